Source: an optimization exercise on an open RTL-to-GDS flow (aim: small area and few clock cycles). Production flows keep margins and buffers that such runs may drop. RTL that was checked went through simulation tests only; none was proved equivalent to the original. The runs stand in the order in which they began. Some may have run side by side, so a run need not build on the results above it, and the first need not be the original design. Some runs may be left out. An edit can pass the tests and still lose a function that they never use. Only the layout flow was run in runs 11, 12 and 15 to 17; the RTL was not checked for function there. No activity file was given, so power comes from the tool's default toggle rates. The clock port is modelled as an ideal driver; clocking choices that lean on that would not hold on a real chip.

$ cat flow/design.v
package nnd_pkg;
	localparam int DIM_W = 9;
	localparam int OY_W = 6;
	localparam int CH_W = 8;
	localparam int OP_W = 2;
	localparam int CFG_IDX_W = 1;
	localparam int OUT_SIZE_DEF = 50;
	localparam int MAX_SOURCE_DIM_DEF = 256;
	localparam int PW = 4 * CH_W;
	localparam int NS = OUT_SIZE_DEF;
	localparam logic [OP_W-1:0] OP_PUSH = 2'd0;
	localparam logic [OP_W-1:0] OP_REPLAY = 2'd1;
	localparam logic [OP_W-1:0] OP_RESTART = 2'd2;
endpackage
module nnd_ctrl (
	input  logic [8:0] d,
	output logic [7:0] vm1,
	output logic [2:0] q,
	output logic [5:0] r
);
	logic [8:0] v;
	always_comb begin
		if (d[8]) vm1 = 8'd255;
		else if (d[7:0] == 8'd0) vm1 = 8'd0;
		else vm1 = d[7:0] - 8'd1;
		q = 3'(vm1 >= 8'd49) + 3'(vm1 >= 8'd99) + 3'(vm1 >= 8'd149) +
			3'(vm1 >= 8'd199) + 3'(vm1 >= 8'd249);
		v = {1'b0, vm1} + 9'd1;
		r = 6'(v - 9'(q) * 9'd50);
	end
endmodule
module nnd_dp (
	input  logic        clk,
	input  logic        we,
	input  logic [5:0]  waddr,
	input  logic [31:0] wdata,
	input  logic [5:0]  raddr,
	output logic [31:0] rdata
);
	logic [31:0] mem [nnd_pkg::NS];
	always_ff @(posedge clk) begin
		if (we) mem[waddr] <= wdata;
	end
	assign rdata = mem[raddr];
endmodule
module nearest_neighbour_downscaler #(
	parameter int OUT_SIZE = nnd_pkg::OUT_SIZE_DEF,
	parameter int MAX_SOURCE_DIM = nnd_pkg::MAX_SOURCE_DIM_DEF
) (
	input  logic                            clk,
	input  logic                            arst_n,
	input  logic                            cfg_valid,
	output logic                            cfg_ready,
	input  logic [nnd_pkg::CFG_IDX_W-1:0]   cfg_index,
	input  logic [nnd_pkg::DIM_W-1:0]       cfg_data,
	input  logic                            in_valid,
	output logic                            in_ready,
	input  logic [nnd_pkg::OP_W-1:0]        operation,
	input  logic [nnd_pkg::CH_W-1:0]        red_in,
	input  logic [nnd_pkg::CH_W-1:0]        green_in,
	input  logic [nnd_pkg::CH_W-1:0]        blue_in,
	input  logic [nnd_pkg::CH_W-1:0]        alpha_in,
	output logic                            out_valid,
	input  logic                            out_ready,
	output logic [nnd_pkg::CH_W-1:0]        red_out,
	output logic [nnd_pkg::CH_W-1:0]        green_out,
	output logic [nnd_pkg::CH_W-1:0]        blue_out,
	output logic [nnd_pkg::CH_W-1:0]        alpha_out,
	output logic [nnd_pkg::OY_W-1:0]        out_column,
	output logic [nnd_pkg::OY_W-1:0]        out_line,
	output logic                            row_last,
	output logic                            replay_pending,
	output logic                            image_done
);
	logic [7:0] wm1_q;
	logic [2:0] qw_q, qh_q;
	logic [5:0] rw_q, rh_q;
	logic [7:0] cfg_vm1;
	logic [2:0] cfg_q;
	logic [5:0] cfg_r;
	logic big;
	logic [7:0] col_q;
	logic fin_q;
	logic [5:0] orow_q, hacc_q;
	logic [3:0] dr_q;
	logic [5:0] wp_q, wacc_q;
	logic [2:0] wd_q;
	logic e_act_q, epend_q;
	logic [5:0] ox_q, eoy_q, ridx_q, racc_q;
	logic op_push, op_rep, op_rst;
	logic col_last, emit_row, sampled, rep_ok, last_oy;
	logic xfer, ox_last, rc, rel, act_free, conflict, stall, acc;
	logic do_push, do_we, do_emit, do_rst;
	logic [6:0] hsum, wsum, rsum;
	logic hc, wc;
	logic [2:0] hstep;
	logic pend;
	logic [31:0] rdata;
	assign cfg_ready = 1'b1;
	nnd_ctrl u_cfg (
		.d   (cfg_data),
		.vm1 (cfg_vm1),
		.q   (cfg_q),
		.r   (cfg_r)
	);
	always_ff @(posedge clk or negedge arst_n) begin
		if (!arst_n) begin
			wm1_q <= 8'd255;
			qw_q <= 3'd5;
			rw_q <= 6'd6;
			qh_q <= 3'd5;
			rh_q <= 6'd6;
		end else if (cfg_valid) begin
			if (cfg_index == 1'b0) begin
				wm1_q <= cfg_vm1;
				qw_q <= cfg_q;
				rw_q <= cfg_r;
			end else begin
				qh_q <= cfg_q;
				rh_q <= cfg_r;
			end
		end
	end
	assign big = qw_q != 3'd0;
	assign xfer = e_act_q && out_ready;
	assign ox_last = ox_q == 6'd49;
	assign rsum = {1'b0, racc_q} + {1'b0, rw_q};
	assign rc = rsum >= 7'd50;
	assign rel = xfer && (big || rc || ox_last);
	assign act_free = !e_act_q || (xfer && ox_last);
	assign op_push = operation == nnd_pkg::OP_PUSH;
	assign op_rep = operation == nnd_pkg::OP_REPLAY;
	assign op_rst = operation == nnd_pkg::OP_RESTART;
	assign col_last = col_q == wm1_q;
	assign emit_row = dr_q == 4'd0;
	assign sampled = !big || wd_q == 3'd0;
	assign rep_ok = !fin_q && col_q == 8'd0 && dr_q == 4'hf;
	assign last_oy = orow_q == 6'd49;
	assign conflict = e_act_q && (wp_q > ridx_q || (wp_q == ridx_q && !rel));
	always_comb begin
		stall = 1'b0;
		if (op_push) stall = !fin_q && emit_row && ((sampled && conflict) || (col_last && !act_free));
		else if (op_rep) stall = rep_ok && !act_free;
	end
	assign in_ready = !stall;
	assign acc = in_valid && !stall;
	assign do_push = acc && op_push && !fin_q;
	assign do_we = do_push && emit_row && sampled;
	assign do_emit = (do_push && col_last && emit_row) || (acc && op_rep && rep_ok);
	assign do_rst = acc && op_rst;
	assign hsum = {1'b0, hacc_q} + {1'b0, rh_q};
	assign hc = hsum >= 7'd50;
	assign hstep = qh_q + 3'(hc);
	assign pend = !last_oy && hstep == 3'd0;
	assign wsum = {1'b0, wacc_q} + {1'b0, rw_q};
	assign wc = wsum >= 7'd50;
	always_ff @(posedge clk or negedge arst_n) begin
		if (!arst_n) begin
			col_q <= '0;
			fin_q <= 1'b0;
			orow_q <= '0;
			hacc_q <= '0;
			dr_q <= '0;
			wp_q <= '0;
			wd_q <= '0;
			wacc_q <= '0;
		end else if (do_rst) begin
			col_q <= '0;
			fin_q <= 1'b0;
			orow_q <= '0;
			hacc_q <= '0;
			dr_q <= '0;
			wp_q <= '0;
			wd_q <= '0;
			wacc_q <= '0;
		end else begin
			if (do_push) begin
				if (col_last) begin
					col_q <= '0;
					wp_q <= '0;
					wd_q <= '0;
					wacc_q <= '0;
					if (!emit_row && dr_q != 4'he) dr_q <= dr_q - 4'd1;
				end else begin
					col_q <= col_q + 8'd1;
					if (do_we) begin
						wp_q <= wp_q + 6'd1;
						wacc_q <= 6'(wc ? wsum - 7'd50 : wsum);
						wd_q <= qw_q + 3'(wc) - 3'd1;
					end else if (wd_q != 3'd0) begin
						wd_q <= wd_q - 3'd1;
					end
				end
			end
			if (do_emit) begin
				if (last_oy) begin
					fin_q <= 1'b1;
				end else begin
					orow_q <= orow_q + 6'd1;
					hacc_q <= 6'(hc ? hsum - 7'd50 : hsum);
					dr_q <= {1'b0, hstep} - 4'd1;
				end
			end
		end
	end
	always_ff @(posedge clk or negedge arst_n) begin
		if (!arst_n) begin
			e_act_q <= 1'b0;
		end else if (do_emit) begin
			e_act_q <= 1'b1;
		end else if (xfer && ox_last) begin
			e_act_q <= 1'b0;
		end
	end
	always_ff @(posedge clk) begin
		if (do_emit) begin
			ox_q <= '0;
			ridx_q <= '0;
			racc_q <= '0;
			eoy_q <= orow_q;
			epend_q <= pend;
		end else if (xfer) begin
			ox_q <= ox_q + 6'd1;
			racc_q <= 6'(rc ? rsum - 7'd50 : rsum);
			if (big || rc) ridx_q <= ridx_q + 6'd1;
		end
	end
	nnd_dp u_store (
		.clk   (clk),
		.we    (do_we),
		.waddr (wp_q),
		.wdata ({alpha_in, blue_in, green_in, red_in}),
		.raddr (ridx_q),
		.rdata (rdata)
	);
	assign out_valid = e_act_q;
	assign red_out = rdata[7:0];
	assign green_out = rdata[15:8];
	assign blue_out = rdata[23:16];
	assign alpha_out = rdata[31:24];
	assign out_column = ox_q;
	assign out_line = eoy_q;
	assign row_last = ox_last;
	assign replay_pending = epend_q;
	assign image_done = ox_last && eoy_q == 6'd49;
endmodule
$ cat flow/run.sh
#!/bin/bash
# synth_recipe.tcl (not shown) runs the flow's synth.tcl, then flattens the netlist and writes it again
# the make line also repeats each setting of config.mk as NAME=value (left out here)
make -C /OpenROAD-flow-scripts/flow DESIGN_CONFIG=/design/flow/config.mk WORK_HOME=/design/flow/orfs CLKGATE_MAP_FILE= SYNTH_SCRIPT=/design/flow/synth_recipe.tcl finish
$ cat flow/config.mk
export PLATFORM = sky130hd
export DESIGN_NAME = nearest_neighbour_downscaler
export DESIGN_NICKNAME = nearest_neighbour_downscaler
export VERILOG_FILES = /design/flow/design.v
export SDC_FILE = /design/flow/constraint.sdc
export NUM_CORES = 4
export LEC_CHECK = 0
export CAP_MARGIN = 20
export CORE_MARGIN = 2
export CORE_UTILIZATION = 40
export SLEW_MARGIN = 20
export SYNTH_MEMORY_MAX_BITS = 16384
$ cat flow/constraint.sdc
create_clock -name core_clock -period 10.0 [get_ports {clk}]
set_input_delay 2.0000 -clock core_clock [delete_from_list [all_inputs] [get_ports {clk}]]
set_output_delay 2.0000 -clock core_clock [all_outputs]
set_load 0.01 [all_outputs]
==> results of run 1 <==
==> cell usage in the layout, fill, tap and decap left out, types with 13 or more instances in the layout <==
cell type	instances
nand3_1	33
a21o_1	13
clkbuf_1	33
a21oi_1	31
nor2_4	50
nor2_1	52
dfstp_2	16
mux2_2	44
xor2_1	22
ha_1	59
clkbuf_16	176
clkinv_2	29
xnor2_1	28
inv_1	53
dfrtp_1	51
buf_4	90
clkinv_1	45
dfxtp_1	18
edfxtp_1	1607
o21ai_0	46
nand2_1	63
mux4_2	512
nand4_1	15
clkdlybuf4s50_1	94
==> cells by family (layout without fill, tap and decap cells) <==
| logic type | after synthesis | count (layout) | synth area share |
|---|---|---|---|
| DFF | 1698 | 1698 | 0.7500 |
| muxes | 562 | 562 | 0.1797 |
| and+or+nand+nor | 308 | 308 | 0.02264 |
| buffers and inverters | 198 | 559 | 0.01187 |
| AOI/OAI and AO/OA | 165 | 165 | 0.01641 |
| adders and majority gates | 65 | 65 | 0.01276 |
| xor gates and xnor gates | 50 | 50 | 0.006512 |
| other | 1 | 2 | 0.00005577 |
==> per-stage QoR <==
step	util	setup slack, ps	std cells	area [sq um]
after floorplan	-	3560	3047	67240
final	0.4608	3262	5613	76980
after CTS	0.4608	3141	5612	76970
after global routing	0.4608	2834	5612	76970
after global placement	0.4286	2548	5301	71590
after detailed placement	0.4286	2536	5301	71590
==> metal layers <==
metal  vias to the layer above  global-route usage  wire length, um
met5                         -                   0               13
met4                         2             0.06475             5254
met3                       265             0.03197            10200
met2                      1112              0.2987            77830
met1                     17320              0.2695            69930
li1                      13290                   -                -
==> state kept, by name (all words and copies together), names as in the netlist, named ones only <==
register,flops
eoy_q,6
rh_q,6
hacc_q,6
qw_q,3
u_store.mem,1600
col_q,8
fin_q,1
wacc_q,6
orow_q,6
racc_q,6
qh_q,3
dr_q,4
epend_q,1
e_act_q,1
wp_q,6
wd_q,3
rw_q,6
ridx_q,6
wm1_q,8
ox_q,6
==> layout make-up <==
type	instances	area share
tap	2204	0.03583
antenna	1	0.00003251
clock buffer	211	0.05918
clock inverter	100	0.01074
timing repair buffer	195	0.02328
sequential	1698	0.6555
multi-input combinational	1151	0.2129
inverter	53	0.002584
==> worst min-delay path: cells and delay by family, from the launching register on <==
kind	cells	cell delay, ps
flip-flops	1	310
AO/OA/AOI/OAI	1	60
AND/OR/NAND/NOR	1	50
==> power by group <==
| part | switching, W | leakage (nW) | internal, W | total [W] |
|---|---|---|---|---|
| Combinational | 0.000927 | 5.57 | 0.000845 | 0.00177 |
| Sequential | 0.000106 | 15.5 | 0.00789 | 0.00799 |
| Clock | 0.00275 | 2.62 | 0.00339 | 0.00615 |
| Total | 0.00379 | 23.7 | 0.0121 | 0.0159 |
==> worst paths after layout <==
check	from	endpoint	slack, ps
setup reg to reg	wp_q[2]$_DFFE_PN0P_	u_store.mem[0][14]$_DFFE_PP_	4590
max in group asynchronous	arst_n	orow_q[5]$_DFFE_PN0P_	8010
min in group asynchronous	arst_n	wacc_q[2]$_DFFE_PN0P_	1430
setup / recovery	cfg_data[5]	rw_q[5]$_DFFE_PN0P_	3260
hold / removal	racc_q[0]$_SDFFE_PN0P_	racc_q[0]$_SDFFE_PN0P_	470
hold reg to reg	racc_q[0]$_SDFFE_PN0P_	racc_q[0]$_SDFFE_PN0P_	470
==> results_dict.tcl, run 1 <==
set metrics [dict create \
    status "complete, no violations" \
    endpoint_kind "register" \
    die_area_sq_um 171400 \
    synth-edff-count 1607 \
    dp_hpwl_mm 90.88 \
    setup_viol 0 \
    synth-main-ff-cell "edfxtp_1" \
    ir_drop_uv 160.9 \
    path_cells "clkdlybuf4s50_1 > nor4_1 > nand3_1 > a21oi_1 > nor2_1 > o311ai_0 > nand2_1 > ha_1 > inv_1 > fa_1 > inv_1 > ha_1 > inv_1 > fa_1 > ha_1 > fa_1 > a21o_1 > a21oi_1 > xnor2_1 > xnor2_1 > o21ai_0" \
    core_sq_um 167000 \
    grt_pass1_vias 32380 \
    cpPeakStageDelay_ps 630 \
    cts_root_buf "clkbuf_16" \
    hold_violations 0 \
    drc 0 \
    final_layout_size_suffix_gt1_frac 0.2870 \
    hold_path_class "register to register" \
    die_w_um 414.0 \
    finalMaxSlewViolations 0 \
    synth_top_cell_by_area "edfxtp_1" \
    insertion_delay_ps 820 \
    drt_iter0_drc 3743 \
    rr_worst_depth 9 \
    register_area_sq_um 50450 \
    multi_input_area_sq_um 16390 \
    min_period_ps 6738 \
    path_depth 21 \
    grt_max_degree 137 \
    cp_max_fo 9 \
    rsz0062_at_grt "no" \
    yosysMostFrequentCell "edfxtp_1" \
    fmax_ghz 0.1484 \
    numCtsBuffers 174 \
    cts_resized 0 \
    area_delta_synth_final_pct 14.47 \
    io_buffers 97 \
    clock-sinks 1698 \
    ant_nets 0 \
    htree_levels 4 \
    fin_setup_tns_ps 0 \
    path_class "input port to register" \
    p_leak_nw 23.69 \
    crit_slowest_cell "fa_1" \
    drt_first_pass_iters 6 \
    post_cts_buffers 0 \
    synthArstFlopShare 0.03946 \
    antenna_found_initial 5 \
    synthesis.yosys.warnings 3 \
    grt_overflow 0 \
    cts_tree "built" \
    grt_use_total 0.1896 \
    cts_hold_buffers 0 \
    powerDensity_nw_per_um2 206.7 \
    ys_ff_latch 1698 \
    synth_area_leaders "edfxtp_1, mux4_2, dfrtp_1" \
    grt_pass1_wl_mm 235.3 \
    crit_path_start_kind "input port" \
    min_path_cells 2 \
    required_ps 10610 \
    die_h_um 414.0 \
    syn_avg_cell_area_sq_um 22.07 \
    seq_area_frac_synth 0.7500 \
    fin_nets 3387 \
    netlist_area_sq_um 67240 \
    cts.clk_slew.worst_paths_ps 50 \
    path_buf_inv 4 \
    worst_pin_slew_ps 1055 \
    rows 150 \
    io_pins 99 \
    min_period_over_period 0.6738 \
    whs_ps 466.9 \
    synth_cell_type_count 71 \
    relSlewSlack 0.2951 \
    synth_top_area_frac 0.7176 \
    maxCapViolations 0 \
    initial_core_util 0.4026 \
    syn_inst 3047 \
    dr_total_vias 31980 \
    synth_nets 3161 \
    fillers 13820 \
    fin_skew_ps 49.40 \
    viasPerCell 5.697 \
    gp_congestion 0.7835 \
    synth_common_cells "edfxtp_1, mux4_2, nor2_1" \
    path_delay_family "adder cells" \
    avgRoutedWirePerCell_um 29.08 \
    crit_arrival_ps 7350 \
    power.total_w 0.01591 \
    clk_path_buf_depth 3 \
    wirelength_mm 163.2 \
]
Testbench counts, summed over its fixed seeds: cycles 685,379.
==> run 2, diff against run 1 <==
--- a/flow/design.v
+++ b/flow/design.v
@@ -31,17 +31,38 @@
 endmodule
 module nnd_dp (
 	input  logic        clk,
-	input  logic        we,
-	input  logic [5:0]  waddr,
-	input  logic [31:0] wdata,
-	input  logic [5:0]  raddr,
-	output logic [31:0] rdata
+	input  logic        push,
+	input  logic [31:0] pdata,
+	input  logic        pop,
+	input  logic        flush,
+	output logic        room,
+	output logic        head_v,
+	output logic [31:0] head
 );
-	logic [31:0] mem [nnd_pkg::NS];
+	localparam int NS = nnd_pkg::NS;
+	logic [31:0] d [NS];
+	logic [NS-1:0] v, h, take;
+	always_comb begin
+		for (int i = 0; i < NS; i++) begin
+			h[i] = !v[i] || (i == 0 ? pop : h[i-1]);
+			if (i < NS - 1) take[i] = v[i+1] && h[i];
+			else take[i] = push && (h[i] || flush);
+		end
+	end
 	always_ff @(posedge clk) begin
-		if (we) mem[waddr] <= wdata;
-	end
-	assign rdata = mem[raddr];
+		for (int i = 0; i < NS; i++) begin
+			if (flush) v[i] <= take[i] && i == NS - 1;
+			else v[i] <= take[i] || (v[i] && !(i == 0 ? pop : h[i-1]));
+		end
+	end
+	always_ff @(posedge clk) begin
+		for (int i = 0; i < NS; i++) begin
+			if (take[i]) d[i] <= (i == NS - 1) ? pdata : d[(i + 1) % NS];
+		end
+	end
+	assign room = h[NS-1];
+	assign head_v = v[0];
+	assign head = d[0];
 endmodule
 module nearest_neighbour_downscaler #(
 	parameter int OUT_SIZE = nnd_pkg::OUT_SIZE_DEF,
@@ -81,21 +102,21 @@
 	logic big;
 	logic [7:0] col_q;
 	logic fin_q;
-	logic [5:0] orow_q, hacc_q;
+	logic [5:0] orow_q, hacc_q, acc_q;
 	logic [3:0] dr_q;
-	logic [5:0] wp_q, wacc_q;
 	logic [2:0] wd_q;
-	logic e_act_q, epend_q;
-	logic [5:0] ox_q, eoy_q, ridx_q, racc_q;
+	logic stale_q;
+	logic e_act_q;
+	logic [5:0] ox_q;
 	logic op_push, op_rep, op_rst;
-	logic col_last, emit_row, sampled, rep_ok, last_oy;
-	logic xfer, ox_last, rc, rel, act_free, conflict, stall, acc;
+	logic col_last, emit_row, sampled, rep_ok, last_oy, rep_may;
+	logic xfer, ox_last, pop, e_end, act_free, stall, acc;
 	logic do_push, do_we, do_emit, do_rst;
-	logic [6:0] hsum, wsum, rsum;
-	logic hc, wc;
+	logic [6:0] hsum, asum;
+	logic hc, ac;
 	logic [2:0] hstep;
-	logic pend;
-	logic [31:0] rdata;
+	logic room, head_v, fpush, flush;
+	logic [31:0] rdata, pdata;
 	assign cfg_ready = 1'b1;
 	nnd_ctrl u_cfg (
 		.d   (cfg_data),
@@ -122,25 +143,32 @@
 		end
 	end
 	assign big = qw_q != 3'd0;
-	assign xfer = e_act_q && out_ready;
+	assign out_valid = e_act_q && head_v;
+	assign xfer = out_valid && out_ready;
 	assign ox_last = ox_q == 6'd49;
-	assign rsum = {1'b0, racc_q} + {1'b0, rw_q};
-	assign rc = rsum >= 7'd50;
-	assign rel = xfer && (big || rc || ox_last);
-	assign act_free = !e_act_q || (xfer && ox_last);
+	assign asum = {1'b0, acc_q} + {1'b0, rw_q};
+	assign ac = asum >= 7'd50;
+	assign pop = xfer && (big || ac || ox_last);
+	assign e_end = xfer && ox_last;
+	assign act_free = !e_act_q || e_end;
 	assign op_push = operation == nnd_pkg::OP_PUSH;
 	assign op_rep = operation == nnd_pkg::OP_REPLAY;
 	assign op_rst = operation == nnd_pkg::OP_RESTART;
 	assign col_last = col_q == wm1_q;
 	assign emit_row = dr_q == 4'd0;
+	assign rep_may = dr_q == 4'hf;
 	assign sampled = !big || wd_q == 3'd0;
-	assign rep_ok = !fin_q && col_q == 8'd0 && dr_q == 4'hf;
+	assign rep_ok = !fin_q && col_q == 8'd0 && rep_may;
 	assign last_oy = orow_q == 6'd49;
-	assign conflict = e_act_q && (wp_q > ridx_q || (wp_q == ridx_q && !rel));
 	always_comb begin
 		stall = 1'b0;
-		if (op_push) stall = !fin_q && emit_row && ((sampled && conflict) || (col_last && !act_free));
-		else if (op_rep) stall = rep_ok && !act_free;
+		case (operation)
+			nnd_pkg::OP_PUSH: stall = !fin_q && (rep_may && e_act_q ||
+				emit_row && ((sampled && (stale_q ? e_act_q : !room)) || (col_last && !act_free)));
+			nnd_pkg::OP_REPLAY: stall = rep_ok && !act_free;
+			nnd_pkg::OP_RESTART: stall = e_act_q;
+			default: stall = 1'b0;
+		endcase
 	end
 	assign in_ready = !stall;
 	assign acc = in_valid && !stall;
@@ -151,9 +179,6 @@
 	assign hsum = {1'b0, hacc_q} + {1'b0, rh_q};
 	assign hc = hsum >= 7'd50;
 	assign hstep = qh_q + 3'(hc);
-	assign pend = !last_oy && hstep == 3'd0;
-	assign wsum = {1'b0, wacc_q} + {1'b0, rw_q};
-	assign wc = wsum >= 7'd50;
 	always_ff @(posedge clk or negedge arst_n) begin
 		if (!arst_n) begin
 			col_q <= '0;
@@ -161,35 +186,24 @@
 			orow_q <= '0;
 			hacc_q <= '0;
 			dr_q <= '0;
-			wp_q <= '0;
 			wd_q <= '0;
-			wacc_q <= '0;
 		end else if (do_rst) begin
 			col_q <= '0;
 			fin_q <= 1'b0;
 			orow_q <= '0;
 			hacc_q <= '0;
 			dr_q <= '0;
-			wp_q <= '0;
 			wd_q <= '0;
-			wacc_q <= '0;
 		end else begin
 			if (do_push) begin
 				if (col_last) begin
 					col_q <= '0;
-					wp_q <= '0;
 					wd_q <= '0;
-					wacc_q <= '0;
 					if (!emit_row && dr_q != 4'he) dr_q <= dr_q - 4'd1;
 				end else begin
 					col_q <= col_q + 8'd1;
-					if (do_we) begin
-						wp_q <= wp_q + 6'd1;
-						wacc_q <= 6'(wc ? wsum - 7'd50 : wsum);
-						wd_q <= qw_q + 3'(wc) - 3'd1;
-					end else if (wd_q != 3'd0) begin
-						wd_q <= wd_q - 3'd1;
-					end
+					if (do_we) wd_q <= qw_q + 3'(ac) - 3'd1;
+					else if (wd_q != 3'd0) wd_q <= wd_q - 3'd1;
 				end
 			end
 			if (do_emit) begin
@@ -204,43 +218,52 @@
 		end
 	end
 	always_ff @(posedge clk or negedge arst_n) begin
+		if (!arst_n) acc_q <= '0;
+		else if (big ? (do_rst || do_push && col_last) : do_emit) acc_q <= '0;
+		else if (big ? do_we : xfer) acc_q <= 6'(ac ? asum - 7'd50 : asum);
+	end
+	always_ff @(posedge clk or negedge arst_n) begin
 		if (!arst_n) begin
 			e_act_q <= 1'b0;
 		end else if (do_emit) begin
 			e_act_q <= 1'b1;
-		end else if (xfer && ox_last) begin
+		end else if (e_end) begin
 			e_act_q <= 1'b0;
 		end
 	end
 	always_ff @(posedge clk) begin
-		if (do_emit) begin
-			ox_q <= '0;
-			ridx_q <= '0;
-			racc_q <= '0;
-			eoy_q <= orow_q;
-			epend_q <= pend;
-		end else if (xfer) begin
-			ox_q <= ox_q + 6'd1;
-			racc_q <= 6'(rc ? rsum - 7'd50 : rsum);
-			if (big || rc) ridx_q <= ridx_q + 6'd1;
-		end
-	end
+		if (do_emit) ox_q <= '0;
+		else if (xfer) ox_q <= ox_q + 6'd1;
+	end
+	always_ff @(posedge clk or negedge arst_n) begin
+		if (!arst_n) begin
+			stale_q <= 1'b1;
+		end else if (do_rst || (e_end && rep_may)) begin
+			stale_q <= 1'b1;
+		end else if (do_emit || flush) begin
+			stale_q <= 1'b0;
+		end
+	end
+	assign flush = do_we && stale_q;
+	assign fpush = do_we || (pop && rep_may);
+	assign pdata = do_we ? {alpha_in, blue_in, green_in, red_in} : rdata;
 	nnd_dp u_store (
-		.clk   (clk),
-		.we    (do_we),
-		.waddr (wp_q),
-		.wdata ({alpha_in, blue_in, green_in, red_in}),
-		.raddr (ridx_q),
-		.rdata (rdata)
+		.clk    (clk),
+		.push   (fpush),
+		.pdata  (pdata),
+		.pop    (pop),
+		.flush  (flush),
+		.room   (room),
+		.head_v (head_v),
+		.head   (rdata)
 	);
-	assign out_valid = e_act_q;
 	assign red_out = rdata[7:0];
 	assign green_out = rdata[15:8];
 	assign blue_out = rdata[23:16];
 	assign alpha_out = rdata[31:24];
 	assign out_column = ox_q;
-	assign out_line = eoy_q;
+	assign out_line = fin_q ? 6'd49 : orow_q - 6'd1;
 	assign row_last = ox_last;
-	assign replay_pending = epend_q;
-	assign image_done = ox_last && eoy_q == 6'd49;
+	assign replay_pending = !fin_q && rep_may;
+	assign image_done = ox_last && fin_q;
 endmodule
==> results_dict.tcl, run 2 <==
set metrics [dict create \
    status "complete, no violations" \
    seq_area_frac_synth 0.9102 \
    synth-simple-area-share 0.02981 \
    die_h_um 377.3 \
    min_period_ps 7092 \
    dp_hpwl_mm 59.40 \
    worstHoldStart "u_store.d[15][22]$_DFFE_PP_" \
    synthesis.yosys.warnings 4 \
    reg_top3 "u_store.d: 1600 flops, u_store.v: 50 flops" \
    antenna_found_initial 4 \
    endpoint_kind "register" \
    setup_viol 0 \
    synth_top_area_frac 0.8619 \
    netlist_area_sq_um 55750 \
    crit_path_start_kind "input port" \
    clock-sinks 1718 \
    crit_slowest_cell "fa_1" \
    grt_pass1_wl_mm 142.7 \
    synth_comb_area_leader "simple AND/OR/NAND/NOR gates" \
    synth_area_leaders "edfxtp_1, dfrtp_1, dfxtp_1" \
    hold_path_class "register to register" \
    final_util 0.4713 \
    layout_common_cells "edfxtp_1, clkbuf_16, nor2_1" \
    grt_pass1_vias 23670 \
    min_path_cells 0 \
    syn_avg_cell_area_sq_um 22.36 \
    layout_commonest_cell "edfxtp_1" \
    synth_top_cell_by_area "edfxtp_1" \
    synthArstFlopShare 0.03609 \
    drt_first_pass_iters 5 \
    fmax_ghz 0.1410 \
    drt_iter0_drc 2004 \
    relSlewSlack 0.3342 \
    crit_path_start "cfg_data[0]" \
    ys_ff_latch 1718 \
    gp_congestion 0.8539 \
    wirelength_mm 95.62 \
    synth-edff-count 1600 \
    path_delay_family "adder cells" \
    grt_use_total 0.1339 \
    synth-main-ff-cell "edfxtp_1" \
    cts_root_buf "clkbuf_16" \
    clk_path_buf_depth 3 \
    post_cts_buffers 0 \
    io_buffers 97 \
    viasPerCell 4.861 \
    io_pins 99 \
    p_leak_nw 21.07 \
    rows 136 \
    r2r_slack_ps 5470 \
    critical_path.reg2reg.startpoint "rw_q[1]$_DFFE_PN1P_" \
    fin_skew_ps 43.84 \
    min_period_over_period 0.7092 \
    instances_no_fill 4704 \
    hold_end "u_store.d[14][22]$_DFFE_PP_" \
    synth_adder_area_share 0.01122 \
    ir_drop_uv 167.1 \
    path_buf_inv 7 \
    cpPeakStageDelay_ps 520 \
    cpMostUsedCell "inv_1" \
    path_class "input port to register" \
    insertion_delay_ps 760 \
    grt_max_degree 63 \
    initial_core_util 0.4045 \
    ant_nets 0 \
    cts_hold_buffers 0 \
    final_layout_size_suffix_gt1_frac 0.1386 \
    synth-xor-area-share 0.006599 \
    crit_arrival_ps 7690 \
    syn_inst 2493 \
    synth_common_cells "edfxtp_1, nor2_1, nand2_1" \
    drc 0 \
    numCtsBuffers 163 \
    finalMaxSlewViolations 0 \
    yosysMostFrequentCell "edfxtp_1" \
    cts_resized 0 \
    synth_cell_type_count 81 \
    die_area_sq_um 142400 \
    synth_nets 2589 \
    dr_total_vias 22870 \
    fin_nets 2876 \
    synth_compound_area_frac 0.02462 \
    required_ps 10600 \
    cts.clk_slew.worst_paths_ps 60 \
    placed_cells 4402 \
    rsz0062_at_grt "no" \
    area_delta_synth_final_pct 16.52 \
    cts_tree "built" \
    synth_mux_area_frac 0.01003 \
    avgRoutedWirePerCell_um 20.33 \
    core_sq_um 137800 \
    fin_setup_tns_ps 0 \
    largest_reg_flops 1600 \
    die_w_um 377.3 \
    rr_worst_depth 13 \
    htree_levels 4 \
    powerDensity_nw_per_um2 243.4 \
    maxCapViolations 0 \
    reg2reg_to "u_store.d[21][25]$_DFFE_PP_" \
    worst_pin_slew_ps 991.3 \
    grt_overflow 0 \
    cp_max_fo 8 \
    hold_violations 0 \
    top_register "u_store.d" \
]
run 2: cell types whose count changed in the layout (fill, tap and decap cells not counted), sizes merged, moves of 9 or more:
cell    delta
mux4     -512
buf       -40
dfxtp     +32
a21oi     +26
clkinv    -22
ha        -17
inv       +16
a21boi    +15
a31oi     +12
o31ai     -10
a211oi     -9
xnor2      -9
run 2: cell type report:
type                            instances  area [sq um]
Sequential cell                      1718         50740
Clock buffer                          209          4354
Antenna cell                            3         7.507
Multi-Input combinational cell        674          4906
Inverter                               66         247.7
Clock inverter                         83         726.9
Fill cell                           11160         72880
Timing Repair Buffer                  157          1729
Tap cell                             1794          2245
run 2: worst max-delay path by stage:
stage | cells past startpoint | slack, ps | endpoint
6_report | 26 | 2910 | rw_q[5]$_DFFE_PN0P_
3_3_place_gp | 26 | 2410 | rw_q[5]$_DFFE_PN0P_
3_5_place_dp | 26 | 2260 | rw_q[5]$_DFFE_PN0P_
5_1_grt | 26 | 2510 | rw_q[5]$_DFFE_PN0P_
2_1_floorplan | 26 | 3330 | rw_q[5]$_DFFE_PN0P_
4_1_cts | 10 | 2970 | in_ready
run 2: per-stage QoR:
stage               power, W  instance area (sq um)  setup WS, ps  hold WS, ps
floorplan           0.009602                  55750          3332        400.3
global placement     0.01005                  59430          2407        400.5
detailed placement   0.01012                  59680          2262        404.5
CTS                  0.01600                  64760          2966        397.9
global route         0.01646                  64950          2511        403.8
finish               0.01581                  64960          2908        400.6
run 2: worst reg2reg max path: stages, from the launching register on:
cell     delay (ps)
dfstp_2         580
inv_1            70
fa_1            450
xor2_1          300
ha_1            230
inv_1            60
a221o_1         300
a31oi_4         390
a31oi_2         180
buf_4           250
nor4b_4         640
nand3_1         230
o21a_1          220
buf_4           280
run 2: layer usage:
layer  GRT usage  share of wire  wire, um  up-vias
li1            -              -         -    10330
met1      0.1794           0.44     42300    11850
met2      0.2130           0.47     45220      521
met3     0.03446          0.061      5800      168
met4     0.04604          0.024      2298        0
met5           0              0         0        -
run 2: power breakdown:
group	total, W	switching [W]	internal [W]
clock network	0.00581	0.00247	0.00334
logic	0.00113	0.000734	0.000395
registers	0.00887	0.000268	0.00860
run 2: kinds of logic after synthesis:
| group | after synthesis |
|---|---|
| compound gates | 204 |
| xor+xnor | 42 |
| buf+inv | 101 |
| fa+ha+maj | 47 |
| simple gates | 329 |
| mux | 51 |
| flops | 1718 |
| other cells | 1 |
Testbench counts for the RTL of run 2, summed over its fixed seeds: cycles 685,379.
==> run 3, diff against run 2 <==
--- a/flow/config.mk
+++ b/flow/config.mk
@@ -8,5 +8,8 @@
 export CAP_MARGIN = 20
 export CORE_MARGIN = 2
 export CORE_UTILIZATION = 40
+export CTS_BUF_LIST = sky130_fd_sc_hd__clkbuf_16
+export CTS_CLUSTER_DIAMETER = 100
+export CTS_CLUSTER_SIZE = 30
 export SLEW_MARGIN = 20
 export SYNTH_MEMORY_MAX_BITS = 16384
==> results_dict.tcl, run 3 <==
set metrics [dict create \
    status "complete, no violations" \
    ys_ff_latch 1718 \
    antenna_found_initial 3 \
    grt_max_degree 63 \
    grt_pass1_wl_mm 138.3 \
    fin_setup_tns_ps 0 \
    synthesis.yosys.warnings 4 \
    ir_drop_uv 146.6 \
    fin_nets 2783 \
    synth-edff-count 1600 \
    synth_nets 2589 \
    synth-main-ff-cell "edfxtp_1" \
    required_ps 10510 \
    cts.clk_slew.worst_paths_ps 110 \
    die_area_sq_um 142400 \
    power.total_w 0.01339 \
    hold_path_class "register to register" \
    setup_ws_ps 2795 \
    layout_commonest_cell "edfxtp_1" \
    cts_resized 0 \
    die_w_um 377.3 \
    hold_violations 0 \
    io_pins 99 \
    seq_area_frac_synth 0.9102 \
    numCtsBuffers 70 \
    crit_arrival_ps 7720 \
    worst_pin_slew_ps 995.2 \
    viasPerCell 4.915 \
    clock-sinks 1718 \
    finalMaxSlewViolations 0 \
    p_leak_nw 19.68 \
    cpPeakStageDelay_ps 520 \
    htree_levels 3 \
    reg_top3 "u_store.d: 1600 flops, u_store.v: 50 flops" \
    setup_viol 0 \
    post-place-ws_ps 2262 \
    r2r_slack_ps 5450 \
    layout_common_cells "edfxtp_1, nor2_1, clkdlybuf4s50_1" \
    cp_max_fo 8 \
    grt_use_total 0.1290 \
    drc 0 \
    netlist_area_sq_um 55750 \
    cts_root_buf "clkbuf_16" \
    die_h_um 377.3 \
    min_period_ps 7205 \
    initial_core_util 0.4045 \
    drt_iter0_drc 1963 \
    rows 136 \
    whs_ps 410.7 \
    fmax_ghz 0.1388 \
    avgRoutedWirePerCell_um 20.65 \
    io_buffers 97 \
    path_class "input port to register" \
    synth_top_area_frac 0.8619 \
    yosysMostFrequentCell "edfxtp_1" \
    grt_pass1_vias 22600 \
    dr_total_vias 22220 \
    synthArstFlopShare 0.03609 \
    top_register "u_store.d" \
    ant_nets 0 \
    clk_path_buf_depth 3 \
    synth_top_cell_by_area "edfxtp_1" \
    area_delta_synth_final_pct 11.20 \
    synth_cell_type_count 81 \
    gp_congestion 0.8539 \
    final_layout_size_suffix_gt1_frac 0.1003 \
    crit_slowest_cell "fa_1" \
    largest_reg_flops 1600 \
    relSlewSlack 0.3316 \
    maxCapViolations 0 \
    post_cts_buffers 0 \
    synth_area_leaders "edfxtp_1, dfrtp_1, dfxtp_1" \
    syn_inst 2493 \
    endpoint_kind "register" \
    syn_avg_cell_area_sq_um 22.36 \
    crit_path_start_kind "input port" \
    dp_hpwl_mm 59.40 \
    synth_common_cells "edfxtp_1, nor2_1, nand2_1" \
    fin_skew_ps 46.30 \
    core_sq_um 137800 \
    min_period_over_period 0.7205 \
    insertion_delay_ps 690 \
    cpMostUsedCell "inv_1" \
    drt_first_pass_iters 5 \
    grt_overflow 0 \
    cts_hold_buffers 0 \
    powerDensity_nw_per_um2 216.1 \
    cts_tree "built" \
    wirelength_mm 93.35 \
    rsz0062_at_grt "no" \
]
[run 3: cell counts after synthesis]
No cell type changed its count.
[run 3: per-stage QoR]
step	util	cell area, sq um	instances
6_report	0.4497	61990	4521
5_1_grt	0.4496	61970	4515
2_1_floorplan	-	55750	2493
4_1_cts	0.4483	61790	4508
3_5_place_dp	0.4330	59680	4402
3_3_place_gp	0.4312	59430	4393
[run 3: routing by layer]
metal / up-vias / part of all wire / routed length, um / track usage
met4: 0 / 0.021 / 1966 / 0.03147
li1: 10040 / - / - / -
met1: 11630 / 0.45 / 41700 / 0.1768
met5: - / 0 / 0 / 0
met3: 124 / 0.054 / 5031 / 0.02736
met2: 433 / 0.48 / 44650 / 0.2113
[run 3: cell families after synthesis]
group / synth area share
adders and majority gates: 0.01122
and+or+nand+nor: 0.02981
buffers and inverters: 0.007474
other: 0.00006727
DFF: 0.9102
AOI/OAI and AO/OA: 0.02462
xor gates and xnor gates: 0.006599
muxes: 0.01003
[run 3: cell type report]
cell class | instances | area, sq um
multi-input cells | 674 | 4906
clock buffers | 71 | 1777
clock inverters | 35 | 330.3
flip-flops and latches | 1718 | 50740
well taps | 1794 | 2245
fillers | 11390 | 75840
repair buffers | 157 | 1729
diodes | 6 | 15.01
inverters | 66 | 247.7
[run 3: worst max-delay path: cells and delay by family]
| kind | cells | cell delay (ps) |
|---|---|---|
| xor+xnor | 2 | 350 |
| simple gates | 3 | 1180 |
| compound gates | 7 | 900 |
| fa+ha+maj | 7 | 2450 |
| buf+inv | 7 | 850 |
[run 3: final timing paths]
path / endpoint / cells after the start / start
setup reg to reg: u_store.d[19][8]$_DFFE_PP_ / 13 / rw_q[1]$_DFFE_PN1P_
hold reg to reg: u_store.d[47][29]$_DFFE_PP_ / 0 / u_store.d[48][29]$_DFFE_PP_
min in group asynchronous: orow_q[4]$_DFFE_PN0P_ / 2 / arst_n
hold / removal: u_store.d[47][29]$_DFFE_PP_ / 0 / u_store.d[48][29]$_DFFE_PP_
max in group asynchronous: acc_q[0]$_DFFE_PN0P_ / 2 / arst_n
setup / recovery: rw_q[5]$_DFFE_PN0P_ / 26 / cfg_data[0]
[run 3: where the power goes]
group / leakage [nW] / internal (W) / switching [W]
registers: 15.7 / 0.00859 / 0.000267
logic: 2.89 / 0.000396 / 0.000733
clock network: 1.10 / 0.00137 / 0.00204
==> run 4, diff against run 3 <==
--- a/flow/config.mk
+++ b/flow/config.mk
@@ -8,7 +8,7 @@
 export CAP_MARGIN = 20
 export CORE_MARGIN = 2
 export CORE_UTILIZATION = 40
-export CTS_BUF_LIST = sky130_fd_sc_hd__clkbuf_16
+export CTS_BUF_LIST = sky130_fd_sc_hd__clkbuf_8 sky130_fd_sc_hd__clkbuf_16
 export CTS_CLUSTER_DIAMETER = 100
 export CTS_CLUSTER_SIZE = 30
 export SLEW_MARGIN = 20
==> results_dict.tcl, run 4 <==
set metrics [dict create \
    synth-main-ff-cell "edfxtp_1" \
    synth_top_area_frac 0.8619 \
    synth_nets 2589 \
    final_area_sq_um 61990 \
    register_area_sq_um 50740 \
    grt_max_degree 63 \
    seq_area_frac_synth 0.9102 \
    clock-sinks 1718 \
    fin_skew_ps 46.30 \
    post_cts_buffers 0 \
    cpMostUsedCell "inv_1" \
    path_class "input port to register" \
    crit_slowest_cell "fa_1" \
    clk_path_buf_depth 3 \
    syn_avg_cell_area_sq_um 22.36 \
    setup_viol 0 \
    syn_inst 2493 \
    hold_violations 0 \
    fmax_ghz 0.1388 \
    avgRoutedWirePerCell_um 20.65 \
    htree_levels 3 \
    required_ps 10510 \
    initial_core_util 0.4045 \
    rows 136 \
    post_dp_cell_area_sq_um 59680 \
    p_leak_nw 19.68 \
    cts_resized 0 \
    grt_pass1_vias 22600 \
    top_register "u_store.d" \
    layout_common_cells "edfxtp_1, nor2_1, clkdlybuf4s50_1" \
    io_pins 99 \
    rsz0062_at_grt "no" \
    final_util 0.4497 \
    synth_cell_type_count 81 \
    drt_iter0_drc 1963 \
    cp_max_fo 8 \
    multi_input_area_sq_um 4906 \
    fillers 11390 \
    antenna_found_initial 3 \
    combPwrFrac 0.084 \
    cts_root_buf "clkbuf_16" \
    worst_pin_slew_ps 995.2 \
    endpoint_kind "register" \
    synthArstFlopShare 0.03609 \
    power.internal_w 0.01035 \
    cts_tree "built" \
    power.total_w 0.01339 \
    ant_nets 0 \
    powerDensity_nw_per_um2 216.1 \
    cts.clk_slew.worst_paths_ps 110 \
    yosysMostFrequentCell "edfxtp_1" \
    wirelength_mm 93.35 \
    status "complete, no violations" \
    die_area_sq_um 142400 \
    min_period_ps 7205 \
    cpPeakStageDelay_ps 520 \
    dp_hpwl_mm 59.40 \
    dr_total_vias 22220 \
    netlist_area_sq_um 55750 \
    largest_reg_flops 1600 \
    area_delta_synth_final_pct 11.20 \
    p_clk_frac 0.255 \
    finalMaxSlewViolations 0 \
    synth-edff-count 1600 \
    grt_pass1_wl_mm 138.3 \
    drt_first_pass_iters 5 \
    crit_path_start_kind "input port" \
    crit_arrival_ps 7720 \
    fin_nets 2783 \
    synthesis.yosys.warnings 4 \
    viasPerCell 4.915 \
    reg_top3 "u_store.d: 1600 flops, u_store.v: 50 flops" \
    numCtsBuffers 70 \
    ir_drop_uv 146.6 \
    cts_hold_buffers 0 \
    synth_common_cells "edfxtp_1, nor2_1, nand2_1" \
    maxCapViolations 0 \
    min_period_over_period 0.7205 \
    seq_power_share 0.661 \
    switching_share 0.2270 \
    p_switching_w 0.003041 \
    layout_commonest_cell "edfxtp_1" \
    fin_setup_tns_ps 0 \
    final_layout_size_suffix_gt1_frac 0.1003 \
    gp_congestion 0.8539 \
    die_w_um 377.3 \
    synth_top_cell_by_area "edfxtp_1" \
    ys_ff_latch 1718 \
    core_sq_um 137800 \
    grt_overflow 0 \
    die_h_um 377.3 \
    grt_use_total 0.1290 \
    synth_area_leaders "edfxtp_1, dfrtp_1, dfxtp_1" \
    hold_path_class "register to register" \
    relSlewSlack 0.3316 \
    io_buffers 97 \
    drc 0 \
    insertion_delay_ps 690 \
]
-- run 4: cell counts after synthesis --
No cell type changed its count.
-- run 4: area by class of cell --
cell class / instances / area share
sequential: 1718 / 0.8185
multi-input combinational: 674 / 0.07914
tap: 1794 / 0.03621
clock buffer: 71 / 0.02866
timing repair buffer: 157 / 0.02789
clock inverter: 35 / 0.005329
inverter: 66 / 0.003996
antenna: 6 / 0.0002422
-- run 4: logic make-up after synthesis --
| kind of cell | Yosys count | synth area share |
|---|---|---|
| flip-flops | 1718 | 0.9102 |
| AND/OR/NAND/NOR | 329 | 0.02981 |
| AO/OA/AOI/OAI | 204 | 0.02462 |
| buffers and inverters | 101 | 0.007474 |
| multiplexers | 51 | 0.01003 |
| adder cells (fa/ha/maj) | 47 | 0.01122 |
| XOR/XNOR | 42 | 0.006599 |
| other | 1 | 0.00006727 |
-- run 4: critical path: cells and delay by family --
family                   cells  cell delay, ps
buffers and inverters        7             850
AO/OA/AOI/OAI                7             900
adder cells (fa/ha/maj)      7            2450
XOR/XNOR                     2             350
AND/OR/NAND/NOR              3            1180
-- run 4: power by group through the flow --
stage                     clock (W)  combinational (W)  sequential [W]
after CTS                   0.00356            0.00111         0.00887
final                       0.00341            0.00113         0.00885
after floorplan                   0           0.000703         0.00890
after global routing        0.00381            0.00125         0.00890
after detailed placement          0            0.00111         0.00902
after global placement            0            0.00104         0.00901
-- run 4: routing by layer --
metal | track usage | vias to the layer above | share of wire
met4 | 0.03147 | 0 | 0.021
li1 | - | 10040 | -
met5 | 0 | - | 0
met1 | 0.1768 | 11630 | 0.45
met2 | 0.2113 | 433 | 0.48
met3 | 0.02736 | 124 | 0.054
-- run 4: per-stage QoR --
| stage | instances | hold slack (ps) | worst slack [ps] |
|---|---|---|---|
| global route | 4515 | 415.3 | 2408 |
| detailed placement | 4402 | 404.5 | 2262 |
| CTS | 4508 | 411.1 | 2939 |
| global placement | 4393 | 400.5 | 2407 |
| finish | 4521 | 410.7 | 2795 |
| floorplan | 2493 | 400.3 | 3332 |
-- run 4: path summary, 6_finish.rpt --
check | startpoint | end | slack (ps) | cells past startpoint
min in group asynchronous | arst_n | orow_q[4]$_DFFE_PN0P_ | 1520 | 2
max | cfg_data[0] | rw_q[5]$_DFFE_PN0P_ | 2800 | 26
max in group asynchronous | arst_n | acc_q[0]$_DFFE_PN0P_ | 7850 | 2
min reg2reg | u_store.d[48][29]$_DFFE_PP_ | u_store.d[47][29]$_DFFE_PP_ | 410 | 0
min | u_store.d[48][29]$_DFFE_PP_ | u_store.d[47][29]$_DFFE_PP_ | 410 | 0
max reg2reg | rw_q[1]$_DFFE_PN1P_ | u_store.d[19][8]$_DFFE_PP_ | 5450 | 13
==> run 5, diff against run 4 <==
==> flow/config.mk (replaced) <==
export PLATFORM = sky130hd
export DESIGN_NAME = nearest_neighbour_downscaler
export DESIGN_NICKNAME = nearest_neighbour_downscaler
export VERILOG_FILES = /design/flow/design.v
export SDC_FILE = /design/flow/constraint.sdc
export NUM_CORES = 4
export LEC_CHECK = 0
export CAP_MARGIN = 0
export CORE_MARGIN = 2
export CORE_UTILIZATION = 40
export CTS_BUF_LIST = sky130_fd_sc_hd__clkbuf_16
export CTS_CLUSTER_DIAMETER = 100
export CTS_CLUSTER_SIZE = 30
export SLEW_MARGIN = 0
export SYNTH_MEMORY_MAX_BITS = 16384
==> results_dict.tcl, run 5 <==
set metrics [dict create \
    synth-edff-count 1600 \
    p_switching_w 0.002990 \
    synth_top_area_frac 0.8619 \
    fmax_ghz 0.1404 \
    wirelength_mm 92.75 \
    path_class "input port to register" \
    grt_pass1_vias 22570 \
    switching_share 0.2258 \
    dr_total_vias 21950 \
    powerDensity_nw_per_um2 215.5 \
    avgRoutedWirePerCell_um 20.59 \
    synth_top_cell_by_area "edfxtp_1" \
    viasPerCell 4.873 \
    synth_cell_type_count 81 \
    grt_use_total 0.1282 \
    area_delta_synth_final_pct 10.27 \
    p_clk_frac 0.251 \
    drc 0 \
    power.internal_w 0.01026 \
    drt_iter0_drc 2021 \
    min_period_ps 7121 \
    dp_hpwl_mm 58.54 \
    final_layout_size_suffix_gt1_frac 0.09299 \
    cts_resized 0 \
    syn_inst 2493 \
    largest_reg_flops 1600 \
    combPwrFrac 0.080 \
    hold_end "u_store.d[27][27]$_DFFE_PP_" \
    required_ps 10510 \
    ys_ff_latch 1718 \
    post-place-ws_ps 2230 \
    layout_common_cells "edfxtp_1, nor2_1, clkdlybuf4s50_1" \
    min_period_over_period 0.7121 \
    synth_common_cells "edfxtp_1, nor2_1, nand2_1" \
    grt_pass1_wl_mm 137.9 \
    initial_core_util 0.4045 \
    cts.clk_slew.worst_paths_ps 110 \
    die_area_sq_um 142400 \
    synth_nets 2589 \
    relSlewSlack 0.1666 \
    cp_max_fo 8 \
    hold_violations 0 \
    grt_max_degree 63 \
    rows 136 \
    post_cts_buffers 0 \
    critical_path.reg2reg.startpoint "rw_q[1]$_DFFE_PN1P_" \
    crit_arrival_ps 7630 \
    ant_nets 0 \
    reg_top3 "u_store.d: 1600 flops, u_store.v: 50 flops" \
    netlist_area_sq_um 55750 \
    seq_area_frac_synth 0.9102 \
    endpoint_kind "register" \
    placed_cells 4393 \
    top_register "u_store.d" \
    status "complete, no violations" \
    die_h_um 377.3 \
    worst_pin_slew_ps 1247 \
    worstHoldStart "u_store.d[28][27]$_DFFE_PP_" \
    syn_avg_cell_area_sq_um 22.36 \
    final_area_sq_um 61470 \
    gp_congestion 0.8539 \
    whs_ps 415.6 \
    finalMaxSlewViolations 0 \
    grt_overflow 0 \
    setup_viol 0 \
    setup_ws_ps 2879 \
    cts_root_buf "clkbuf_16" \
    post_dp_cell_area_sq_um 59430 \
    synthArstFlopShare 0.03609 \
    cts_tree "built" \
    instances_no_fill 4504 \
    clock-sinks 1718 \
    core_sq_um 137800 \
    crit_path_start_kind "input port" \
    clk_path_buf_depth 3 \
    rsz0062_at_grt "no" \
    insertion_delay_ps 680 \
    seq_power_share 0.669 \
    maxCapViolations 0 \
    numCtsBuffers 68 \
    die_w_um 377.3 \
    fin_skew_ps 24.12 \
    fin_setup_tns_ps 0 \
    yosysMostFrequentCell "edfxtp_1" \
    reg2reg_to "u_store.d[47][7]$_DFFE_PP_" \
    fin_nets 2766 \
    io_pins 99 \
    r2r_slack_ps 5320 \
    hold_path_class "register to register" \
    antenna_cells 0 \
    p_leak_nw 19.51 \
    antenna_found_initial 4 \
    synth-main-ff-cell "edfxtp_1" \
    min_path_cells 0 \
    fillers 11430 \
    synthesis.yosys.warnings 4 \
    drt_first_pass_iters 5 \
    layout_commonest_cell "edfxtp_1" \
    rr_worst_depth 11 \
    io_buffers 97 \
    synth_area_leaders "edfxtp_1, dfrtp_1, dfxtp_1" \
    cts_hold_buffers 0 \
    ir_drop_uv 129.4 \
    htree_levels 3 \
]
[run 5: how the worst max path moves through the flow]
stage	slack (ps)	cells past startpoint	startpoint	end
2_1_floorplan	3330	26	cfg_data[0]	rw_q[5]$_DFFE_PN0P_
3_3_place_gp	2410	26	cfg_data[0]	rw_q[5]$_DFFE_PN0P_
3_5_place_dp	2230	26	cfg_data[0]	rw_q[5]$_DFFE_PN0P_
4_1_cts	2970	10	out_ready	in_ready
5_1_grt	2450	26	cfg_data[0]	rw_q[5]$_DFFE_PN0P_
6_report	2880	26	cfg_data[0]	rw_q[5]$_DFFE_PN0P_
[run 5: per-stage QoR]
step | utilization | total power, W
after global routing | 0.4460 | 0.01381
after global placement | 0.4312 | 0.01005
after detailed placement | 0.4312 | 0.01010
after floorplan | - | 0.009602
final | 0.4460 | 0.01325
after CTS | 0.4459 | 0.01344
[run 5: cells by family (layout without fill, tap and decap cells)]
logic type,after synthesis,in the layout,share of synthesized area
AND/OR/NAND/NOR,329,329,0.02981
XOR/XNOR,42,42,0.006599
flip-flops,1718,1718,0.9102
adder cells (fa/ha/maj),47,47,0.01122
other,1,1,0.00006727
AO/OA/AOI/OAI,204,204,0.02462
multiplexers,51,51,0.01003
buffers and inverters,101,318,0.007474
[run 5: cell type report]
class | count | area, sq um | area share
sequential | 1718 | 50740 | 0.8254
multi-input combinational | 674 | 4903 | 0.07977
tap | 1794 | 2245 | 0.03651
clock buffer | 69 | 1727 | 0.02809
timing repair buffer | 142 | 1316 | 0.02141
clock inverter | 41 | 294.0 | 0.004783
inverter | 66 | 247.7 | 0.004030
[run 5: power groups by stage]
stage	sequential [W]	combinational, W	clock [W]
2_1_floorplan	0.00890	0.000703	0
3_3_place_gp	0.00901	0.00104	0
3_5_place_dp	0.00902	0.00108	0
4_1_cts	0.00887	0.00108	0.00348
5_1_grt	0.00891	0.00119	0.00372
6_report	0.00886	0.00107	0.00332
[run 5: critical path, cell delays in order]
cell	delay, ps
clkdlybuf4s50_1	450
inv_1	80
ha_1	190
nor3b_1	420
and4_1	420
a21oi_1	80
nor2_1	290
o21ai_0	190
o21ai_0	190
a31oi_1	110
ha_1	300
inv_1	40
fa_1	470
inv_1	40
ha_1	200
fa_1	520
inv_1	80
ha_1	300
inv_1	60
fa_1	460
inv_1	70
a21o_1	120
a21oi_1	80
xnor2_1	190
xnor2_1	160
o21ai_0	110
[run 5: routing by layer]
layer  vias up  track usage  share of wire
met2       382       0.2131           0.48
met1     11480       0.1735           0.45
met5         -            0              0
met4         0      0.02906          0.018
li1       9986            -              -
met3       102      0.02777          0.052
==> run 6, diff against run 5 <==
--- a/flow/design.v
+++ b/flow/design.v
@@ -14,19 +14,12 @@
 endpackage
 module nnd_ctrl (
 	input  logic [8:0] d,
-	output logic [7:0] vm1,
-	output logic [2:0] q,
-	output logic [5:0] r
+	output logic [7:0] vm1
 );
-	logic [8:0] v;
 	always_comb begin
 		if (d[8]) vm1 = 8'd255;
 		else if (d[7:0] == 8'd0) vm1 = 8'd0;
 		else vm1 = d[7:0] - 8'd1;
-		q = 3'(vm1 >= 8'd49) + 3'(vm1 >= 8'd99) + 3'(vm1 >= 8'd149) +
-			3'(vm1 >= 8'd199) + 3'(vm1 >= 8'd249);
-		v = {1'b0, vm1} + 9'd1;
-		r = 6'(v - 9'(q) * 9'd50);
 	end
 endmodule
 module nnd_dp (
@@ -93,61 +86,49 @@
 	output logic                            replay_pending,
 	output logic                            image_done
 );
-	logic [7:0] wm1_q;
-	logic [2:0] qw_q, qh_q;
-	logic [5:0] rw_q, rh_q;
+	logic [7:0] wm1_q, hm1_q;
 	logic [7:0] cfg_vm1;
-	logic [2:0] cfg_q;
-	logic [5:0] cfg_r;
 	logic big;
-	logic [7:0] col_q;
+	logic [7:0] col_q, g_q;
 	logic fin_q;
-	logic [5:0] orow_q, hacc_q, acc_q;
-	logic [3:0] dr_q;
-	logic [2:0] wd_q;
+	logic [5:0] orow_q;
+	logic [8:0] e_q;
 	logic stale_q;
 	logic e_act_q;
 	logic [5:0] ox_q;
 	logic op_push, op_rep, op_rst;
-	logic col_last, emit_row, sampled, rep_ok, last_oy, rep_may;
+	logic col_last, emit_row, sampled, rep_ok, last_oy, rep_may, dead;
 	logic xfer, ox_last, pop, e_end, act_free, stall, acc;
 	logic do_push, do_we, do_emit, do_rst;
-	logic [6:0] hsum, asum;
-	logic hc, ac;
-	logic [2:0] hstep;
+	logic [8:0] gw, gw50, g50, eh;
+	logic ac;
 	logic room, head_v, fpush, flush;
 	logic [31:0] rdata, pdata;
 	assign cfg_ready = 1'b1;
 	nnd_ctrl u_cfg (
 		.d   (cfg_data),
-		.vm1 (cfg_vm1),
-		.q   (cfg_q),
-		.r   (cfg_r)
+		.vm1 (cfg_vm1)
 	);
 	always_ff @(posedge clk or negedge arst_n) begin
 		if (!arst_n) begin
 			wm1_q <= 8'd255;
-			qw_q <= 3'd5;
-			rw_q <= 6'd6;
-			qh_q <= 3'd5;
-			rh_q <= 6'd6;
+			hm1_q <= 8'd255;
 		end else if (cfg_valid) begin
 			if (cfg_index == 1'b0) begin
 				wm1_q <= cfg_vm1;
-				qw_q <= cfg_q;
-				rw_q <= cfg_r;
 			end else begin
-				qh_q <= cfg_q;
-				rh_q <= cfg_r;
+				hm1_q <= cfg_vm1;
 			end
 		end
 	end
-	assign big = qw_q != 3'd0;
+	assign big = wm1_q >= 8'd49;
 	assign out_valid = e_act_q && head_v;
 	assign xfer = out_valid && out_ready;
 	assign ox_last = ox_q == 6'd49;
-	assign asum = {1'b0, acc_q} + {1'b0, rw_q};
-	assign ac = asum >= 7'd50;
+	assign gw = {1'b0, g_q} + {1'b0, wm1_q} + 9'd1;
+	assign gw50 = gw - 9'd50;
+	assign g50 = {1'b0, g_q} - 9'd50;
+	assign ac = !gw50[8];
 	assign pop = xfer && (big || ac || ox_last);
 	assign e_end = xfer && ox_last;
 	assign act_free = !e_act_q || e_end;
@@ -155,9 +136,10 @@
 	assign op_rep = operation == nnd_pkg::OP_REPLAY;
 	assign op_rst = operation == nnd_pkg::OP_RESTART;
 	assign col_last = col_q == wm1_q;
-	assign emit_row = dr_q == 4'd0;
-	assign rep_may = dr_q == 4'hf;
-	assign sampled = !big || wd_q == 3'd0;
+	assign emit_row = !e_q[8] && e_q[7:0] < 8'd50;
+	assign rep_may = e_q >= 9'd462;
+	assign dead = e_q[8] && !rep_may;
+	assign sampled = !big || g50[8];
 	assign rep_ok = !fin_q && col_q == 8'd0 && rep_may;
 	assign last_oy = orow_q == 6'd49;
 	always_comb begin
@@ -176,34 +158,25 @@
 	assign do_we = do_push && emit_row && sampled;
 	assign do_emit = (do_push && col_last && emit_row) || (acc && op_rep && rep_ok);
 	assign do_rst = acc && op_rst;
-	assign hsum = {1'b0, hacc_q} + {1'b0, rh_q};
-	assign hc = hsum >= 7'd50;
-	assign hstep = qh_q + 3'(hc);
+	assign eh = e_q + {1'b0, hm1_q} + 9'd1;
 	always_ff @(posedge clk or negedge arst_n) begin
 		if (!arst_n) begin
 			col_q <= '0;
 			fin_q <= 1'b0;
 			orow_q <= '0;
-			hacc_q <= '0;
-			dr_q <= '0;
-			wd_q <= '0;
+			e_q <= '0;
 		end else if (do_rst) begin
 			col_q <= '0;
 			fin_q <= 1'b0;
 			orow_q <= '0;
-			hacc_q <= '0;
-			dr_q <= '0;
-			wd_q <= '0;
+			e_q <= '0;
 		end else begin
 			if (do_push) begin
 				if (col_last) begin
 					col_q <= '0;
-					wd_q <= '0;
-					if (!emit_row && dr_q != 4'he) dr_q <= dr_q - 4'd1;
+					if (!emit_row && !dead) e_q <= e_q - 9'd50;
 				end else begin
 					col_q <= col_q + 8'd1;
-					if (do_we) wd_q <= qw_q + 3'(ac) - 3'd1;
-					else if (wd_q != 3'd0) wd_q <= wd_q - 3'd1;
 				end
 			end
 			if (do_emit) begin
@@ -211,16 +184,15 @@
 					fin_q <= 1'b1;
 				end else begin
 					orow_q <= orow_q + 6'd1;
-					hacc_q <= 6'(hc ? hsum - 7'd50 : hsum);
-					dr_q <= {1'b0, hstep} - 4'd1;
+					e_q <= emit_row ? eh - 9'd50 : eh;
 				end
 			end
 		end
 	end
 	always_ff @(posedge clk or negedge arst_n) begin
-		if (!arst_n) acc_q <= '0;
-		else if (big ? (do_rst || do_push && col_last) : do_emit) acc_q <= '0;
-		else if (big ? do_we : xfer) acc_q <= 6'(ac ? asum - 7'd50 : asum);
+		if (!arst_n) g_q <= '0;
+		else if (big ? (do_rst || do_push && col_last) : do_emit) g_q <= '0;
+		else if (big ? do_push : xfer) g_q <= 8'(big ? (sampled ? gw50 : g50) : (ac ? gw50 : gw));
 	end
 	always_ff @(posedge clk or negedge arst_n) begin
 		if (!arst_n) begin
==> results_dict.tcl, run 6 <==
set metrics [dict create \
    synth_top_area_frac 0.8663 \
    synth_nets 2547 \
    post-place-ws_ps 3200 \
    post_cts_buffers 0 \
    area_delta_synth_final_pct 9.971 \
    register_area_sq_um 50440 \
    rsz0062_at_grt "no" \
    reg_top3 "u_store.d: 1600 flops, u_store.v: 50 flops, e_q: 9 flops" \
    avgRoutedWirePerCell_um 20.18 \
    fin_setup_tns_ps 0 \
    htree_levels 3 \
    crit_slowest_cell "a221oi_1" \
    cpPeakStageDelay_ps 630 \
    met1_length_mm 39.01 \
    clock-sinks 1706 \
    crit_path_start_kind "input port" \
    cts_root_buf "clkbuf_16" \
    ant_nets 0 \
    final_area_sq_um 60990 \
    endpoint_kind "output pin" \
    fillers 11420 \
    multi_input_area_sq_um 4871 \
    hold_path_class "register to register" \
    drt_iter0_drc 2256 \
    min_period_ps 6828 \
    synth_common_cells "edfxtp_1, nor2_1, a21oi_1" \
    setup_viol 0 \
    die_h_um 376.4 \
    min_period_over_period 0.6828 \
    synthArstFlopShare 0.02931 \
    path_cells "clkdlybuf4s50_1 > and3_1 > nand2_1 > a221oi_1 > nand3_1 > nand3b_1 > nand3_1 > clkdlybuf4s50_1" \
    relSlewSlack 0.1629 \
    cts.clk_slew.worst_paths_ps 100 \
    grt_pass1_wl_mm 134.6 \
    powerDensity_nw_per_um2 210.3 \
    synth-main-ff-cell "edfxtp_1" \
    synth_top_cell_by_area "edfxtp_1" \
    maxCapViolations 0 \
    dr_total_vias 21830 \
    hold_violations 0 \
    netlist_area_sq_um 55460 \
    required_ps 8000 \
    cts_hold_buffers 0 \
    setup_ws_ps 3172 \
    synthesis.yosys.warnings 4 \
    die_w_um 376.4 \
    dp_hpwl_mm 57.02 \
    dr.max_layer_used "met4" \
    wirelength_mm 90.31 \
    syn_inst 2465 \
    synth-edff-count 1600 \
    ir_drop_uv 154.1 \
    top_register "u_store.d" \
    final_layout_size_suffix_gt1_frac 0.09176 \
    fin_skew_ps 40.74 \
    drc 0 \
    crit_arrival_ps 4830 \
    grt_use_total 0.1257 \
    die_area_sq_um 141700 \
    drt_first_pass_iters 7 \
    power.total_w 0.01283 \
    path_class "input port to output pin" \
    wl_met3_mm 6.168 \
    cts_tree "built" \
    synth_cell_type_count 77 \
    insertion_delay_ps 670 \
    p_leak_nw 19.08 \
    worst_pin_slew_ps 1252 \
    layout_common_cells "edfxtp_1, clkdlybuf4s50_1, nor2_1" \
    syn_avg_cell_area_sq_um 22.50 \
    instances_no_fill 4475 \
    grt_overflow 0 \
    antenna_found_initial 8 \
    rows 136 \
    status "complete, no violations" \
    fin_nets 2737 \
    core_sq_um 137500 \
    io_buffers 97 \
    numCtsBuffers 69 \
    seq_area_frac_synth 0.9094 \
    initial_core_util 0.4034 \
    yosysMostFrequentCell "edfxtp_1" \
    cp_max_fo 13 \
    placed_cells 4378 \
    synth_area_leaders "edfxtp_1, dfxtp_1, dfrtp_1" \
    post_dp_cell_area_sq_um 59010 \
    io_pins 99 \
    routed-wl-met2_mm 43.31 \
    grt_pass1_vias 22080 \
    finalMaxSlewViolations 0 \
    grt_max_degree 51 \
    layout_commonest_cell "edfxtp_1" \
    cts_resized 0 \
    gp_congestion 0.8717 \
    antenna_cells 0 \
    ys_ff_latch 1706 \
    fmax_ghz 0.1464 \
    largest_reg_flops 1600 \
    viasPerCell 4.878 \
    clk_path_buf_depth 3 \
]
==> run 6: cells by family after synthesis <==
family                     count (synthesis)  share of synthesized area
DFF                                     1706                     0.9094
and+or+nand+nor                          375                    0.03846
AOI/OAI and AO/OA                        201                    0.02294
buffers and inverters                     57                   0.005256
xor gates and xnor gates                  55                   0.008685
muxes                                     37                   0.007445
adders and majority gates                 33                   0.007715
other                                      1                 0.00006761
==> run 6: per-stage QoR <==
stage / util / hold WS [ps]
after floorplan: - / 400.3
after global placement: 0.4292 / 400.4
after detailed placement: 0.4292 / 404.5
after CTS: 0.4436 / 410.4
after global routing: 0.4436 / 414.7
final: 0.4436 / 412.4
==> run 6: routing by layer <==
layer	GRT usage	vias to the layer above
li1	-	9905
met1	0.1699	11310
met2	0.2070	501
met3	0.02957	116
met4	0.02943	0
met5	0	-
==> run 6: report_power, final <==
group          switching (W)  internal [W]
sequential          0.000196       0.00829
combinational       0.000678      0.000348
clock                0.00199       0.00133
total                0.00286       0.00996
==> run 6: worst paths after layout <==
check,startpoint,end,slack (ps),cells past startpoint
worst max-delay path,out_ready,in_ready,3170,8
worst min-delay path,u_store.d[14][4]$_DFFE_PP_,u_store.d[13][4]$_DFFE_PP_,410,0
worst max register to register,wm1_q[0]$_DFFE_PN1P_,u_store.v[0]$_SDFF_PP0_,4610,13
worst min register to register,u_store.d[14][4]$_DFFE_PP_,u_store.d[13][4]$_DFFE_PP_,410,0
max in group asynchronous,arst_n,g_q[6]$_DFFE_PN0P_,8060,2
min in group asynchronous,arst_n,orow_q[4]$_DFFE_PN0P_,1440,2
==> run 6: cell type report <==
cell class / count / area share
clock buffer: 71 / 0.02913
clock inverter: 26 / 0.003467
inverter: 29 / 0.001785
multi-input combinational: 702 / 0.07986
sequential: 1706 / 0.8270
tap: 1794 / 0.03680
timing repair buffer: 147 / 0.02199
==> run 6: worst max-delay path: cells and delay by family <==
kind | cells | cell delay [ps]
simple gates | 5 | 1180
buf+inv | 2 | 1010
compound gates | 1 | 630
Testbench counts for the RTL of run 6, summed over its fixed seeds: cycles 685,379.
==> run 7, diff against run 6 <==
--- a/flow/config.mk
+++ b/flow/config.mk
@@ -7,7 +7,7 @@
 export LEC_CHECK = 0
 export CAP_MARGIN = 0
 export CORE_MARGIN = 2
-export CORE_UTILIZATION = 40
+export CORE_UTILIZATION = 60
 export CTS_BUF_LIST = sky130_fd_sc_hd__clkbuf_16
 export CTS_CLUSTER_DIAMETER = 100
 export CTS_CLUSTER_SIZE = 30
==> results_dict.tcl, run 7 <==
set metrics [dict create \
    viasPerCell 5.558 \
    synthArstFlopShare 0.02931 \
    min_period_over_period 0.6797 \
    cts_hold_buffers 0 \
    synth_comb_area_leader "simple AND/OR/NAND/NOR gates" \
    synth_compound_area_frac 0.02294 \
    synthesis.yosys.warnings 4 \
    ant_nets 0 \
    post_cts_buffers 0 \
    antenna_cells 0 \
    syn_avg_cell_area_sq_um 22.50 \
    insertion_delay_ps 670 \
    cts.clk_slew.worst_paths_ps 110 \
    core_sq_um 91660 \
    synth_area_leaders "edfxtp_1, dfxtp_1, dfrtp_1" \
    grt_pass1_wl_mm 132.1 \
    rows 111 \
    fin_setup_tns_ps 0 \
    synth_top_area_frac 0.8663 \
    cts_root_buf "clkbuf_16" \
    seq_area_frac_synth 0.9094 \
    clk_path_buf_depth 3 \
    synth_mux_area_frac 0.007445 \
    crit_path_start_kind "input port" \
    drt_first_pass_iters 5 \
    cts_tree "built" \
    htree_levels 3 \
    synth-main-ff-cell "edfxtp_1" \
    fin_nets 2738 \
    ys_ff_latch 1706 \
    die_h_um 308.0 \
    powerDensity_nw_per_um2 211.5 \
    drt_iter0_drc 2112 \
    setup_viol 0 \
    numCtsBuffers 67 \
    initial_core_util 0.6051 \
    fmax_ghz 0.1471 \
    dp_hpwl_mm 56.94 \
    cp_max_fo 13 \
    required_ps 8000 \
    relSlewSlack 0.3392 \
    antenna_found_initial 1 \
    reg_top3 "u_store.d: 1600 flops, u_store.v: 50 flops, e_q: 9 flops" \
    min_period_ps 6797 \
    avgRoutedWirePerCell_um 23.30 \
    grt_pass1_vias 21260 \
    power.internal_w 0.009910 \
    combPwrFrac 0.080 \
    final_layout_size_suffix_gt1_frac 0.08899 \
    hold_violations 0 \
    clock-sinks 1706 \
    finalMaxSlewViolations 0 \
    hold_path_class "register to register" \
    crit_arrival_ps 4800 \
    maxCapViolations 0 \
    endpoint_kind "output pin" \
    crit_slowest_cell "a221oi_1" \
    synth-edff-count 1600 \
    cts_resized 0 \
    path_cells "clkdlybuf4s50_1 > and3_1 > nand2_1 > a221oi_1 > nand3_1 > nand3b_1 > nand3_1 > clkdlybuf4s50_1" \
    path_class "input port to output pin" \
    die_area_sq_um 94890 \
    final_util 0.6567 \
    synth_adder_area_share 0.007715 \
    p_clk_frac 0.253 \
    synth_cell_type_count 77 \
    wirelength_mm 90.48 \
    worst_pin_slew_ps 984.6 \
    syn_inst 2465 \
    io_buffers 97 \
    dr_total_vias 21580 \
    layout_commonest_cell "edfxtp_1" \
    drc 0 \
    grt_use_total 0.1910 \
    yosysMostFrequentCell "edfxtp_1" \
    netlist_area_sq_um 55460 \
    synth_top_cell_by_area "edfxtp_1" \
    p_switching_w 0.002822 \
    die_w_um 308.0 \
    status "complete, no violations" \
    grt_max_degree 51 \
    rsz0062_at_grt "no" \
    synth-simple-area-share 0.03846 \
    ir_drop_uv 145.6 \
    io_pins 99 \
    synth-xor-area-share 0.008685 \
    top_register "u_store.d" \
    seq_power_share 0.667 \
    cpPeakStageDelay_ps 570 \
    layout_common_cells "edfxtp_1, clkdlybuf4s50_1, nor2_1" \
    p_leak_nw 19.14 \
    area_delta_synth_final_pct 8.527 \
    switching_share 0.2216 \
    fin_skew_ps 30.83 \
    gp_congestion 0.8266 \
    largest_reg_flops 1600 \
    synth_nets 2547 \
    grt_overflow 0 \
    synth_common_cells "edfxtp_1, nor2_1, a21oi_1" \
]
-- run 7: cell counts after synthesis --
Identical to the previous run, type by type.
-- run 7: power groups by stage --
stage	clock network, W	logic [W]	registers (W)
after global routing	0.00358	0.00114	0.00853
final	0.00322	0.00102	0.00849
after detailed placement	0	0.00103	0.00865
after CTS	0.00335	0.00103	0.00850
after floorplan	0	0.000735	0.00856
after global placement	0	0.00101	0.00864
-- run 7: path summary, 6_finish.rpt --
kind | from | to | slack (ps) | cells past startpoint
setup / recovery | out_ready | in_ready | 3200 | 8
hold / removal | u_store.d[33][17]$_DFFE_PP_ | u_store.d[32][17]$_DFFE_PP_ | 410 | 0
setup reg to reg | wm1_q[0]$_DFFE_PN1P_ | u_store.v[48]$_SDFF_PP0_ | 4820 | 13
hold reg to reg | u_store.d[33][17]$_DFFE_PP_ | u_store.d[32][17]$_DFFE_PP_ | 410 | 0
max in group asynchronous | arst_n | g_q[3]$_DFFE_PN0P_ | 8100 | 2
min in group asynchronous | arst_n | e_q[3]$_DFF_PN0_ | 1460 | 2
-- run 7: metrics by stage --
step,setup WS (ps),hold WS [ps],power [W],instance area [sq um],cells
2_1_floorplan,3939,400.3,0.009299,55460,2465
3_3_place_gp,3185,400.2,0.009650,58260,3773
3_5_place_dp,3237,404.5,0.009678,58260,3773
4_1_cts,3242,417.3,0.01288,60190,3883
5_1_grt,3051,417.2,0.01324,60190,3883
6_report,3203,408.4,0.01273,60190,3883
-- run 7: area by class of cell --
| class | instances | area, sq um |
|---|---|---|
| multi-input cells | 702 | 4863 |
| clock inverters | 42 | 231.5 |
| flip-flops and latches | 1706 | 50440 |
| inverters | 29 | 108.9 |
| well taps | 1186 | 1484 |
| repair buffers | 150 | 1364 |
| fillers | 5955 | 31470 |
| clock buffers | 68 | 1702 |
-- run 7: cells by family after synthesis --
group | count (synthesis)
simple gates | 375
fa+ha+maj | 33
xor+xnor | 55
mux | 37
other cells | 1
compound gates | 201
buf+inv | 57
flops | 1706
-- run 7: worst max-delay path, delay by kind of cell --
family / cells / cell delay [ps]
buf+inv: 2 / 1000
compound gates: 1 / 570
simple gates: 5 / 1220
-- run 7: layer usage --
| metal | up-vias | global-route usage | part of all wire |
|---|---|---|---|
| met5 | - | 0 | 0 |
| met4 | 0 | 0.04538 | 0.021 |
| met3 | 101 | 0.03958 | 0.055 |
| met2 | 434 | 0.3098 | 0.49 |
| met1 | 11140 | 0.2713 | 0.44 |
| li1 | 9910 | - | - |
==> run 8, diff against run 7 <==
==> flow/flow/run.sh (new file) <==
#!/bin/bash
# Standard layout with two changes: the port buffers are buf_2 cells, and clock tree
# synthesis uses clkbuf_16 clusters of at most 30 sinks without dummy loads.
set -euo pipefail
export BUFFER_PORTS_ARGS="-buffer_cell sky130_fd_sc_hd__buf_2"
export CTS_ARGS="-sink_clustering_enable -repair_clock_nets -sink_clustering_size 30 -sink_clustering_max_diameter 100 -buf_list sky130_fd_sc_hd__clkbuf_16 -dont_use_dummy_load"
bash standard.sh > standard.log 2>&1
==> flow/standard.sh (new file) <==
#!/bin/bash
# synth_recipe.tcl (not shown) runs the flow's synth.tcl, then flattens the netlist and writes it again
# the make line also repeats each setting of config.mk as NAME=value (left out here)
make -C /OpenROAD-flow-scripts/flow DESIGN_CONFIG=/design/flow/config.mk WORK_HOME=/design/flow/orfs CLKGATE_MAP_FILE= SYNTH_SCRIPT=/design/flow/synth_recipe.tcl "${@:-finish}"
removed: flow/run.sh
==> results_dict.tcl, run 8 <==
set metrics [dict create \
    cts_resized 0 \
    largest_reg_flops 1600 \
    endpoint_kind "output pin" \
    path_buf_inv 3 \
    cts_root_buf "clkbuf_16" \
    io_pins 99 \
    p_switching_w 0.002749 \
    crit_path_start_kind "register" \
    clk_path_buf_depth 3 \
    fillers 5967 \
    min_period_ps 6278 \
    cts_tree "built" \
    ant_nets 0 \
    drt_first_pass_iters 7 \
    top_register "u_store.d" \
    synth_area_leaders "edfxtp_1, dfxtp_1, dfrtp_1" \
    ys_ff_latch 1706 \
    rr_worst_depth 13 \
    worstHoldStart "u_store.d[19][14]$_DFFE_PP_" \
    layout_common_cells "edfxtp_1, buf_2, nor2_1" \
    synthesis.yosys.warnings 4 \
    instances_no_fill 3839 \
    hold_violations 0 \
    hold_path_class "register to register" \
    drt_iter0_drc 2037 \
    required_ps 8000 \
    placed_cells 3772 \
    rsz0062_at_grt "no" \
    p_clk_frac 0.245 \
    cts_hold_buffers 0 \
    maxCapViolations 0 \
    cpMostUsedCell "nand2_1" \
    synthArstFlopShare 0.02931 \
    area_delta_synth_final_pct 7.185 \
    combPwrFrac 0.080 \
    p_leak_nw 18.90 \
    synth_common_cells "edfxtp_1, nor2_1, a21oi_1" \
    switching_share 0.2185 \
    antenna_cells 0 \
    power.internal_w 0.009835 \
    post_dp_cell_area_sq_um 57770 \
    rows 111 \
    final_area_sq_um 59450 \
    final_layout_size_suffix_gt1_frac 0.1229 \
    grt_pass1_vias 21450 \
    grt_max_degree 51 \
    relSlewSlack 0.1933 \
    gp_congestion 0.8669 \
    worst_pin_slew_ps 1210 \
    finalMaxSlewViolations 0 \
    synth-main-ff-cell "edfxtp_1" \
    grt_pass1_wl_mm 131.6 \
    dp_hpwl_mm 55.58 \
    r2r_slack_ps 4930 \
    die_h_um 308.0 \
    seq_power_share 0.675 \
    setup_viol 0 \
    ir_drop_uv 170.2 \
    clock-sinks 1706 \
    status "complete, no violations" \
    path_cells "inv_1 > ha_1 > fa_1 > nand2b_1 > a21oi_1 > xnor2_1 > nor4_2 > o311ai_1 > a31oi_1 > buf_4 > nand2_1 > nand2_1 > nand3_1 > buf_2" \
    syn_inst 2465 \
    antenna_found_initial 2 \
    insertion_delay_ps 660 \
    grt_overflow 0 \
    fmax_ghz 0.1593 \
    die_area_sq_um 94890 \
    cts.clk_slew.worst_paths_ps 100 \
    hold_end "u_store.d[18][14]$_DFFE_PP_" \
    synth_top_area_frac 0.8663 \
    grt_use_total 0.1895 \
    min_path_cells 0 \
    synth_top_cell_by_area "edfxtp_1" \
    layout_commonest_cell "edfxtp_1" \
    crit_slowest_cell "nor4_2" \
    seq_area_frac_synth 0.9094 \
    dr_total_vias 21600 \
    synth_nets 2547 \
    path_class "register to output pin" \
    viasPerCell 5.626 \
    fin_setup_tns_ps 0 \
    synth-edff-count 1600 \
    syn_avg_cell_area_sq_um 22.50 \
    critical_path.reg2reg.startpoint "wm1_q[0]$_DFFE_PN1P_" \
    fin_nets 2737 \
    netlist_area_sq_um 55460 \
    reg_top3 "u_store.d: 1600 flops, u_store.v: 50 flops, e_q: 9 flops" \
    drc 0 \
    io_buffers 97 \
    htree_levels 3 \
    powerDensity_nw_per_um2 211.7 \
    cp_max_fo 11 \
    core_sq_um 91660 \
    die_w_um 308.0 \
    fin_skew_ps 51.78 \
    initial_core_util 0.6051 \
    reg2reg_to "u_store.v[48]$_SDFF_PP0_" \
    wirelength_mm 89.53 \
    post_cts_buffers 0 \
    numCtsBuffers 67 \
    cpPeakStageDelay_ps 660 \
    avgRoutedWirePerCell_um 23.32 \
    yosysMostFrequentCell "edfxtp_1" \
    min_period_over_period 0.6278 \
    path_delay_family "simple AND/OR/NAND/NOR gates" \
    crit_arrival_ps 4280 \
    power.total_w 0.01258 \
    synth_cell_type_count 77 \
]
[run 8: cell counts after synthesis]
Identical to the previous run, type by type.
[run 8: layer usage]
metal / wire, um / vias to the layer above / GRT usage
li1: - / 9865 / -
met4: 1553 / 0 / 0.04027
met1: 39100 / 11170 / 0.2674
met3: 5114 / 90 / 0.04219
met2: 43760 / 470 / 0.3096
met5: 0 / - / 0
[run 8: logic make-up after synthesis]
logic type,Yosys count,share of synthesized area
fa+ha+maj,33,0.007715
simple gates,375,0.03846
xor+xnor,55,0.008685
buf+inv,57,0.005256
mux,37,0.007445
compound gates,201,0.02294
other cells,1,0.00006761
flops,1706,0.9094
[run 8: worst max-delay path by stage]
| stage | start | end | depth (start not counted) |
|---|---|---|---|
| 2_1_floorplan | out_ready | u_store.d[16][0]$_DFFE_PP_ | 7 |
| 3_3_place_gp | out_ready | in_ready | 8 |
| 3_5_place_dp | out_ready | in_ready | 8 |
| 4_1_cts | wm1_q[0]$_DFFE_PN1P_ | in_ready | 14 |
| 5_1_grt | wm1_q[0]$_DFFE_PN1P_ | in_ready | 14 |
| 6_report | wm1_q[0]$_DFFE_PN1P_ | in_ready | 14 |
[run 8: metrics by stage]
stage | setup slack (ps) | util | hold slack [ps]
finish | 3722 | 0.6486 | 385.4
global route | 3422 | 0.6486 | 388.0
CTS | 3691 | 0.6486 | 372.9
detailed placement | 4012 | 0.6303 | 404.5
global placement | 3999 | 0.6303 | 400.1
floorplan | 3939 | - | 400.3
[run 8: final cells by class]
type                       instances  area, sq um  area share
multi-input combinational        702         4863     0.08181
inverter                          29        108.9    0.001831
clock buffer                      67         1677     0.02820
sequential                      1706        50440      0.8485
timing repair buffer             149        875.8     0.01473
tap                             1186         1484     0.02496
[run 8: power by group through the flow]
stage / Clock [W] / Combinational [W] / Sequential [W]
6_report: 0.00308 / 0.00101 / 0.00849
5_1_grt: 0.00343 / 0.00113 / 0.00853
4_1_cts: 0.00321 / 0.00102 / 0.00850
3_5_place_dp: 0 / 0.00101 / 0.00865
3_3_place_gp: 0 / 0.000992 / 0.00864
2_1_floorplan: 0 / 0.000735 / 0.00856
==> run 9, diff against run 8 <==
==> flow/flow/run.sh (replaced) <==
#!/bin/bash
# Standard layout with two changes: the port buffers are buf_1 cells, and clock tree
# synthesis uses clkbuf_16 clusters of at most 30 sinks without dummy loads.
set -euo pipefail
export BUFFER_PORTS_ARGS="-buffer_cell sky130_fd_sc_hd__buf_1"
export CTS_ARGS="-sink_clustering_enable -repair_clock_nets -sink_clustering_size 30 -sink_clustering_max_diameter 100 -buf_list sky130_fd_sc_hd__clkbuf_16 -dont_use_dummy_load"
bash standard.sh > standard.log 2>&1
==> results_dict.tcl, run 9 <==
set metrics [dict create \
    syn_inst 2465 \
    dr_total_vias 21550 \
    yosysMostFrequentCell "edfxtp_1" \
    gp_congestion 0.8701 \
    hold_path_class "register to register" \
    seq_area_frac_synth 0.9094 \
    layout_common_cells "edfxtp_1, buf_1, nor2_1" \
    drt_first_pass_iters 5 \
    worst_pin_slew_ps 1182 \
    drc 0 \
    path_class "register to output pin" \
    io_pins 99 \
    synth_adder_area_share 0.007715 \
    largest_reg_flops 1600 \
    synth-main-ff-cell "edfxtp_1" \
    synth-simple-area-share 0.03846 \
    hold_violations 0 \
    layout_commonest_cell "edfxtp_1" \
    cts_hold_buffers 0 \
    min_period_over_period 0.6354 \
    post_dp_cell_area_sq_um 57650 \
    numCtsBuffers 67 \
    synth_top_cell_by_area "edfxtp_1" \
    wl_met3_mm 4.606 \
    setup_viol 0 \
    antenna_found_initial 2 \
    ys_ff_latch 1706 \
    synth_comb_area_leader "simple AND/OR/NAND/NOR gates" \
    min_path_cells 0 \
    cts_tree "built" \
    ant_nets 0 \
    worstHoldStart "u_store.d[30][18]$_DFFE_PP_" \
    drt_iter0_drc 1892 \
    wirelength_mm 90.01 \
    synth_area_leaders "edfxtp_1, dfxtp_1, dfrtp_1" \
    required_ps 8000 \
    synth_nets 2547 \
    fin_nets 2737 \
    cts_root_buf "clkbuf_16" \
    clock-sinks 1706 \
    synth_common_cells "edfxtp_1, nor2_1, a21oi_1" \
    grt_use_total 0.1908 \
    met1_length_mm 39.81 \
    synth_top_area_frac 0.8663 \
    cts.clk_slew.worst_paths_ps 100 \
    ir_drop_uv 154.0 \
    synth_mux_area_frac 0.007445 \
    die_w_um 308.0 \
    relSlewSlack 0.2103 \
    core_sq_um 91660 \
    maxCapViolations 0 \
    fin_skew_ps 39.08 \
    powerDensity_nw_per_um2 212.1 \
    synth_cell_type_count 77 \
    syn_avg_cell_area_sq_um 22.50 \
    fmax_ghz 0.1574 \
    top_register "u_store.d" \
    final_layout_size_suffix_gt1_frac 0.08669 \
    p_leak_nw 18.64 \
    critical_path.reg2reg.startpoint "wm1_q[0]$_DFFE_PN1P_" \
    synth-edff-count 1600 \
    initial_core_util 0.6051 \
    reg2reg_to "u_store.v[23]$_SDFF_PP0_" \
    synth_compound_area_frac 0.02294 \
    avgRoutedWirePerCell_um 23.45 \
    fillers 6068 \
    synth-xor-area-share 0.008685 \
    grt_max_degree 51 \
    grt_pass1_vias 21370 \
    rsz0062_at_grt "no" \
    r2r_slack_ps 4890 \
    crit_path_start_kind "register" \
    htree_levels 3 \
    rr_worst_depth 13 \
    dp_hpwl_mm 56.10 \
    reg_top3 "u_store.d: 1600 flops, u_store.v: 50 flops, e_q: 9 flops" \
    status "complete, no violations" \
    crit_arrival_ps 4350 \
    synthArstFlopShare 0.02931 \
    finalMaxSlewViolations 0 \
    io_buffers 97 \
    post_cts_buffers 0 \
    routed-wl-met2_mm 43.81 \
    viasPerCell 5.614 \
    cts_resized 0 \
    fin_setup_tns_ps 0 \
    die_h_um 308.0 \
    die_area_sq_um 94890 \
    grt_overflow 0 \
    clk_path_buf_depth 3 \
    dr.max_layer_used "met4" \
    min_period_ps 6354 \
    synthesis.yosys.warnings 4 \
    hold_end "u_store.d[29][18]$_DFFE_PP_" \
    final_area_sq_um 59330 \
    endpoint_kind "output pin" \
    antenna_cells 0 \
    insertion_delay_ps 640 \
    grt_pass1_wl_mm 132.8 \
    cp_max_fo 11 \
    netlist_area_sq_um 55460 \
    area_delta_synth_final_pct 6.969 \
    rows 111 \
]
-- run 9: worst max path at each step --
stage,from,to
3_5_place_dp,out_ready,in_ready
4_1_cts,wm1_q[0]$_DFFE_PN1P_,in_ready
2_1_floorplan,out_ready,u_store.d[16][0]$_DFFE_PP_
6_report,wm1_q[0]$_DFFE_PN1P_,in_ready
3_3_place_gp,out_ready,in_ready
5_1_grt,wm1_q[0]$_DFFE_PN1P_,in_ready
-- run 9: logic make-up after synthesis --
| kind of cell | count (synthesis) |
|---|---|
| other | 1 |
| muxes | 37 |
| adders and majority gates | 33 |
| DFF | 1706 |
| buffers and inverters | 57 |
| AOI/OAI and AO/OA | 201 |
| xor gates and xnor gates | 55 |
| and+or+nand+nor | 375 |
-- run 9: per-stage QoR --
stage	instances	utilization	hold slack [ps]	setup WS [ps]	power, W
after floorplan	2465	-	400.3	3939	0.009299
after global placement	3772	0.6290	400.1	4037	0.009642
after detailed placement	3772	0.6290	404.5	3947	0.009672
after CTS	3839	0.6472	396.4	3608	0.01273
after global routing	3839	0.6472	394.9	3389	0.01309
final	3839	0.6472	390.9	3646	0.01259
-- run 9: worst max-delay path, cell delays in order, from the launching register on --
cell	delay, ps
dfstp_2	580
inv_1	70
ha_1	200
fa_1	400
nand2b_1	170
a21oi_1	220
xnor2_1	200
nor4_2	680
o311ai_1	310
a31oi_1	230
buf_4	220
nand2_1	80
nand2_1	70
nand3_1	140
buf_1	170
-- run 9: cell type report --
type / instances / area (sq um) / share of cell area
multi-input cells: 702 / 4863 / 0.08197
clock buffers: 67 / 1677 / 0.02826
inverters: 29 / 108.9 / 0.001835
well taps: 1186 / 1484 / 0.02501
repair buffers: 149 / 755.7 / 0.01274
flip-flops and latches: 1706 / 50440 / 0.8502
-- run 9: per-layer routing --
metal  vias to the layer above  track usage
met5                         -            0
met4                         0      0.04458
met3                       107      0.03285
met2                       463       0.3114
met1                     11120       0.2748
li1                       9864            -
-- run 9: power breakdown --
part | leakage, nW | total [W] | switching, W | internal, W
Combinational | 2.28 | 0.00102 | 0.000688 | 0.000327
Clock | 0.826 | 0.00308 | 0.00186 | 0.00121
Sequential | 15.5 | 0.00849 | 0.000204 | 0.00829
==> run 10, diff against run 9 <==
==> flow/flow/run.sh (replaced) <==
#!/bin/bash
# Standard layout with two changes: the port buffers are buf_1 cells, and clock tree
# synthesis uses clkbuf_8 clusters of at most 20 sinks without dummy loads.
set -euo pipefail
export BUFFER_PORTS_ARGS="-buffer_cell sky130_fd_sc_hd__buf_1"
export CTS_ARGS="-sink_clustering_enable -repair_clock_nets -sink_clustering_size 20 -sink_clustering_max_diameter 60 -buf_list sky130_fd_sc_hd__clkbuf_8 -dont_use_dummy_load"
bash standard.sh > standard.log 2>&1
==> results_dict.tcl, run 10 <==
set metrics [dict create \
    syn_avg_cell_area_sq_um 22.50 \
    synth_adder_area_share 0.007715 \
    ir_drop_uv 141.6 \
    cp_max_fo 11 \
    hold_violations 0 \
    required_ps 8000 \
    antenna_found_initial 4 \
    numCtsBuffers 111 \
    gp_congestion 0.8701 \
    synth_top_area_frac 0.8663 \
    finalMaxSlewViolations 0 \
    worst_pin_slew_ps 1158 \
    reg_top3 "u_store.d: 1600 flops, u_store.v: 50 flops, e_q: 9 flops" \
    p_leak_nw 18.61 \
    area_delta_synth_final_pct 6.709 \
    die_area_sq_um 94890 \
    initial_core_util 0.6051 \
    layout_commonest_cell "edfxtp_1" \
    drt_iter0_drc 2093 \
    die_w_um 308.0 \
    endpoint_kind "output pin" \
    synth_cell_type_count 77 \
    fin_setup_tns_ps 0 \
    rows 111 \
    synth_top_cell_by_area "edfxtp_1" \
    seq_area_frac_synth 0.9094 \
    cts.clk_slew.worst_paths_ps 110 \
    grt_pass1_wl_mm 134.1 \
    grt_max_degree 51 \
    avgRoutedWirePerCell_um 23.37 \
    yosysMostFrequentCell "edfxtp_1" \
    cts_hold_buffers 0 \
    synth_area_leaders "edfxtp_1, dfxtp_1, dfrtp_1" \
    crit_path_start_kind "register" \
    synth-edff-count 1600 \
    powerDensity_nw_per_um2 209.2 \
    synth_nets 2547 \
    dr_total_vias 21720 \
    synth_comb_area_leader "simple AND/OR/NAND/NOR gates" \
    insertion_delay_ps 800 \
    synthArstFlopShare 0.02931 \
    status "complete, no violations" \
    ant_nets 0 \
    syn_inst 2465 \
    top_register "u_store.d" \
    fin_skew_ps 87.49 \
    maxCapViolations 0 \
    final_util 0.6457 \
    layout_common_cells "edfxtp_1, clkbuf_8, buf_1" \
    die_h_um 308.0 \
    largest_reg_flops 1600 \
    synth_common_cells "edfxtp_1, nor2_1, a21oi_1" \
    multi_input_area_sq_um 4863 \
    synthesis.yosys.warnings 4 \
    grt_overflow 0 \
    cts_resized 0 \
    io_buffers 97 \
    fillers 6099 \
    path_class "register to output pin" \
    whs_ps 379.0 \
    viasPerCell 5.590 \
    synth_compound_area_frac 0.02294 \
    dp_hpwl_mm 56.10 \
    cts_root_buf "clkbuf_8" \
    hold_path_class "register to register" \
    post_cts_buffers 0 \
    synth-main-ff-cell "edfxtp_1" \
    final_layout_size_suffix_gt1_frac 0.1016 \
    fin_nets 2781 \
    core_sq_um 91660 \
    wirelength_mm 90.80 \
    synth-xor-area-share 0.008685 \
    drt_first_pass_iters 5 \
    crit_arrival_ps 4460 \
    clock-sinks 1706 \
    synth_mux_area_frac 0.007445 \
    clk_path_buf_depth 3 \
    ys_ff_latch 1706 \
    netlist_area_sq_um 55460 \
    setup_viol 0 \
    min_period_ps 6459 \
    placed_cells 3772 \
    grt_pass1_vias 21790 \
    cts_tree "built" \
    synth-simple-area-share 0.03846 \
    min_period_over_period 0.6459 \
    htree_levels 3 \
    grt_use_total 0.1933 \
    drc 0 \
    rsz0062_at_grt "no" \
    register_area_sq_um 50440 \
    instances_no_fill 3885 \
    io_pins 99 \
    fmax_ghz 0.1548 \
    relSlewSlack 0.2262 \
]
-- run 10: cell counts after synthesis --
No cell type changed its count.
-- run 10: worst paths after layout --
path	from	slack (ps)	to	depth (start not counted)
worst min register to register	u_store.d[33][9]$_DFFE_PP_	380	u_store.d[32][9]$_DFFE_PP_	0
worst max register to register	wm1_q[0]$_DFFE_PN1P_	4900	u_store.v[38]$_SDFF_PP0_	13
max in group asynchronous	arst_n	8110	col_q[5]$_DFFE_PN0P_	2
worst max-delay path	wm1_q[0]$_DFFE_PN1P_	3540	in_ready	14
min in group asynchronous	arst_n	1360	g_q[3]$_DFFE_PN0P_	2
worst min-delay path	u_store.d[33][9]$_DFFE_PP_	380	u_store.d[32][9]$_DFFE_PP_	0
-- run 10: report_power, final --
part,switching [W],leakage [nW],total [W],internal (W)
Combinational,0.000689,2.28,0.00102,0.000327
Clock,0.00188,0.798,0.00287,0.000992
Sequential,0.000204,15.5,0.00849,0.00829
Total,0.00278,18.6,0.0124,0.00961
-- run 10: critical path: stages, from the launching register on --
cell and delay (ps):
dfstp_2 570, inv_1 70, ha_1 200, fa_1 400
nand2b_1 170, a21oi_1 230, xnor2_1 200, nor4_2 680
o311ai_1 320, a31oi_1 230, buf_4 220, nand2_1 80
nand2_1 70, nand3_1 140, buf_1 170
-- run 10: routing by layer --
layer	vias to the layer above	wire [um]	global-route usage
li1	9931	-	-
met1	11180	40280	0.2763
met2	467	43840	0.3116
met3	145	4581	0.03827
met4	0	2097	0.04969
met5	-	0	0
-- run 10: area by class of cell --
type / count / share of cell area
flip-flops and latches: 1706 / 0.8522
multi-input cells: 702 / 0.08217
clock buffers: 111 / 0.02581
well taps: 1186 / 0.02507
repair buffers: 149 / 0.01277
inverters: 29 / 0.001839
diodes: 2 / 0.00008456
-- run 10: kinds of logic after synthesis --
family / count (synthesis)
AO/OA/AOI/OAI: 201
XOR/XNOR: 55
adder cells (fa/ha/maj): 33
buffers and inverters: 57
flip-flops: 1706
multiplexers: 37
other: 1
AND/OR/NAND/NOR: 375
-- run 10: stage by stage --
step | area [sq um] | power (W) | setup WS (ps)
final | 59180 | 0.01238 | 3541
after global routing | 59180 | 0.01290 | 3272
after CTS | 59180 | 0.01254 | 3477
after detailed placement | 57650 | 0.009672 | 3947
after global placement | 57650 | 0.009642 | 4037
after floorplan | 55460 | 0.009299 | 3939
==> run 11, diff against run 10 <==
--- a/flow/design.v
+++ b/flow/design.v
@@ -86,21 +86,21 @@
 	output logic                            replay_pending,
 	output logic                            image_done
 );
-	logic [7:0] wm1_q, hm1_q;
+	logic [7:0] wn_q, hn_q, wm1, hm1;
 	logic [7:0] cfg_vm1;
 	logic big;
 	logic [7:0] col_q, g_q;
 	logic fin_q;
 	logic [5:0] orow_q;
 	logic [8:0] e_q;
-	logic stale_q;
+	logic fresh_q;
 	logic e_act_q;
 	logic [5:0] ox_q;
 	logic op_push, op_rep, op_rst;
 	logic col_last, emit_row, sampled, rep_ok, last_oy, rep_may, dead;
 	logic xfer, ox_last, pop, e_end, act_free, stall, acc;
 	logic do_push, do_we, do_emit, do_rst;
-	logic [8:0] gw, gw50, g50, eh;
+	logic [8:0] gw, gm, gd, eh, em, ed;
 	logic ac;
 	logic room, head_v, fpush, flush;
 	logic [31:0] rdata, pdata;
@@ -111,42 +111,44 @@
 	);
 	always_ff @(posedge clk or negedge arst_n) begin
 		if (!arst_n) begin
-			wm1_q <= 8'd255;
-			hm1_q <= 8'd255;
+			wn_q <= '0;
+			hn_q <= '0;
 		end else if (cfg_valid) begin
 			if (cfg_index == 1'b0) begin
-				wm1_q <= cfg_vm1;
+				wn_q <= ~cfg_vm1;
 			end else begin
-				hm1_q <= cfg_vm1;
+				hn_q <= ~cfg_vm1;
 			end
 		end
 	end
-	assign big = wm1_q >= 8'd49;
+	assign wm1 = ~wn_q;
+	assign hm1 = ~hn_q;
+	assign big = wm1 >= 8'd49;
 	assign out_valid = e_act_q && head_v;
 	assign xfer = out_valid && out_ready;
 	assign ox_last = ox_q == 6'd49;
-	assign gw = {1'b0, g_q} + {1'b0, wm1_q} + 9'd1;
-	assign gw50 = gw - 9'd50;
-	assign g50 = {1'b0, g_q} - 9'd50;
-	assign ac = !gw50[8];
+	assign gw = {1'b0, g_q} + {1'b0, wm1} + 9'd1;
+	assign gm = (big && !sampled) ? {1'b0, g_q} : gw;
+	assign gd = gm - 9'd50;
+	assign ac = !gd[8];
 	assign pop = xfer && (big || ac || ox_last);
 	assign e_end = xfer && ox_last;
 	assign act_free = !e_act_q || e_end;
 	assign op_push = operation == nnd_pkg::OP_PUSH;
 	assign op_rep = operation == nnd_pkg::OP_REPLAY;
 	assign op_rst = operation == nnd_pkg::OP_RESTART;
-	assign col_last = col_q == wm1_q;
+	assign col_last = col_q == wm1;
 	assign emit_row = !e_q[8] && e_q[7:0] < 8'd50;
 	assign rep_may = e_q >= 9'd462;
 	assign dead = e_q[8] && !rep_may;
-	assign sampled = !big || g50[8];
+	assign sampled = !big || g_q < 8'd50;
 	assign rep_ok = !fin_q && col_q == 8'd0 && rep_may;
 	assign last_oy = orow_q == 6'd49;
 	always_comb begin
 		stall = 1'b0;
 		case (operation)
 			nnd_pkg::OP_PUSH: stall = !fin_q && (rep_may && e_act_q ||
-				emit_row && ((sampled && (stale_q ? e_act_q : !room)) || (col_last && !act_free)));
+				emit_row && ((sampled && (!fresh_q ? e_act_q : !room)) || (col_last && !act_free)));
 			nnd_pkg::OP_REPLAY: stall = rep_ok && !act_free;
 			nnd_pkg::OP_RESTART: stall = e_act_q;
 			default: stall = 1'b0;
@@ -158,7 +160,9 @@
 	assign do_we = do_push && emit_row && sampled;
 	assign do_emit = (do_push && col_last && emit_row) || (acc && op_rep && rep_ok);
 	assign do_rst = acc && op_rst;
-	assign eh = e_q + {1'b0, hm1_q} + 9'd1;
+	assign eh = e_q + {1'b0, hm1} + 9'd1;
+	assign em = emit_row ? eh : e_q;
+	assign ed = em - 9'd50;
 	always_ff @(posedge clk or negedge arst_n) begin
 		if (!arst_n) begin
 			col_q <= '0;
@@ -174,7 +178,7 @@
 			if (do_push) begin
 				if (col_last) begin
 					col_q <= '0;
-					if (!emit_row && !dead) e_q <= e_q - 9'd50;
+					if (!emit_row && !dead) e_q <= ed;
 				end else begin
 					col_q <= col_q + 8'd1;
 				end
@@ -184,7 +188,7 @@
 					fin_q <= 1'b1;
 				end else begin
 					orow_q <= orow_q + 6'd1;
-					e_q <= emit_row ? eh - 9'd50 : eh;
+					e_q <= emit_row ? ed : eh;
 				end
 			end
 		end
@@ -192,7 +196,7 @@
 	always_ff @(posedge clk or negedge arst_n) begin
 		if (!arst_n) g_q <= '0;
 		else if (big ? (do_rst || do_push && col_last) : do_emit) g_q <= '0;
-		else if (big ? do_push : xfer) g_q <= 8'(big ? (sampled ? gw50 : g50) : (ac ? gw50 : gw));
+		else if (big ? do_push : xfer) g_q <= 8'((big || ac) ? gd : gm);
 	end
 	always_ff @(posedge clk or negedge arst_n) begin
 		if (!arst_n) begin
@@ -209,14 +213,14 @@
 	end
 	always_ff @(posedge clk or negedge arst_n) begin
 		if (!arst_n) begin
-			stale_q <= 1'b1;
+			fresh_q <= 1'b0;
 		end else if (do_rst || (e_end && rep_may)) begin
-			stale_q <= 1'b1;
+			fresh_q <= 1'b0;
 		end else if (do_emit || flush) begin
-			stale_q <= 1'b0;
-		end
-	end
-	assign flush = do_we && stale_q;
+			fresh_q <= 1'b1;
+		end
+	end
+	assign flush = do_we && !fresh_q;
 	assign fpush = do_we || (pop && rep_may);
 	assign pdata = do_we ? {alpha_in, blue_in, green_in, red_in} : rdata;
 	nnd_dp u_store (
==> results_dict.tcl, run 11 <==
set metrics [dict create \
    synth_nets 2541 \
    post_cts_buffers 0 \
    synth_mux_area_frac 0.01066 \
    drc 0 \
    min_period_ps 6267 \
    maxCapViolations 0 \
    synth-main-ff-cell "edfxtp_1" \
    netlist_area_sq_um 55260 \
    cts_tree "built" \
    synth_adder_area_share 0.006611 \
    synth-edff-count 1600 \
    fmax_ghz 0.1596 \
    crit_path_start_kind "register" \
    min_path_cells 0 \
    largest_reg_flops 1600 \
    required_ps 8000 \
    crit_arrival_ps 4270 \
    area_delta_synth_final_pct 6.899 \
    path_buf_inv 2 \
    cts_hold_buffers 0 \
    path_delay_family "simple AND/OR/NAND/NOR gates" \
    htree_levels 3 \
    endpoint_kind "output pin" \
    synth-xor-area-share 0.006815 \
    rows 111 \
    path_depth 10 \
    drt_iter0_drc 2299 \
    finalMaxSlewViolations 0 \
    dp_hpwl_mm 56.36 \
    final_util 0.6455 \
    post_dp_cell_area_sq_um 57560 \
    dr_total_vias 21950 \
    hold_violations 0 \
    placed_cells 3774 \
    clock-sinks 1706 \
    powerDensity_nw_per_um2 207.7 \
    crit_slowest_cell "a311oi_4" \
    synthesis.yosys.warnings 4 \
    ir_drop_uv 131.0 \
    synth_common_cells "edfxtp_1, nor2_1, a21oi_1" \
    worst_pin_slew_ps 1204 \
    avgRoutedWirePerCell_um 23.29 \
    min_period_over_period 0.6267 \
    synth_compound_area_frac 0.02457 \
    fin_skew_ps 67.01 \
    clk_path_buf_depth 3 \
    synth-simple-area-share 0.03288 \
    die_h_um 307.5 \
    layout_commonest_cell "edfxtp_1" \
    cts_root_buf "clkbuf_8" \
    die_area_sq_um 94550 \
    cts.clk_slew.worst_paths_ps 110 \
    layout_common_cells "edfxtp_1, nor2_1, clkbuf_8" \
    syn_avg_cell_area_sq_um 22.43 \
    die_w_um 307.5 \
    grt_max_degree 51 \
    rr_worst_depth 11 \
    seq_area_frac_synth 0.9124 \
    ant_nets 0 \
    fin_setup_tns_ps 0 \
    wirelength_mm 90.54 \
    synth_comb_area_leader "simple AND/OR/NAND/NOR gates" \
    grt_pass1_vias 21950 \
    status "complete, no violations" \
    cts_resized 0 \
    relSlewSlack 0.1962 \
    cp_max_fo 13 \
    fillers 5992 \
    io_pins 99 \
    io_buffers 97 \
    synth_top_area_frac 0.8694 \
    viasPerCell 5.646 \
    top_register "u_store.d" \
    yosysMostFrequentCell "edfxtp_1" \
    final_area_sq_um 59070 \
    final_layout_size_suffix_gt1_frac 0.1038 \
    core_sq_um 91520 \
    hold_path_class "register to register" \
    register_area_sq_um 50420 \
    syn_inst 2464 \
    multi_input_area_sq_um 4696 \
    path_class "register to output pin" \
    initial_core_util 0.6038 \
    p_leak_nw 18.62 \
    fin_nets 2776 \
    gp_congestion 0.9538 \
    whs_ps 379.9 \
    ys_ff_latch 1706 \
    synth_top_cell_by_area "edfxtp_1" \
    rsz0062_at_grt "no" \
    reg_top3 "u_store.d: 1600 flops, u_store.v: 50 flops, e_q: 9 flops" \
    drt_first_pass_iters 6 \
    grt_overflow 0 \
    antenna_found_initial 6 \
    synth_area_leaders "edfxtp_1, dfrtp_1, dfxtp_1" \
    path_cells "nand4_2 > a311oi_4 > or2_1 > mux2i_1 > a211oi_2 > or3_4 > and4b_4 > o21a_1 > inv_1 > buf_1" \
    insertion_delay_ps 780 \
    setup_viol 0 \
    instances_no_fill 3887 \
    grt_use_total 0.1936 \
    numCtsBuffers 109 \
    synthArstFlopShare 0.02931 \
    synth_cell_type_count 81 \
    cpPeakStageDelay_ps 620 \
    grt_pass1_wl_mm 134.7 \
]
[run 11: cell types whose count changed in the layout (fill, tap and decap cells not counted), sizes merged, moves of 9 or more]
| cell | before | now |
|---|---|---|
| o21a | 20 | 32 |
| dfrtp | 33 | 50 |
| dfstp | 17 | 0 |
| inv | 29 | 50 |
| and2 | 25 | 9 |
| xnor2 | 37 | 28 |
| mux2i | 3 | 15 |
[run 11: cell type report]
cell class,instances,share of cell area
Sequential cell,1706,0.8535
Multi-Input combinational cell,680,0.07949
Clock buffer,109,0.02540
Tap cell,1186,0.02512
Timing Repair Buffer,152,0.01317
Inverter,50,0.003177
Antenna cell,4,0.0001694
[run 11: power breakdown]
part	total (W)	leakage (nW)	internal, W	switching (W)
registers	0.00851	15.6	0.00831	0.000198
clock network	0.00286	0.784	0.000976	0.00189
logic	0.000899	2.27	0.000302	0.000597
[run 11: logic make-up (layout without fill, tap and decap cells)]
family	count (synthesis)	count (layout)
XOR/XNOR	43	43
AND/OR/NAND/NOR	351	351
AO/OA/AOI/OAI	203	203
adder cells (fa/ha/maj)	28	28
flip-flops	1706	1706
buffers and inverters	78	311
other	1	5
multiplexers	54	54
[run 11: metal layers]
metal | vias to the layer above | part of all wire | track usage
li1 | 9942 | - | -
met1 | 11290 | 0.44 | 0.2764
met2 | 561 | 0.48 | 0.3101
met3 | 151 | 0.058 | 0.03909
met4 | 0 | 0.026 | 0.05468
met5 | - | 0 | 0
[run 11: worst register-to-register path, stage by stage, from the launching register on]
cell	delay [ps]
dfrtp_1	410
nand4_2	140
a311oi_4	620
or2_1	610
mux2i_1	470
a211oi_2	170
or3_4	390
nand3_2	250
o21a_1	340
nand3_2	710
nor2_2	1230
nor2_1	140
[run 11: stage by stage]
| stage | total power, W | setup WS [ps] |
|---|---|---|
| final | 0.01227 | 3733 |
| after global placement | 0.009550 | 3914 |
| after floorplan | 0.009253 | 4324 |
| after CTS | 0.01242 | 3672 |
| after global routing | 0.01278 | 3470 |
| after detailed placement | 0.009569 | 3718 |
[run 11: worst paths after layout]
| kind | startpoint | end | slack (ps) |
|---|---|---|---|
| worst max-delay path | wn_q[3]$_DFFE_PN0P_ | in_ready | 3730 |
| worst min register to register | u_store.d[3][29]$_DFFE_PP_ | u_store.d[2][29]$_DFFE_PP_ | 380 |
| worst min-delay path | u_store.d[3][29]$_DFFE_PP_ | u_store.d[2][29]$_DFFE_PP_ | 380 |
| min in group asynchronous | arst_n | orow_q[1]$_DFFE_PN0P_ | 1360 |
| max in group asynchronous | arst_n | col_q[3]$_DFFE_PN0P_ | 8130 |
| worst max register to register | wn_q[3]$_DFFE_PN0P_ | u_store.v[20]$_SDFF_PP0_ | 4360 |
==> run 12, diff against run 11 <==
--- a/flow/design.v
+++ b/flow/design.v
@@ -102,7 +102,7 @@
 	logic do_push, do_we, do_emit, do_rst;
 	logic [8:0] gw, gm, gd, eh, em, ed;
 	logic ac;
-	logic room, head_v, fpush, flush;
+	logic room, head_v, fpush, flush, recirc;
 	logic [31:0] rdata, pdata;
 	assign cfg_ready = 1'b1;
 	nnd_ctrl u_cfg (
@@ -221,8 +221,9 @@
 		end
 	end
 	assign flush = do_we && !fresh_q;
-	assign fpush = do_we || (pop && rep_may);
-	assign pdata = do_we ? {alpha_in, blue_in, green_in, red_in} : rdata;
+	assign recirc = pop && rep_may;
+	assign fpush = do_we || recirc;
+	assign pdata = ({32{do_we}} & {alpha_in, blue_in, green_in, red_in}) | ({32{recirc}} & rdata);
 	nnd_dp u_store (
 		.clk    (clk),
 		.push   (fpush),
==> flow/flow/run.sh (replaced) <==
#!/bin/bash
# Standard layout with two changes: the port buffers are buf_1 cells, and clock tree
# synthesis uses clkbuf_8 clusters of at most 16 sinks without dummy loads.
set -euo pipefail
export BUFFER_PORTS_ARGS="-buffer_cell sky130_fd_sc_hd__buf_1"
export CTS_ARGS="-sink_clustering_enable -repair_clock_nets -sink_clustering_size 16 -sink_clustering_max_diameter 50 -buf_list sky130_fd_sc_hd__clkbuf_8 -dont_use_dummy_load"
bash standard.sh > standard.log 2>&1
==> results_dict.tcl, run 12 <==
set metrics [dict create \
    synth_nets 2542 \
    die_h_um 307.0 \
    dr_total_vias 22020 \
    insertion_delay_ps 850 \
    antenna_found_initial 4 \
    core_sq_um 91250 \
    grt_overflow 0 \
    reg_top3 "u_store.d: 1600 flops, u_store.v: 50 flops, e_q: 9 flops" \
    clock-sinks 1706 \
    critical_path.reg2reg.startpoint "wn_q[0]$_DFFE_PN0P_" \
    crit_path_start "wn_q[0]$_DFFE_PN0P_" \
    cts_hold_buffers 0 \
    final_layout_size_suffix_gt1_frac 0.09554 \
    worst_pin_slew_ps 1251 \
    combPwrFrac 0.064 \
    crit_slowest_cell "a311o_1" \
    setup_viol 0 \
    grt_max_degree 51 \
    htree_levels 4 \
    hold_violations 0 \
    power.total_w 0.01242 \
    grt_pass1_vias 22030 \
    synth_area_leaders "edfxtp_1, dfrtp_1, dfxtp_1" \
    crit_path_start_kind "register" \
    fin_setup_tns_ps 0 \
    synth_comb_area_leader "simple AND/OR/NAND/NOR gates" \
    min_period_over_period 0.5997 \
    synth-edff-count 1600 \
    register_area_sq_um 50420 \
    top_register "u_store.d" \
    min_period_ps 5997 \
    drc 0 \
    io_pins 99 \
    netlist_area_sq_um 55070 \
    rsz0062_at_grt "no" \
    p_switching_w 0.002676 \
    clk_path_buf_depth 3 \
    synth_adder_area_share 0.006635 \
    synthArstFlopShare 0.02931 \
    rows 111 \
    multi_input_area_sq_um 4538 \
    cpPeakStageDelay_ps 560 \
    relSlewSlack 0.1649 \
    syn_avg_cell_area_sq_um 22.34 \
    die_w_um 307.0 \
    synth-simple-area-share 0.03226 \
    drt_first_pass_iters 5 \
    finalMaxSlewViolations 0 \
    synth-xor-area-share 0.006839 \
    viasPerCell 5.650 \
    synth-main-ff-cell "edfxtp_1" \
    fin_skew_ps 95.41 \
    wirelength_mm 89.54 \
    path_class "register to output pin" \
    fmax_ghz 0.1668 \
    post_cts_buffers 0 \
    layout_common_cells "edfxtp_1, clkbuf_8, buf_1" \
    synth_top_area_frac 0.8725 \
    synth_cell_type_count 70 \
    setup_ws_ps 4003 \
    die_area_sq_um 94220 \
    power.internal_w 0.009739 \
    post-place-ws_ps 4702 \
    cts.clk_slew.worst_paths_ps 90 \
    cts_tree "built" \
    synth_mux_area_frac 0.003090 \
    seq_power_share 0.681 \
    p_clk_frac 0.255 \
    ys_ff_latch 1706 \
    crit_arrival_ps 4000 \
    seq_area_frac_synth 0.9156 \
    dp_hpwl_mm 54.47 \
    synth_compound_area_frac 0.02926 \
    hold_path_class "register to register" \
    status "complete, no violations" \
    syn_inst 2465 \
    cp_max_fo 12 \
    synth_common_cells "edfxtp_1, nor2_1, nand2_1" \
    required_ps 8000 \
    drt_iter0_drc 2225 \
    yosysMostFrequentCell "edfxtp_1" \
    layout_commonest_cell "edfxtp_1" \
    grt_pass1_wl_mm 133.1 \
    ir_drop_uv 134.1 \
    endpoint_kind "output pin" \
    grt_use_total 0.1923 \
    worstHoldStart "u_store.d[39][1]$_DFFE_PP_" \
    largest_reg_flops 1600 \
    numCtsBuffers 137 \
    synth_top_cell_by_area "edfxtp_1" \
    area_delta_synth_final_pct 7.621 \
    gp_congestion 0.9760 \
    p_leak_nw 18.86 \
    fillers 5921 \
    switching_share 0.2156 \
    cts_resized 0 \
    io_buffers 97 \
    initial_core_util 0.6035 \
    ant_nets 0 \
    path_cells "nand4_1 > a311o_1 > and2_1 > o31a_1 > a211o_1 > a21oi_2 > nor3_4 > and3_1 > o21ai_0 > buf_1" \
    cts_root_buf "clkbuf_8" \
    maxCapViolations 0 \
    avgRoutedWirePerCell_um 22.97 \
    fin_nets 2790 \
    powerDensity_nw_per_um2 209.5 \
    synthesis.yosys.warnings 4 \
    final_util 0.6495 \
]
[run 12: changes by cell type after synthesis, sizes merged, moves of 7 or more]
cell / previous run / this run
a22o: 1 / 32
a31oi: 6 / 13
clkbuf: 14 / 31
mux2: 39 / 8
mux2i: 15 / 8
nand2: 56 / 73
nor2: 122 / 96
o21ai: 34 / 26
xnor2: 28 / 19
xor2: 15 / 24
[run 12: routing by layer]
| layer | track usage | wire, um | vias up |
|---|---|---|---|
| met5 | 0.008269 | 87 | - |
| met4 | 0.07011 | 2499 | 2 |
| met3 | 0.05017 | 6061 | 151 |
| met2 | 0.2994 | 42710 | 575 |
| met1 | 0.2667 | 38180 | 11300 |
| li1 | - | - | 10000 |
[run 12: worst max-delay path: cells and delay by family (launching register included)]
family,cells,cell delay [ps]
compound gates,5,1770
simple gates,4,800
flops,1,420
buf+inv,1,190
[run 12: cell type report]
type                    instances  share of cell area
well taps                    1186             0.02504
diodes                          1          0.00004222
flip-flops and latches       1706              0.8507
inverters                      48            0.003040
repair buffers                149             0.01275
multi-input cells             671             0.07657
clock buffers                 137             0.03182
[run 12: cells by family (layout without fill, tap and decap cells)]
family,after synthesis,count (layout)
buffers and inverters,88,334
muxes,16,16
AOI/OAI and AO/OA,237,237
other,1,2
adders and majority gates,28,28
xor gates and xnor gates,43,43
DFF,1706,1706
and+or+nand+nor,346,346
[run 12: worst paths after layout]
kind | depth (start not counted) | slack, ps | endpoint
setup / recovery | 10 | 4000 | in_ready
hold / removal | 0 | 340 | u_store.d[38][1]$_DFFE_PP_
setup reg to reg | 12 | 4750 | u_store.d[21][9]$_DFFE_PP_
hold reg to reg | 0 | 340 | u_store.d[38][1]$_DFFE_PP_
max in group asynchronous | 2 | 8210 | hn_q[1]$_DFFE_PN0P_
min in group asynchronous | 2 | 1300 | e_q[2]$_DFF_PN0_
[run 12: per-stage QoR]
step	hold WS, ps	instance area [sq um]	cells
floorplan	400.3	55070	2465
global placement	400.3	57380	3760
detailed placement	404.5	57380	3760
CTS	341.9	59260	3897
global route	351.4	59260	3898
finish	343.8	59260	3898
[run 12: power groups by stage]
stage	combinational, W	clock (W)	sequential (W)
2_1_floorplan	0.000561	0	0.00854
3_3_place_gp	0.000776	0	0.00860
3_5_place_dp	0.000804	0	0.00860
4_1_cts	0.000805	0.00332	0.00845
6_report	0.000799	0.00317	0.00845
5_1_grt	0.000898	0.00357	0.00849
==> run 13, diff against run 12 <==
--- a/flow/design.v
+++ b/flow/design.v
@@ -195,7 +195,7 @@
 	end
 	always_ff @(posedge clk or negedge arst_n) begin
 		if (!arst_n) g_q <= '0;
-		else if (big ? (do_rst || do_push && col_last) : do_emit) g_q <= '0;
+		else if (do_rst || (big ? do_push && col_last : do_emit)) g_q <= '0;
 		else if (big ? do_push : xfer) g_q <= 8'((big || ac) ? gd : gm);
 	end
 	always_ff @(posedge clk or negedge arst_n) begin
--- a/flow/config.mk
+++ b/flow/config.mk
@@ -7,7 +7,7 @@
 export LEC_CHECK = 0
 export CAP_MARGIN = 0
 export CORE_MARGIN = 2
-export CORE_UTILIZATION = 60
+export CORE_UTILIZATION = 75
 export CTS_BUF_LIST = sky130_fd_sc_hd__clkbuf_16
 export CTS_CLUSTER_DIAMETER = 100
 export CTS_CLUSTER_SIZE = 30
==> results_dict.tcl, run 13 <==
set metrics [dict create \
    status "complete, no violations" \
    endpoint_kind "output pin" \
    die_area_sq_um 76100 \
    grt_pass1_wl_mm 145.8 \
    p_switching_w 0.002814 \
    largest_reg_flops 1600 \
    power.internal_w 0.009832 \
    reg_top3 "u_store.d: 1600 flops, u_store.v: 50 flops, e_q: 9 flops" \
    yosysMostFrequentCell "edfxtp_1" \
    path_delay_family "compound AO/OA/AOI/OAI gates" \
    synth_common_cells "edfxtp_1, nor2_1, nand2_1" \
    fin_skew_ps 99.26 \
    syn_inst 2478 \
    viasPerCell 6.365 \
    syn_avg_cell_area_sq_um 22.37 \
    layout_commonest_cell "edfxtp_1" \
    die_w_um 275.9 \
    worst_pin_slew_ps 1244 \
    maxCapViolations 0 \
    fin_nets 2806 \
    core_sq_um 73080 \
    io_pins 99 \
    setup_viol 0 \
    crit_arrival_ps 4210 \
    ys_ff_latch 1706 \
    cts_hold_buffers 0 \
    post_cts_buffers 0 \
    grt_max_degree 51 \
    cts_tree "built" \
    netlist_area_sq_um 55440 \
    ir_drop_uv 182.1 \
    crit_path_start_kind "register" \
    htree_levels 4 \
    path_cells "and4_4 > o311ai_2 > nand2_1 > a221o_1 > and3_4 > o2111ai_2 > o21ai_4 > a31oi_1 > buf_1" \
    min_period_ps 6210 \
    cp_max_fo 12 \
    rsz0062_at_grt "no" \
    seq_area_frac_synth 0.9095 \
    initial_core_util 0.7585 \
    path_buf_inv 1 \
    synth_area_leaders "edfxtp_1, dfrtp_1, dfxtp_1" \
    required_ps 8000 \
    antenna_found_initial 12 \
    die_h_um 275.9 \
    top_register "u_store.d" \
    grt_overflow 0 \
    powerDensity_nw_per_um2 213.4 \
    drc 0 \
    relSlewSlack 0.1708 \
    synthArstFlopShare 0.02931 \
    fin_setup_tns_ps 0 \
    synth-main-ff-cell "edfxtp_1" \
    ant_nets 0 \
    power.total_w 0.01265 \
    wirelength_mm 99.96 \
    cts_root_buf "clkbuf_8" \
    p_clk_frac 0.250 \
    synth_top_area_frac 0.8667 \
    finalMaxSlewViolations 0 \
    combPwrFrac 0.073 \
    synthesis.yosys.warnings 4 \
    hold_path_class "register to register" \
    layout_common_cells "edfxtp_1, clkbuf_8, buf_1" \
    switching_share 0.2225 \
    dr_total_vias 23470 \
    grt_use_total 0.2688 \
    area_delta_synth_final_pct 6.893 \
    path_class "register to output pin" \
    insertion_delay_ps 810 \
    hold_violations 0 \
    cts_resized 0 \
    drt_iter0_drc 2724 \
    avgRoutedWirePerCell_um 27.11 \
    dp_hpwl_mm 62.08 \
    synth_nets 2555 \
    grt_pass1_vias 23280 \
    drt_first_pass_iters 8 \
    seq_power_share 0.677 \
    synth_top_cell_by_area "edfxtp_1" \
    p_leak_nw 18.81 \
    rows 99 \
    cpPeakStageDelay_ps 570 \
    fmax_ghz 0.1610 \
    synth_cell_type_count 84 \
    clock-sinks 1706 \
    numCtsBuffers 136 \
    clk_path_buf_depth 3 \
    synth-edff-count 1600 \
    io_buffers 97 \
    crit_slowest_cell "o311ai_2" \
    gp_congestion 1.022 \
    cts.clk_slew.worst_paths_ps 90 \
    min_period_over_period 0.6210 \
    final_layout_size_suffix_gt1_frac 0.1023 \
]
## run 13: area by class of cell
class                   instances  area [sq um]
flip-flops and latches       1706         50420
fillers                      3142         13830
multi-input cells             684          4813
clock buffers                 136          1872
well taps                     959          1200
repair buffers                149         755.7
inverters                      52         195.2
diodes                          1         2.502
## run 13: final timing paths
kind / depth (start not counted) / from / end / slack, ps
setup / recovery: 9 / wn_q[3]$_DFFE_PN0P_ / in_ready / 3790
hold / removal: 0 / u_store.d[38][30]$_DFFE_PP_ / u_store.d[37][30]$_DFFE_PP_ / 390
setup reg to reg: 10 / wn_q[3]$_DFFE_PN0P_ / u_store.d[18][23]$_DFFE_PP_ / 5080
hold reg to reg: 0 / u_store.d[38][30]$_DFFE_PP_ / u_store.d[37][30]$_DFFE_PP_ / 390
max in group asynchronous: 2 / arst_n / col_q[1]$_DFFE_PN0P_ / 8110
min in group asynchronous: 2 / arst_n / col_q[5]$_DFFE_PN0P_ / 1370
## run 13: metrics by stage
stage | area [sq um] | utilization | cells | setup slack [ps] | hold slack (ps)
floorplan | 55440 | - | 2478 | 4279 | 400.3
global placement | 57380 | 0.7852 | 3550 | 4161 | 400.1
detailed placement | 57380 | 0.7852 | 3550 | 4107 | 404.5
CTS | 59250 | 0.8108 | 3686 | 3743 | 381.1
global route | 59260 | 0.8108 | 3687 | 3453 | 385.4
finish | 59260 | 0.8108 | 3687 | 3790 | 386.6
## run 13: cells by family (layout without fill, tap and decap cells)
logic type | after synthesis | after routing | share of synthesized area
simple gates | 353 | 353 | 0.03433
fa+ha+maj | 28 | 28 | 0.006591
buf+inv | 88 | 337 | 0.007403
flops | 1706 | 1706 | 0.9095
compound gates | 249 | 249 | 0.03329
xor+xnor | 40 | 40 | 0.006320
mux | 13 | 13 | 0.002505
other cells | 1 | 2 | 0.00006765
## run 13: metal layers
layer / global-route usage / up-vias / share of wire
li1: - / 10130 / -
met1: 0.3691 / 11910 / 0.38
met2: 0.4488 / 1205 / 0.51
met3: 0.05733 / 220 / 0.088
met4: 0.07442 / 8 / 0.024
met5: 0 / - / 0.00046
## run 13: power by group through the flow
| stage | combinational, W | clock (W) | sequential [W] |
|---|---|---|---|
| CTS | 0.000910 | 0.00325 | 0.00856 |
| floorplan | 0.000648 | 0 | 0.00860 |
| detailed placement | 0.000905 | 0 | 0.00870 |
| finish | 0.000918 | 0.00316 | 0.00857 |
| global route | 0.00101 | 0.00347 | 0.00859 |
| global placement | 0.000867 | 0 | 0.00868 |
Testbench counts for the RTL of run 13, summed over its fixed seeds: cycles 685,379.
==> run 14, diff against run 13 <==
==> flow/flow/run.sh (replaced) <==
#!/bin/bash
# Standard layout with two changes: the port buffers are buf_1 cells, and clock tree
# synthesis uses clkbuf_8 clusters of at most 20 sinks without dummy loads.
set -euo pipefail
export BUFFER_PORTS_ARGS="-buffer_cell sky130_fd_sc_hd__buf_1"
export CTS_ARGS="-sink_clustering_enable -repair_clock_nets -sink_clustering_size 20 -sink_clustering_max_diameter 60 -buf_list sky130_fd_sc_hd__clkbuf_8 -dont_use_dummy_load"
bash standard.sh > standard.log 2>&1
--- a/flow/config.mk
+++ b/flow/config.mk
@@ -7,9 +7,6 @@
 export LEC_CHECK = 0
 export CAP_MARGIN = 0
 export CORE_MARGIN = 2
-export CORE_UTILIZATION = 75
-export CTS_BUF_LIST = sky130_fd_sc_hd__clkbuf_16
-export CTS_CLUSTER_DIAMETER = 100
-export CTS_CLUSTER_SIZE = 30
+export CORE_UTILIZATION = 60
 export SLEW_MARGIN = 0
 export SYNTH_MEMORY_MAX_BITS = 16384
==> results_dict.tcl, run 14 <==
set metrics [dict create \
    area_delta_synth_final_pct 6.785 \
    syn_inst 2478 \
    synth-edff-count 1600 \
    path_delay_family "compound AO/OA/AOI/OAI gates" \
    cp_max_fo 12 \
    crit_arrival_ps 4400 \
    synthesis.yosys.warnings 4 \
    drc 0 \
    cts_tree "built" \
    worstHoldStart "u_store.d[34][4]$_DFFE_PP_" \
    dr_total_vias 22320 \
    wl_met3_mm 5.732 \
    gp_congestion 0.9041 \
    synth_top_area_frac 0.8667 \
    routed-wl-met2_mm 44.61 \
    reg2reg_to "u_store.d[27][19]$_DFFE_PP_" \
    endpoint_kind "output pin" \
    cts_root_buf "clkbuf_8" \
    grt_max_degree 51 \
    htree_levels 3 \
    grt_pass1_wl_mm 135.3 \
    worst_pin_slew_ps 1281 \
    layout_commonest_cell "edfxtp_1" \
    fin_skew_ps 85.51 \
    top_register "u_store.d" \
    rsz0062_at_grt "no" \
    post_cts_buffers 0 \
    layout_common_cells "edfxtp_1, clkbuf_8, buf_1" \
    p_leak_nw 18.63 \
    rows 111 \
    rr_worst_depth 10 \
    crit_path_start_kind "register" \
    core_sq_um 91660 \
    clock-sinks 1706 \
    synth-main-ff-cell "edfxtp_1" \
    instances_no_fill 3891 \
    avgRoutedWirePerCell_um 23.65 \
    synth_area_leaders "edfxtp_1, dfrtp_1, dfxtp_1" \
    cts.clk_slew.worst_paths_ps 100 \
    wirelength_mm 92.02 \
    ir_drop_uv 122.7 \
    min_path_cells 0 \
    die_h_um 308.0 \
    cpPeakStageDelay_ps 670 \
    path_cells "and4_4 > o311ai_2 > nand2_1 > a221o_1 > and3_4 > o2111ai_2 > o21ai_4 > a31oi_1 > buf_1" \
    finalMaxSlewViolations 0 \
    fin_nets 2781 \
    synthArstFlopShare 0.02931 \
    min_period_over_period 0.6404 \
    path_buf_inv 1 \
    synth_nets 2555 \
    largest_reg_flops 1600 \
    hold_end "u_store.d[33][4]$_DFFE_PP_" \
    seq_area_frac_synth 0.9095 \
    min_period_ps 6404 \
    cts_resized 0 \
    fmax_ghz 0.1562 \
    netlist_area_sq_um 55440 \
    status "complete, no violations" \
    grt_pass1_vias 22000 \
    ant_nets 0 \
    cts_hold_buffers 0 \
    ys_ff_latch 1706 \
    antenna_found_initial 7 \
    grt_use_total 0.1947 \
    syn_avg_cell_area_sq_um 22.37 \
    critical_path.reg2reg.startpoint "wn_q[0]$_DFFE_PN0P_" \
    clk_path_buf_depth 3 \
    powerDensity_nw_per_um2 207.8 \
    relSlewSlack 0.1459 \
    viasPerCell 5.737 \
    hold_violations 0 \
    dp_hpwl_mm 57.76 \
    maxCapViolations 0 \
    io_buffers 97 \
    drt_iter0_drc 2047 \
    yosysMostFrequentCell "edfxtp_1" \
    reg_top3 "u_store.d: 1600 flops, u_store.v: 50 flops, e_q: 9 flops" \
    io_pins 99 \
    insertion_delay_ps 800 \
    met1_length_mm 39.57 \
    drt_first_pass_iters 5 \
    synth_top_cell_by_area "edfxtp_1" \
    final_layout_size_suffix_gt1_frac 0.09400 \
    die_area_sq_um 94840 \
    fin_setup_tns_ps 0 \
    final_util 0.6458 \
    hold_path_class "register to register" \
    synth_common_cells "edfxtp_1, nor2_1, nand2_1" \
    synth_cell_type_count 84 \
    path_class "register to output pin" \
    grt_overflow 0 \
    placed_cells 3779 \
    numCtsBuffers 109 \
    setup_viol 0 \
    initial_core_util 0.6048 \
    crit_slowest_cell "o311ai_2" \
    required_ps 8000 \
    r2r_slack_ps 5060 \
    dr.max_layer_used "met4" \
    die_w_um 308.0 \
]
==> run 14: cell counts after synthesis <==
No cell type changed its count.
==> run 14: layer usage <==
layer	global-route usage	up-vias
met2	0.3155	559
met5	0	-
met4	0.04980	0
met3	0.04198	149
li1	-	10080
met1	0.2743	11530
==> run 14: how the worst max path moves through the flow <==
stage	cells past startpoint	endpoint	from
after detailed placement	9	in_ready	out_ready
after global routing	9	in_ready	wn_q[0]$_DFFE_PN0P_
after CTS	9	in_ready	wn_q[0]$_DFFE_PN0P_
after global placement	9	in_ready	out_ready
final	9	in_ready	wn_q[0]$_DFFE_PN0P_
after floorplan	5	u_store.d[0][0]$_DFFE_PP_	out_ready
==> run 14: cell families after synthesis <==
kind of cell	share of synthesized area
AOI/OAI and AO/OA	0.03329
xor gates and xnor gates	0.006320
adders and majority gates	0.006591
buffers and inverters	0.007403
DFF	0.9095
muxes	0.002505
other	0.00006765
and+or+nand+nor	0.03433
==> run 14: area by class of cell <==
class | count | area [sq um]
Antenna cell | 3 | 7.507
Clock buffer | 109 | 1500
Fill cell | 6040 | 32470
Inverter | 52 | 195.2
Multi-Input combinational cell | 684 | 4821
Sequential cell | 1706 | 50420
Tap cell | 1186 | 1484
Timing Repair Buffer | 151 | 770.7
==> run 14: power breakdown <==
| group | switching, W | internal, W | total (W) | leakage [nW] |
|---|---|---|---|---|
| Clock | 0.00187 | 0.000975 | 0.00284 | 0.784 |
| Sequential | 0.000215 | 0.00833 | 0.00854 | 15.6 |
| Combinational | 0.000631 | 0.000285 | 0.000917 | 2.25 |
==> run 14: metrics by stage <==
stage	area, sq um	worst slack [ps]	total power [W]	hold WS (ps)
2_1_floorplan	55440	4279	0.009244	400.3
3_3_place_gp	57690	4051	0.009575	400.0
3_5_place_dp	57690	4027	0.009607	404.5
4_1_cts	59190	3517	0.01245	354.2
5_1_grt	59200	3317	0.01281	357.6
6_report	59200	3596	0.01230	368.5
==> run 15, diff against run 14 <==
--- a/flow/design.v
+++ b/flow/design.v
@@ -90,14 +90,14 @@
 	logic [7:0] cfg_vm1;
 	logic big;
 	logic [7:0] col_q, g_q;
-	logic fin_q;
+	logic fin;
 	logic [5:0] orow_q;
 	logic [8:0] e_q;
 	logic fresh_q;
 	logic e_act_q;
 	logic [5:0] ox_q;
 	logic op_push, op_rep, op_rst;
-	logic col_last, emit_row, sampled, rep_ok, last_oy, rep_may, dead;
+	logic col_last, emit_row, sampled, rep_ok, rep_may, dead;
 	logic xfer, ox_last, pop, e_end, act_free, stall, acc;
 	logic do_push, do_we, do_emit, do_rst;
 	logic [8:0] gw, gm, gd, eh, em, ed;
@@ -142,12 +142,12 @@
 	assign rep_may = e_q >= 9'd462;
 	assign dead = e_q[8] && !rep_may;
 	assign sampled = !big || g_q < 8'd50;
-	assign rep_ok = !fin_q && col_q == 8'd0 && rep_may;
-	assign last_oy = orow_q == 6'd49;
+	assign rep_ok = !fin && col_q == 8'd0 && rep_may;
+	assign fin = orow_q[5] && orow_q[4] && orow_q[1];
 	always_comb begin
 		stall = 1'b0;
 		case (operation)
-			nnd_pkg::OP_PUSH: stall = !fin_q && (rep_may && e_act_q ||
+			nnd_pkg::OP_PUSH: stall = !fin && (rep_may && e_act_q ||
 				emit_row && ((sampled && (!fresh_q ? e_act_q : !room)) || (col_last && !act_free)));
 			nnd_pkg::OP_REPLAY: stall = rep_ok && !act_free;
 			nnd_pkg::OP_RESTART: stall = e_act_q;
@@ -156,7 +156,7 @@
 	end
 	assign in_ready = !stall;
 	assign acc = in_valid && !stall;
-	assign do_push = acc && op_push && !fin_q;
+	assign do_push = acc && op_push && !fin;
 	assign do_we = do_push && emit_row && sampled;
 	assign do_emit = (do_push && col_last && emit_row) || (acc && op_rep && rep_ok);
 	assign do_rst = acc && op_rst;
@@ -166,12 +166,10 @@
 	always_ff @(posedge clk or negedge arst_n) begin
 		if (!arst_n) begin
 			col_q <= '0;
-			fin_q <= 1'b0;
 			orow_q <= '0;
 			e_q <= '0;
 		end else if (do_rst) begin
 			col_q <= '0;
-			fin_q <= 1'b0;
 			orow_q <= '0;
 			e_q <= '0;
 		end else begin
@@ -184,12 +182,8 @@
 				end
 			end
 			if (do_emit) begin
-				if (last_oy) begin
-					fin_q <= 1'b1;
-				end else begin
-					orow_q <= orow_q + 6'd1;
-					e_q <= emit_row ? ed : eh;
-				end
+				orow_q <= orow_q + 6'd1;
+				e_q <= emit_row ? ed : eh;
 			end
 		end
 	end
@@ -239,8 +233,8 @@
 	assign blue_out = rdata[23:16];
 	assign alpha_out = rdata[31:24];
 	assign out_column = ox_q;
-	assign out_line = fin_q ? 6'd49 : orow_q - 6'd1;
+	assign out_line = orow_q - 6'd1;
 	assign row_last = ox_last;
-	assign replay_pending = !fin_q && rep_may;
-	assign image_done = ox_last && fin_q;
+	assign replay_pending = !fin && rep_may;
+	assign image_done = ox_last && fin;
 endmodule
==> results_dict.tcl, run 15 <==
set metrics [dict create \
    synthArstFlopShare 0.02874 \
    synth_top_cell_by_area "edfxtp_1" \
    synth_common_cells "edfxtp_1, nor2_1, nand2_1" \
    die_h_um 307.4 \
    grt_overflow 0 \
    insertion_delay_ps 770 \
    r2r_slack_ps 4630 \
    cts_root_buf "clkbuf_8" \
    synthesis.yosys.warnings 4 \
    synth_compound_area_frac 0.03211 \
    fin_skew_ps 72.79 \
    numCtsBuffers 107 \
    avgRoutedWirePerCell_um 23.03 \
    reg2reg_to "u_store.d[49][16]$_DFFE_PP_" \
    power.total_w 0.01229 \
    syn_avg_cell_area_sq_um 22.28 \
    fillers 5949 \
    core_sq_um 91520 \
    drc 0 \
    synth_cell_type_count 79 \
    drt_iter0_drc 2143 \
    syn_inst 2480 \
    htree_levels 3 \
    synth_mux_area_frac 0.004484 \
    synth_comb_area_leader "compound AO/OA/AOI/OAI gates" \
    seq_area_frac_synth 0.9122 \
    final_layout_size_suffix_gt1_frac 0.08213 \
    reg_top3 "u_store.d: 1600 flops, u_store.v: 50 flops, e_q: 9 flops" \
    rsz0062_at_grt "no" \
    ant_nets 0 \
    endpoint_kind "output pin" \
    fmax_ghz 0.1597 \
    powerDensity_nw_per_um2 208.2 \
    path_class "input port to output pin" \
    dr_total_vias 22050 \
    layout_common_cells "edfxtp_1, clkbuf_8, buf_1" \
    ys_ff_latch 1705 \
    netlist_area_sq_um 55250 \
    area_delta_synth_final_pct 6.828 \
    die_area_sq_um 94520 \
    relSlewSlack 0.1426 \
    grt_max_degree 53 \
    grt_use_total 0.1896 \
    cp_max_fo 13 \
    min_period_ps 6263 \
    cts_hold_buffers 0 \
    initial_core_util 0.6036 \
    worstHoldStart "u_store.d[24][20]$_DFFE_PP_" \
    cts_tree "built" \
    layout_commonest_cell "edfxtp_1" \
    synth_adder_area_share 0.006387 \
    min_period_over_period 0.6263 \
    critical_path.reg2reg.startpoint "g_q[0]$_DFFE_PN0P_" \
    finalMaxSlewViolations 0 \
    wirelength_mm 89.38 \
    hold_end "u_store.d[23][20]$_DFFE_PP_" \
    hold_path_class "register to register" \
    yosysMostFrequentCell "edfxtp_1" \
    status "complete, no violations" \
    fin_nets 2769 \
    crit_path_start_kind "input port" \
    gp_congestion 0.9532 \
    grt_pass1_vias 21940 \
    grt_pass1_wl_mm 132.8 \
    io_buffers 97 \
    synth_area_leaders "edfxtp_1, dfrtp_1, dfxtp_1" \
    crit_arrival_ps 4260 \
    synth-edff-count 1600 \
    post_cts_buffers 0 \
    antenna_found_initial 6 \
    cts_resized 0 \
    viasPerCell 5.680 \
    p_leak_nw 18.64 \
    synth_top_area_frac 0.8697 \
    synth-simple-area-share 0.03146 \
    drt_first_pass_iters 5 \
    setup_viol 0 \
    worst_pin_slew_ps 1282 \
    synth-main-ff-cell "edfxtp_1" \
    rows 111 \
    io_pins 99 \
    required_ps 8000 \
    synth-xor-area-share 0.005707 \
    ir_drop_uv 142.9 \
    maxCapViolations 0 \
    synth_nets 2556 \
    cts.clk_slew.worst_paths_ps 110 \
    fin_setup_tns_ps 0 \
    die_w_um 307.4 \
    hold_violations 0 \
    top_register "u_store.d" \
    min_path_cells 0 \
    clock-sinks 1705 \
    dp_hpwl_mm 57.62 \
    largest_reg_flops 1600 \
    rr_worst_depth 14 \
    clk_path_buf_depth 3 \
]
## run 15: worst max-delay path by stage
stage | cells past startpoint | end | start | slack, ps
5_1_grt | 11 | in_ready | u_store.v[0]$_SDFF_PP0_ | 3550
4_1_cts | 11 | in_ready | u_store.v[0]$_SDFF_PP0_ | 3760
2_1_floorplan | 6 | u_store.d[0][0]$_DFFE_PP_ | out_ready | 4160
3_3_place_gp | 8 | in_ready | out_ready | 3830
6_report | 8 | in_ready | out_ready | 3740
3_5_place_dp | 8 | in_ready | out_ready | 3770
## run 15: metal layers
metal / part of all wire / GRT usage
met5: 0 / 0
met4: 0.022 / 0.04923
met3: 0.054 / 0.03530
met2: 0.49 / 0.3111
met1: 0.44 / 0.2677
## run 15: cells by family after synthesis
family | after synthesis
flops | 1705
buf+inv | 99
other cells | 1
xor+xnor | 36
simple gates | 338
fa+ha+maj | 27
mux | 23
compound gates | 251
## run 15: where the power goes
group / leakage, nW / switching, W / total [W] / internal (W)
logic: 2.32 / 0.000641 / 0.000960 / 0.000319
registers: 15.6 / 0.000231 / 0.00851 / 0.00828
clock network: 0.769 / 0.00186 / 0.00282 / 0.000959
## run 15: metrics by stage
stage	instances	cell area (sq um)	util	worst slack, ps	hold slack (ps)
3_5_place_dp	3770	57540	0.6286	3774	404.5
2_1_floorplan	2480	55250	-	4164	400.3
4_1_cts	3877	59010	0.6447	3759	344.7
6_report	3881	59020	0.6448	3737	360.4
5_1_grt	3880	59020	0.6448	3547	366.2
3_3_place_gp	3770	57540	0.6286	3833	400.1
## run 15: worst max-delay path, cell delays in order
cell and delay [ps]:
buf_1 100, and3_1 590, a211oi_1 170, o21ai_0 370, o311a_1 400, nand2_1 230, inv_2 190, buf_1 190
## run 15: layout make-up
cell class                      instances  area (sq um)  share of cell area
Antenna cell                            4         10.01           0.0001696
Clock buffer                          107          1473             0.02495
Inverter                               59         221.5            0.003752
Multi-Input combinational cell        676          4718             0.07995
Sequential cell                      1705         50390              0.8539
Tap cell                             1186          1484             0.02514
Timing Repair Buffer                  144         718.2             0.01217
==> run 16, diff against run 15 <==
==> flow/flow/run.sh (replaced) <==
#!/bin/bash
# Standard layout with two changes: the port buffers are buf_1 cells, and clock tree
# synthesis uses clkbuf_8 clusters of at most 18 sinks without dummy loads.
set -euo pipefail
export BUFFER_PORTS_ARGS="-buffer_cell sky130_fd_sc_hd__buf_1"
export CTS_ARGS="-sink_clustering_enable -repair_clock_nets -sink_clustering_size 18 -sink_clustering_max_diameter 50 -buf_list sky130_fd_sc_hd__clkbuf_8 -dont_use_dummy_load"
bash standard.sh > standard.log 2>&1
==> results_dict.tcl, run 16 <==
set metrics [dict create \
    status "complete, no violations" \
    avgRoutedWirePerCell_um 23.04 \
    layout_common_cells "edfxtp_1, clkbuf_8, buf_1" \
    cts.clk_slew.worst_paths_ps 90 \
    grt_use_total 0.1923 \
    synth_common_cells "edfxtp_1, nor2_1, nand2_1" \
    synth_nets 2556 \
    top_register "u_store.d" \
    synth_top_area_frac 0.8697 \
    die_w_um 307.4 \
    core_sq_um 91520 \
    viasPerCell 5.707 \
    crit_arrival_ps 4290 \
    required_ps 8000 \
    dp_hpwl_mm 57.62 \
    syn_avg_cell_area_sq_um 22.28 \
    final_area_sq_um 59420 \
    synthArstFlopShare 0.02874 \
    clock-sinks 1705 \
    synth_area_leaders "edfxtp_1, dfrtp_1, dfxtp_1" \
    maxCapViolations 0 \
    cts_resized 0 \
    powerDensity_nw_per_um2 212.4 \
    area_delta_synth_final_pct 7.555 \
    synth-main-ff-cell "edfxtp_1" \
    finalMaxSlewViolations 0 \
    io_buffers 97 \
    drt_first_pass_iters 6 \
    synthesis.yosys.warnings 4 \
    grt_pass1_vias 22240 \
    hold_path_class "register to register" \
    relSlewSlack 0.1604 \
    grt_max_degree 53 \
    fmax_ghz 0.1590 \
    rsz0062_at_grt "no" \
    rows 111 \
    min_period_over_period 0.6290 \
    fin_skew_ps 92.39 \
    fin_setup_tns_ps 0 \
    drt_iter0_drc 2087 \
    cp_max_fo 13 \
    final_util 0.6492 \
    clk_path_buf_depth 3 \
    reg_top3 "u_store.d: 1600 flops, u_store.v: 50 flops, e_q: 9 flops" \
    insertion_delay_ps 820 \
    ir_drop_uv 126.9 \
    dr_total_vias 22320 \
    p_leak_nw 18.85 \
    ys_ff_latch 1705 \
    netlist_area_sq_um 55250 \
    htree_levels 4 \
    wirelength_mm 90.11 \
    setup_viol 0 \
    layout_commonest_cell "edfxtp_1" \
    seq_area_frac_synth 0.9122 \
    syn_inst 2480 \
    endpoint_kind "output pin" \
    drc 0 \
    initial_core_util 0.6036 \
    min_period_ps 6290 \
    io_pins 99 \
    fin_nets 2798 \
    die_area_sq_um 94520 \
    ant_nets 0 \
    whs_ps 351.3 \
    cts_tree "built" \
    numCtsBuffers 136 \
    yosysMostFrequentCell "edfxtp_1" \
    largest_reg_flops 1600 \
    hold_violations 0 \
    die_h_um 307.4 \
    worst_pin_slew_ps 1255 \
    cts_root_buf "clkbuf_8" \
    grt_overflow 0 \
    gp_congestion 0.9532 \
    synth_cell_type_count 79 \
    post_dp_cell_area_sq_um 57540 \
    grt_pass1_wl_mm 133.7 \
    power.total_w 0.01262 \
    synth_top_cell_by_area "edfxtp_1" \
    path_class "input port to output pin" \
    crit_path_start_kind "input port" \
    cts_hold_buffers 0 \
    synth-edff-count 1600 \
    post_cts_buffers 0 \
    final_layout_size_suffix_gt1_frac 0.09191 \
    antenna_found_initial 12 \
]
-- run 16: cell families after synthesis --
kind of cell,count (synthesis),share of synthesized area
flops,1705,0.9122
simple gates,338,0.03146
compound gates,251,0.03212
buf+inv,99,0.007610
xor+xnor,36,0.005707
fa+ha+maj,27,0.006387
mux,23,0.004484
other cells,1,0.00006788
-- run 16: final timing paths --
check | startpoint | to | slack, ps | cells after the start
setup reg to reg | g_q[0]$_DFFE_PN0P_ | u_store.d[49][6]$_DFFE_PP_ | 4660 | 14
setup / recovery | out_ready | in_ready | 3710 | 8
min in group asynchronous | arst_n | orow_q[2]$_DFFE_PN0P_ | 1300 | 2
hold / removal | u_store.d[36][5]$_DFFE_PP_ | u_store.d[35][5]$_DFFE_PP_ | 350 | 0
max in group asynchronous | arst_n | hn_q[5]$_DFFE_PN0P_ | 8160 | 2
hold reg to reg | u_store.d[36][5]$_DFFE_PP_ | u_store.d[35][5]$_DFFE_PP_ | 350 | 0
-- run 16: area by class of cell --
| type | count | area [sq um] |
|---|---|---|
| clock buffer | 136 | 1872 |
| multi-input combinational | 676 | 4718 |
| fill | 5929 | 32100 |
| sequential | 1705 | 50390 |
| timing repair buffer | 144 | 718.2 |
| inverter | 59 | 221.5 |
| tap | 1186 | 1484 |
| antenna | 5 | 12.51 |
-- run 16: power breakdown --
part	switching [W]	leakage, nW	internal (W)
combinational	0.000641	2.32	0.000319
sequential	0.000234	15.6	0.00828
clock	0.00193	0.978	0.00122
-- run 16: stage by stage --
step / std cells / worst slack, ps
2_1_floorplan: 2480 / 4164
3_3_place_gp: 3770 / 3833
3_5_place_dp: 3770 / 3774
4_1_cts: 3906 / 3710
5_1_grt: 3909 / 3487
6_report: 3911 / 3710
-- run 16: per-layer routing --
metal / vias up / GRT usage / share of wire
li1: 10110 / - / -
met1: 11460 / 0.2671 / 0.43
met2: 590 / 0.3127 / 0.49
met3: 159 / 0.04108 / 0.059
met4: 0 / 0.05706 / 0.021
met5: - / 0 / 0
-- run 16: worst max-delay path: stages --
cell and delay (ps):
buf_1 100, and3_1 590, a211oi_1 180, o21ai_0 380
o311a_1 410, nand2_1 230, inv_2 200, buf_1 190
==> run 17, diff against run 16 <==
==> flow/flow/run.sh (replaced) <==
#!/bin/bash
# Standard layout with two changes: the port buffers are buf_1 cells, and clock tree
# synthesis uses clkbuf_4 and clkbuf_8 clusters of at most 12 sinks without dummy loads.
set -euo pipefail
export BUFFER_PORTS_ARGS="-buffer_cell sky130_fd_sc_hd__buf_1"
export CTS_ARGS="-sink_clustering_enable -repair_clock_nets -sink_clustering_size 12 -sink_clustering_max_diameter 40 -buf_list \"sky130_fd_sc_hd__clkbuf_4 sky130_fd_sc_hd__clkbuf_8\" -dont_use_dummy_load"
bash standard.sh > standard.log 2>&1
==> results_dict.tcl, run 17 <==
set metrics [dict create \
    fin_skew_ps 81.35 \
    cts.clk_slew.worst_paths_ps 70 \
    layout_commonest_cell "edfxtp_1" \
    dr_total_vias 22530 \
    ir_drop_uv 132.2 \
    synth-main-ff-cell "edfxtp_1" \
    synth_cell_type_count 79 \
    met1_length_mm 39.03 \
    avgRoutedWirePerCell_um 22.92 \
    synthArstFlopShare 0.02874 \
    synth_top_cell_by_area "edfxtp_1" \
    grt_overflow 0 \
    ant_nets 0 \
    wirelength_mm 90.66 \
    cpPeakStageDelay_ps 600 \
    grt_use_total 0.1937 \
    io_pins 99 \
    seq_power_share 0.650 \
    viasPerCell 5.697 \
    maxCapViolations 0 \
    die_h_um 307.4 \
    min_period_ps 6236 \
    p_clk_frac 0.277 \
    path_cells "buf_1 > and3_1 > a211oi_1 > o21ai_0 > o311a_1 > nand2_1 > inv_2 > buf_1" \
    seq_area_frac_synth 0.9122 \
    synth_common_cells "edfxtp_1, nor2_1, nand2_1" \
    cp_max_fo 13 \
    grt_max_degree 53 \
    reg_top3 "u_store.d: 1600 flops, u_store.v: 50 flops, e_q: 9 flops" \
    post_cts_buffers 0 \
    numCtsBuffers 182 \
    syn_inst 2480 \
    yosysMostFrequentCell "edfxtp_1" \
    largest_reg_flops 1600 \
    endpoint_kind "output pin" \
    combPwrFrac 0.073 \
    antenna_found_initial 9 \
    core_sq_um 91520 \
    relSlewSlack 0.1232 \
    hold_violations 0 \
    routed-wl-met2_mm 43.90 \
    final_layout_size_suffix_gt1_frac 0.1070 \
    layout_common_cells "edfxtp_1, clkbuf_8, buf_1" \
    r2r_slack_ps 4580 \
    die_w_um 307.4 \
    grt_pass1_vias 22620 \
    cts_hold_buffers 0 \
    min_period_over_period 0.6236 \
    path_class "input port to output pin" \
    powerDensity_nw_per_um2 218.4 \
    initial_core_util 0.6036 \
    syn_avg_cell_area_sq_um 22.28 \
    htree_levels 4 \
    insertion_delay_ps 840 \
    synth_top_area_frac 0.8697 \
    finalMaxSlewViolations 0 \
    crit_slowest_cell "and3_1" \
    setup_viol 0 \
    synth_nets 2556 \
    fin_nets 2844 \
    dp_hpwl_mm 57.62 \
    die_area_sq_um 94520 \
    netlist_area_sq_um 55250 \
    cpMostUsedCell "buf_1" \
    post-place-ws_ps 3774 \
    synthesis.yosys.warnings 4 \
    p_leak_nw 19.18 \
    top_register "u_store.d" \
    cts_resized 0 \
    path_delay_family "compound AO/OA/AOI/OAI gates" \
    drt_iter0_drc 2048 \
    status "complete, no violations" \
    clock-sinks 1705 \
    dr.max_layer_used "met4" \
    crit_path_start_kind "input port" \
    switching_share 0.2212 \
    drt_first_pass_iters 6 \
    drc 0 \
    grt_pass1_wl_mm 134.8 \
    rows 111 \
    setup_ws_ps 3764 \
    worst_pin_slew_ps 1311 \
    ys_ff_latch 1705 \
    synth_area_leaders "edfxtp_1, dfrtp_1, dfxtp_1" \
    cts_tree "built" \
    io_buffers 97 \
    power.internal_w 0.01021 \
    clk_path_buf_depth 3 \
    fmax_ghz 0.1604 \
    cts_root_buf "clkbuf_8" \
    area_delta_synth_final_pct 8.692 \
    wl_met3_mm 5.561 \
    p_switching_w 0.002902 \
    required_ps 8000 \
    crit_arrival_ps 4240 \
    fin_setup_tns_ps 0 \
    rsz0062_at_grt "no" \
    path_buf_inv 3 \
    hold_path_class "register to register" \
    gp_congestion 0.9532 \
    synth-edff-count 1600 \
]
## run 17: cell counts after synthesis
No cell type changed its count.
## run 17: layout make-up
type	instances	area, sq um
Timing Repair Buffer	144	718.2
Inverter	59	221.5
Tap cell	1186	1484
Clock buffer	182	2505
Multi-Input combinational cell	676	4718
Antenna cell	3	7.507
Sequential cell	1705	50390
Fill cell	5869	31480
## run 17: per-stage QoR
stage	util	hold WS (ps)	power, W	cells	cell area (sq um)
2_1_floorplan	-	400.3	0.009243	2480	55250
3_3_place_gp	0.6286	400.1	0.009590	3770	57540
3_5_place_dp	0.6286	404.5	0.009629	3770	57540
4_1_cts	0.6560	346.3	0.01329	3952	60040
5_1_grt	0.6561	366.9	0.01366	3955	60050
6_report	0.6561	357.9	0.01312	3955	60050
## run 17: path summary, 6_finish.rpt
path | endpoint | cells after the start | from
max reg2reg | u_store.d[49][1]$_DFFE_PP_ | 12 | wn_q[5]$_DFFE_PN0P_
min in group asynchronous | col_q[5]$_DFFE_PN0P_ | 2 | arst_n
max in group asynchronous | hn_q[7]$_DFFE_PN0P_ | 2 | arst_n
max | in_ready | 8 | out_ready
min | u_store.d[33][6]$_DFFE_PP_ | 0 | u_store.d[34][6]$_DFFE_PP_
min reg2reg | u_store.d[33][6]$_DFFE_PP_ | 0 | u_store.d[34][6]$_DFFE_PP_
## run 17: logic make-up after synthesis
logic type	after synthesis	synth area share
AO/OA/AOI/OAI	251	0.03212
XOR/XNOR	36	0.005707
adder cells (fa/ha/maj)	27	0.006387
buffers and inverters	99	0.007610
flip-flops	1705	0.9122
multiplexers	23	0.004484
other	1	0.00006788
AND/OR/NAND/NOR	338	0.03146
## run 17: per-layer routing
metal,global-route usage,up-vias
met5,0,-
met4,0.06750,0
met3,0.04618,170
met2,0.3108,618
met1,0.2651,11530
li1,-,10210
## run 17: power by group through the flow
stage          combinational [W]  clock, W  sequential, W
6_report                0.000959   0.00364        0.00852
3_5_place_dp            0.000963         0        0.00867
2_1_floorplan           0.000668         0        0.00858
3_3_place_gp            0.000931         0        0.00866
4_1_cts                 0.000967   0.00380        0.00852
5_1_grt                  0.00106   0.00405        0.00855
==> run 18, diff against run 17 <==
--- a/flow/design.v
+++ b/flow/design.v
@@ -208,10 +208,12 @@
 	always_ff @(posedge clk or negedge arst_n) begin
 		if (!arst_n) begin
 			fresh_q <= 1'b0;
-		end else if (do_rst || (e_end && rep_may)) begin
+		end else if (do_rst) begin
 			fresh_q <= 1'b0;
 		end else if (do_emit || flush) begin
 			fresh_q <= 1'b1;
+		end else if (e_end && rep_may) begin
+			fresh_q <= 1'b0;
 		end
 	end
 	assign flush = do_we && !fresh_q;
==> flow/flow/run.sh (replaced) <==
#!/bin/bash
# Standard layout with two changes: the port buffers are buf_1 cells, and clock tree
# synthesis uses clkbuf_8 clusters of at most 20 sinks without dummy loads.
set -euo pipefail
export BUFFER_PORTS_ARGS="-buffer_cell sky130_fd_sc_hd__buf_1"
export CTS_ARGS="-sink_clustering_enable -repair_clock_nets -sink_clustering_size 20 -sink_clustering_max_diameter 60 -buf_list sky130_fd_sc_hd__clkbuf_8 -dont_use_dummy_load"
bash standard.sh > standard.log 2>&1
==> results_dict.tcl, run 18 <==
set metrics [dict create \
    antenna_found_initial 10 \
    die_w_um 307.6 \
    synthArstFlopShare 0.02874 \
    synth_top_area_frac 0.8685 \
    crit_path_start_kind "register" \
    synth_nets 2542 \
    fin_nets 2764 \
    post_dp_cell_area_sq_um 57610 \
    cpPeakStageDelay_ps 740 \
    final_area_sq_um 59090 \
    initial_core_util 0.6044 \
    grt_max_degree 50 \
    synth_top_cell_by_area "edfxtp_1" \
    ant_nets 0 \
    drt_iter0_drc 2164 \
    min_period_ps 6751 \
    gp_congestion 1.103 \
    seq_area_frac_synth 0.9109 \
    instances_no_fill 3877 \
    numCtsBuffers 107 \
    ir_drop_uv 149.4 \
    crit_arrival_ps 4750 \
    htree_levels 3 \
    yosysMostFrequentCell "edfxtp_1" \
    cts_tree "built" \
    placed_cells 3765 \
    largest_reg_flops 1600 \
    hold_path_class "register to register" \
    status "complete, no violations" \
    synth-main-ff-cell "edfxtp_1" \
    layout_commonest_cell "edfxtp_1" \
    post_cts_buffers 0 \
    wirelength_mm 88.99 \
    synth_cell_type_count 79 \
    fmax_ghz 0.1481 \
    cts_hold_buffers 0 \
    grt_pass1_vias 21600 \
    clk_path_buf_depth 3 \
    grt_overflow 0 \
    area_delta_synth_final_pct 6.819 \
    die_h_um 307.6 \
    top_register "u_store.d" \
    path_cells "nand4_1 > nor4_1 > nand4_1 > nor2_1 > nand2_1 > nor3_1 > a21o_1 > a22oi_1 > buf_1" \
    grt_pass1_wl_mm 131.7 \
    netlist_area_sq_um 55320 \
    whs_ps 381.3 \
    avgRoutedWirePerCell_um 22.95 \
    drc 0 \
    cts_root_buf "clkbuf_8" \
    fin_setup_tns_ps 0 \
    path_class "register to output pin" \
    min_period_over_period 0.6751 \
    relSlewSlack 0.1731 \
    drt_first_pass_iters 6 \
    dp_hpwl_mm 57.06 \
    final_layout_size_suffix_gt1_frac 0.08712 \
    synth_common_cells "edfxtp_1, nand2_1, nor2_1" \
    dr_total_vias 22180 \
    endpoint_kind "output pin" \
    cp_max_fo 17 \
    io_buffers 97 \
    powerDensity_nw_per_um2 223.5 \
    crit_slowest_cell "nand4_1" \
    finalMaxSlewViolations 0 \
    hold_violations 0 \
    core_sq_um 91520 \
    p_leak_nw 18.63 \
    fillers 5946 \
    setup_viol 0 \
    clock-sinks 1705 \
    reg_top3 "u_store.d: 1600 flops, u_store.v: 50 flops, e_q: 9 flops" \
    maxCapViolations 0 \
    rsz0062_at_grt "no" \
    insertion_delay_ps 790 \
    grt_use_total 0.1873 \
    cts.clk_slew.worst_paths_ps 110 \
    layout_common_cells "edfxtp_1, clkbuf_8, buf_1" \
    io_pins 99 \
    rows 111 \
    synth-edff-count 1600 \
    worst_pin_slew_ps 1236 \
    final_util 0.6457 \
    syn_inst 2466 \
    ys_ff_latch 1705 \
    viasPerCell 5.720 \
    cts_resized 0 \
    fin_skew_ps 66.14 \
    cpMostUsedCell "nand4_1" \
    die_area_sq_um 94650 \
    synthesis.yosys.warnings 4 \
    synth_area_leaders "edfxtp_1, dfrtp_1, dfxtp_1" \
    required_ps 8000 \
    syn_avg_cell_area_sq_um 22.43 \
]
[run 18: changes by cell type after synthesis, moves of 7 or more]
cell and change:
nor2b_1 +23, a21oi_1 -7, a31oi_1 -13, o21a_1 +30
nor2_1 -23, and2_1 -12, and3_1 -13, o31ai_1 +11
a21boi_0 -10, nand3_1 -15, nor4_1 +13, nand4_1 -7
[run 18: critical path: cells and delay by family, from the launching register on]
| kind | cells | cell delay, ps |
|---|---|---|
| compound gates | 2 | 380 |
| simple gates | 6 | 2880 |
| buf+inv | 1 | 170 |
| flops | 1 | 560 |
[run 18: worst paths after layout]
path | endpoint | slack (ps) | from | depth (start not counted)
min in group asynchronous | wn_q[0]$_DFFE_PN0P_ | 1360 | arst_n | 2
max in group asynchronous | hn_q[2]$_DFFE_PN0P_ | 8160 | arst_n | 2
min reg2reg | u_store.d[35][9]$_DFFE_PP_ | 380 | u_store.d[36][9]$_DFFE_PP_ | 0
max reg2reg | u_store.d[32][7]$_DFFE_PP_ | 4340 | wn_q[0]$_DFFE_PN0P_ | 10
max | in_ready | 3250 | u_store.v[0]$_SDFF_PP0_ | 9
min | u_store.d[35][9]$_DFFE_PP_ | 380 | u_store.d[36][9]$_DFFE_PP_ | 0
[run 18: power breakdown]
part           switching [W]  total [W]  internal, W
clock network        0.00187    0.00283     0.000959
logic               0.000983    0.00145     0.000470
registers           0.000320    0.00892      0.00860
[run 18: logic make-up (layout without fill, tap and decap cells)]
kind of cell    Yosys count  count (layout)  synth area share
compound gates          270             270           0.03639
xor+xnor                 34              34          0.005383
fa+ha+maj                27              27          0.006378
buf+inv                  87             307          0.006220
flops                  1705            1705            0.9109
mux                      17              17          0.003302
other cells               1               6        0.00006779
simple gates            325             325           0.03132
[run 18: per-stage QoR]
stage / power, W / setup WS, ps
floorplan: 0.009968 / 4100
global placement: 0.01045 / 4034
detailed placement: 0.01051 / 4012
CTS: 0.01334 / 3220
global route: 0.01377 / 2862
finish: 0.01321 / 3249
[run 18: metal layers]
layer	part of all wire	track usage	up-vias
li1	-	-	10060
met1	0.43	0.2656	11350
met2	0.48	0.3026	617
met3	0.061	0.03957	150
met4	0.022	0.04753	0
met5	0	0	-
[run 18: layout make-up]
class,instances,area (sq um),area share
timing repair buffer,148,748.2,0.01266
sequential,1705,50390,0.8528
multi-input combinational,674,4787,0.08101
antenna,5,12.51,0.0002117
tap,1186,1484,0.02511
clock buffer,107,1473,0.02492
inverter,52,195.2,0.003303
Testbench counts for the RTL of run 18, summed over its fixed seeds: cycles 685,379.
==> run 19, diff against run 18 <==
==> flow/flow/run.sh (replaced) <==
#!/bin/bash
# Standard layout with two changes: the port buffers are buf_1 cells, and clock tree
# synthesis uses clkbuf_16 clusters of at most 36 sinks without dummy loads.
set -euo pipefail
export BUFFER_PORTS_ARGS="-buffer_cell sky130_fd_sc_hd__buf_1"
export CTS_ARGS="-sink_clustering_enable -repair_clock_nets -sink_clustering_size 36 -sink_clustering_max_diameter 70 -buf_list sky130_fd_sc_hd__clkbuf_16 -dont_use_dummy_load"
bash standard.sh > standard.log 2>&1
==> results_dict.tcl, run 19 <==
set metrics [dict create \
    synth-main-ff-cell "edfxtp_1" \
    register_area_sq_um 50390 \
    gp_congestion 1.103 \
    status "complete, no violations" \
    crit_path_start "u_store.v[0]$_SDFF_PP0_" \
    p_leak_nw 18.72 \
    synth_nets 2542 \
    setup_ws_ps 3334 \
    path_class "register to output pin" \
    crit_arrival_ps 4670 \
    multi_input_area_sq_um 4787 \
    syn_inst 2466 \
    power.total_w 0.01349 \
    synth_top_cell_by_area "edfxtp_1" \
    cts_tree "built" \
    synth-edff-count 1600 \
    fin_nets 2727 \
    dp_hpwl_mm 57.06 \
    crit_end "in_ready" \
    rows 111 \
    synth_common_cells "edfxtp_1, nand2_1, nor2_1" \
    p_clk_frac 0.231 \
    ys_ff_latch 1705 \
    fillers 5894 \
    grt_max_degree 50 \
    relSlewSlack 0.1666 \
    post_cts_buffers 0 \
    cts.clk_slew.worst_paths_ps 120 \
    reg2reg_to "u_store.d[32][14]$_DFFE_PP_" \
    seq_area_frac_synth 0.9109 \
    grt_use_total 0.1849 \
    synth_top_area_frac 0.8685 \
    setup_viol 0 \
    post-place-ws_ps 4012 \
    drc 0 \
    cts_resized 0 \
    seq_power_share 0.661 \
    r2r_slack_ps 4400 \
    fin_skew_ps 93.29 \
    syn_avg_cell_area_sq_um 22.43 \
    synth_cell_type_count 79 \
    yosysMostFrequentCell "edfxtp_1" \
    critical_path.reg2reg.startpoint "wn_q[0]$_DFFE_PN0P_" \
    layout_commonest_cell "edfxtp_1" \
    dr_total_vias 22090 \
    clk_path_buf_depth 3 \
    grt_pass1_wl_mm 130.2 \
    initial_core_util 0.6044 \
    min_period_over_period 0.6666 \
    io_pins 99 \
    wirelength_mm 87.77 \
    finalMaxSlewViolations 0 \
    die_h_um 307.6 \
    clock-sinks 1705 \
    die_w_um 307.6 \
    maxCapViolations 0 \
    die_area_sq_um 94650 \
    min_period_ps 6666 \
    power.internal_w 0.01034 \
    fin_setup_tns_ps 0 \
    combPwrFrac 0.108 \
    cp_max_fo 17 \
    rr_worst_depth 10 \
    grt_overflow 0 \
    worst_pin_slew_ps 1245 \
    synthArstFlopShare 0.02874 \
    hold_violations 0 \
    cts_hold_buffers 0 \
    drt_first_pass_iters 5 \
    numCtsBuffers 70 \
    grt_pass1_vias 21230 \
    final_layout_size_suffix_gt1_frac 0.07437 \
    fmax_ghz 0.1500 \
    ir_drop_uv 167.4 \
    routed-wl-met2_mm 42.36 \
    switching_share 0.2339 \
    met1_length_mm 37.86 \
    p_switching_w 0.003157 \
    antenna_found_initial 9 \
    endpoint_kind "output pin" \
    netlist_area_sq_um 55320 \
    powerDensity_nw_per_um2 227.3 \
    ant_nets 0 \
    avgRoutedWirePerCell_um 22.86 \
    area_delta_synth_final_pct 7.319 \
    required_ps 8000 \
    whs_ps 351.2 \
    layout_common_cells "edfxtp_1, buf_1, clkbuf_16" \
    synth_area_leaders "edfxtp_1, dfrtp_1, dfxtp_1" \
    hold_path_class "register to register" \
    top_register "u_store.d" \
    crit_path_start_kind "register" \
    drt_iter0_drc 2169 \
    reg_top3 "u_store.d: 1600 flops, u_store.v: 50 flops, e_q: 9 flops" \
    core_sq_um 91520 \
    io_buffers 97 \
    insertion_delay_ps 670 \
    synthesis.yosys.warnings 4 \
    rsz0062_at_grt "no" \
    htree_levels 3 \
    dr.max_layer_used "met5" \
    cts_root_buf "clkbuf_16" \
    wl_met3_mm 5.704 \
    largest_reg_flops 1600 \
    viasPerCell 5.753 \
]
## run 19: cell counts after synthesis
Identical to the previous run, type by type.
## run 19: worst min path at each step
stage / from / to / slack [ps] / cells past startpoint
after floorplan: u_store.d[1][0]$_DFFE_PP_ / u_store.d[0][0]$_DFFE_PP_ / 400 / 0
after global placement: u_store.d[20][9]$_DFFE_PP_ / u_store.d[19][9]$_DFFE_PP_ / 400 / 0
after detailed placement: u_store.d[13][18]$_DFFE_PP_ / u_store.d[12][18]$_DFFE_PP_ / 400 / 0
after CTS: u_store.d[2][12]$_DFFE_PP_ / u_store.d[1][12]$_DFFE_PP_ / 350 / 0
after global routing: u_store.d[2][12]$_DFFE_PP_ / u_store.d[1][12]$_DFFE_PP_ / 350 / 0
final: u_store.d[2][12]$_DFFE_PP_ / u_store.d[1][12]$_DFFE_PP_ / 350 / 0
## run 19: power by group through the flow
stage / logic, W / registers (W) / clock network (W)
after floorplan: 0.00104 / 0.00893 / 0
after global placement: 0.00139 / 0.00906 / 0
after detailed placement: 0.00144 / 0.00906 / 0
after CTS: 0.00145 / 0.00892 / 0.00325
after global routing: 0.00160 / 0.00897 / 0.00348
final: 0.00145 / 0.00892 / 0.00312
## run 19: layout make-up
type / instances / share of cell area
antenna: 4 / 0.0001686
sequential: 1705 / 0.8488
timing repair buffer: 148 / 0.01260
inverter: 52 / 0.003288
clock buffer: 70 / 0.02950
multi-input combinational: 674 / 0.08063
tap: 1186 / 0.02499
## run 19: per-stage QoR
stage / instances / area (sq um) / utilization
after floorplan: 2466 / 55320 / -
after global placement: 3765 / 57610 / 0.6294
final: 3839 / 59370 / 0.6487
after global routing: 3836 / 59360 / 0.6486
after CTS: 3835 / 59360 / 0.6486
after detailed placement: 3765 / 57610 / 0.6294
## run 19: cell families (layout without fill, tap and decap cells)
family / Yosys count / in the layout / share of synthesized area
flops: 1705 / 1705 / 0.9109
fa+ha+maj: 27 / 27 / 0.006378
xor+xnor: 34 / 34 / 0.005383
simple gates: 325 / 325 / 0.03132
other cells: 1 / 5 / 0.00006779
compound gates: 270 / 270 / 0.03639
buf+inv: 87 / 270 / 0.006220
mux: 17 / 17 / 0.003302
## run 19: critical path, stage by stage, from the launching register on
cell,delay (ps)
dfxtp_1,570
nand4_1,330
nor4_1,560
nand4_1,740
nor2_1,530
nand2_1,300
nor3_1,430
a21o_1,240
a22oi_1,140
buf_1,170
## run 19: routing by layer
metal | vias to the layer above | track usage
met5 | - | 0
met4 | 4 | 0.04288
met3 | 153 | 0.04205
met2 | 589 | 0.2994
met1 | 11330 | 0.2611
li1 | 10010 | -
==> run 20, diff against run 19 <==
==> flow/flow/run.sh (replaced) <==
#!/bin/bash
# Standard layout with two changes: the port buffers are buf_1 cells, and clock tree
# synthesis uses clkbuf_8 clusters of at most 20 sinks without dummy loads.
set -euo pipefail
export BUFFER_PORTS_ARGS="-buffer_cell sky130_fd_sc_hd__buf_1"
export CTS_ARGS="-sink_clustering_enable -repair_clock_nets -sink_clustering_size 20 -sink_clustering_max_diameter 60 -buf_list sky130_fd_sc_hd__clkbuf_8 -dont_use_dummy_load"
bash standard.sh > standard.log 2>&1
--- a/flow/config.mk
+++ b/flow/config.mk
@@ -8,5 +8,6 @@
 export CAP_MARGIN = 0
 export CORE_MARGIN = 2
 export CORE_UTILIZATION = 60
+export GPL_TIMING_DRIVEN = 0
 export SLEW_MARGIN = 0
 export SYNTH_MEMORY_MAX_BITS = 16384
==> results_dict.tcl, run 20 <==
set metrics [dict create \
    cts_tree "built" \
    combPwrFrac 0.112 \
    path_buf_inv 1 \
    rsz0062_at_grt "no" \
    synth-main-ff-cell "edfxtp_1" \
    crit_slowest_cell "nor4_1" \
    path_delay_family "simple AND/OR/NAND/NOR gates" \
    numCtsBuffers 110 \
    required_ps 8000 \
    switching_share 0.2387 \
    crit_path_start_kind "register" \
    viasPerCell 5.746 \
    gp_congestion 1.042 \
    insertion_delay_ps 780 \
    wirelength_mm 89.45 \
    clock-sinks 1705 \
    dp_hpwl_mm 59.84 \
    synth_top_cell_by_area "edfxtp_1" \
    ir_drop_uv 147.0 \
    min_period_over_period 0.6966 \
    yosysMostFrequentCell "edfxtp_1" \
    dr_total_vias 22390 \
    fin_skew_ps 89.00 \
    synth-edff-count 1600 \
    drt_first_pass_iters 6 \
    final_layout_size_suffix_gt1_frac 0.08654 \
    p_switching_w 0.003166 \
    top_register "u_store.d" \
    core_sq_um 91520 \
    antenna_found_initial 11 \
    die_area_sq_um 94650 \
    syn_inst 2466 \
    die_h_um 307.6 \
    cts_resized 0 \
    synth_top_area_frac 0.8685 \
    grt_pass1_wl_mm 132.9 \
    synth_area_leaders "edfxtp_1, dfrtp_1, dfxtp_1" \
    grt_pass1_vias 21740 \
    avgRoutedWirePerCell_um 22.95 \
    finalMaxSlewViolations 0 \
    instances_no_fill 3897 \
    clk_path_buf_depth 3 \
    synth_common_cells "edfxtp_1, nand2_1, nor2_1" \
    seq_power_share 0.672 \
    syn_avg_cell_area_sq_um 22.43 \
    hold_violations 0 \
    cp_max_fo 9 \
    synth_nets 2542 \
    synthesis.yosys.warnings 4 \
    grt_overflow 0 \
    crit_arrival_ps 4970 \
    ant_nets 0 \
    rows 111 \
    htree_levels 3 \
    powerDensity_nw_per_um2 222.3 \
    largest_reg_flops 1600 \
    setup_viol 0 \
    hold_path_class "register to register" \
    fillers 5887 \
    path_class "register to output pin" \
    worst_pin_slew_ps 976.7 \
    seq_area_frac_synth 0.9109 \
    maxCapViolations 0 \
    layout_commonest_cell "edfxtp_1" \
    fmax_ghz 0.1436 \
    die_w_um 307.6 \
    fin_setup_tns_ps 0 \
    cpPeakStageDelay_ps 920 \
    drt_iter0_drc 2365 \
    ys_ff_latch 1705 \
    status "complete, no violations" \
    reg_top3 "u_store.d: 1600 flops, u_store.v: 50 flops, e_q: 9 flops" \
    drc 0 \
    netlist_area_sq_um 55320 \
    p_clk_frac 0.215 \
    grt_use_total 0.1915 \
    cts_hold_buffers 0 \
    synth_cell_type_count 79 \
    endpoint_kind "output pin" \
    initial_core_util 0.6044 \
    placed_cells 3779 \
    cts_root_buf "clkbuf_8" \
    io_pins 99 \
    synthArstFlopShare 0.02874 \
    layout_common_cells "edfxtp_1, clkbuf_8, buf_1" \
    relSlewSlack 0.3429 \
    power.internal_w 0.01010 \
    cts.clk_slew.worst_paths_ps 120 \
    cpMostUsedCell "nand4_1" \
    path_cells "nand4_1 > nor4_1 > nand4_1 > nor2_1 > nand2_1 > nor3_1 > a21o_1 > a22oi_1 > buf_1" \
    post_cts_buffers 0 \
    p_leak_nw 18.74 \
    grt_max_degree 33 \
    min_period_ps 6966 \
    area_delta_synth_final_pct 7.830 \
    io_buffers 97 \
    fin_nets 2782 \
]
[run 20: cell types whose count changed in the layout (fill, tap and decap cells not counted), moves of 12 or more]
cell	before	now
buf_12	0	18
clkbuf_8	0	110
clkbuf_1	0	22
buf_2	0	12
buf_4	51	2
nor2b_4	0	19
nor2b_2	26	7
clkbuf_16	70	0
[run 20: path summary, 6_finish.rpt]
path | start | endpoint | slack, ps | depth (start not counted)
worst max-delay path | u_store.v[0]$_SDFF_PP0_ | in_ready | 3030 | 9
worst min-delay path | u_store.d[19][12]$_DFFE_PP_ | u_store.d[18][12]$_DFFE_PP_ | 380 | 0
worst max register to register | wn_q[0]$_DFFE_PN0P_ | u_store.d[3][11]$_DFFE_PP_ | 4810 | 13
worst min register to register | u_store.d[19][12]$_DFFE_PP_ | u_store.d[18][12]$_DFFE_PP_ | 380 | 0
max in group asynchronous | arst_n | g_q[3]$_DFFE_PN0P_ | 8180 | 2
min in group asynchronous | arst_n | e_q[8]$_DFFE_PN0P_ | 1190 | 1
[run 20: cell families after synthesis]
family,count (synthesis),synth area share
XOR/XNOR,34,0.005383
AND/OR/NAND/NOR,325,0.03132
flip-flops,1705,0.9109
buffers and inverters,87,0.006220
other,1,0.00006779
multiplexers,17,0.003302
adder cells (fa/ha/maj),27,0.006378
AO/OA/AOI/OAI,270,0.03639
[run 20: per-stage QoR]
| stage | utilization | setup slack, ps | hold slack, ps | area, sq um | total power (W) |
|---|---|---|---|---|---|
| finish | 0.6518 | 3034 | 379.2 | 59650 | 0.01326 |
| global route | 0.6517 | 2622 | 378.6 | 59640 | 0.01386 |
| CTS | 0.6512 | 3009 | 375.8 | 59600 | 0.01341 |
| detailed placement | 0.6347 | 3570 | 404.5 | 58090 | 0.01056 |
| global placement | 0.6246 | 2257 | 400.2 | 57170 | 0.01045 |
| floorplan | - | 4100 | 400.3 | 55320 | 0.009968 |
[run 20: routing by layer]
layer | vias up | track usage | share of wire
met2 | 655 | 0.3060 | 0.48
li1 | 10120 | - | -
met5 | - | 0 | 0.00022
met4 | 2 | 0.05445 | 0.026
met1 | 11450 | 0.2656 | 0.42
met3 | 161 | 0.04927 | 0.075
[run 20: power groups by stage]
stage / sequential [W] / combinational (W) / clock, W
2_1_floorplan: 0.00893 / 0.00104 / 0
3_3_place_gp: 0.00911 / 0.00135 / 0
3_5_place_dp: 0.00907 / 0.00149 / 0
4_1_cts: 0.00892 / 0.00149 / 0.00300
5_1_grt: 0.00897 / 0.00166 / 0.00322
6_report: 0.00892 / 0.00149 / 0.00285
[run 20: layout make-up]
cell class | count | area, sq um | share of cell area
Sequential cell | 1705 | 50390 | 0.8448
Multi-Input combinational cell | 674 | 4936 | 0.08275
Clock buffer | 110 | 1514 | 0.02538
Tap cell | 1186 | 1484 | 0.02488
Timing Repair Buffer | 128 | 963.4 | 0.01615
Inverter | 52 | 195.2 | 0.003272
Buffer | 35 | 148.9 | 0.002496
Antenna cell | 7 | 17.52 | 0.0002936

-- separate check: timing with driven ports --
The flow's constraints put no driver on any port. The routed layouts listed below were extracted and timed again, unchanged, in two steps. Step 1 sets driving cells, clkbuf_16 on the clock port and buf_2 on the other inputs (assumed; they add their load-dependent delay and slew). Step 2, shift: input delay + t, output delay - t, t = (earliest + latest rising clock arrival at the registers) / 2. This alone moves slack from input paths to output paths. Slacks: no drivers / after step 1 / after step 2; pairs: no drivers / after step 1.
run	t (ns)	slack for setup (ns)	worst data-port slew with drivers (ns)
run 1	0.857	3.262 / 3.194 / 2.457	0.08
run 2	0.811	2.908 / 2.915 / 2.140	0.11
run 3	0.736	2.795 / 2.839 / 2.104	0.10
run 4	0.736	2.795 / 2.839 / 2.104	0.10
run 5	0.736	2.879 / 2.910 / 2.183	0.09
run 6	0.716	3.172 / 3.143 / 3.143	0.05
run 7	0.724	3.203 / 3.168 / 3.168	0.06
run 8	0.694	3.722 / 3.660 / 3.954	0.05
run 9	0.685	3.646 / 3.582 / 3.841	0.06
run 10	0.808	3.541 / 3.480 / 3.860	0.06
run 11	0.812	3.733 / 3.672 / 3.749	0.06
run 12	0.858	4.003 / 3.946 / 4.672	0.05
run 13	0.820	3.790 / 3.729 / 4.034	0.06
run 14	0.820	3.596 / 3.534 / 3.977	0.06
run 15	0.797	3.737 / 3.712 / 3.712	0.05
run 16	0.843	3.710 / 3.684 / 3.684	0.05
run 17	0.863	3.764 / 3.721 / 3.739	0.05
run 18	0.811	3.249 / 3.183 / 3.886	0.08
run 19	0.680	3.334 / 3.271 / 3.881	0.08
run 20	0.803	3.034 / 2.970 / 3.563	0.08
After both steps every run listed still meets setup and hold. The setup slack of run 1, which loses most, moves by -0.068 ns with the drivers and by -0.805 ns with both steps.
